From an optimization exercise on the open Yosys and OpenROAD flow, aimed at small area, a short achievable clock period and few clock cycles per item; shortcuts taken in it are not production practice. At most, simulation tests tie the RTL to the original design; equivalence was not proved. Order is by start time. A run may have started before the one above it ended, and the first run may already hold edits. Some runs may be left out. An edit can pass the tests and still lose a function that they never use. The RTL of runs 8 and 9 was laid out without a check of its function.

### flow/config.mk
export PLATFORM = sky130hd
export DESIGN_NAME = c_like_lexical_tokenizer
export DESIGN_NICKNAME = c_like_lexical_tokenizer
export VERILOG_FILES = /design/flow/design.v
export SDC_FILE = /design/flow/constraint.sdc
export NUM_CORES = 4
export LEC_CHECK = 0
export CAP_MARGIN = 20
export CORE_MARGIN = 2
export CORE_UTILIZATION = 40
export SLEW_MARGIN = 20
### flow/constraint.sdc
create_clock -name core_clock -period 11.0 [get_ports {clk}]
set_input_delay 2.2000 -clock core_clock [delete_from_list [all_inputs] [get_ports {clk}]]
set_output_delay 2.2000 -clock core_clock [all_outputs]
set_load 0.01 [all_outputs]
### flow/design.v
`default_nettype none
package ctok_pkg;
    localparam int POS_BITS = 24;
    localparam int LEN_BITS = 16;
    localparam int KIND_BITS = 6;
    localparam int OUT_BITS = KIND_BITS + POS_BITS + LEN_BITS + 2;
    localparam int PREFIX_CHARS_DEF = 8;
    localparam logic [POS_BITS-1:0] POS_MAX = '1;
    localparam logic [LEN_BITS-1:0] LEN_MAX = '1;
    localparam logic [KIND_BITS-1:0] K_END      = 6'd0;
    localparam logic [KIND_BITS-1:0] K_ERR      = 6'd1;
    localparam logic [KIND_BITS-1:0] K_STR      = 6'd2;
    localparam logic [KIND_BITS-1:0] K_NUM      = 6'd3;
    localparam logic [KIND_BITS-1:0] K_ID       = 6'd4;
    localparam logic [KIND_BITS-1:0] K_KW0      = 6'd5;
    localparam logic [KIND_BITS-1:0] K_INC      = 6'd22;
    localparam logic [KIND_BITS-1:0] K_PLUS     = 6'd23;
    localparam logic [KIND_BITS-1:0] K_DEC      = 6'd24;
    localparam logic [KIND_BITS-1:0] K_MINUS    = 6'd25;
    localparam logic [KIND_BITS-1:0] K_DIV      = 6'd26;
    localparam logic [KIND_BITS-1:0] K_LPAREN   = 6'd27;
    localparam logic [KIND_BITS-1:0] K_RPAREN   = 6'd28;
    localparam logic [KIND_BITS-1:0] K_LBRACE   = 6'd29;
    localparam logic [KIND_BITS-1:0] K_RBRACE   = 6'd30;
    localparam logic [KIND_BITS-1:0] K_LBRACKET = 6'd31;
    localparam logic [KIND_BITS-1:0] K_RBRACKET = 6'd32;
    localparam logic [KIND_BITS-1:0] K_SEMI     = 6'd33;
    localparam logic [KIND_BITS-1:0] K_COMMA    = 6'd34;
    localparam logic [KIND_BITS-1:0] K_DOT      = 6'd35;
    localparam logic [KIND_BITS-1:0] K_MUL      = 6'd36;
    localparam logic [KIND_BITS-1:0] K_EQ       = 6'd37;
    localparam logic [KIND_BITS-1:0] K_ARROW    = 6'd38;
    localparam logic [KIND_BITS-1:0] K_ASSIGN   = 6'd39;
    localparam logic [KIND_BITS-1:0] K_NE       = 6'd40;
    localparam logic [KIND_BITS-1:0] K_NOT      = 6'd41;
    localparam logic [KIND_BITS-1:0] K_LE       = 6'd42;
    localparam logic [KIND_BITS-1:0] K_LT       = 6'd43;
    localparam logic [KIND_BITS-1:0] K_GE       = 6'd44;
    localparam logic [KIND_BITS-1:0] K_GT       = 6'd45;
    localparam logic [KIND_BITS-1:0] K_AND      = 6'd46;
    localparam logic [KIND_BITS-1:0] K_AMP      = 6'd47;
    localparam logic [KIND_BITS-1:0] K_OR       = 6'd48;
    localparam int KW_COUNT = 17;
    localparam int KW_CHARS = 7;
    function automatic logic [8*KW_CHARS-1:0] kw_text(input int j);
        logic [8*KW_CHARS-1:0] t;
        case (j)
            0: t = "struct";
            1: t = "int";
            2: t = "string";
            3: t = "bool";
            4: t = "if";
            5: t = "else";
            6: t = "while";
            7: t = "do";
            8: t = "for";
            9: t = "switch";
            10: t = "case";
            11: t = "default";
            12: t = "break";
            13: t = "true";
            14: t = "false";
            15: t = "printf";
            16: t = "return";
            default: t = '0;
        endcase
        kw_text = t;
    endfunction
    function automatic logic [2:0] kw_len(input int j);
        logic [2:0] l;
        case (j)
            0: l = 3'd6;
            1: l = 3'd3;
            2: l = 3'd6;
            3: l = 3'd4;
            4: l = 3'd2;
            5: l = 3'd4;
            6: l = 3'd5;
            7: l = 3'd2;
            8: l = 3'd3;
            9: l = 3'd6;
            10: l = 3'd4;
            11: l = 3'd7;
            12: l = 3'd5;
            13: l = 3'd4;
            14: l = 3'd5;
            15: l = 3'd6;
            16: l = 3'd6;
            default: l = 3'd0;
        endcase
        kw_len = l;
    endfunction
    typedef struct packed {
        logic [7:0] ch;
        logic       has_char;
        logic       end_of_input;
    } ctok_in_t;
    typedef struct packed {
        logic [KIND_BITS-1:0] token_kind;
        logic [POS_BITS-1:0]  token_start;
        logic [LEN_BITS-1:0]  token_length;
        logic                 unclosed_comment;
        logic                 last_of_run;
    } ctok_out_t;
    function automatic logic is_digit(input logic [7:0] c);
        is_digit = (c >= "0") && (c <= "9");
    endfunction
    function automatic logic is_alpha(input logic [7:0] c);
        is_alpha = ((c >= "a") && (c <= "z")) || ((c >= "A") && (c <= "Z"));
    endfunction
    function automatic logic [KIND_BITS-1:0] ctok_kw_kind(
        input logic [KW_CHARS-1:0][7:0] p,
        input logic [LEN_BITS-1:0]      n
    );
        logic [8*KW_CHARS-1:0] cand;
        logic [KIND_BITS-1:0]  k;
        cand = '0;
        k    = K_ID;
        for (int i = 0; i < KW_CHARS; i++)
        begin
            if (LEN_BITS'(i) < n)
                cand = {cand[8*KW_CHARS-9:0], p[i]};
        end
        for (int j = 0; j < KW_COUNT; j++)
        begin
            if ((n == LEN_BITS'(kw_len(j))) && (cand == kw_text(j)))
                k = KIND_BITS'(K_KW0 + KIND_BITS'(j));
        end
        ctok_kw_kind = k;
    endfunction
endpackage
`default_nettype wire
`default_nettype none
module ctok_scan #(
    parameter int PREFIX_CHARS = ctok_pkg::PREFIX_CHARS_DEF
) (
    input  wire logic               clk,
    input  wire logic               rst_n,
    input  wire logic               accept,
    input  wire ctok_pkg::ctok_in_t item,
    output logic [1:0]               burst_n,
    output ctok_pkg::ctok_out_t      burst_tok0,
    output ctok_pkg::ctok_out_t      burst_tok1,
    output ctok_pkg::ctok_out_t      burst_tok2
);
    localparam int IDX_BITS = (PREFIX_CHARS > 1) ? $clog2(PREFIX_CHARS) : 1;
    localparam logic [4:0] M_IDLE       = 5'd0;
    localparam logic [4:0] M_SLASH      = 5'd1;
    localparam logic [4:0] M_LINE       = 5'd2;
    localparam logic [4:0] M_BLOCK      = 5'd3;
    localparam logic [4:0] M_BLOCK_STAR = 5'd4;
    localparam logic [4:0] M_STR        = 5'd5;
    localparam logic [4:0] M_STR_ESC    = 5'd6;
    localparam logic [4:0] M_NUM        = 5'd7;
    localparam logic [4:0] M_IDENT      = 5'd8;
    localparam logic [4:0] M_PLUS       = 5'd9;
    localparam logic [4:0] M_MINUS      = 5'd10;
    localparam logic [4:0] M_EQ         = 5'd11;
    localparam logic [4:0] M_BANG       = 5'd12;
    localparam logic [4:0] M_LT         = 5'd13;
    localparam logic [4:0] M_GT         = 5'd14;
    localparam logic [4:0] M_AMP        = 5'd15;
    localparam logic [4:0] M_BAR        = 5'd16;
    logic [4:0]          mode_reg, mode_next;
    logic [ctok_pkg::POS_BITS-1:0] pos_reg, pos_next;
    logic [ctok_pkg::POS_BITS-1:0] start_reg, start_next;
    logic [ctok_pkg::LEN_BITS-1:0] cnt_reg, cnt_next;
    logic [7:0]          pfx_reg [PREFIX_CHARS];
    function automatic logic [ctok_pkg::KIND_BITS:0] pend(
        input logic [4:0]           m,
        input logic [ctok_pkg::KIND_BITS-1:0] kwk
    );
        logic [ctok_pkg::KIND_BITS:0] r;
        r = {1'b0, ctok_pkg::K_ERR};
        case (m)
            M_SLASH: r = {1'b1, ctok_pkg::K_DIV};
            M_NUM:   r = {1'b1, ctok_pkg::K_NUM};
            M_IDENT: r = {1'b1, kwk};
            M_PLUS:  r = {1'b1, ctok_pkg::K_PLUS};
            M_MINUS: r = {1'b1, ctok_pkg::K_MINUS};
            M_EQ:    r = {1'b1, ctok_pkg::K_ASSIGN};
            M_BANG:  r = {1'b1, ctok_pkg::K_NOT};
            M_LT:    r = {1'b1, ctok_pkg::K_LT};
            M_GT:    r = {1'b1, ctok_pkg::K_GT};
            M_AMP:   r = {1'b1, ctok_pkg::K_AMP};
            M_BAR:   r = {1'b1, ctok_pkg::K_ERR};
            default: r = {1'b0, ctok_pkg::K_ERR};
        endcase
        pend = r;
    endfunction
    logic [7:0]             c;
    logic [4:0]             mode1;
    logic [ctok_pkg::POS_BITS-1:0]    start1, pos1;
    logic [ctok_pkg::LEN_BITS-1:0]    cnt_base, cnt1;
    logic                   do_start, do_flush, do_count, str_close;
    logic                   a_v, b_v, f_v, unc;
    logic [ctok_pkg::KIND_BITS-1:0]   a_kind, b_kind, f_kind;
    logic [ctok_pkg::LEN_BITS-1:0]    a_len, f_len;
    logic [ctok_pkg::POS_BITS-1:0]    f_start;
    logic                   pfx_we;
    logic [IDX_BITS-1:0]    pfx_idx;
    logic [ctok_pkg::KW_CHARS-1:0][7:0] cur7, nxt7;
    logic [ctok_pkg::KIND_BITS-1:0]   kw_cur, kw_fin;
    logic [ctok_pkg::KIND_BITS:0]     pend_cur, pend_fin;
    logic [1:0]             k;
    assign c = item.ch;
    always_comb
    begin
        for (int i = 0; i < ctok_pkg::KW_CHARS; i++)
        begin
            cur7[i] = pfx_reg[i];
            nxt7[i] = (pfx_we && (pfx_idx == IDX_BITS'(i))) ? c : pfx_reg[i];
        end
    end
    assign kw_cur   = ctok_pkg::ctok_kw_kind(cur7, cnt_reg);
    assign pend_cur = pend(mode_reg, kw_cur);
    always_comb
    begin
        mode1     = mode_reg;
        start1    = start_reg;
        cnt_base  = cnt_reg;
        do_start  = 1'b0;
        do_flush  = 1'b0;
        do_count  = 1'b0;
        str_close = 1'b0;
        a_v       = 1'b0;
        a_kind    = ctok_pkg::K_ERR;
        a_len     = ctok_pkg::LEN_BITS'(2);
        b_v       = 1'b0;
        b_kind    = ctok_pkg::K_ERR;
        if (item.has_char)
        begin
            unique case (mode_reg)
                M_IDLE: do_start = 1'b1;
                M_LINE: if (c == "\n") mode1 = M_IDLE;
                M_BLOCK: if (c == "*") mode1 = M_BLOCK_STAR;
                M_BLOCK_STAR:
                begin
                    if (c == "/")
                        mode1 = M_IDLE;
                    else if (c != "*")
                        mode1 = M_BLOCK;
                end
                M_STR:
                begin
                    do_count = 1'b1;
                    if (c == "\"")
                    begin
                        str_close = 1'b1;
                        mode1     = M_IDLE;
                    end
                    else if (c == "\\")
                        mode1 = M_STR_ESC;
                end
                M_STR_ESC:
                begin
                    do_count = 1'b1;
                    mode1    = M_STR;
                end
                M_SLASH:
                begin
                    if (c == "/")
                        mode1 = M_LINE;
                    else if (c == "*")
                        mode1 = M_BLOCK;
                    else
                        do_flush = 1'b1;
                end
                M_NUM:
                begin
                    if (ctok_pkg::is_digit(c))
                        do_count = 1'b1;
                    else
                        do_flush = 1'b1;
                end
                M_IDENT:
                begin
                    if (ctok_pkg::is_alpha(c) || ctok_pkg::is_digit(c) || (c == "_"))
                        do_count = 1'b1;
                    else
                        do_flush = 1'b1;
                end
                M_PLUS:
                begin
                    if (c == "+") begin a_v = 1'b1; a_kind = ctok_pkg::K_INC; mode1 = M_IDLE; end
                    else do_flush = 1'b1;
                end
                M_MINUS:
                begin
                    if (c == "-") begin a_v = 1'b1; a_kind = ctok_pkg::K_DEC; mode1 = M_IDLE; end
                    else do_flush = 1'b1;
                end
                M_EQ:
                begin
                    if (c == "=") begin a_v = 1'b1; a_kind = ctok_pkg::K_EQ; mode1 = M_IDLE; end
                    else if (c == ">") begin a_v = 1'b1; a_kind = ctok_pkg::K_ARROW; mode1 = M_IDLE; end
                    else do_flush = 1'b1;
                end
                M_BANG:
                begin
                    if (c == "=") begin a_v = 1'b1; a_kind = ctok_pkg::K_NE; mode1 = M_IDLE; end
                    else do_flush = 1'b1;
                end
                M_LT:
                begin
                    if (c == "=") begin a_v = 1'b1; a_kind = ctok_pkg::K_LE; mode1 = M_IDLE; end
                    else do_flush = 1'b1;
                end
                M_GT:
                begin
                    if (c == "=") begin a_v = 1'b1; a_kind = ctok_pkg::K_GE; mode1 = M_IDLE; end
                    else do_flush = 1'b1;
                end
                M_AMP:
                begin
                    if (c == "&") begin a_v = 1'b1; a_kind = ctok_pkg::K_AND; mode1 = M_IDLE; end
                    else do_flush = 1'b1;
                end
                M_BAR:
                begin
                    if (c == "|") begin a_v = 1'b1; a_kind = ctok_pkg::K_OR; mode1 = M_IDLE; end
                    else do_flush = 1'b1;
                end
                default: do_start = 1'b1;
            endcase
        end
        if (do_flush)
        begin
            a_v      = 1'b1;
            a_kind   = pend_cur[ctok_pkg::KIND_BITS-1:0];
            a_len    = ((mode_reg == M_NUM) || (mode_reg == M_IDENT)) ?
                       cnt_reg : ctok_pkg::LEN_BITS'(1);
            do_start = 1'b1;
        end
        if (do_start)
        begin
            start1   = pos_reg;
            cnt_base = '0;
            mode1    = M_IDLE;
            if ((c == " ") || (c == "\t") || (c == "\r") || (c == "\n"))
                mode1 = M_IDLE;
            else if (c == "\"")
            begin
                do_count = 1'b1;
                mode1    = M_STR;
            end
            else if (ctok_pkg::is_digit(c))
            begin
                do_count = 1'b1;
                mode1    = M_NUM;
            end
            else if (ctok_pkg::is_alpha(c) || (c == "_"))
            begin
                do_count = 1'b1;
                mode1    = M_IDENT;
            end
            else
            begin
                case (c)
                    "/": mode1 = M_SLASH;
                    "+": mode1 = M_PLUS;
                    "-": mode1 = M_MINUS;
                    "=": mode1 = M_EQ;
                    "!": mode1 = M_BANG;
                    "<": mode1 = M_LT;
                    ">": mode1 = M_GT;
                    "&": mode1 = M_AMP;
                    "|": mode1 = M_BAR;
                    "(": begin b_v = 1'b1; b_kind = ctok_pkg::K_LPAREN;   end
                    ")": begin b_v = 1'b1; b_kind = ctok_pkg::K_RPAREN;   end
                    "{": begin b_v = 1'b1; b_kind = ctok_pkg::K_LBRACE;   end
                    "}": begin b_v = 1'b1; b_kind = ctok_pkg::K_RBRACE;   end
                    "[": begin b_v = 1'b1; b_kind = ctok_pkg::K_LBRACKET; end
                    "]": begin b_v = 1'b1; b_kind = ctok_pkg::K_RBRACKET; end
                    ";": begin b_v = 1'b1; b_kind = ctok_pkg::K_SEMI;     end
                    ",": begin b_v = 1'b1; b_kind = ctok_pkg::K_COMMA;    end
                    ".": begin b_v = 1'b1; b_kind = ctok_pkg::K_DOT;      end
                    "*": begin b_v = 1'b1; b_kind = ctok_pkg::K_MUL;      end
                    default: begin b_v = 1'b1; b_kind = ctok_pkg::K_ERR;  end
                endcase
            end
        end
        if (do_count)
            cnt1 = (cnt_base == ctok_pkg::LEN_MAX) ? cnt_base : cnt_base + ctok_pkg::LEN_BITS'(1);
        else
            cnt1 = cnt_base;
        pfx_we  = do_count && (cnt_base < ctok_pkg::LEN_BITS'(PREFIX_CHARS));
        pfx_idx = cnt_base[IDX_BITS-1:0];
        if (str_close)
        begin
            a_v    = 1'b1;
            a_kind = ctok_pkg::K_STR;
            a_len  = cnt1;
        end
        if (item.has_char && (pos_reg != ctok_pkg::POS_MAX))
            pos1 = pos_reg + ctok_pkg::POS_BITS'(1);
        else
            pos1 = pos_reg;
    end
    assign kw_fin   = ctok_pkg::ctok_kw_kind(nxt7, cnt1);
    assign pend_fin = pend(mode1, kw_fin);
    always_comb
    begin
        unc     = 1'b0;
        f_v     = 1'b0;
        f_kind  = ctok_pkg::K_ERR;
        f_start = start1;
        f_len   = ctok_pkg::LEN_BITS'(1);
        if ((mode1 == M_BLOCK) || (mode1 == M_BLOCK_STAR))
            unc = 1'b1;
        else if ((mode1 == M_STR) || (mode1 == M_STR_ESC))
        begin
            f_v   = 1'b1;
            f_len = cnt1;
        end
        else
        begin
            f_v    = pend_fin[ctok_pkg::KIND_BITS];
            f_kind = pend_fin[ctok_pkg::KIND_BITS-1:0];
            if ((mode1 == M_NUM) || (mode1 == M_IDENT))
                f_len = cnt1;
        end
        if (!item.end_of_input)
            f_v = 1'b0;
    end
    ctok_pkg::ctok_out_t t_a, t_b, t_f, t_e;
    ctok_pkg::ctok_out_t slot0, slot1, slot2, slot3;
    always_comb
    begin
        t_a = '0;
        t_a.token_kind   = a_kind;
        t_a.token_start  = start_reg;
        t_a.token_length = a_len;
        t_a.last_of_run  = !b_v && !f_v && !item.end_of_input;
        t_b = '0;
        t_b.token_kind   = b_kind;
        t_b.token_start  = pos_reg;
        t_b.token_length = ctok_pkg::LEN_BITS'(1);
        t_b.last_of_run  = !f_v && !item.end_of_input;
        t_f = '0;
        t_f.token_kind   = f_kind;
        t_f.token_start  = f_start;
        t_f.token_length = f_len;
        t_f.last_of_run  = !item.end_of_input;
        t_e = '0;
        t_e.token_kind       = ctok_pkg::K_END;
        t_e.token_start      = pos1;
        t_e.token_length     = '0;
        t_e.unclosed_comment = unc;
        t_e.last_of_run      = 1'b1;
        slot0 = '0;
        slot1 = '0;
        slot2 = '0;
        slot3 = '0;
        k = '0;
        if (a_v)
        begin
            case (k)
                2'd0: slot0 = t_a;
                2'd1: slot1 = t_a;
                2'd2: slot2 = t_a;
                default: slot3 = t_a;
            endcase
            k = k + 2'd1;
        end
        if (b_v)
        begin
            case (k)
                2'd0: slot0 = t_b;
                2'd1: slot1 = t_b;
                2'd2: slot2 = t_b;
                default: slot3 = t_b;
            endcase
            k = k + 2'd1;
        end
        if (f_v)
        begin
            case (k)
                2'd0: slot0 = t_f;
                2'd1: slot1 = t_f;
                2'd2: slot2 = t_f;
                default: slot3 = t_f;
            endcase
            k = k + 2'd1;
        end
        if (item.end_of_input)
        begin
            case (k)
                2'd0: slot0 = t_e;
                2'd1: slot1 = t_e;
                2'd2: slot2 = t_e;
                default: slot3 = t_e;
            endcase
            k = k + 2'd1;
        end
        burst_tok0 = slot0;
        burst_tok1 = slot1;
        burst_tok2 = slot2;
        burst_n    = k;
    end
    always_comb
    begin
        mode_next  = mode_reg;
        pos_next   = pos_reg;
        start_next = start_reg;
        cnt_next   = cnt_reg;
        if (accept)
        begin
            if (item.end_of_input)
            begin
                mode_next  = M_IDLE;
                pos_next   = '0;
                start_next = '0;
                cnt_next   = '0;
            end
            else
            begin
                mode_next  = mode1;
                pos_next   = pos1;
                start_next = start1;
                cnt_next   = cnt1;
            end
        end
    end
    always_ff @(posedge clk or negedge rst_n)
    begin
        if (!rst_n)
        begin
            mode_reg  <= M_IDLE;
            pos_reg   <= '0;
            start_reg <= '0;
            cnt_reg   <= '0;
        end
        else
        begin
            mode_reg  <= mode_next;
            pos_reg   <= pos_next;
            start_reg <= start_next;
            cnt_reg   <= cnt_next;
        end
    end
    always_ff @(posedge clk)
    begin
        for (int i = 0; i < PREFIX_CHARS; i++)
            if (accept && pfx_we && (pfx_idx == IDX_BITS'(i)))
                pfx_reg[i] <= c;
    end
endmodule
`default_nettype wire
`default_nettype none
module c_like_lexical_tokenizer #(
    parameter int PREFIX_CHARS = ctok_pkg::PREFIX_CHARS_DEF
) (
    input  wire logic               clk,
    input  wire logic               rst_n,
    input  wire logic               src_valid,
    output logic                    src_ready,
    input  wire ctok_pkg::ctok_in_t src_item,
    output logic                    tok_valid,
    input  wire logic               tok_ready,
    output ctok_pkg::ctok_out_t     tok_item
);
    localparam int BUF_DEPTH = 4;
    localparam int OUT_W     = ctok_pkg::OUT_BITS;
    logic        accept, pop;
    logic [1:0]            burst_n;
    ctok_pkg::ctok_out_t   burst_tok0, burst_tok1, burst_tok2;
    logic [2:0][OUT_W-1:0] burst_tok;
    logic [BUF_DEPTH-1:0][OUT_W-1:0] buf_reg;
    logic [BUF_DEPTH-1:0][OUT_W-1:0] buf_next;
    logic [2:0]  cnt_reg, cnt_next, base;
    assign src_ready = (cnt_reg <= 3'd1);
    assign accept    = src_valid && src_ready;
    assign tok_valid = (cnt_reg != 3'd0);
    assign tok_item  = buf_reg[0];
    assign pop       = tok_valid && tok_ready;
    ctok_scan #(
        .PREFIX_CHARS (PREFIX_CHARS)
    ) u_scan (
        .clk    (clk),
        .rst_n  (rst_n),
        .accept (accept),
        .item   (src_item),
        .burst_n    (burst_n),
        .burst_tok0 (burst_tok0),
        .burst_tok1 (burst_tok1),
        .burst_tok2 (burst_tok2)
    );
    assign burst_tok = {burst_tok2, burst_tok1, burst_tok0};
    always_comb
    begin
        for (int i = 0; i < BUF_DEPTH; i++)
            buf_next[i] = buf_reg[i];
        base = cnt_reg - {2'b00, pop};
        if (pop)
        begin
            for (int i = 0; i < BUF_DEPTH - 1; i++)
                buf_next[i] = buf_reg[i + 1];
        end
        if (accept)
        begin
            for (int i = 0; i < 3; i++)
            begin
                for (int j = 0; j < BUF_DEPTH; j++)
                    if ((2'(i) < burst_n) && (2'(base + 3'(i)) == 2'(j)))
                        buf_next[j] = burst_tok[i];
            end
            cnt_next = base + {1'b0, burst_n};
        end
        else
            cnt_next = base;
    end
    always_ff @(posedge clk or negedge rst_n)
    begin
        if (!rst_n)
            cnt_reg <= '0;
        else
            cnt_reg <= cnt_next;
    end
    always_ff @(posedge clk)
    begin
        for (int i = 0; i < BUF_DEPTH; i++)
            buf_reg[i] <= buf_next[i];
    end
endmodule
`default_nettype wire
### flow/run.sh
#!/bin/bash
# synth_recipe.tcl (not shown) runs the flow's synth.tcl, then flattens the netlist and writes it again
# the make line also repeats each setting of config.mk as NAME=value (left out here)
make -C /OpenROAD-flow-scripts/flow DESIGN_CONFIG=/design/flow/config.mk WORK_HOME=/design/flow/orfs CLKGATE_MAP_FILE= SYNTH_SCRIPT=/design/flow/synth_recipe.tcl finish
==> impl_metrics.py, run 1 <==
metrics = {
    "routing": {
        "drcViolationCount": 0,
        "drtIter0Drc": 5205,
        "vias": 34774,
        "wire_per_inst_um": 29.1,
        "drt_wl_total_mm": 145,
        "firstDrtPassIters": 8,
        "ant_nets": 0,
        "viasPerCell": 6.98,
    },
    "setup_path": {
        "cpMaxStageDelayCell": "o32ai_1",
        "cp.required_ps": 11500,
        "crit_type": "in -> reg",
        "worst-path-buf-inv": 5,
        "path_depth": 32,
        "critPathCaptureType": "register",
        "ff2ff_path_depth": 30,
        "critical-path-top-delay-family": "compound AO/OA/AOI/OAI gates",
        "worstSetupStartpointType": "input pin",
        "r2r_setup_slack_ps": 2060,
        "max_stage_delay_ps": 900,
        "cp.arrival_ps": 10970,
        "path_max_fanout": 13,
    },
    "cts": {
        "clock_path_buffers": 3,
        "cts_hold_buf": 0,
        "root_buffer": "clkbuf_16",
        "numCtsBuffers": 42,
        "cts.sinks": 320,
        "htreeDepth": 2,
        "clk_transition_reported_paths_ps": 60,
        "clk_latency_ps": 610,
        "cts_tree": "built",
        "post-cts-setup-buffer-count": 0,
        "cts-resized-gates": 0,
    },
    "sta": {
        "min_period_ps": 10480,
        "rsz0062_at_grt": "false",
        "tightest_slew_ps": 1080,
        "relSlewSlack": 0.260,
        "slew_viol_final": 0,
        "hold_violations": 0,
        "skew_ps": 40.8,
        "timing.final.crit_share": 0.952,
        "finalSetupViolations": 0,
        "max_freq_mhz": 95.5,
        "setup_tns_ps": 0,
    },
    "logic_synthesis": {
        "ys_async_sr_fraction": 0.225,
        "synth_edf_count": 104,
        "synth-seq-cells": 320,
        "syn_inst": 4083,
        "synth_common_cells": "nand2_1 (623), clkbuf_1 (321), o21ai_0 (283), nand3_1 (258), nor2_1 (237)",
        "syn_area_per_cell_um2": 7.33,
        "synth_top_area_frac": 0.104,
        "yosysWarnings": 3,
        "synth_area_mm2": 0.0299,
        "syn_nets": 4113,
        "post-synth-top-area-cell": "edfxtp_1",
        "yosysUniqueCellTypes": 108,
        "seq_area_frac_synth": 0.261,
        "yosys.cell_count.top_type": "nand2_1",
        "ys.flop_type": "dfxtp_1",
        "synth_area_leaders": "edfxtp_1 (10%), dfxtp_1 (9.6%), nand2_1 (7.8%)",
    },
    "global_route": {
        "grt_pass1_vias": 32279,
        "overflow": 0,
        "grt_usage": 0.363,
        "antenna_found_initial": 3,
        "grt_pass1_wl_mm": 216,
        "grt_max_degree": 99,
    },
    "final_layout": {
        "layout-drive-gt1-share": 0.0973,
        "fin_nets": 4005,
        "areaGrowthSynthToFinish_pct": 10.5,
        "largest_register_ffs": 192,
    },
    "floorplan": {
        "dieArea_mm2": 0.0770,
        "core_area_mm2": 0.0743,
        "fp.dieH_um": 278,
        "num_io_pins": 64,
        "chipWidth_um": 278,
        "start_util": 0.403,
        "rows": 100,
    },
    "worst_hold_path": {
        "holdPathStages": 2,
        "min-delay-path-class": "reg -> reg",
    },
    "placement": {
        "port_buffers": 63,
        "dp_hpwl_mm": 104,
        "gp_congestion": 1.02,
    },
    "run": {
        "cap_violations": 0,
    },
    "status": {
        "status": "timing/DRC/antenna clean",
    },
}
==> layout make-up <==
class,count,area [um2]
antenna,4,10.0
clock buffer,61,1200
clock inverter,15,180
fill,7710,41200
inverter,53,199
multi-input combinational,3296,20300
sequential,320,7810
tap,969,1210
timing repair buffer,262,2160
==> worst register-to-register path: cells and delay by family (launching register included) <==
family          cells  cell delay, ps
fa+ha+maj           1             220
simple gates       13            3280
compound gates     12            3580
flops               1             870
xor+xnor            1             150
buf+inv             3             550
==> logic make-up after synthesis <==
group           share of synthesized area
flops                               0.261
compound gates                      0.309
simple gates                        0.267
fa+ha+maj                         0.00694
mux                                0.0785
xor+xnor                           0.0123
buf+inv                            0.0651
==> worst paths after layout <==
kind	start	end
min in group asynchronous	rst_n	u_scan.start_reg[22]$_DFFE_PN0P_
worst max register to register	u_scan.mode_reg[0]$_DFFE_PN0P_	buf_reg[188]$_DFFE_PP_
max in group asynchronous	rst_n	u_scan.cnt_reg[7]$_DFFE_PN0P_
worst min register to register	u_scan.start_reg[18]$_DFFE_PN0P_	u_scan.start_reg[18]$_DFFE_PN0P_
worst max-delay path	src_item[6]	buf_reg[44]$_DFF_P_
worst min-delay path	u_scan.start_reg[18]$_DFFE_PN0P_	u_scan.start_reg[18]$_DFFE_PN0P_
==> per-layer routing <==
metal  GRT usage  vias to the layer above  share of wire
met3      0.0956                      397           0.12
met4       0.133                        0          0.040
met5           0                        -              0
met1       0.519                    16735           0.43
li1            -                    15259              -
met2       0.520                     2383           0.41
==> cells in the final DEF (no fill, tap or decap), drive strengths merged, types with 42 or more instances in the layout <==
master / count
nor2: 238
a21o: 48
nand2: 624
o21ai: 303
a211oi: 65
nand3: 258
buf: 200
dfrtp: 72
a31oi: 90
nor3: 109
clkdlybuf4s50: 62
mux2i: 192
o211ai: 120
a22oi: 42
o22ai: 94
edfxtp: 104
clkbuf: 61
o22a: 53
a21oi: 224
inv: 55
nor4: 50
dfxtp: 144
and3: 43
and2: 43
nand4: 59
a221oi: 50
==> metrics by stage <==
stage / instances / cell area (um2) / hold slack [ps] / utilization / setup WS (ps)
finish: 4980 / 33100 / 511 / 0.445 / 524
global route: 4976 / 33100 / 553 / 0.445 / 77.0
CTS: 4976 / 33100 / 512 / 0.445 / 725
detailed placement: 4900 / 31700 / 499 / 0.426 / 168
global placement: 4900 / 31700 / 489 / 0.426 / 360
floorplan: 4083 / 29900 / 471 / - / 444
Testbench counts, summed over its fixed seeds: cycles 36,706, items 34,820.
Power of run 1 is not shown: the default activity estimate is doubtful for this run.
==> run 2: changes to the inputs <==
==> flow/design.v (replaced) <==
`default_nettype none
package ctok_pkg;
    localparam int POS_BITS = 24;
    localparam int LEN_BITS = 16;
    localparam int KIND_BITS = 6;
    localparam int OUT_BITS = KIND_BITS + POS_BITS + LEN_BITS + 2;
    localparam logic [POS_BITS-1:0] POS_MAX = '1;
    localparam logic [LEN_BITS-1:0] LEN_MAX = '1;
    localparam logic [KIND_BITS-1:0] K_END      = 6'd0;
    localparam logic [KIND_BITS-1:0] K_ERR      = 6'd1;
    localparam logic [KIND_BITS-1:0] K_STR      = 6'd2;
    localparam logic [KIND_BITS-1:0] K_NUM      = 6'd3;
    localparam logic [KIND_BITS-1:0] K_ID       = 6'd4;
    localparam logic [KIND_BITS-1:0] K_KW0      = 6'd5;
    localparam logic [KIND_BITS-1:0] K_INC      = 6'd22;
    localparam logic [KIND_BITS-1:0] K_PLUS     = 6'd23;
    localparam logic [KIND_BITS-1:0] K_DEC      = 6'd24;
    localparam logic [KIND_BITS-1:0] K_MINUS    = 6'd25;
    localparam logic [KIND_BITS-1:0] K_DIV      = 6'd26;
    localparam logic [KIND_BITS-1:0] K_LPAREN   = 6'd27;
    localparam logic [KIND_BITS-1:0] K_RPAREN   = 6'd28;
    localparam logic [KIND_BITS-1:0] K_LBRACE   = 6'd29;
    localparam logic [KIND_BITS-1:0] K_RBRACE   = 6'd30;
    localparam logic [KIND_BITS-1:0] K_LBRACKET = 6'd31;
    localparam logic [KIND_BITS-1:0] K_RBRACKET = 6'd32;
    localparam logic [KIND_BITS-1:0] K_SEMI     = 6'd33;
    localparam logic [KIND_BITS-1:0] K_COMMA    = 6'd34;
    localparam logic [KIND_BITS-1:0] K_DOT      = 6'd35;
    localparam logic [KIND_BITS-1:0] K_MUL      = 6'd36;
    localparam logic [KIND_BITS-1:0] K_EQ       = 6'd37;
    localparam logic [KIND_BITS-1:0] K_ARROW    = 6'd38;
    localparam logic [KIND_BITS-1:0] K_ASSIGN   = 6'd39;
    localparam logic [KIND_BITS-1:0] K_NE       = 6'd40;
    localparam logic [KIND_BITS-1:0] K_NOT      = 6'd41;
    localparam logic [KIND_BITS-1:0] K_LE       = 6'd42;
    localparam logic [KIND_BITS-1:0] K_LT       = 6'd43;
    localparam logic [KIND_BITS-1:0] K_GE       = 6'd44;
    localparam logic [KIND_BITS-1:0] K_GT       = 6'd45;
    localparam logic [KIND_BITS-1:0] K_AND      = 6'd46;
    localparam logic [KIND_BITS-1:0] K_AMP      = 6'd47;
    localparam logic [KIND_BITS-1:0] K_OR       = 6'd48;
    function automatic logic [6:0] kw_first(input logic [7:0] c);
        logic [6:0] s;
        case (c)
            "b": s = 7'd27;
            "c": s = 7'd44;
            "d": s = 7'd37;
            "e": s = 7'd30;
            "f": s = 7'd38;
            "i": s = 7'd23;
            "p": s = 7'd61;
            "r": s = 7'd66;
            "s": s = 7'd1;
            "t": s = 7'd55;
            "w": s = 7'd33;
            default: s = 7'd0;
        endcase
        kw_first = s;
    endfunction
    function automatic logic [6:0] kw_next(input logic [6:0] st, input logic [7:0] c);
        logic [6:0] s;
        s = 7'd0;
        case (st)
            7'd1:
                case (c)
                    "t": s = 7'd2;
                    "w": s = 7'd40;
                    default: s = 7'd0;
                endcase
            7'd2:
                case (c)
                    "r": s = 7'd3;
                    default: s = 7'd0;
                endcase
            7'd3:
                case (c)
                    "i": s = 7'd25;
                    "u": s = 7'd4;
                    default: s = 7'd0;
                endcase
            7'd4:
                case (c)
                    "c": s = 7'd22;
                    default: s = 7'd0;
                endcase
            7'd22:
                case (c)
                    "t": s = 7'd5;
                    default: s = 7'd0;
                endcase
            7'd23:
                case (c)
                    "f": s = 7'd9;
                    "n": s = 7'd24;
                    default: s = 7'd0;
                endcase
            7'd24:
                case (c)
                    "t": s = 7'd6;
                    default: s = 7'd0;
                endcase
            7'd25:
                case (c)
                    "n": s = 7'd26;
                    default: s = 7'd0;
                endcase
            7'd26:
                case (c)
                    "g": s = 7'd7;
                    default: s = 7'd0;
                endcase
            7'd27:
                case (c)
                    "o": s = 7'd28;
                    "r": s = 7'd52;
                    default: s = 7'd0;
                endcase
            7'd28:
                case (c)
                    "o": s = 7'd29;
                    default: s = 7'd0;
                endcase
            7'd29:
                case (c)
                    "l": s = 7'd8;
                    default: s = 7'd0;
                endcase
            7'd30:
                case (c)
                    "l": s = 7'd31;
                    default: s = 7'd0;
                endcase
            7'd31:
                case (c)
                    "s": s = 7'd32;
                    default: s = 7'd0;
                endcase
            7'd32:
                case (c)
                    "e": s = 7'd10;
                    default: s = 7'd0;
                endcase
            7'd33:
                case (c)
                    "h": s = 7'd34;
                    default: s = 7'd0;
                endcase
            7'd34:
                case (c)
                    "i": s = 7'd35;
                    default: s = 7'd0;
                endcase
            7'd35:
                case (c)
                    "l": s = 7'd36;
                    default: s = 7'd0;
                endcase
            7'd36:
                case (c)
                    "e": s = 7'd11;
                    default: s = 7'd0;
                endcase
            7'd37:
                case (c)
                    "e": s = 7'd47;
                    "o": s = 7'd12;
                    default: s = 7'd0;
                endcase
            7'd38:
                case (c)
                    "a": s = 7'd58;
                    "o": s = 7'd39;
                    default: s = 7'd0;
                endcase
            7'd39:
                case (c)
                    "r": s = 7'd13;
                    default: s = 7'd0;
                endcase
            7'd40:
                case (c)
                    "i": s = 7'd41;
                    default: s = 7'd0;
                endcase
            7'd41:
                case (c)
                    "t": s = 7'd42;
                    default: s = 7'd0;
                endcase
            7'd42:
                case (c)
                    "c": s = 7'd43;
                    default: s = 7'd0;
                endcase
            7'd43:
                case (c)
                    "h": s = 7'd14;
                    default: s = 7'd0;
                endcase
            7'd44:
                case (c)
                    "a": s = 7'd45;
                    default: s = 7'd0;
                endcase
            7'd45:
                case (c)
                    "s": s = 7'd46;
                    default: s = 7'd0;
                endcase
            7'd46:
                case (c)
                    "e": s = 7'd15;
                    default: s = 7'd0;
                endcase
            7'd47:
                case (c)
                    "f": s = 7'd48;
                    default: s = 7'd0;
                endcase
            7'd48:
                case (c)
                    "a": s = 7'd49;
                    default: s = 7'd0;
                endcase
            7'd49:
                case (c)
                    "u": s = 7'd50;
                    default: s = 7'd0;
                endcase
            7'd50:
                case (c)
                    "l": s = 7'd51;
                    default: s = 7'd0;
                endcase
            7'd51:
                case (c)
                    "t": s = 7'd16;
                    default: s = 7'd0;
                endcase
            7'd52:
                case (c)
                    "e": s = 7'd53;
                    default: s = 7'd0;
                endcase
            7'd53:
                case (c)
                    "a": s = 7'd54;
                    default: s = 7'd0;
                endcase
            7'd54:
                case (c)
                    "k": s = 7'd17;
                    default: s = 7'd0;
                endcase
            7'd55:
                case (c)
                    "r": s = 7'd56;
                    default: s = 7'd0;
                endcase
            7'd56:
                case (c)
                    "u": s = 7'd57;
                    default: s = 7'd0;
                endcase
            7'd57:
                case (c)
                    "e": s = 7'd18;
                    default: s = 7'd0;
                endcase
            7'd58:
                case (c)
                    "l": s = 7'd59;
                    default: s = 7'd0;
                endcase
            7'd59:
                case (c)
                    "s": s = 7'd60;
                    default: s = 7'd0;
                endcase
            7'd60:
                case (c)
                    "e": s = 7'd19;
                    default: s = 7'd0;
                endcase
            7'd61:
                case (c)
                    "r": s = 7'd62;
                    default: s = 7'd0;
                endcase
            7'd62:
                case (c)
                    "i": s = 7'd63;
                    default: s = 7'd0;
                endcase
            7'd63:
                case (c)
                    "n": s = 7'd64;
                    default: s = 7'd0;
                endcase
            7'd64:
                case (c)
                    "t": s = 7'd65;
                    default: s = 7'd0;
                endcase
            7'd65:
                case (c)
                    "f": s = 7'd20;
                    default: s = 7'd0;
                endcase
            7'd66:
                case (c)
                    "e": s = 7'd67;
                    default: s = 7'd0;
                endcase
            7'd67:
                case (c)
                    "t": s = 7'd68;
                    default: s = 7'd0;
                endcase
            7'd68:
                case (c)
                    "u": s = 7'd69;
                    default: s = 7'd0;
                endcase
            7'd69:
                case (c)
                    "r": s = 7'd70;
                    default: s = 7'd0;
                endcase
            7'd70:
                case (c)
                    "n": s = 7'd21;
                    default: s = 7'd0;
                endcase
            default: s = 7'd0;
        endcase
        kw_next = s;
    endfunction
    function automatic logic [KIND_BITS-1:0] kw_kind(input logic [6:0] st);
        if ((st >= 7'd5) && (st <= 7'd21))
            kw_kind = st[KIND_BITS-1:0];
        else
            kw_kind = K_ID;
    endfunction
    typedef struct packed {
        logic [7:0] ch;
        logic       has_char;
        logic       end_of_input;
    } ctok_in_t;
    typedef struct packed {
        logic [KIND_BITS-1:0] token_kind;
        logic [POS_BITS-1:0]  token_start;
        logic [LEN_BITS-1:0]  token_length;
        logic                 unclosed_comment;
        logic                 last_of_run;
    } ctok_out_t;
    function automatic logic is_digit(input logic [7:0] c);
        is_digit = (c >= "0") && (c <= "9");
    endfunction
    function automatic logic is_alpha(input logic [7:0] c);
        is_alpha = ((c >= "a") && (c <= "z")) || ((c >= "A") && (c <= "Z"));
    endfunction
endpackage
`default_nettype wire
`default_nettype none
module ctok_scan (
    input  wire logic               clk,
    input  wire logic               rst_n,
    input  wire logic               src_valid,
    output logic                    src_ready,
    input  wire ctok_pkg::ctok_in_t item,
    output logic                    tok_valid,
    input  wire logic               tok_ready,
    output ctok_pkg::ctok_out_t     tok_item
);
    localparam logic [4:0] M_IDLE       = 5'd0;
    localparam logic [4:0] M_SLASH      = 5'd1;
    localparam logic [4:0] M_LINE       = 5'd2;
    localparam logic [4:0] M_BLOCK      = 5'd3;
    localparam logic [4:0] M_BLOCK_STAR = 5'd4;
    localparam logic [4:0] M_STR        = 5'd5;
    localparam logic [4:0] M_STR_ESC    = 5'd6;
    localparam logic [4:0] M_NUM        = 5'd7;
    localparam logic [4:0] M_IDENT      = 5'd8;
    localparam logic [4:0] M_PLUS       = 5'd9;
    localparam logic [4:0] M_MINUS      = 5'd10;
    localparam logic [4:0] M_EQ         = 5'd11;
    localparam logic [4:0] M_BANG       = 5'd12;
    localparam logic [4:0] M_LT         = 5'd13;
    localparam logic [4:0] M_GT         = 5'd14;
    localparam logic [4:0] M_AMP        = 5'd15;
    localparam logic [4:0] M_BAR        = 5'd16;
    localparam int PB = ctok_pkg::POS_BITS;
    localparam int LB = ctok_pkg::LEN_BITS;
    localparam int KB = ctok_pkg::KIND_BITS;
    function automatic logic [KB:0] pend(input logic [4:0] m, input logic [KB-1:0] kwk);
        logic [KB:0] r;
        case (m)
            M_SLASH: r = {1'b1, ctok_pkg::K_DIV};
            M_NUM:   r = {1'b1, ctok_pkg::K_NUM};
            M_IDENT: r = {1'b1, kwk};
            M_PLUS:  r = {1'b1, ctok_pkg::K_PLUS};
            M_MINUS: r = {1'b1, ctok_pkg::K_MINUS};
            M_EQ:    r = {1'b1, ctok_pkg::K_ASSIGN};
            M_BANG:  r = {1'b1, ctok_pkg::K_NOT};
            M_LT:    r = {1'b1, ctok_pkg::K_LT};
            M_GT:    r = {1'b1, ctok_pkg::K_GT};
            M_AMP:   r = {1'b1, ctok_pkg::K_AMP};
            M_BAR:   r = {1'b1, ctok_pkg::K_ERR};
            M_STR:   r = {1'b1, ctok_pkg::K_ERR};
            M_STR_ESC: r = {1'b1, ctok_pkg::K_ERR};
            default: r = {1'b0, ctok_pkg::K_ERR};
        endcase
        pend = r;
    endfunction
    function automatic logic [KB-1:0] one_kind(input logic [7:0] c);
        logic [KB-1:0] k;
        if ((c == " ") || (c == "\t") || (c == "\r") || (c == "\n") || (c == "\"") ||
            ctok_pkg::is_digit(c) || ctok_pkg::is_alpha(c) || (c == "_"))
            k = '0;
        else
        begin
            case (c)
                "/", "+", "-", "=", "!", "<", ">", "&", "|": k = '0;
                "(": k = ctok_pkg::K_LPAREN;
                ")": k = ctok_pkg::K_RPAREN;
                "{": k = ctok_pkg::K_LBRACE;
                "}": k = ctok_pkg::K_RBRACE;
                "[": k = ctok_pkg::K_LBRACKET;
                "]": k = ctok_pkg::K_RBRACKET;
                ";": k = ctok_pkg::K_SEMI;
                ",": k = ctok_pkg::K_COMMA;
                ".": k = ctok_pkg::K_DOT;
                "*": k = ctok_pkg::K_MUL;
                default: k = ctok_pkg::K_ERR;
            endcase
        end
        one_kind = k;
    endfunction
    logic [4:0]    mode_reg, mode_next;
    logic [PB-1:0] pos_reg, pos_next;
    logic [PB-1:0] start_reg, start_next;
    logic [LB-1:0] cnt_reg, cnt_next;
    logic [6:0]    kw_reg, kw_next;
    logic          b_owed, b_owed_next;
    logic [KB-1:0] b_kind_reg, b_kind_next;
    logic          eoi_owed, eoi_owed_next;
    logic          o_valid, o_valid_next;
    ctok_pkg::ctok_out_t o_reg, o_next;
    logic [7:0]    c;
    logic          o_free, accept, item_tok;
    logic [4:0]    mode1;
    logic [PB-1:0] start1, pos1;
    logic [LB-1:0] cnt_base, cnt1, cnt_inc;
    logic [6:0]    kw1;
    logic          do_start, do_flush, do_count, str_close;
    logic          a_v, b_v;
    logic [KB-1:0] a_kind, b_kind, c_kind;
    logic [LB-1:0] a_len;
    logic [KB:0]   pend_cur;
    assign c = item.ch;
    assign c_kind = one_kind(c);
    assign o_free = !o_valid || tok_ready;
    assign item_tok  = item.end_of_input || (item.has_char && (c_kind != '0));
    assign src_ready = o_free && !eoi_owed && !(b_owed && item_tok);
    assign accept    = src_valid && src_ready;
    assign tok_valid = o_valid;
    assign tok_item  = o_reg;
    assign pend_cur = pend(mode_reg, ctok_pkg::kw_kind(kw_reg));
    assign cnt_inc  = (cnt_reg == ctok_pkg::LEN_MAX) ? cnt_reg : cnt_reg + LB'(1);
    always_comb
    begin
        mode1     = mode_reg;
        start1    = start_reg;
        cnt_base  = cnt_reg;
        kw1       = kw_reg;
        do_start  = 1'b0;
        do_flush  = 1'b0;
        do_count  = 1'b0;
        str_close = 1'b0;
        a_v       = 1'b0;
        a_kind    = ctok_pkg::K_ERR;
        a_len     = LB'(2);
        b_v       = 1'b0;
        b_kind    = c_kind;
        if (item.has_char)
        begin
            unique case (mode_reg)
                M_IDLE: do_start = 1'b1;
                M_LINE: if (c == "\n") mode1 = M_IDLE;
                M_BLOCK: if (c == "*") mode1 = M_BLOCK_STAR;
                M_BLOCK_STAR:
                begin
                    if (c == "/")
                        mode1 = M_IDLE;
                    else if (c != "*")
                        mode1 = M_BLOCK;
                end
                M_STR:
                begin
                    do_count = 1'b1;
                    if (c == "\"")
                    begin
                        str_close = 1'b1;
                        mode1     = M_IDLE;
                    end
                    else if (c == "\\")
                        mode1 = M_STR_ESC;
                end
                M_STR_ESC:
                begin
                    do_count = 1'b1;
                    mode1    = M_STR;
                end
                M_SLASH:
                begin
                    if (c == "/")
                        mode1 = M_LINE;
                    else if (c == "*")
                        mode1 = M_BLOCK;
                    else
                        do_flush = 1'b1;
                end
                M_NUM:
                begin
                    if (ctok_pkg::is_digit(c))
                        do_count = 1'b1;
                    else
                        do_flush = 1'b1;
                end
                M_IDENT:
                begin
                    if (ctok_pkg::is_alpha(c) || ctok_pkg::is_digit(c) || (c == "_"))
                    begin
                        do_count = 1'b1;
                        kw1      = ctok_pkg::kw_next(kw_reg, c);
                    end
                    else
                        do_flush = 1'b1;
                end
                M_PLUS:
                begin
                    if (c == "+") begin a_v = 1'b1; a_kind = ctok_pkg::K_INC; mode1 = M_IDLE; end
                    else do_flush = 1'b1;
                end
                M_MINUS:
                begin
                    if (c == "-") begin a_v = 1'b1; a_kind = ctok_pkg::K_DEC; mode1 = M_IDLE; end
                    else do_flush = 1'b1;
                end
                M_EQ:
                begin
                    if (c == "=") begin a_v = 1'b1; a_kind = ctok_pkg::K_EQ; mode1 = M_IDLE; end
                    else if (c == ">") begin a_v = 1'b1; a_kind = ctok_pkg::K_ARROW; mode1 = M_IDLE; end
                    else do_flush = 1'b1;
                end
                M_BANG:
                begin
                    if (c == "=") begin a_v = 1'b1; a_kind = ctok_pkg::K_NE; mode1 = M_IDLE; end
                    else do_flush = 1'b1;
                end
                M_LT:
                begin
                    if (c == "=") begin a_v = 1'b1; a_kind = ctok_pkg::K_LE; mode1 = M_IDLE; end
                    else do_flush = 1'b1;
                end
                M_GT:
                begin
                    if (c == "=") begin a_v = 1'b1; a_kind = ctok_pkg::K_GE; mode1 = M_IDLE; end
                    else do_flush = 1'b1;
                end
                M_AMP:
                begin
                    if (c == "&") begin a_v = 1'b1; a_kind = ctok_pkg::K_AND; mode1 = M_IDLE; end
                    else do_flush = 1'b1;
                end
                M_BAR:
                begin
                    if (c == "|") begin a_v = 1'b1; a_kind = ctok_pkg::K_OR; mode1 = M_IDLE; end
                    else do_flush = 1'b1;
                end
                default: do_start = 1'b1;
            endcase
        end
        if (do_flush)
        begin
            a_v      = 1'b1;
            a_kind   = pend_cur[KB-1:0];
            a_len    = ((mode_reg == M_NUM) || (mode_reg == M_IDENT)) ? cnt_reg : LB'(1);
            do_start = 1'b1;
        end
        if (do_start)
        begin
            start1   = pos_reg;
            cnt_base = '0;
            mode1    = M_IDLE;
            kw1      = ctok_pkg::kw_first(c);
            if ((c == " ") || (c == "\t") || (c == "\r") || (c == "\n"))
                mode1 = M_IDLE;
            else if (c == "\"")
            begin
                do_count = 1'b1;
                mode1    = M_STR;
            end
            else if (ctok_pkg::is_digit(c))
            begin
                do_count = 1'b1;
                mode1    = M_NUM;
            end
            else if (ctok_pkg::is_alpha(c) || (c == "_"))
            begin
                do_count = 1'b1;
                mode1    = M_IDENT;
            end
            else
            begin
                case (c)
                    "/": mode1 = M_SLASH;
                    "+": mode1 = M_PLUS;
                    "-": mode1 = M_MINUS;
                    "=": mode1 = M_EQ;
                    "!": mode1 = M_BANG;
                    "<": mode1 = M_LT;
                    ">": mode1 = M_GT;
                    "&": mode1 = M_AMP;
                    "|": mode1 = M_BAR;
                    default: b_v = 1'b1;
                endcase
            end
        end
        if (do_count)
            cnt1 = do_start ? LB'(1) : cnt_inc;
        else
            cnt1 = cnt_base;
        if (str_close)
        begin
            a_v    = 1'b1;
            a_kind = ctok_pkg::K_STR;
            a_len  = cnt_inc;
        end
        if (item.has_char && (pos_reg != ctok_pkg::POS_MAX))
            pos1 = pos_reg + PB'(1);
        else
            pos1 = pos_reg;
    end
    always_comb
    begin
        mode_next     = mode_reg;
        pos_next      = pos_reg;
        start_next    = start_reg;
        cnt_next      = cnt_reg;
        kw_next       = kw_reg;
        b_owed_next   = b_owed;
        b_kind_next   = b_kind_reg;
        eoi_owed_next = eoi_owed;
        o_valid_next  = o_valid;
        o_next        = o_reg;
        if (accept)
        begin
            mode_next     = mode1;
            pos_next      = pos1;
            start_next    = start1;
            cnt_next      = cnt1;
            kw_next       = kw1;
            eoi_owed_next = item.end_of_input;
        end
        if (o_free)
        begin
            o_valid_next = 1'b0;
            o_next       = '0;
            if (b_owed)
            begin
                o_valid_next        = 1'b1;
                o_next.token_kind   = b_kind_reg;
                o_next.token_start  = start_reg;
                o_next.token_length = LB'(1);
                o_next.last_of_run  = !eoi_owed;
                b_owed_next         = 1'b0;
            end
            else if (eoi_owed)
            begin
                o_valid_next = 1'b1;
                if (pend_cur[KB])
                begin
                    o_next.token_kind   = pend_cur[KB-1:0];
                    o_next.token_start  = start_reg;
                    o_next.token_length = ((mode_reg == M_NUM) || (mode_reg == M_IDENT) ||
                                           (mode_reg == M_STR) || (mode_reg == M_STR_ESC)) ?
                                          cnt_reg : LB'(1);
                    mode_next           = M_IDLE;
                end
                else
                begin
                    o_next.token_kind       = ctok_pkg::K_END;
                    o_next.token_start      = pos_reg;
                    o_next.token_length     = '0;
                    o_next.unclosed_comment = (mode_reg == M_BLOCK) || (mode_reg == M_BLOCK_STAR);
                    o_next.last_of_run      = 1'b1;
                    mode_next               = M_IDLE;
                    pos_next                = '0;
                    eoi_owed_next           = 1'b0;
                end
            end
            else if (accept)
            begin
                if (a_v)
                begin
                    o_valid_next        = 1'b1;
                    o_next.token_kind   = a_kind;
                    o_next.token_start  = start_reg;
                    o_next.token_length = a_len;
                    o_next.last_of_run  = !b_v && !item.end_of_input;
                    b_owed_next         = b_v;
                    b_kind_next         = b_kind;
                end
                else if (b_v)
                begin
                    o_valid_next        = 1'b1;
                    o_next.token_kind   = b_kind;
                    o_next.token_start  = pos_reg;
                    o_next.token_length = LB'(1);
                    o_next.last_of_run  = !item.end_of_input;
                end
            end
        end
    end
    always_ff @(posedge clk or negedge rst_n)
    begin
        if (!rst_n)
        begin
            mode_reg <= M_IDLE;
            pos_reg  <= '0;
            b_owed   <= 1'b0;
            eoi_owed <= 1'b0;
            o_valid  <= 1'b0;
        end
        else
        begin
            mode_reg <= mode_next;
            pos_reg  <= pos_next;
            b_owed   <= b_owed_next;
            eoi_owed <= eoi_owed_next;
            o_valid  <= o_valid_next;
        end
    end
    always_ff @(posedge clk)
    begin
        start_reg  <= start_next;
        cnt_reg    <= cnt_next;
        kw_reg     <= kw_next;
        b_kind_reg <= b_kind_next;
        o_reg      <= o_next;
    end
endmodule
`default_nettype wire
`default_nettype none
module c_like_lexical_tokenizer (
    input  wire logic               clk,
    input  wire logic               rst_n,
    input  wire logic               src_valid,
    output logic                    src_ready,
    input  wire ctok_pkg::ctok_in_t src_item,
    output logic                    tok_valid,
    input  wire logic               tok_ready,
    output ctok_pkg::ctok_out_t     tok_item
);
    ctok_scan u_scan (
        .clk       (clk),
        .rst_n     (rst_n),
        .src_valid (src_valid),
        .src_ready (src_ready),
        .item      (src_item),
        .tok_valid (tok_valid),
        .tok_ready (tok_ready),
        .tok_item  (tok_item)
    );
endmodule
`default_nettype wire
==> impl_metrics.py, run 2 <==
metrics = {
    "sta": {
        "finalSetupViolations": 0,
        "relSlewSlack": 0.372,
        "min_period_ps": 7530,
        "max_freq_mhz": 133,
        "worst_slack_ps": 3470,
        "setup_tns_ps": 0,
        "slew_viol_final": 0,
        "hold_violations": 0,
        "skew_ps": 17.0,
        "tightest_slew_ps": 935,
        "timing.final.crit_share": 0.685,
        "rsz0062_at_grt": "false",
    },
    "setup_path": {
        "cp.required_ps": 8800,
        "crit_type": "in -> out",
        "critPathCaptureType": "primary output",
        "cp.arrival_ps": 5330,
        "worstSetupStartpointType": "input pin",
        "path_max_fanout": 16,
    },
    "global_route": {
        "grt_max_degree": 50,
        "grt_pass1_wl_mm": 52.9,
        "antenna_found_initial": 0,
        "grt_pass1_vias": 9076,
        "grt_usage": 0.257,
        "overflow": 0,
    },
    "placement": {
        "dp_hpwl_mm": 23.9,
        "port_buffers": 63,
        "dp_slack_ps": 3510,
        "gp_congestion": 0.930,
    },
    "cts": {
        "cts_tree": "built",
        "htreeDepth": 4,
        "cts.sinks": 132,
        "numCtsBuffers": 17,
        "clk_transition_reported_paths_ps": 70,
        "root_buffer": "clkbuf_16",
        "clk_latency_ps": 430,
        "cts-resized-gates": 0,
        "cts_hold_buf": 0,
        "post-cts-setup-buffer-count": 0,
        "clock_path_buffers": 2,
    },
    "final_layout": {
        "areaGrowthSynthToFinish_pct": 13.5,
        "final_common_cell": "nand2_1",
        "fin_nets": 1209,
        "layout-drive-gt1-share": 0.0862,
        "diodes": 0,
        "largest_register_ffs": 48,
        "final_cell_mix": "nand2_1 (155), nor2_1 (112), edfxtp_1 (100), o21ai_0 (64), clkdlybuf4s50_1 (63)",
    },
    "routing": {
        "firstDrtPassIters": 6,
        "drcViolationCount": 0,
        "vias": 9815,
        "viasPerCell": 6.39,
        "wire_per_inst_um": 21.9,
        "drt_wl_total_mm": 33.7,
        "ant_nets": 0,
        "drtIter0Drc": 1257,
    },
    "logic_synthesis": {
        "yosys.cell_count.top_type": "nand2_1",
        "synth_common_cells": "nand2_1 (155), nor2_1 (113), edfxtp_1 (100), o21ai_0 (64), clkbuf_1 (58)",
        "synth_edf_count": 100,
        "syn_nets": 1205,
        "synth_area_leaders": "edfxtp_1 (30%), dfrtp_1 (8.0%), nand2_1 (5.8%)",
        "post-synth-top-area-cell": "edfxtp_1",
        "synth_top_area_frac": 0.299,
        "synth-seq-cells": 132,
        "yosysUniqueCellTypes": 100,
        "syn_area_per_cell_um2": 8.46,
        "ys_async_sr_fraction": 0.242,
        "syn_inst": 1189,
        "seq_area_frac_synth": 0.378,
        "yosysWarnings": 1,
        "synth_area_mm2": 0.0101,
        "ys.flop_type": "edfxtp_1",
    },
    "floorplan": {
        "fp.dieH_um": 163,
        "rows": 58,
        "num_io_pins": 64,
        "dieArea_mm2": 0.0264,
        "chipWidth_um": 163,
        "start_util": 0.403,
        "core_area_mm2": 0.0250,
    },
    "worst_hold_path": {
        "min-delay-path-class": "reg -> reg",
    },
    "run": {
        "cap_violations": 0,
    },
    "status": {
        "status": "timing/DRC/antenna clean",
    },
}
==> run 2: cell count changes after synthesis, sizes merged, moves of 115 or more <==
cell    before  now
nand2      624  155
dfxtp      144    0
o211ai     120    5
clkbuf     321   58
nor2       238  115
mux2i      192    6
a21oi      224   58
o21ai      303   72
nand3      258   57
==> run 2: final timing paths <==
path	cells after the start	slack, ps	start	end
max	8	3470	src_item[8]	src_ready
min	2	540	u_scan.start_reg[15]$_DFFE_PP_	u_scan.o_reg[33]$_DFFE_PN_
max reg2reg	9	6610	u_scan.mode_reg[0]$_DFF_PN0_	u_scan.mode_reg[3]$_DFF_PN0_
min reg2reg	2	540	u_scan.start_reg[15]$_DFFE_PP_	u_scan.o_reg[33]$_DFFE_PN_
max in group asynchronous	2	8480	rst_n	u_scan.o_valid$_DFFE_PN0N_
min in group asynchronous	2	2190	rst_n	u_scan.pos_reg[16]$_DFF_PN0_
==> run 2: logic make-up (layout without fill, tap and decap cells) <==
logic type	count (synthesis)	count (layout)	synth area share
muxes	7	7	0.00709
AOI/OAI and AO/OA	338	338	0.240
adders and majority gates	2	2	0.00249
DFF	132	132	0.378
xor gates and xnor gates	33	33	0.0287
and+or+nand+nor	562	562	0.293
buffers and inverters	115	132	0.0510
==> run 2: layer usage <==
metal  track usage  wire [um]  vias up
li1              -          -     4532
met3        0.0387       2500       79
met2         0.384      14600      489
met4        0.0865       1050        0
met5             0          0        -
met1         0.381      15600     4715
==> run 2: area by class of cell <==
class	instances	area (um2)
clock inverters	14	139
flip-flops and latches	132	3800
clock buffers	18	439
inverters	18	67.6
fillers	2501	13500
repair buffers	82	793
multi-input cells	942	5760
well taps	330	413
==> run 2: metrics by stage <==
stage / std cells / hold slack [ps] / utilization / instance area, um2
floorplan: 1189 / 423 / - / 10100
CTS: 1535 / 543 / 0.456 / 11400
global route: 1536 / 560 / 0.457 / 11400
detailed placement: 1503 / 526 / 0.433 / 10800
global placement: 1503 / 520 / 0.433 / 10800
finish: 1536 / 541 / 0.457 / 11400
==> run 2: critical path, cell delays in order <==
cell	delay, ps
clkdlybuf4s50_1	910
nand4bb_1	520
a21o_1	180
o21ai_1	130
nor4_4	520
a31oi_1	150
o21a_1	240
clkdlybuf4s50_1	490
Testbench counts for the RTL of run 2, summed over its fixed seeds: cycles 35,333, items 34,820.
Power of run 2 is not shown: the default activity estimate is doubtful for this run.
==> run 3: changes to the inputs <==
--- a/flow/design.v
+++ b/flow/design.v
@@ -39,308 +39,89 @@
     localparam logic [KIND_BITS-1:0] K_AND      = 6'd46;
     localparam logic [KIND_BITS-1:0] K_AMP      = 6'd47;
     localparam logic [KIND_BITS-1:0] K_OR       = 6'd48;
-    function automatic logic [6:0] kw_first(input logic [7:0] c);
-        logic [6:0] s;
-        case (c)
-            "b": s = 7'd27;
-            "c": s = 7'd44;
-            "d": s = 7'd37;
-            "e": s = 7'd30;
-            "f": s = 7'd38;
-            "i": s = 7'd23;
-            "p": s = 7'd61;
-            "r": s = 7'd66;
-            "s": s = 7'd1;
-            "t": s = 7'd55;
-            "w": s = 7'd33;
-            default: s = 7'd0;
+    localparam int KW_COUNT = 17;
+    localparam int KW_CHARS = 7;
+    function automatic logic [8*KW_CHARS-1:0] kw_text(input int j);
+        logic [8*KW_CHARS-1:0] t;
+        case (j)
+            0: t = "struct";
+            1: t = "int";
+            2: t = "string";
+            3: t = "bool";
+            4: t = "if";
+            5: t = "else";
+            6: t = "while";
+            7: t = "do";
+            8: t = "for";
+            9: t = "switch";
+            10: t = "case";
+            11: t = "default";
+            12: t = "break";
+            13: t = "true";
+            14: t = "false";
+            15: t = "printf";
+            16: t = "return";
+            default: t = '0;
         endcase
-        kw_first = s;
+        kw_text = t;
     endfunction
-    function automatic logic [6:0] kw_next(input logic [6:0] st, input logic [7:0] c);
-        logic [6:0] s;
-        s = 7'd0;
-        case (st)
-            7'd1:
-                case (c)
-                    "t": s = 7'd2;
-                    "w": s = 7'd40;
-                    default: s = 7'd0;
-                endcase
-            7'd2:
-                case (c)
-                    "r": s = 7'd3;
-                    default: s = 7'd0;
-                endcase
-            7'd3:
-                case (c)
-                    "i": s = 7'd25;
-                    "u": s = 7'd4;
-                    default: s = 7'd0;
-                endcase
-            7'd4:
-                case (c)
-                    "c": s = 7'd22;
-                    default: s = 7'd0;
-                endcase
-            7'd22:
-                case (c)
-                    "t": s = 7'd5;
-                    default: s = 7'd0;
-                endcase
-            7'd23:
-                case (c)
-                    "f": s = 7'd9;
-                    "n": s = 7'd24;
-                    default: s = 7'd0;
-                endcase
-            7'd24:
-                case (c)
-                    "t": s = 7'd6;
-                    default: s = 7'd0;
-                endcase
-            7'd25:
-                case (c)
-                    "n": s = 7'd26;
-                    default: s = 7'd0;
-                endcase
-            7'd26:
-                case (c)
-                    "g": s = 7'd7;
-                    default: s = 7'd0;
-                endcase
-            7'd27:
-                case (c)
-                    "o": s = 7'd28;
-                    "r": s = 7'd52;
-                    default: s = 7'd0;
-                endcase
-            7'd28:
-                case (c)
-                    "o": s = 7'd29;
-                    default: s = 7'd0;
-                endcase
-            7'd29:
-                case (c)
-                    "l": s = 7'd8;
-                    default: s = 7'd0;
-                endcase
-            7'd30:
-                case (c)
-                    "l": s = 7'd31;
-                    default: s = 7'd0;
-                endcase
-            7'd31:
-                case (c)
-                    "s": s = 7'd32;
-                    default: s = 7'd0;
-                endcase
-            7'd32:
-                case (c)
-                    "e": s = 7'd10;
-                    default: s = 7'd0;
-                endcase
-            7'd33:
-                case (c)
-                    "h": s = 7'd34;
-                    default: s = 7'd0;
-                endcase
-            7'd34:
-                case (c)
-                    "i": s = 7'd35;
-                    default: s = 7'd0;
-                endcase
-            7'd35:
-                case (c)
-                    "l": s = 7'd36;
-                    default: s = 7'd0;
-                endcase
-            7'd36:
-                case (c)
-                    "e": s = 7'd11;
-                    default: s = 7'd0;
-                endcase
-            7'd37:
-                case (c)
-                    "e": s = 7'd47;
-                    "o": s = 7'd12;
-                    default: s = 7'd0;
-                endcase
-            7'd38:
-                case (c)
-                    "a": s = 7'd58;
-                    "o": s = 7'd39;
-                    default: s = 7'd0;
-                endcase
-            7'd39:
-                case (c)
-                    "r": s = 7'd13;
-                    default: s = 7'd0;
-                endcase
-            7'd40:
-                case (c)
-                    "i": s = 7'd41;
-                    default: s = 7'd0;
-                endcase
-            7'd41:
-                case (c)
-                    "t": s = 7'd42;
-                    default: s = 7'd0;
-                endcase
-            7'd42:
-                case (c)
-                    "c": s = 7'd43;
-                    default: s = 7'd0;
-                endcase
-            7'd43:
-                case (c)
-                    "h": s = 7'd14;
-                    default: s = 7'd0;
-                endcase
-            7'd44:
-                case (c)
-                    "a": s = 7'd45;
-                    default: s = 7'd0;
-                endcase
-            7'd45:
-                case (c)
-                    "s": s = 7'd46;
-                    default: s = 7'd0;
-                endcase
-            7'd46:
-                case (c)
-                    "e": s = 7'd15;
-                    default: s = 7'd0;
-                endcase
-            7'd47:
-                case (c)
-                    "f": s = 7'd48;
-                    default: s = 7'd0;
-                endcase
-            7'd48:
-                case (c)
-                    "a": s = 7'd49;
-                    default: s = 7'd0;
-                endcase
-            7'd49:
-                case (c)
-                    "u": s = 7'd50;
-                    default: s = 7'd0;
-                endcase
-            7'd50:
-                case (c)
-                    "l": s = 7'd51;
-                    default: s = 7'd0;
-                endcase
-            7'd51:
-                case (c)
-                    "t": s = 7'd16;
-                    default: s = 7'd0;
-                endcase
-            7'd52:
-                case (c)
-                    "e": s = 7'd53;
-                    default: s = 7'd0;
-                endcase
-            7'd53:
-                case (c)
-                    "a": s = 7'd54;
-                    default: s = 7'd0;
-                endcase
-            7'd54:
-                case (c)
-                    "k": s = 7'd17;
-                    default: s = 7'd0;
-                endcase
-            7'd55:
-                case (c)
-                    "r": s = 7'd56;
-                    default: s = 7'd0;
-                endcase
-            7'd56:
-                case (c)
-                    "u": s = 7'd57;
-                    default: s = 7'd0;
-                endcase
-            7'd57:
-                case (c)
-                    "e": s = 7'd18;
-                    default: s = 7'd0;
-                endcase
-            7'd58:
-                case (c)
-                    "l": s = 7'd59;
-                    default: s = 7'd0;
-                endcase
-            7'd59:
-                case (c)
-                    "s": s = 7'd60;
-                    default: s = 7'd0;
-                endcase
-            7'd60:
-                case (c)
-                    "e": s = 7'd19;
-                    default: s = 7'd0;
-                endcase
-            7'd61:
-                case (c)
-                    "r": s = 7'd62;
-                    default: s = 7'd0;
-                endcase
-            7'd62:
-                case (c)
-                    "i": s = 7'd63;
-                    default: s = 7'd0;
-                endcase
-            7'd63:
-                case (c)
-                    "n": s = 7'd64;
-                    default: s = 7'd0;
-                endcase
-            7'd64:
-                case (c)
-                    "t": s = 7'd65;
-                    default: s = 7'd0;
-                endcase
-            7'd65:
-                case (c)
-                    "f": s = 7'd20;
-                    default: s = 7'd0;
-                endcase
-            7'd66:
-                case (c)
-                    "e": s = 7'd67;
-                    default: s = 7'd0;
-                endcase
-            7'd67:
-                case (c)
-                    "t": s = 7'd68;
-                    default: s = 7'd0;
-                endcase
-            7'd68:
-                case (c)
-                    "u": s = 7'd69;
-                    default: s = 7'd0;
-                endcase
-            7'd69:
-                case (c)
-                    "r": s = 7'd70;
-                    default: s = 7'd0;
-                endcase
-            7'd70:
-                case (c)
-                    "n": s = 7'd21;
-                    default: s = 7'd0;
-                endcase
-            default: s = 7'd0;
+    function automatic int kw_len(input int j);
+        int l;
+        case (j)
+            0: l = 6;
+            1: l = 3;
+            2: l = 6;
+            3: l = 4;
+            4: l = 2;
+            5: l = 4;
+            6: l = 5;
+            7: l = 2;
+            8: l = 3;
+            9: l = 6;
+            10: l = 4;
+            11: l = 7;
+            12: l = 5;
+            13: l = 4;
+            14: l = 5;
+            15: l = 6;
+            16: l = 6;
+            default: l = 0;
         endcase
-        kw_next = s;
+        kw_len = l;
     endfunction
-    function automatic logic [KIND_BITS-1:0] kw_kind(input logic [6:0] st);
-        if ((st >= 7'd5) && (st <= 7'd21))
-            kw_kind = st[KIND_BITS-1:0];
-        else
-            kw_kind = K_ID;
+    function automatic logic [7:0] kw_char(input int j, input int i);
+        logic [8*KW_CHARS-1:0] t;
+        t = kw_text(j);
+        kw_char = t[8*(kw_len(j)-1-i) +: 8];
+    endfunction
+    function automatic logic [KW_COUNT-1:0] kw_step(
+        input logic [KW_COUNT-1:0] alive,
+        input logic [2:0]          p,
+        input logic                p_ok,
+        input logic [7:0]          c
+    );
+        logic [KW_COUNT-1:0] r;
+        logic m;
+        for (int j = 0; j < KW_COUNT; j++)
+        begin
+            m = 1'b0;
+            for (int i = 0; i < KW_CHARS; i++)
+                if ((i < kw_len(j)) && (p == 3'(i)) && (c == kw_char(j, i)))
+                    m = 1'b1;
+            r[j] = alive[j] && p_ok && m;
+        end
+        kw_step = r;
+    endfunction
+    function automatic logic [KIND_BITS-1:0] kw_kind(
+        input logic [KW_COUNT-1:0] alive,
+        input logic [LEN_BITS-1:0] n
+    );
+        logic [KIND_BITS-1:0] k;
+        k = K_ID;
+        for (int j = 0; j < KW_COUNT; j++)
+            if (alive[j] && (n == LEN_BITS'(kw_len(j))))
+                k = KIND_BITS'(K_KW0 + KIND_BITS'(j));
+        kw_kind = k;
     endfunction
     typedef struct packed {
         logic [7:0] ch;
@@ -368,7 +149,7 @@
     input  wire logic               rst_n,
     input  wire logic               src_valid,
     output logic                    src_ready,
-    input  wire ctok_pkg::ctok_in_t item,
+    input  wire ctok_pkg::ctok_in_t src_item,
     output logic                    tok_valid,
     input  wire logic               tok_ready,
     output ctok_pkg::ctok_out_t     tok_item
@@ -441,32 +222,69 @@
     logic [PB-1:0] pos_reg, pos_next;
     logic [PB-1:0] start_reg, start_next;
     logic [LB-1:0] cnt_reg, cnt_next;
-    logic [6:0]    kw_reg, kw_next;
+    logic [ctok_pkg::KW_COUNT-1:0] kw_reg, kw_next;
     logic          b_owed, b_owed_next;
     logic [KB-1:0] b_kind_reg, b_kind_next;
     logic          eoi_owed, eoi_owed_next;
     logic          o_valid, o_valid_next;
     ctok_pkg::ctok_out_t o_reg, o_next;
+    ctok_pkg::ctok_in_t q0, q1, item;
+    logic          v0, v1;
     logic [7:0]    c;
-    logic          o_free, accept, item_tok;
+    logic          o_free, accept, commit, item_tok;
     logic [4:0]    mode1;
     logic [PB-1:0] start1, pos1;
     logic [LB-1:0] cnt_base, cnt1, cnt_inc;
-    logic [6:0]    kw1;
+    logic [ctok_pkg::KW_COUNT-1:0] kw1;
     logic          do_start, do_flush, do_count, str_close;
     logic          a_v, b_v;
     logic [KB-1:0] a_kind, b_kind, c_kind;
     logic [LB-1:0] a_len;
     logic [KB:0]   pend_cur;
-    assign c = item.ch;
+    assign item   = q0;
+    assign c      = item.ch;
     assign c_kind = one_kind(c);
-    assign o_free = !o_valid || tok_ready;
-    assign item_tok  = item.end_of_input || (item.has_char && (c_kind != '0));
-    assign src_ready = o_free && !eoi_owed && !(b_owed && item_tok);
-    assign accept    = src_valid && src_ready;
+    assign src_ready = !v1;
+    assign accept    = src_valid && !v1;
+    assign o_free  = !o_valid || tok_ready;
+    assign item_tok = item.end_of_input || (item.has_char && (c_kind != '0));
+    assign commit = v0 && o_free && !eoi_owed && !(b_owed && item_tok);
+    always_ff @(posedge clk or negedge rst_n)
+    begin
+        if (!rst_n)
+        begin
+            v0 <= 1'b0;
+            v1 <= 1'b0;
+        end
+        else
+        begin
+            if (v1)
+            begin
+                if (commit) v1 <= 1'b0;
+            end
+            else if (v0)
+            begin
+                if (accept && !commit) v1 <= 1'b1;
+                if (!accept && commit) v0 <= 1'b0;
+            end
+            else
+                v0 <= accept;
+        end
+    end
+    always_ff @(posedge clk)
+    begin
+        if (v1)
+        begin
+            if (commit) q0 <= q1;
+        end
+        else if (!v0 || commit)
+            q0 <= src_item;
+        if (!v1)
+            q1 <= src_item;
+    end
     assign tok_valid = o_valid;
     assign tok_item  = o_reg;
-    assign pend_cur = pend(mode_reg, ctok_pkg::kw_kind(kw_reg));
+    assign pend_cur = pend(mode_reg, ctok_pkg::kw_kind(kw_reg, cnt_reg));
     assign cnt_inc  = (cnt_reg == ctok_pkg::LEN_MAX) ? cnt_reg : cnt_reg + LB'(1);
     always_comb
     begin
@@ -533,7 +351,7 @@
                     if (ctok_pkg::is_alpha(c) || ctok_pkg::is_digit(c) || (c == "_"))
                     begin
                         do_count = 1'b1;
-                        kw1      = ctok_pkg::kw_next(kw_reg, c);
+                        kw1      = ctok_pkg::kw_step(kw_reg, cnt_reg[2:0], cnt_reg < LB'(8), c);
                     end
                     else
                         do_flush = 1'b1;
@@ -594,7 +412,7 @@
             start1   = pos_reg;
             cnt_base = '0;
             mode1    = M_IDLE;
-            kw1      = ctok_pkg::kw_first(c);
+            kw1      = ctok_pkg::kw_step('1, 3'd0, 1'b1, c);
             if ((c == " ") || (c == "\t") || (c == "\r") || (c == "\n"))
                 mode1 = M_IDLE;
             else if (c == "\"")
@@ -655,7 +473,7 @@
         eoi_owed_next = eoi_owed;
         o_valid_next  = o_valid;
         o_next        = o_reg;
-        if (accept)
+        if (commit)
         begin
             mode_next     = mode1;
             pos_next      = pos1;
@@ -667,7 +485,8 @@
         if (o_free)
         begin
             o_valid_next = 1'b0;
-            o_next       = '0;
+            o_next.unclosed_comment = 1'b0;
+            o_next.last_of_run      = 1'b0;
             if (b_owed)
             begin
                 o_valid_next        = 1'b1;
@@ -701,7 +520,7 @@
                     eoi_owed_next           = 1'b0;
                 end
             end
-            else if (accept)
+            else if (commit)
             begin
                 if (a_v)
                 begin
@@ -769,7 +588,7 @@
         .rst_n     (rst_n),
         .src_valid (src_valid),
         .src_ready (src_ready),
-        .item      (src_item),
+        .src_item  (src_item),
         .tok_valid (tok_valid),
         .tok_ready (tok_ready),
         .tok_item  (tok_item)
==> impl_metrics.py, run 3 <==
metrics = {
    "status": {
        "status": "timing/DRC/antenna clean",
    },
    "worst_hold_path": {
        "holdPathStages": 0,
        "min-delay-path-class": "reg -> reg",
    },
    "final_layout": {
        "layout-drive-gt1-share": 0.102,
        "stdcell_count": 1422,
        "final_cell_mix": "edfxtp_1 (130), nand2_1 (102), nor2_1 (97), clkdlybuf4s50_1 (62), o21ai_0 (59)",
        "fin_nets": 1099,
        "areaGrowthSynthToFinish_pct": 14.0,
        "n_fill_cell": 2383,
        "largest_register_ffs": 48,
        "fin_area_mm2": 0.0117,
        "final_common_cell": "edfxtp_1",
        "diodes": 0,
        "utilization": 0.465,
    },
    "placement": {
        "dp_hpwl_mm": 20.3,
        "placedCellCount": 1390,
        "port_buffers": 63,
        "gp_congestion": 0.972,
        "dpl_cell_area_mm2": 0.0111,
    },
    "routing": {
        "firstDrtPassIters": 5,
        "drt_wl_total_mm": 29.1,
        "drtIter0Drc": 725,
        "ant_nets": 0,
        "wire_per_inst_um": 20.5,
        "viasPerCell": 6.18,
        "vias": 8788,
        "drcViolationCount": 0,
    },
    "floorplan": {
        "start_util": 0.408,
        "dieArea_mm2": 0.0270,
        "core_area_mm2": 0.0253,
        "rows": 58,
        "num_io_pins": 64,
        "fp.dieH_um": 164,
        "chipWidth_um": 164,
    },
    "cts": {
        "root_buffer": "clkbuf_16",
        "post-cts-setup-buffer-count": 0,
        "htreeDepth": 4,
        "clock_path_buffers": 2,
        "clk_transition_reported_paths_ps": 80,
        "numCtsBuffers": 17,
        "cts_hold_buf": 0,
        "cts-resized-gates": 0,
        "cts_tree": "built",
        "clk_latency_ps": 440,
        "cts.sinks": 164,
    },
    "logic_synthesis": {
        "seq_area_frac_synth": 0.462,
        "yosys.cell_count.top_type": "edfxtp_1",
        "post-synth-top-area-cell": "edfxtp_1",
        "ys_async_sr_fraction": 0.207,
        "synth_common_cells": "edfxtp_1 (130), nand2_1 (102), nor2_1 (98), o21ai_0 (59), clkbuf_1 (58)",
        "yosysUniqueCellTypes": 89,
        "syn_nets": 1077,
        "syn_area_per_cell_um2": 9.74,
        "syn_inst": 1057,
        "synth_area_leaders": "edfxtp_1 (38%), dfrtp_1 (8.3%), nand2_1 (3.7%)",
        "synth_edf_count": 130,
        "synth_area_mm2": 0.0103,
        "synth_top_area_frac": 0.379,
        "ys.flop_type": "edfxtp_1",
        "synth-seq-cells": 164,
        "yosysWarnings": 1,
    },
    "setup_path": {
        "critPathCaptureType": "register",
        "cp.arrival_ps": 5410,
        "crit_type": "in -> reg",
        "path_max_fanout": 19,
        "ff2ff_path_depth": 8,
        "worstSetupStartpointType": "input pin",
        "cp.required_ps": 11360,
    },
    "global_route": {
        "grt_pass1_vias": 8028,
        "grt_pass1_wl_mm": 45.9,
        "overflow": 0,
        "grt_max_degree": 47,
        "antenna_found_initial": 0,
        "grt_usage": 0.218,
    },
    "sta": {
        "rsz0062_at_grt": "false",
        "tightest_slew_ps": 984,
        "skew_ps": 11.6,
        "slew_viol_final": 0,
        "min_period_ps": 5050,
        "max_freq_mhz": 198,
        "finalSetupViolations": 0,
        "setup_tns_ps": 0,
        "timing.final.crit_share": 0.459,
        "relSlewSlack": 0.344,
        "hold_violations": 0,
    },
    "run": {
        "cap_violations": 0,
    },
}
-- run 3: changes by cell type after synthesis, moves of 10 or more --
cell	previous run	this run
nand2_1	155	102
edfxtp_1	100	130
nor3_1	49	20
mux2_4	0	20
a22oi_1	33	16
a22o_1	24	9
nor2_1	113	98
mux2_2	1	14
nand3_1	57	47
xnor2_1	26	16
-- run 3: cell families after synthesis --
kind of cell             synth area share
AND/OR/NAND/NOR                     0.218
AO/OA/AOI/OAI                       0.196
flip-flops                          0.462
buffers and inverters              0.0432
multiplexers                       0.0513
XOR/XNOR                           0.0221
adder cells (fa/ha/maj)           0.00729
-- run 3: stage by stage --
stage	setup WS [ps]	hold WS, ps
2_1_floorplan	6180	447
3_3_place_gp	5630	482
3_5_place_dp	5540	493
4_1_cts	5970	512
5_1_grt	5710	524
6_report	5950	511
-- run 3: cell type report --
class / count / area [um2] / share of cell area
Multi-Input combinational cell: 794 / 5110 / 0.435
Sequential cell: 164 / 4750 / 0.405
Timing Repair Buffer: 81 / 761 / 0.0648
Clock buffer: 17 / 425 / 0.0362
Tap cell: 330 / 413 / 0.0352
Clock inverter: 15 / 199 / 0.0169
Inverter: 21 / 78.8 / 0.00671
-- run 3: final timing paths --
path | startpoint | end | slack [ps]
max | tok_ready | u_scan.pos_reg[21]$_DFF_PN0_ | 5950
min reg2reg | u_scan.pos_reg[12]$_DFF_PN0_ | u_scan.start_reg[12]$_DFFE_PP_ | 510
min | u_scan.pos_reg[12]$_DFF_PN0_ | u_scan.start_reg[12]$_DFFE_PP_ | 510
min in group asynchronous | rst_n | u_scan.pos_reg[12]$_DFF_PN0_ | 1840
max reg2reg | u_scan.q0[4]$_DFFE_PP_ | u_scan.o_reg[20]$_DFFE_PP_ | 6800
max in group asynchronous | rst_n | u_scan.v1$_DFF_PN0_ | 8650
-- run 3: critical path: stages --
cell,delay [ps]
clkdlybuf4s50_1,460
nor2b_1,90
clkinv_1,190
nand4_1,180
or2_2,330
a41oi_1,530
nand4bb_1,650
or4_1,620
a21oi_1,160
-- run 3: layer usage --
layer  wire length (um)  global-route usage
met1              13800               0.325
met3               1980              0.0457
met4                558              0.0672
met5                  0                   0
met2              12800               0.316
Testbench counts for the RTL of run 3, summed over its fixed seeds: cycles 35,341, items 34,820.
Power of run 3 is not shown: the default activity estimate is doubtful for this run.
==> run 4: changes to the inputs <==
--- a/flow/design.v
+++ b/flow/design.v
@@ -223,6 +223,7 @@
     logic [PB-1:0] start_reg, start_next;
     logic [LB-1:0] cnt_reg, cnt_next;
     logic [ctok_pkg::KW_COUNT-1:0] kw_reg, kw_next;
+    logic          fresh;
     logic          b_owed, b_owed_next;
     logic [KB-1:0] b_kind_reg, b_kind_next;
     logic          eoi_owed, eoi_owed_next;
@@ -231,7 +232,7 @@
     ctok_pkg::ctok_in_t q0, q1, item;
     logic          v0, v1;
     logic [7:0]    c;
-    logic          o_free, accept, commit, item_tok;
+    logic          o_free, accept, commit;
     logic [4:0]    mode1;
     logic [PB-1:0] start1, pos1;
     logic [LB-1:0] cnt_base, cnt1, cnt_inc;
@@ -247,8 +248,7 @@
     assign src_ready = !v1;
     assign accept    = src_valid && !v1;
     assign o_free  = !o_valid || tok_ready;
-    assign item_tok = item.end_of_input || (item.has_char && (c_kind != '0));
-    assign commit = v0 && o_free && !eoi_owed && !(b_owed && item_tok);
+    assign commit = v0 && o_free && !eoi_owed;
     always_ff @(posedge clk or negedge rst_n)
     begin
         if (!rst_n)
@@ -494,7 +494,8 @@
                 o_next.token_start  = start_reg;
                 o_next.token_length = LB'(1);
                 o_next.last_of_run  = !eoi_owed;
-                b_owed_next         = 1'b0;
+                b_owed_next         = commit && b_v;
+                b_kind_next         = b_kind;
             end
             else if (eoi_owed)
             begin
@@ -542,21 +543,24 @@
                 end
             end
         end
+        if (fresh)
+        begin
+            mode_next = M_IDLE;
+            pos_next  = '0;
+        end
     end
     always_ff @(posedge clk or negedge rst_n)
     begin
         if (!rst_n)
         begin
-            mode_reg <= M_IDLE;
-            pos_reg  <= '0;
+            fresh    <= 1'b1;
             b_owed   <= 1'b0;
             eoi_owed <= 1'b0;
             o_valid  <= 1'b0;
         end
         else
         begin
-            mode_reg <= mode_next;
-            pos_reg  <= pos_next;
+            fresh    <= 1'b0;
             b_owed   <= b_owed_next;
             eoi_owed <= eoi_owed_next;
             o_valid  <= o_valid_next;
@@ -564,6 +568,8 @@
     end
     always_ff @(posedge clk)
     begin
+        mode_reg   <= mode_next;
+        pos_reg    <= pos_next;
         start_reg  <= start_next;
         cnt_reg    <= cnt_next;
         kw_reg     <= kw_next;
==> impl_metrics.py, run 4 <==
metrics = {
    "routing": {
        "wire_per_inst_um": 19.6,
        "firstDrtPassIters": 6,
        "top_layer_used": "met4",
        "drtIter0Drc": 872,
        "met1_length_mm": 12.3,
        "ant_nets": 0,
        "vias": 8213,
        "drcViolationCount": 0,
        "wl_met3_mm": 1.94,
        "routed-wl-met2_mm": 12.2,
        "viasPerCell": 5.96,
        "drt_wl_total_mm": 27.0,
    },
    "placement": {
        "dpl_cell_area_mm2": 0.0106,
        "dp_hpwl_mm": 19.0,
        "port_buffers": 63,
        "dp_slack_ps": 6020,
        "gp_congestion": 0.911,
    },
    "setup_path": {
        "worst-path-buf-inv": 2,
        "critical-path-top-delay-family": "simple AND/OR/NAND/NOR gates",
        "cp.required_ps": 11300,
        "max_stage_delay_ps": 520,
        "crit_type": "in -> reg",
        "cp.arrival_ps": 4860,
        "critPathCaptureType": "register",
        "path_max_fanout": 12,
        "cpMaxStageDelayCell": "a41oi_1",
        "worstPathCellList": "clkdlybuf4s50_1, nor2b_1, inv_1, nand4_1, a41oi_1, and4_1, nand3_1, nor4_1, xnor2_1, nor2_1",
        "worstSetupStartpointType": "input pin",
    },
    "sta": {
        "slew_viol_final": 0,
        "hold_violations": 0,
        "min_period_ps": 4550,
        "setup_tns_ps": 0,
        "finalSetupViolations": 0,
        "max_freq_mhz": 220,
        "tightest_slew_ps": 1090,
        "worst_slack_ps": 6450,
        "skew_ps": 14.1,
        "rsz0062_at_grt": "false",
        "timing.final.crit_share": 0.414,
        "relSlewSlack": 0.275,
    },
    "logic_synthesis": {
        "synth_area_mm2": 0.00980,
        "ys_async_sr_fraction": 0.0364,
        "syn_area_per_cell_um2": 9.68,
        "syn_nets": 1032,
        "synth_area_leaders": "edfxtp_1 (40%), dfxtp_1 (5.9%), nand2_1 (4.3%)",
        "yosysUniqueCellTypes": 85,
        "synth_edf_count": 130,
        "yosysWarnings": 1,
        "synth-seq-cells": 165,
        "syn_inst": 1012,
        "synth_top_area_frac": 0.399,
        "yosys.cell_count.top_type": "edfxtp_1",
        "ys.flop_type": "edfxtp_1",
        "seq_area_frac_synth": 0.473,
        "synth_common_cells": "edfxtp_1 (130), nand2_1 (113), nor2_1 (94), nand3_1 (58), o21ai_0 (58)",
        "post-synth-top-area-cell": "edfxtp_1",
    },
    "floorplan": {
        "num_io_pins": 64,
        "core_area_mm2": 0.0242,
        "dieArea_mm2": 0.0258,
        "start_util": 0.405,
        "chipWidth_um": 160,
        "rows": 57,
        "fp.dieH_um": 160,
    },
    "cts": {
        "root_buffer": "clkbuf_16",
        "cts_hold_buf": 0,
        "post-cts-setup-buffer-count": 0,
        "clk_latency_ps": 430,
        "clk_transition_reported_paths_ps": 70,
        "htreeDepth": 4,
        "cts_tree": "built",
        "cts-resized-gates": 0,
        "numCtsBuffers": 17,
        "cts.sinks": 165,
        "clock_path_buffers": 2,
    },
    "global_route": {
        "antenna_found_initial": 0,
        "overflow": 0,
        "grt_usage": 0.211,
        "grt_max_degree": 47,
        "grt_pass1_wl_mm": 43.4,
        "grt_pass1_vias": 7846,
    },
    "final_layout": {
        "areaGrowthSynthToFinish_pct": 15.1,
        "diodes": 0,
        "final_cell_mix": "edfxtp_1 (130), nand2_1 (113), nor2_1 (92), clkdlybuf4s50_1 (63)",
        "fin_nets": 1061,
        "utilization": 0.466,
        "final_common_cell": "edfxtp_1",
        "largest_register_ffs": 48,
        "fin_area_mm2": 0.0113,
        "layout-drive-gt1-share": 0.102,
    },
    "worst_hold_path": {
        "min-delay-path-class": "reg -> reg",
    },
    "status": {
        "status": "timing/DRC/antenna clean",
    },
    "run": {
        "cap_violations": 0,
    },
}
==> run 4: cell types whose count changed in the layout (fill, tap and decap cells not counted), moves of 7 or more <==
cell / delta
a22oi_1: -7
nand2_1: +11
o22ai_1: -8
dfrtp_1: -29
nand3_1: +11
dfxtp_1: +29
xor2_1: +9
and2_1: +8
==> run 4: metal layers <==
metal	track usage	vias up
met2	0.329	358
met5	0	-
met4	0.0651	0
li1	-	3869
met3	0.0364	36
met1	0.302	3950
==> run 4: worst reg2reg max path, stage by stage, from the launching register on <==
cell and delay (ps):
edfxtp_1 750, nor2b_1 690, nand2_1 310, nor2_1 360, and3_1 410, nor2_1 150, and2_4 210, a22oi_4 880
mux2_2 430
==> run 4: path summary, 6_finish.rpt <==
path	from	to	slack, ps	cells past startpoint
max in group asynchronous	rst_n	u_scan.fresh$_DFF_PN1_	8720	1
max reg2reg	u_scan.q0[2]$_DFFE_PP_	u_scan.o_reg[18]$_DFFE_PP_	6550	8
min	u_scan.pos_reg[22]$_SDFF_PP0_	u_scan.start_reg[22]$_DFFE_PP_	510	0
min reg2reg	u_scan.pos_reg[22]$_SDFF_PP0_	u_scan.start_reg[22]$_DFFE_PP_	510	0
max	tok_ready	u_scan.pos_reg[21]$_SDFF_PP0_	6450	10
min in group asynchronous	rst_n	u_scan.v1$_DFF_PN0_	2010	1
==> run 4: kinds of logic after synthesis <==
family                     synth area share
DFF                                   0.473
adders and majority gates           0.00766
and+or+nand+nor                       0.217
buffers and inverters                0.0410
xor gates and xnor gates             0.0367
AOI/OAI and AO/OA                     0.174
muxes                                0.0498
other                              0.000383
==> run 4: layout make-up <==
cell class                      instances  area, um2
Clock buffer                           17        425
Clock inverter                         15        198
Fill cell                            2289      12900
Inverter                               18       67.6
Multi-Input combinational cell        759       4780
Sequential cell                       165       4640
Tap cell                              324        405
Timing Repair Buffer                   80        758
==> run 4: stage by stage <==
stage | std cells | hold slack (ps)
2_1_floorplan | 1012 | 452
3_3_place_gp | 1346 | 497
3_5_place_dp | 1346 | 502
4_1_cts | 1378 | 513
5_1_grt | 1378 | 540
6_report | 1378 | 511
Testbench counts for the RTL of run 4, summed over its fixed seeds: cycles 34,932, items 34,820.
Power of run 4 is not shown: the default activity estimate is doubtful for this run.
==> run 5: changes to the inputs <==
==> flow/flow/run.sh (new file) <==
#!/bin/bash
# Standard layout, with timing repair aiming at 7.5 ns of setup slack
# (the clock period and constraints are unchanged). Each tool's output is
# in standard.log and in the ORFS logs under orfs/logs.
set -euo pipefail
bash standard.sh SETUP_SLACK_MARGIN=7.5 TNS_END_PERCENT=0 finish > standard.log 2>&1
==> flow/standard.sh (new file) <==
#!/bin/bash
# synth_recipe.tcl (not shown) runs the flow's synth.tcl, then flattens the netlist and writes it again
# the make line also repeats each setting of config.mk as NAME=value (left out here)
make -C /OpenROAD-flow-scripts/flow DESIGN_CONFIG=/design/flow/config.mk WORK_HOME=/design/flow/orfs CLKGATE_MAP_FILE= SYNTH_SCRIPT=/design/flow/synth_recipe.tcl "${@:-finish}"
removed: flow/run.sh
==> impl_metrics.py, run 5 <==
metrics = {
    "cts": {
        "clock_path_buffers": 2,
        "clk_latency_ps": 440,
        "cts_tree": "built",
        "cts_hold_buf": 0,
        "htreeDepth": 4,
        "clk_transition_reported_paths_ps": 70,
        "root_buffer": "clkbuf_16",
        "cts.sinks": 165,
        "numCtsBuffers": 17,
    },
    "routing": {
        "drtIter0Drc": 773,
        "wire_per_inst_um": 20.2,
        "firstDrtPassIters": 7,
        "drcViolationCount": 0,
        "vias": 8444,
        "viasPerCell": 5.96,
        "drt_wl_total_mm": 28.7,
        "ant_nets": 0,
    },
    "setup_path": {
        "worstPathCellList": "clkdlybuf4s50_1",
        "cp.required_ps": 8800,
        "crit_type": "reg -> out",
        "path_max_fanout": 1,
        "cpMaxStageDelayCell": "clkdlybuf4s50_1",
        "worst-path-buf-inv": 1,
        "max_stage_delay_ps": 560,
        "worstSetupStartpointType": "register",
        "critPathCaptureType": "primary output",
        "cp.arrival_ps": 1370,
        "critical-path-top-delay-family": "buffers and inverters",
    },
    "final_layout": {
        "largest_register_ffs": 48,
        "fin_nets": 1100,
        "layout-drive-gt1-share": 0.163,
        "n_fill_cell": 2238,
        "final_common_cell": "edfxtp_1",
        "areaGrowthSynthToFinish_pct": 20.9,
        "final_cell_mix": "edfxtp_1 (130), nand2_1 (113), nor2_1 (89), clkdlybuf4s50_1 (61)",
        "diodes": 0,
    },
    "logic_synthesis": {
        "post-synth-top-area-cell": "edfxtp_1",
        "synth_area_mm2": 0.00980,
        "ys_async_sr_fraction": 0.0364,
        "yosysUniqueCellTypes": 85,
        "synth-seq-cells": 165,
        "ys.flop_type": "edfxtp_1",
        "seq_area_frac_synth": 0.473,
        "syn_inst": 1012,
        "yosysWarnings": 1,
        "syn_nets": 1032,
        "synth_area_leaders": "edfxtp_1 (40%), dfxtp_1 (5.9%), nand2_1 (4.3%)",
        "synth_top_area_frac": 0.399,
        "yosys.cell_count.top_type": "edfxtp_1",
        "synth_common_cells": "edfxtp_1 (130), nand2_1 (113), nor2_1 (94), nand3_1 (58), o21ai_0 (58)",
        "synth_edf_count": 130,
        "syn_area_per_cell_um2": 9.68,
    },
    "global_route": {
        "grt_usage": 0.219,
        "grt_pass1_vias": 7900,
        "grt_max_degree": 47,
        "overflow": 0,
        "grt_pass1_wl_mm": 44.7,
        "antenna_found_initial": 0,
    },
    "floorplan": {
        "fp.dieH_um": 160,
        "dieArea_mm2": 0.0258,
        "rows": 57,
        "num_io_pins": 64,
        "chipWidth_um": 160,
        "core_area_mm2": 0.0242,
        "start_util": 0.405,
    },
    "sta": {
        "max_freq_mhz": 280,
        "relSlewSlack": 0.342,
        "timing.final.crit_share": 0.324,
        "setup_tns_ps": 0,
        "tightest_slew_ps": 979,
        "rsz0062_at_grt": "true",
        "min_period_ps": 3570,
        "skew_ps": 11.6,
        "slew_viol_final": 0,
        "finalSetupViolations": 0,
        "hold_violations": 0,
    },
    "status": {
        "status": "timing/DRC/antenna clean",
    },
    "placement": {
        "dp_hpwl_mm": 18.8,
        "gp_congestion": 0.954,
        "port_buffers": 63,
    },
    "worst_hold_path": {
        "min-delay-path-class": "reg -> reg",
    },
    "run": {
        "cap_violations": 0,
    },
}
-- run 5: per-layer routing --
layer | GRT usage | share of wire | vias up | wire (um)
li1 | - | - | 3965 | -
met5 | 0 | 0 | - | 0
met2 | 0.334 | 0.45 | 385 | 12900
met3 | 0.0372 | 0.070 | 37 | 2000
met4 | 0.0741 | 0.022 | 0 | 641
met1 | 0.316 | 0.46 | 4057 | 13100
-- run 5: final cells by class --
type                       count  area [um2]  area share
clock buffer                  17         425      0.0359
clock inverter                15         160      0.0135
inverter                      18        71.3     0.00602
multi-input combinational    761        4990       0.422
sequential                   165        4640       0.392
tap                          324         405      0.0342
timing repair buffer         117        1150      0.0967
-- run 5: kinds of logic (layout without fill, tap and decap cells) --
group                    after synthesis  count (layout)  share of synthesized area
AO/OA/AOI/OAI                        254             255                      0.174
XOR/XNOR                              41              41                     0.0367
adder cells (fa/ha/maj)                6               6                    0.00766
buffers and inverters                 88             167                     0.0410
flip-flops                           165             165                      0.473
multiplexers                          37              37                     0.0498
other                                  1               1                   0.000383
AND/OR/NAND/NOR                      420             421                      0.217
-- run 5: timing repair --
action,4_1_cts,5_1_grt
pin swaps,8,7
hold endpoints to repair,0,0
setup endpoints to repair,252,254
gates cloned,2,3
gates resized for setup,28,19
setup buffers,16,23
-- run 5: stage by stage --
stage / worst slack, ps / hold slack, ps / util / std cells / instance area, um2
6_report: 7430 / 516 / 0.490 / 1417 / 11800
2_1_floorplan: 7210 / 452 / - / 1012 / 9850
5_1_grt: 7330 / 542 / 0.490 / 1417 / 11800
3_3_place_gp: 6350 / 499 / 0.440 / 1341 / 10600
3_5_place_dp: 6270 / 499 / 0.440 / 1341 / 10600
4_1_cts: 7240 / 518 / 0.475 / 1391 / 11500
-- run 5: path summary, 6_finish.rpt --
kind,slack [ps],to,start,cells past startpoint
worst min register to register,520,u_scan.start_reg[22]$_DFFE_PP_,u_scan.pos_reg[22]$_SDFF_PP0_,0
worst max register to register,7440,u_scan.o_reg[8]$_SDFFCE_PP0P_,u_scan.q0[3]$_DFFE_PP_,11
max in group asynchronous,8700,u_scan.fresh$_DFF_PN1_,rst_n,1
min in group asynchronous,2020,u_scan.b_owed$_DFFE_PN0N_,rst_n,1
worst max-delay path,7430,tok_item[41],u_scan.o_reg[41]$_DFFE_PP_,1
worst min-delay path,520,u_scan.start_reg[22]$_DFFE_PP_,u_scan.pos_reg[22]$_SDFF_PP0_,0
Power of run 5 is not shown: the default activity estimate is doubtful for this run.
==> run 6: changes to the inputs <==
--- a/flow/design.v
+++ b/flow/design.v
@@ -484,64 +484,50 @@
         end
         if (o_free)
         begin
-            o_valid_next = 1'b0;
-            o_next.unclosed_comment = 1'b0;
-            o_next.last_of_run      = 1'b0;
+            o_valid_next = b_owed || eoi_owed || (v0 && (a_v || b_v));
+            b_kind_next  = b_kind;
+            b_owed_next  = commit && b_v && (b_owed || a_v);
             if (b_owed)
             begin
-                o_valid_next        = 1'b1;
-                o_next.token_kind   = b_kind_reg;
-                o_next.token_start  = start_reg;
-                o_next.token_length = LB'(1);
-                o_next.last_of_run  = !eoi_owed;
-                b_owed_next         = commit && b_v;
-                b_kind_next         = b_kind;
+                o_next.token_kind       = b_kind_reg;
+                o_next.token_length     = LB'(1);
+                o_next.unclosed_comment = 1'b0;
+                o_next.last_of_run      = !eoi_owed;
             end
             else if (eoi_owed)
             begin
-                o_valid_next = 1'b1;
-                if (pend_cur[KB])
-                begin
-                    o_next.token_kind   = pend_cur[KB-1:0];
-                    o_next.token_start  = start_reg;
-                    o_next.token_length = ((mode_reg == M_NUM) || (mode_reg == M_IDENT) ||
+                o_next.token_kind       = pend_cur[KB] ? pend_cur[KB-1:0] : ctok_pkg::K_END;
+                o_next.token_length     = !pend_cur[KB] ? LB'(0) :
+                                          ((mode_reg == M_NUM) || (mode_reg == M_IDENT) ||
                                            (mode_reg == M_STR) || (mode_reg == M_STR_ESC)) ?
                                           cnt_reg : LB'(1);
-                    mode_next           = M_IDLE;
-                end
-                else
+                o_next.unclosed_comment = (mode_reg == M_BLOCK) || (mode_reg == M_BLOCK_STAR);
+                o_next.last_of_run      = !pend_cur[KB];
+                mode_next               = M_IDLE;
+                if (!pend_cur[KB])
                 begin
-                    o_next.token_kind       = ctok_pkg::K_END;
-                    o_next.token_start      = pos_reg;
-                    o_next.token_length     = '0;
-                    o_next.unclosed_comment = (mode_reg == M_BLOCK) || (mode_reg == M_BLOCK_STAR);
-                    o_next.last_of_run      = 1'b1;
-                    mode_next               = M_IDLE;
-                    pos_next                = '0;
-                    eoi_owed_next           = 1'b0;
+                    pos_next      = '0;
+                    eoi_owed_next = 1'b0;
                 end
             end
-            else if (commit)
+            else
             begin
-                if (a_v)
-                begin
-                    o_valid_next        = 1'b1;
-                    o_next.token_kind   = a_kind;
-                    o_next.token_start  = start_reg;
-                    o_next.token_length = a_len;
-                    o_next.last_of_run  = !b_v && !item.end_of_input;
-                    b_owed_next         = b_v;
-                    b_kind_next         = b_kind;
-                end
-                else if (b_v)
-                begin
-                    o_valid_next        = 1'b1;
-                    o_next.token_kind   = b_kind;
-                    o_next.token_start  = pos_reg;
-                    o_next.token_length = LB'(1);
-                    o_next.last_of_run  = !item.end_of_input;
-                end
+                o_next.token_kind       = a_v ? a_kind : b_kind;
+                case (mode_reg)
+                    M_NUM, M_IDENT: o_next.token_length = cnt_reg;
+                    M_STR:          o_next.token_length = cnt_inc;
+                    M_IDLE:         o_next.token_length = LB'(1);
+                    default:        o_next.token_length = {{(LB-2){1'b0}}, !do_flush, do_flush};
+                endcase
+                o_next.unclosed_comment = 1'b0;
+                o_next.last_of_run      = !item.end_of_input && !(a_v && b_v);
             end
+            if (b_owed)
+                o_next.token_start = start_reg;
+            else if (eoi_owed)
+                o_next.token_start = pend_cur[KB] ? start_reg : pos_reg;
+            else
+                o_next.token_start = (mode_reg == M_IDLE) ? pos_reg : start_reg;
         end
         if (fresh)
         begin
==> flow/flow/run.sh (replaced) <==
#!/bin/bash
# Standard layout (standard synthesis, floorplan, placement, CTS, routing),
# with two changes to how it is made: timing repair aims at 7.8 ns of setup
# slack on the worst endpoints, and the port buffers are buf_4 cells. The
# clock period and constraints are unchanged. Each tool's output is in
# standard.log and in the ORFS logs under orfs/logs.
set -euo pipefail
bash standard.sh SETUP_SLACK_MARGIN=7.8 TNS_END_PERCENT=0 "BUFFER_PORTS_ARGS=-buffer_cell sky130_fd_sc_hd__buf_4" finish > standard.log 2>&1
==> impl_metrics.py, run 6 <==
metrics = {
    "setup_path": {
        "critPathMostFrequentCell": "nor3b_4",
        "critical-path-top-delay-family": "simple AND/OR/NAND/NOR gates",
        "worstSetupStartpointType": "input pin",
        "path_max_fanout": 5,
        "cp.required_ps": 11320,
        "cpMaxStageDelayCell": "or3b_4",
        "cp.arrival_ps": 3850,
        "worstPathCellList": "buf_4, nor2b_4, nor3b_4, nand2_2, a41oi_4, nor3b_4, or3b_4, xnor2_2, nor2_1",
        "r2r_setup_slack_ps": 7480,
        "critPathCaptureType": "register",
        "worst-path-buf-inv": 1,
        "crit_type": "in -> reg",
        "max_stage_delay_ps": 430,
    },
    "sta": {
        "finalSetupViolations": 0,
        "tightest_slew_ps": 1210,
        "max_freq_mhz": 283,
        "timing.final.crit_share": 0.321,
        "hold_violations": 0,
        "skew_ps": 12.5,
        "relSlewSlack": 0.176,
        "setup_tns_ps": 0,
        "rsz0062_at_grt": "true",
        "worst_slack_ps": 7470,
        "min_period_ps": 3530,
        "slew_viol_final": 0,
    },
    "placement": {
        "dp_slack_ps": 6180,
        "gp_congestion": 0.929,
        "port_buffers": 63,
        "dp_hpwl_mm": 19.0,
    },
    "status": {
        "status": "timing/DRC/antenna clean",
    },
    "logic_synthesis": {
        "synth_common_cells": "nand2_1 (133), edfxtp_1 (130), nor2_1 (108), o21ai_0 (80), a21oi_1 (67)",
        "synth_area_mm2": 0.00965,
        "syn_area_per_cell_um2": 9.33,
        "ys.flop_type": "edfxtp_1",
        "yosys.cell_count.top_type": "nand2_1",
        "yosysWarnings": 1,
        "seq_area_frac_synth": 0.480,
        "post-synth-top-area-cell": "edfxtp_1",
        "synth-seq-cells": 165,
        "syn_nets": 1055,
        "syn_inst": 1035,
        "synth_edf_count": 130,
        "yosysUniqueCellTypes": 83,
        "synth_area_leaders": "edfxtp_1 (40%), dfxtp_1 (6.0%), nand2_1 (5.2%)",
        "synth_top_area_frac": 0.404,
        "ys_async_sr_fraction": 0.0364,
    },
    "final_layout": {
        "largest_register_ffs": 48,
        "final_common_cell": "nand2_1",
        "final_cell_mix": "nand2_1 (131), edfxtp_1 (130), nor2_1 (106), buf_4 (87), o21ai_0 (79)",
        "diodes": 0,
        "areaGrowthSynthToFinish_pct": 16.2,
        "fin_nets": 1102,
        "multiInputGateArea_mm2": 0.00482,
        "layout-drive-gt1-share": 0.176,
        "n_fill_cell": 2253,
        "regArea_mm2": 0.00464,
    },
    "cts": {
        "htreeDepth": 4,
        "clock_path_buffers": 2,
        "root_buffer": "clkbuf_16",
        "numCtsBuffers": 17,
        "clk_latency_ps": 440,
        "cts.sinks": 165,
        "cts_tree": "built",
        "clk_transition_reported_paths_ps": 80,
        "cts_hold_buf": 0,
    },
    "routing": {
        "drcViolationCount": 0,
        "drt_wl_total_mm": 28.3,
        "vias": 8416,
        "firstDrtPassIters": 5,
        "viasPerCell": 5.95,
        "wire_per_inst_um": 20.0,
        "ant_nets": 0,
        "drtIter0Drc": 794,
    },
    "floorplan": {
        "fp.dieH_um": 159,
        "start_util": 0.409,
        "rows": 56,
        "core_area_mm2": 0.0236,
        "chipWidth_um": 159,
        "dieArea_mm2": 0.0254,
        "num_io_pins": 64,
    },
    "worst_hold_path": {
        "min-delay-path-class": "reg -> reg",
    },
    "global_route": {
        "antenna_found_initial": 0,
        "grt_usage": 0.224,
        "overflow": 0,
        "grt_pass1_wl_mm": 45.4,
        "grt_pass1_vias": 8037,
        "grt_max_degree": 59,
    },
    "run": {
        "cap_violations": 0,
    },
}
-- run 6: changes by cell type after synthesis, sizes merged, moves of 5 or more --
cell,before,now
a211oi,3,9
a21oi,56,67
a32oi,9,4
and3,18,10
and4,7,2
nand2,114,133
nand3,58,47
nand4,20,14
nor2,95,109
nor3,17,28
o21ai,65,81
or4,6,1
-- run 6: cell families (layout without fill, tap and decap cells) --
logic type      count (synthesis)  in the layout  share of synthesized area
xor+xnor                       37             37                     0.0336
simple gates                  445            446                      0.228
compound gates                263            264                      0.173
flops                         165            165                      0.480
other cells                     1              1                   0.000389
mux                            38             38                     0.0436
buf+inv                        80            138                     0.0336
fa+ha+maj                       6              6                    0.00778
-- run 6: per-stage QoR --
step / instance area, um2 / util / cells / hold slack [ps]
CTS: 11200 / 0.474 / 1413 / 518
floorplan: 9690 / - / 1035 / 460
global placement: 10400 / 0.440 / 1363 / 496
global route: 11200 / 0.475 / 1414 / 528
detailed placement: 10400 / 0.440 / 1363 / 492
finish: 11200 / 0.475 / 1414 / 513
-- run 6: per-layer routing --
| metal | vias to the layer above | GRT usage | wire length, um |
|---|---|---|---|
| li1 | 3957 | - | - |
| met1 | 4046 | 0.318 | 13000 |
| met2 | 350 | 0.342 | 12700 |
| met3 | 63 | 0.0365 | 1740 |
| met4 | 0 | 0.0880 | 867 |
| met5 | - | 0 | 0 |
-- run 6: worst paths after layout --
path,cells after the start,start,end
min in group asynchronous,1,rst_n,u_scan.o_valid$_DFFE_PN0N_
hold / removal,0,u_scan.pos_reg[17]$_SDFF_PP0_,u_scan.start_reg[17]$_DFFE_PP_
setup / recovery,9,tok_ready,u_scan.pos_reg[11]$_SDFF_PP0_
max in group asynchronous,1,rst_n,u_scan.fresh$_DFF_PN1_
setup reg to reg,8,u_scan.q0[3]$_DFFE_PP_,u_scan.o_reg[42]$_DFFE_PN_
hold reg to reg,0,u_scan.pos_reg[17]$_SDFF_PP0_,u_scan.start_reg[17]$_DFFE_PP_
-- run 6: cell type report --
cell class,instances,share of cell area
clock buffers,17,0.0379
clock inverters,15,0.0144
inverters,16,0.00602
multi-input cells,792,0.429
flip-flops and latches,165,0.414
well taps,319,0.0356
repair buffers,90,0.0628
-- run 6: repair_timing --
| action | CTS | global route |
|---|---|---|
| gates cloned | 2 | 0 |
| resized for setup | 13 | 3 |
| pin swaps | 3 | 1 |
| endpoints found under the setup margin | 142 | 157 |
| setup buffers | 16 | 1 |
Testbench counts for the RTL of run 6, summed over its fixed seeds: cycles 34,932, items 34,820.
Power of run 6 is not shown: the default activity estimate is doubtful for this run.
==> run 7: changes to the inputs <==
==> flow/flow/run.sh (replaced) <==
#!/bin/bash
# Standard layout (standard synthesis, floorplan, placement, CTS, routing),
# with two changes to how it is made: timing repair aims at 7.8 ns of setup
# slack on the worst endpoints, and the port buffers are buf_2 cells. The
# clock period and constraints are unchanged. Each tool's output is in
# standard.log and in the ORFS logs under orfs/logs.
set -euo pipefail
bash standard.sh SETUP_SLACK_MARGIN=7.8 TNS_END_PERCENT=0 "BUFFER_PORTS_ARGS=-buffer_cell sky130_fd_sc_hd__buf_2" finish > standard.log 2>&1
==> impl_metrics.py, run 7 <==
metrics = {
    "final_layout": {
        "final_common_cell": "nand2_1",
        "areaGrowthSynthToFinish_pct": 15.8,
        "utilization": 0.473,
        "layout-drive-gt1-share": 0.184,
        "largest_register_ffs": 48,
        "fin_nets": 1105,
        "final_cell_mix": "nand2_1 (131), edfxtp_1 (130), nor2_1 (107), o21ai_0 (79), a21oi_1 (65)",
        "diodes": 0,
    },
    "worst_hold_path": {
        "min-delay-path-class": "reg -> reg",
    },
    "cts": {
        "numCtsBuffers": 17,
        "clock_path_buffers": 2,
        "cts_tree": "built",
        "root_buffer": "clkbuf_16",
        "htreeDepth": 4,
        "clk_transition_reported_paths_ps": 80,
        "clk_latency_ps": 440,
        "cts.sinks": 165,
    },
    "logic_synthesis": {
        "ys_async_sr_fraction": 0.0364,
        "seq_area_frac_synth": 0.480,
        "synth_common_cells": "nand2_1 (133), edfxtp_1 (130), nor2_1 (108), o21ai_0 (80), a21oi_1 (67)",
        "synth_edf_count": 130,
        "synth_comb_area_leader": "simple AND/OR/NAND/NOR gates",
        "yosysUniqueCellTypes": 83,
        "synthSimpleGateAreaFrac": 0.228,
        "muxShareOfSynthArea": 0.0436,
        "synth_fa_ha_area_frac": 0.00778,
        "synth-seq-cells": 165,
        "synth_top_area_frac": 0.404,
        "yosys.cell_count.top_type": "nand2_1",
        "syn_inst": 1035,
        "yosysWarnings": 1,
        "ys.flop_type": "edfxtp_1",
        "synth-compound-area-share": 0.173,
        "synth_area_mm2": 0.00965,
        "synth_area_leaders": "edfxtp_1 (40%), dfxtp_1 (6.0%), nand2_1 (5.2%)",
        "syn_nets": 1055,
        "post-synth-top-area-cell": "edfxtp_1",
        "synth_xor_area_frac": 0.0336,
        "syn_area_per_cell_um2": 9.33,
    },
    "routing": {
        "met1_length_mm": 13.0,
        "viasPerCell": 5.93,
        "routed-wl-met2_mm": 12.9,
        "drt_wl_total_mm": 28.2,
        "wire_per_inst_um": 19.9,
        "ant_nets": 0,
        "drcViolationCount": 0,
        "wl_met3_mm": 1.58,
        "drtIter0Drc": 858,
        "firstDrtPassIters": 5,
        "vias": 8402,
        "top_layer_used": "met4",
    },
    "setup_path": {
        "worstSetupStartpointType": "register",
        "crit_type": "reg -> reg",
        "cp.arrival_ps": 3630,
        "worstPathCellList": "buf_4, nand4bb_1, nor2_1, o32ai_1, nor3_4, a41o_1, nand2_1, o21ai_0, o21ai_0",
        "critical-path-top-delay-family": "simple AND/OR/NAND/NOR gates",
        "critPathMostFrequentCell": "o21ai_0",
        "cp.required_ps": 11150,
        "worst-path-buf-inv": 1,
        "cpMaxStageDelayCell": "nor2_1",
        "path_max_fanout": 35,
        "critPathCaptureType": "register",
        "max_stage_delay_ps": 520,
    },
    "floorplan": {
        "fp.dieH_um": 159,
        "start_util": 0.409,
        "dieArea_mm2": 0.0254,
        "core_area_mm2": 0.0236,
        "num_io_pins": 64,
        "chipWidth_um": 159,
        "rows": 56,
    },
    "sta": {
        "slew_viol_final": 0,
        "min_period_ps": 3490,
        "skew_ps": 10.9,
        "whs_ps": 525,
        "hold_violations": 0,
        "setup_tns_ps": 0,
        "max_freq_mhz": 287,
        "worst_slack_ps": 7510,
        "relSlewSlack": 0.194,
        "tightest_slew_ps": 1180,
        "timing.final.crit_share": 0.317,
        "finalSetupViolations": 0,
        "rsz0062_at_grt": "true",
    },
    "run": {
        "cap_violations": 0,
    },
    "global_route": {
        "grt_usage": 0.221,
        "antenna_found_initial": 0,
        "grt_max_degree": 59,
        "grt_pass1_vias": 7995,
        "grt_pass1_wl_mm": 45.1,
        "overflow": 0,
    },
    "placement": {
        "port_buffers": 63,
        "dp_slack_ps": 6120,
        "dp_hpwl_mm": 18.8,
        "gp_congestion": 0.949,
    },
    "status": {
        "status": "timing/DRC/antenna clean",
    },
}
[run 7: cell counts after synthesis]
No cell type changed its count.
[run 7: cells by family after synthesis]
family / count (synthesis)
muxes: 38
adders and majority gates: 6
other: 1
xor gates and xnor gates: 37
and+or+nand+nor: 445
AOI/OAI and AO/OA: 263
DFF: 165
buffers and inverters: 80
[run 7: path summary, 6_finish.rpt]
check | startpoint | slack (ps) | to | cells after the start
setup / recovery | u_scan.q0[3]$_DFFE_PP_ | 7510 | u_scan.cnt_reg[0]$_SDFFCE_PN0P_ | 9
hold / removal | u_scan.pos_reg[14]$_SDFF_PP0_ | 530 | u_scan.start_reg[14]$_DFFE_PP_ | 0
setup reg to reg | u_scan.q0[3]$_DFFE_PP_ | 7510 | u_scan.cnt_reg[0]$_SDFFCE_PN0P_ | 9
hold reg to reg | u_scan.pos_reg[14]$_SDFF_PP0_ | 530 | u_scan.start_reg[14]$_DFFE_PP_ | 0
max in group asynchronous | rst_n | 9190 | u_scan.fresh$_DFF_PN1_ | 1
min in group asynchronous | rst_n | 1580 | u_scan.o_valid$_DFFE_PN0N_ | 1
[run 7: timing repair]
item,4_1_cts,5_1_grt
endpoints found under the setup margin,124,152
resized for setup,9,16
pin swaps,2,3
hold buffers,0,0
setup buffers,16,4
gates cloned,2,0
[run 7: metal layers]
| metal | up-vias | track usage |
|---|---|---|
| li1 | 3953 | - |
| met1 | 4052 | 0.314 |
| met2 | 335 | 0.338 |
| met3 | 62 | 0.0302 |
| met4 | 0 | 0.0955 |
| met5 | - | 0 |
[run 7: cell type report]
cell class | instances | area, um2
Fill cell | 2308 | 12400
Inverter | 16 | 67.6
Clock buffer | 17 | 425
Timing Repair Buffer | 93 | 597
Sequential cell | 165 | 4640
Tap cell | 319 | 399
Clock inverter | 15 | 201
Multi-Input combinational cell | 792 | 4840
[run 7: stage by stage]
stage               instances  area, um2
floorplan                1035       9690
global placement         1363      10200
detailed placement       1363      10200
CTS                      1413      11100
global route             1417      11200
finish                   1417      11200
Power of run 7 is not shown: the default activity estimate is doubtful for this run.
==> run 8: changes to the inputs <==
--- a/flow/design.v
+++ b/flow/design.v
@@ -229,7 +229,9 @@
     logic          eoi_owed, eoi_owed_next;
     logic          o_valid, o_valid_next;
     ctok_pkg::ctok_out_t o_reg, o_next;
-    ctok_pkg::ctok_in_t q0, q1, item;
+    ctok_pkg::ctok_in_t q0, q1, q0_in, item;
+    logic          q0_digit, q0_alpha, q0_ws;
+    logic [KB-1:0] q0_kind;
     logic          v0, v1;
     logic [7:0]    c;
     logic          o_free, accept, commit;
@@ -244,7 +246,7 @@
     logic [KB:0]   pend_cur;
     assign item   = q0;
     assign c      = item.ch;
-    assign c_kind = one_kind(c);
+    assign c_kind = q0_kind;
     assign src_ready = !v1;
     assign accept    = src_valid && !v1;
     assign o_free  = !o_valid || tok_ready;
@@ -271,14 +273,18 @@
                 v0 <= accept;
         end
     end
+    assign q0_in = v1 ? q1 : src_item;
     always_ff @(posedge clk)
     begin
-        if (v1)
+        if (v1 ? commit : (!v0 || commit))
         begin
-            if (commit) q0 <= q1;
+            q0       <= q0_in;
+            q0_digit <= ctok_pkg::is_digit(q0_in.ch);
+            q0_alpha <= ctok_pkg::is_alpha(q0_in.ch) || (q0_in.ch == "_");
+            q0_ws    <= (q0_in.ch == " ") || (q0_in.ch == "\t") ||
+                        (q0_in.ch == "\r") || (q0_in.ch == "\n");
+            q0_kind  <= one_kind(q0_in.ch);
         end
-        else if (!v0 || commit)
-            q0 <= src_item;
         if (!v1)
             q1 <= src_item;
     end
@@ -341,14 +347,14 @@
                 end
                 M_NUM:
                 begin
-                    if (ctok_pkg::is_digit(c))
+                    if (q0_digit)
                         do_count = 1'b1;
                     else
                         do_flush = 1'b1;
                 end
                 M_IDENT:
                 begin
-                    if (ctok_pkg::is_alpha(c) || ctok_pkg::is_digit(c) || (c == "_"))
+                    if (q0_alpha || q0_digit)
                     begin
                         do_count = 1'b1;
                         kw1      = ctok_pkg::kw_step(kw_reg, cnt_reg[2:0], cnt_reg < LB'(8), c);
@@ -413,19 +419,19 @@
             cnt_base = '0;
             mode1    = M_IDLE;
             kw1      = ctok_pkg::kw_step('1, 3'd0, 1'b1, c);
-            if ((c == " ") || (c == "\t") || (c == "\r") || (c == "\n"))
+            if (q0_ws)
                 mode1 = M_IDLE;
             else if (c == "\"")
             begin
                 do_count = 1'b1;
                 mode1    = M_STR;
             end
-            else if (ctok_pkg::is_digit(c))
+            else if (q0_digit)
             begin
                 do_count = 1'b1;
                 mode1    = M_NUM;
             end
-            else if (ctok_pkg::is_alpha(c) || (c == "_"))
+            else if (q0_alpha)
             begin
                 do_count = 1'b1;
                 mode1    = M_IDENT;
==> impl_metrics.py, run 8 <==
metrics = {
    "status": {
        "status": "timing/DRC/antenna clean",
    },
    "setup_path": {
        "crit_type": "in -> reg",
        "cp.arrival_ps": 3680,
        "cp.required_ps": 11180,
        "path_max_fanout": 3,
        "critPathMostFrequentCell": "or3_4",
        "worstPathCellList": "buf_2, or3_4, a21bo_4, or3_4, nor2_4, a311oi_1, nand3_1, a2111oi_1",
        "critPathCaptureType": "register",
        "max_stage_delay_ps": 410,
        "worstSetupStartpointType": "input pin",
        "cpMaxStageDelayCell": "or3_4",
    },
    "logic_synthesis": {
        "ys_async_sr_fraction": 0.0347,
        "ys.flop_type": "edfxtp_1",
        "yosys.cell_count.top_type": "edfxtp_1",
        "seq_area_frac_synth": 0.472,
        "synth_edf_count": 128,
        "yosysWarnings": 1,
        "synth_common_cells": "edfxtp_1 (128), nand2_1 (104), nor2_1 (91), o21ai_0 (74), a21oi_1 (68)",
        "synth_area_leaders": "edfxtp_1 (38%), dfxtp_1 (7.7%), nand2_1 (3.9%)",
        "synth-seq-cells": 173,
        "yosysUniqueCellTypes": 85,
        "synth_area_mm2": 0.0101,
        "syn_nets": 1097,
        "synth_top_area_frac": 0.380,
        "syn_area_per_cell_um2": 9.39,
        "post-synth-top-area-cell": "edfxtp_1",
        "syn_inst": 1077,
    },
    "worst_hold_path": {
        "min-delay-path-class": "reg -> reg",
    },
    "global_route": {
        "overflow": 0,
        "grt_max_degree": 58,
        "grt_pass1_wl_mm": 44.2,
        "grt_usage": 0.213,
        "grt_pass1_vias": 7906,
        "antenna_found_initial": 1,
    },
    "sta": {
        "finalSetupViolations": 0,
        "timing.final.crit_share": 0.318,
        "whs_ps": 450,
        "max_freq_mhz": 286,
        "rsz0062_at_grt": "true",
        "skew_ps": 11.3,
        "setup_tns_ps": 0,
        "tightest_slew_ps": 1140,
        "hold_violations": 0,
        "slew_viol_final": 0,
        "min_period_ps": 3500,
        "relSlewSlack": 0.233,
    },
    "cts": {
        "clock_path_buffers": 2,
        "clk_latency_ps": 430,
        "htreeDepth": 4,
        "numCtsBuffers": 17,
        "clk_transition_reported_paths_ps": 70,
        "cts_tree": "built",
        "cts.sinks": 173,
        "root_buffer": "clkbuf_16",
    },
    "final_layout": {
        "fin_nets": 1140,
        "final_common_cell": "edfxtp_1",
        "final_cell_mix": "edfxtp_1 (128), nand2_1 (102), nor2_1 (90), o21ai_0 (68), a21oi_1 (66)",
        "fin_area_mm2": 0.0117,
        "largest_register_ffs": 48,
        "n_fill_cell": 2421,
        "layout-drive-gt1-share": 0.182,
        "areaGrowthSynthToFinish_pct": 15.5,
        "diodes": 0,
        "stdcell_count": 1463,
    },
    "floorplan": {
        "num_io_pins": 64,
        "fp.dieH_um": 163,
        "chipWidth_um": 163,
        "rows": 58,
        "dieArea_mm2": 0.0266,
        "start_util": 0.405,
        "core_area_mm2": 0.0250,
    },
    "routing": {
        "ant_nets": 0,
        "firstDrtPassIters": 5,
        "wire_per_inst_um": 19.4,
        "viasPerCell": 6.02,
        "drcViolationCount": 0,
        "drt_wl_total_mm": 28.3,
        "drtIter0Drc": 867,
        "vias": 8813,
    },
    "placement": {
        "port_buffers": 63,
        "placedCellCount": 1407,
        "dpl_cell_area_mm2": 0.0107,
        "dp_hpwl_mm": 18.8,
        "gp_congestion": 0.966,
    },
    "run": {
        "cap_violations": 0,
    },
}
## run 8: changes by cell type in the layout (fill, tap and decap cells not counted), sizes merged, moves of 6 or more
cell,before,now
nand2,133,104
inv,22,41
nor2,110,91
dfxtp,29,39
or3,6,15
mux2,32,24
o211ai,6,14
o21ai,81,74
o22ai,14,20
o31ai,11,17
## run 8: per-stage QoR
step                       util  worst slack, ps
after floorplan               -             6960
after global placement    0.428             6490
after detailed placement  0.428             6470
after CTS                 0.462             7520
after global routing      0.468             7470
final                     0.468             7500
## run 8: worst paths after layout
check	startpoint	endpoint	slack [ps]	cells after the start
worst max-delay path	src_item[9]	u_scan.q0_kind[0]$_SDFFCE_PP0P_	7500	8
worst min-delay path	u_scan.q0_kind[1]$_SDFFCE_PP0P_	u_scan.b_kind_reg[1]$_DFFE_PN_	450	0
worst max register to register	u_scan.q0[6]$_DFFE_PP_	u_scan.o_reg[2]$_SDFFCE_PP1N_	7710	7
worst min register to register	u_scan.q0_kind[1]$_SDFFCE_PP0P_	u_scan.b_kind_reg[1]$_DFFE_PN_	450	0
max in group asynchronous	rst_n	u_scan.fresh$_DFF_PN1_	9200	1
min in group asynchronous	rst_n	u_scan.v1$_DFF_PN0_	1580	1
## run 8: cell type report
type                            count  area, um2  area share
Multi-Input combinational cell    795       5140       0.441
Sequential cell                   173       4780       0.409
Timing Repair Buffer               98        599      0.0513
Clock buffer                       19        453      0.0388
Tap cell                          330        413      0.0354
Clock inverter                     13        143      0.0122
Inverter                           34        135      0.0116
Timing Repair inverter              1       7.51    0.000643
## run 8: repair_timing
item	in CTS	in global routing
pin swaps	4	8
gates cloned	1	0
resized for setup	35	17
hold buffers	0	0
setup buffers	13	10
endpoints found under the setup margin	128	127
## run 8: cell families after synthesis
kind of cell               after synthesis  share of synthesized area
and+or+nand+nor                        414                      0.208
xor gates and xnor gates                32                     0.0277
adders and majority gates                6                    0.00743
muxes                                   35                     0.0376
other                                    1                   0.000371
AOI/OAI and AO/OA                      307                      0.203
buffers and inverters                  109                     0.0433
DFF                                    173                      0.472
## run 8: critical path: cells and delay by family
family	cells	cell delay (ps)
AOI/OAI and AO/OA	3	380
and+or+nand+nor	4	980
buffers and inverters	1	110
## run 8: layer usage
metal | vias up | track usage | part of all wire
li1 | 4165 | - | -
met3 | 47 | 0.0341 | 0.066
met5 | - | 0 | 0
met2 | 354 | 0.321 | 0.45
met1 | 4247 | 0.309 | 0.46
met4 | 0 | 0.0760 | 0.023
Power of run 8 is not shown: the default activity estimate is doubtful for this run.
==> run 9: changes to the inputs <==
--- a/flow/design.v
+++ b/flow/design.v
@@ -218,8 +218,9 @@
         end
         one_kind = k;
     endfunction
-    logic [4:0]    mode_reg, mode_next;
-    logic [PB-1:0] pos_reg, pos_next;
+    logic [4:0]    mode_reg, mode_next, mode_d;
+    logic          mode_clr, mode_en, pos_clr, pos_en;
+    logic [PB-1:0] pos_reg, pos_next, pos_d;
     logic [PB-1:0] start_reg, start_next;
     logic [LB-1:0] cnt_reg, cnt_next;
     logic [ctok_pkg::KW_COUNT-1:0] kw_reg, kw_next;
@@ -229,9 +230,7 @@
     logic          eoi_owed, eoi_owed_next;
     logic          o_valid, o_valid_next;
     ctok_pkg::ctok_out_t o_reg, o_next;
-    ctok_pkg::ctok_in_t q0, q1, q0_in, item;
-    logic          q0_digit, q0_alpha, q0_ws;
-    logic [KB-1:0] q0_kind;
+    ctok_pkg::ctok_in_t q0, q1, item;
     logic          v0, v1;
     logic [7:0]    c;
     logic          o_free, accept, commit;
@@ -246,7 +245,7 @@
     logic [KB:0]   pend_cur;
     assign item   = q0;
     assign c      = item.ch;
-    assign c_kind = q0_kind;
+    assign c_kind = one_kind(c);
     assign src_ready = !v1;
     assign accept    = src_valid && !v1;
     assign o_free  = !o_valid || tok_ready;
@@ -273,18 +272,14 @@
                 v0 <= accept;
         end
     end
-    assign q0_in = v1 ? q1 : src_item;
     always_ff @(posedge clk)
     begin
-        if (v1 ? commit : (!v0 || commit))
+        if (v1)
         begin
-            q0       <= q0_in;
-            q0_digit <= ctok_pkg::is_digit(q0_in.ch);
-            q0_alpha <= ctok_pkg::is_alpha(q0_in.ch) || (q0_in.ch == "_");
-            q0_ws    <= (q0_in.ch == " ") || (q0_in.ch == "\t") ||
-                        (q0_in.ch == "\r") || (q0_in.ch == "\n");
-            q0_kind  <= one_kind(q0_in.ch);
+            if (commit) q0 <= q1;
         end
+        else if (!v0 || commit)
+            q0 <= src_item;
         if (!v1)
             q1 <= src_item;
     end
@@ -347,14 +342,14 @@
                 end
                 M_NUM:
                 begin
-                    if (q0_digit)
+                    if (ctok_pkg::is_digit(c))
                         do_count = 1'b1;
                     else
                         do_flush = 1'b1;
                 end
                 M_IDENT:
                 begin
-                    if (q0_alpha || q0_digit)
+                    if (ctok_pkg::is_alpha(c) || ctok_pkg::is_digit(c) || (c == "_"))
                     begin
                         do_count = 1'b1;
                         kw1      = ctok_pkg::kw_step(kw_reg, cnt_reg[2:0], cnt_reg < LB'(8), c);
@@ -419,19 +414,19 @@
             cnt_base = '0;
             mode1    = M_IDLE;
             kw1      = ctok_pkg::kw_step('1, 3'd0, 1'b1, c);
-            if (q0_ws)
+            if ((c == " ") || (c == "\t") || (c == "\r") || (c == "\n"))
                 mode1 = M_IDLE;
             else if (c == "\"")
             begin
                 do_count = 1'b1;
                 mode1    = M_STR;
             end
-            else if (q0_digit)
+            else if (ctok_pkg::is_digit(c))
             begin
                 do_count = 1'b1;
                 mode1    = M_NUM;
             end
-            else if (q0_alpha)
+            else if (ctok_pkg::is_alpha(c) || (c == "_"))
             begin
                 do_count = 1'b1;
                 mode1    = M_IDENT;
@@ -541,6 +536,12 @@
             pos_next  = '0;
         end
     end
+    assign mode_clr = fresh || (o_free && !b_owed && eoi_owed);
+    assign mode_en  = mode_clr || commit;
+    assign mode_d   = mode_clr ? M_IDLE : mode1;
+    assign pos_clr  = fresh || (o_free && !b_owed && eoi_owed && !pend_cur[KB]);
+    assign pos_en   = pos_clr || commit;
+    assign pos_d    = pos_clr ? '0 : pos1;
     always_ff @(posedge clk or negedge rst_n)
     begin
         if (!rst_n)
@@ -560,8 +561,10 @@
     end
     always_ff @(posedge clk)
     begin
-        mode_reg   <= mode_next;
-        pos_reg    <= pos_next;
+        if (mode_en)
+            mode_reg <= mode_d;
+        if (pos_en)
+            pos_reg  <= pos_d;
         start_reg  <= start_next;
         cnt_reg    <= cnt_next;
         kw_reg     <= kw_next;
==> flow/flow/run.sh (replaced) <==
#!/bin/bash
# Standard layout (standard synthesis, floorplan, placement, CTS, routing),
# with changes to how it is made: timing repair aims at 7.8 ns of setup
# slack on the worst endpoints, the port buffers are buf_2 cells, and the
# clock tree uses these settings: CTS_BUF_LIST=sky130_fd_sc_hd__clkbuf_8 CTS_CLUSTER_SIZE=30 CTS_CLUSTER_DIAMETER=60
# The clock period and constraints are unchanged. Each tool's output is
# in standard.log and in the ORFS logs under orfs/logs.
set -euo pipefail
bash standard.sh SETUP_SLACK_MARGIN=7.8 TNS_END_PERCENT=0 "BUFFER_PORTS_ARGS=-buffer_cell sky130_fd_sc_hd__buf_2" CTS_BUF_LIST=sky130_fd_sc_hd__clkbuf_8 CTS_CLUSTER_SIZE=30 CTS_CLUSTER_DIAMETER=60 finish > standard.log 2>&1
==> impl_metrics.py, run 9 <==
metrics = {
    "logic_synthesis": {
        "synth_fa_ha_area_frac": 0.00760,
        "synth_xor_area_frac": 0.0293,
        "post-synth-top-area-cell": "edfxtp_1",
        "synth_area_leaders": "edfxtp_1 (48%), nand2_1 (4.4%), mux2_2 (3.9%)",
        "synth_area_mm2": 0.00988,
        "synth_top_area_frac": 0.483,
        "synth_common_cells": "edfxtp_1 (159), nand2_1 (116), nor2_1 (98), o21ai_0 (68)",
        "yosysWarnings": 1,
        "ys_async_sr_fraction": 0.0364,
        "synth-compound-area-share": 0.174,
        "yosysUniqueCellTypes": 80,
        "synth-seq-cells": 165,
        "synth_comb_area_leader": "simple AND/OR/NAND/NOR gates",
        "synth_edf_count": 159,
        "syn_nets": 1031,
        "syn_area_per_cell_um2": 9.77,
        "yosys.cell_count.top_type": "edfxtp_1",
        "muxShareOfSynthArea": 0.0408,
        "syn_inst": 1011,
        "synthSimpleGateAreaFrac": 0.214,
        "ys.flop_type": "edfxtp_1",
        "seq_area_frac_synth": 0.499,
    },
    "sta": {
        "rsz0062_at_grt": "true",
        "relSlewSlack": 0.375,
        "setup_tns_ps": 0,
        "hold_violations": 0,
        "max_freq_mhz": 298,
        "skew_ps": 27.1,
        "timing.final.crit_share": 0.305,
        "min_period_ps": 3360,
        "slew_viol_final": 0,
        "finalSetupViolations": 0,
        "tightest_slew_ps": 930,
    },
    "setup_path": {
        "cp.arrival_ps": 3490,
        "crit_type": "in -> reg",
        "cp.required_ps": 11130,
        "path_max_fanout": 16,
        "worstSetupStartpointType": "input pin",
        "critPathCaptureType": "register",
    },
    "routing": {
        "firstDrtPassIters": 7,
        "wire_per_inst_um": 20.7,
        "vias": 8475,
        "ant_nets": 0,
        "drcViolationCount": 0,
        "drt_wl_total_mm": 28.9,
        "viasPerCell": 6.08,
        "drtIter0Drc": 990,
    },
    "cts": {
        "numCtsBuffers": 17,
        "clk_transition_reported_paths_ps": 120,
        "clock_path_buffers": 2,
        "clk_latency_ps": 490,
        "cts_hold_buf": 0,
        "cts.sinks": 165,
        "htreeDepth": 4,
        "cts_tree": "built",
        "root_buffer": "clkbuf_8",
    },
    "global_route": {
        "grt_pass1_vias": 7955,
        "grt_pass1_wl_mm": 45.5,
        "antenna_found_initial": 2,
        "grt_max_degree": 36,
        "grt_usage": 0.222,
        "overflow": 0,
    },
    "placement": {
        "port_buffers": 63,
        "dp_hpwl_mm": 18.7,
        "gp_congestion": 0.920,
    },
    "run": {
        "cap_violations": 0,
    },
    "final_layout": {
        "fin_nets": 1078,
        "utilization": 0.464,
        "multiInputGateArea_mm2": 0.00478,
        "final_common_cell": "edfxtp_1",
        "largest_register_ffs": 48,
        "diodes": 0,
        "final_cell_mix": "edfxtp_1 (159), nand2_1 (113), nor2_1 (96), o21ai_0 (67), buf_2 (63)",
        "areaGrowthSynthToFinish_pct": 13.8,
        "n_fill_cell": 2340,
        "regArea_mm2": 0.00493,
        "layout-drive-gt1-share": 0.193,
    },
    "status": {
        "status": "timing/DRC/antenna clean",
    },
    "floorplan": {
        "num_io_pins": 64,
        "dieArea_mm2": 0.0260,
        "fp.dieH_um": 161,
        "rows": 57,
        "start_util": 0.407,
        "core_area_mm2": 0.0242,
        "chipWidth_um": 161,
    },
    "worst_hold_path": {
        "min-delay-path-class": "reg -> reg",
    },
}
[run 9: cells by family after synthesis]
kind of cell             count (synthesis)
XOR/XNOR                                33
AND/OR/NAND/NOR                        419
buffers and inverters                   89
adder cells (fa/ha/maj)                  6
AO/OA/AOI/OAI                          262
flip-flops                             165
other                                    1
multiplexers                            36
[run 9: final cells by class]
| cell class | count | share of cell area |
|---|---|---|
| Timing Repair Buffer | 96 | 0.0544 |
| Inverter | 17 | 0.00601 |
| Tap cell | 324 | 0.0361 |
| Multi-Input combinational cell | 761 | 0.426 |
| Sequential cell | 165 | 0.438 |
| Clock inverter | 15 | 0.0185 |
| Clock buffer | 17 | 0.0208 |
[run 9: through the flow]
step	std cells	setup slack (ps)	area (um2)	hold slack, ps
2_1_floorplan	1011	7290	9960	471
3_3_place_gp	1332	6450	10400	512
3_5_place_dp	1332	6420	10400	508
4_1_cts	1383	7510	11100	518
5_1_grt	1395	7550	11200	545
6_report	1395	7640	11200	519
[run 9: worst paths after layout]
| check | from | endpoint | depth (start not counted) | slack, ps |
|---|---|---|---|---|
| max in group asynchronous | rst_n | u_scan.fresh$_DFF_PN1_ | 1 | 9240 |
| hold reg to reg | u_scan.pos_reg[18]$_SDFFCE_PP0P_ | u_scan.start_reg[18]$_DFFE_PP_ | 0 | 520 |
| setup / recovery | tok_ready | u_scan.pos_reg[2]$_SDFFCE_PP0P_ | 6 | 7640 |
| min in group asynchronous | rst_n | u_scan.o_valid$_DFFE_PN0N_ | 1 | 1540 |
| setup reg to reg | u_scan.mode_reg[0]$_SDFFCE_PN0P_ | u_scan.o_reg[44]$_DFFE_PN_ | 7 | 7700 |
| hold / removal | u_scan.pos_reg[18]$_SDFFCE_PP0P_ | u_scan.start_reg[18]$_DFFE_PP_ | 0 | 520 |
[run 9: what timing repair did]
action | CTS | global route
cloned | 3 | 1
setup buffers | 16 | 11
setup endpoints to repair | 221 | 227
pin swaps | 3 | 2
resized for setup | 12 | 12
[run 9: worst max-delay path: stages]
cell      delay (ps)
buf_2            160
nand2b_4         320
nand2_4           70
nor2_2           120
nand2_2          190
o21bai_4         420
[run 9: metal layers]
| layer | part of all wire | GRT usage | up-vias |
|---|---|---|---|
| met5 | 0 | 0 | - |
| met4 | 0.029 | 0.0909 | 0 |
| met3 | 0.075 | 0.0298 | 58 |
| met2 | 0.45 | 0.329 | 383 |
| met1 | 0.45 | 0.329 | 4102 |
| li1 | - | - | 3932 |
Power of run 9 is not shown: the default activity estimate is doubtful for this run.
==> run 10: changes to the inputs <==
--- a/flow/design.v
+++ b/flow/design.v
@@ -218,9 +218,8 @@
         end
         one_kind = k;
     endfunction
-    logic [4:0]    mode_reg, mode_next, mode_d;
-    logic          mode_clr, mode_en, pos_clr, pos_en;
-    logic [PB-1:0] pos_reg, pos_next, pos_d;
+    logic [4:0]    mode_reg, mode_next;
+    logic [PB-1:0] pos_reg, pos_next;
     logic [PB-1:0] start_reg, start_next;
     logic [LB-1:0] cnt_reg, cnt_next;
     logic [ctok_pkg::KW_COUNT-1:0] kw_reg, kw_next;
@@ -536,12 +535,6 @@
             pos_next  = '0;
         end
     end
-    assign mode_clr = fresh || (o_free && !b_owed && eoi_owed);
-    assign mode_en  = mode_clr || commit;
-    assign mode_d   = mode_clr ? M_IDLE : mode1;
-    assign pos_clr  = fresh || (o_free && !b_owed && eoi_owed && !pend_cur[KB]);
-    assign pos_en   = pos_clr || commit;
-    assign pos_d    = pos_clr ? '0 : pos1;
     always_ff @(posedge clk or negedge rst_n)
     begin
         if (!rst_n)
@@ -561,10 +554,8 @@
     end
     always_ff @(posedge clk)
     begin
-        if (mode_en)
-            mode_reg <= mode_d;
-        if (pos_en)
-            pos_reg  <= pos_d;
+        mode_reg   <= mode_next;
+        pos_reg    <= pos_next;
         start_reg  <= start_next;
         cnt_reg    <= cnt_next;
         kw_reg     <= kw_next;
==> flow/flow/run.sh (replaced) <==
#!/bin/bash
# Standard layout (standard synthesis, floorplan, placement, CTS, routing),
# with changes to how it is made: timing repair aims at 7.8 ns of setup
# slack on the worst endpoints, the port buffers are buf_2 cells, and the
# clock tree uses these settings: "CTS_BUF_LIST=sky130_fd_sc_hd__clkbuf_4 sky130_fd_sc_hd__clkbuf_8" CTS_CLUSTER_SIZE=16
# The clock period and constraints are unchanged. Each tool's output is
# in standard.log and in the ORFS logs under orfs/logs.
set -euo pipefail
bash standard.sh SETUP_SLACK_MARGIN=7.8 TNS_END_PERCENT=0 "BUFFER_PORTS_ARGS=-buffer_cell sky130_fd_sc_hd__buf_2" "CTS_BUF_LIST=sky130_fd_sc_hd__clkbuf_4 sky130_fd_sc_hd__clkbuf_8" CTS_CLUSTER_SIZE=16 finish > standard.log 2>&1
==> impl_metrics.py, run 10 <==
metrics = {
    "logic_synthesis": {
        "yosys.cell_count.top_type": "nand2_1",
        "synth_top_area_frac": 0.404,
        "post-synth-top-area-cell": "edfxtp_1",
        "synth_area_mm2": 0.00965,
        "ys_async_sr_fraction": 0.0364,
        "ys.flop_type": "edfxtp_1",
        "synth-seq-cells": 165,
        "synth_area_leaders": "edfxtp_1 (40%), dfxtp_1 (6.0%), nand2_1 (5.2%)",
        "yosysUniqueCellTypes": 83,
        "syn_inst": 1035,
        "synth_edf_count": 130,
        "synth_common_cells": "nand2_1 (133), edfxtp_1 (130), nor2_1 (108), o21ai_0 (80), a21oi_1 (67)",
        "seq_area_frac_synth": 0.480,
        "yosysWarnings": 1,
        "syn_area_per_cell_um2": 9.33,
        "syn_nets": 1055,
    },
    "sta": {
        "tightest_slew_ps": 1200,
        "max_freq_mhz": 297,
        "min_period_ps": 3370,
        "setup_tns_ps": 0,
        "hold_violations": 0,
        "relSlewSlack": 0.178,
        "skew_ps": 20.7,
        "slew_viol_final": 0,
        "timing.final.crit_share": 0.306,
        "rsz0062_at_grt": "true",
        "finalSetupViolations": 0,
    },
    "setup_path": {
        "r2r_setup_slack_ps": 7710,
        "crit_type": "in -> reg",
        "r2r-end": "u_scan.cnt_reg[0]$_SDFFCE_PN0P_",
        "cp.arrival_ps": 3720,
        "r2r_start": "u_scan.q0[3]$_DFFE_PP_",
        "ff2ff_path_depth": 9,
        "critPathCaptureType": "register",
        "cp.required_ps": 11360,
        "worstSetupStartpointType": "input pin",
        "path_max_fanout": 3,
    },
    "worst_hold_path": {
        "holdPathStages": 0,
        "holdCritStartpoint": "u_scan.pos_reg[7]$_SDFF_PP0_",
        "min-delay-path-class": "reg -> reg",
        "whs_endpoint": "u_scan.start_reg[7]$_DFFE_PP_",
    },
    "routing": {
        "drcViolationCount": 0,
        "ant_nets": 0,
        "firstDrtPassIters": 7,
        "drtIter0Drc": 868,
        "wire_per_inst_um": 19.8,
        "viasPerCell": 5.97,
        "vias": 8526,
        "drt_wl_total_mm": 28.3,
    },
    "floorplan": {
        "start_util": 0.409,
        "fp.dieH_um": 159,
        "dieArea_mm2": 0.0254,
        "rows": 56,
        "chipWidth_um": 159,
        "core_area_mm2": 0.0236,
        "num_io_pins": 64,
    },
    "final_layout": {
        "areaGrowthSynthToFinish_pct": 14.8,
        "final_cell_mix": "nand2_1 (130), edfxtp_1 (130), nor2_1 (106), o21ai_0 (79), a21oi_1 (65)",
        "fin_nets": 1115,
        "diodes": 0,
        "layout-drive-gt1-share": 0.196,
        "largest_register_ffs": 48,
    },
    "cts": {
        "clk_transition_reported_paths_ps": 110,
        "root_buffer": "clkbuf_8",
        "cts_tree": "built",
        "htreeDepth": 4,
        "clk_latency_ps": 480,
        "numCtsBuffers": 17,
        "clock_path_buffers": 2,
        "cts.sinks": 165,
        "cts_hold_buf": 0,
    },
    "global_route": {
        "grt_usage": 0.221,
        "grt_pass1_vias": 8035,
        "grt_pass1_wl_mm": 45.1,
        "grt_max_degree": 59,
        "antenna_found_initial": 0,
        "overflow": 0,
    },
    "placement": {
        "gp_congestion": 0.949,
        "port_buffers": 63,
        "dp_hpwl_mm": 18.8,
    },
    "run": {
        "cap_violations": 0,
    },
    "status": {
        "status": "timing/DRC/antenna clean",
    },
}
run 10: cell count changes in the layout (fill, tap and decap cells not counted), moves of 10 or more:
| cell | change |
|---|---|
| edfxtp_1 | -29 |
| dfxtp_1 | +27 |
| nand2_1 | +17 |
| o21ai_0 | +12 |
| a21oi_1 | +11 |
| nor2_1 | +10 |
run 10: cell families (layout without fill, tap and decap cells):
group                      Yosys count  after routing  synth area share
and+or+nand+nor                    445            446             0.228
AOI/OAI and AO/OA                  263            265             0.173
DFF                                165            165             0.480
buffers and inverters               80            150            0.0336
muxes                               38             38            0.0436
xor gates and xnor gates            37             37            0.0336
adders and majority gates            6              6           0.00778
other                                1              1          0.000389
run 10: final cells by class:
| cell class | instances | area, um2 |
|---|---|---|
| Sequential cell | 165 | 4640 |
| Multi-Input combinational cell | 793 | 4880 |
| Tap cell | 319 | 399 |
| Clock buffer | 17 | 234 |
| Inverter | 16 | 67.6 |
| Timing Repair Buffer | 102 | 664 |
| Fill cell | 2313 | 12500 |
| Clock inverter | 15 | 201 |
run 10: worst max-delay path by stage:
stage,from,end,slack (ps),cells past startpoint
final,tok_ready,u_scan.pos_reg[11]$_SDFF_PP0_,7630,9
after floorplan,tok_ready,u_scan.start_reg[0]$_DFFE_PP_,6710,4
after detailed placement,tok_ready,u_scan.start_reg[21]$_DFFE_PP_,6120,6
after global routing,tok_ready,u_scan.pos_reg[11]$_SDFF_PP0_,7580,9
after CTS,tok_ready,u_scan.pos_reg[11]$_SDFF_PP0_,7660,9
after global placement,tok_ready,u_scan.start_reg[21]$_DFFE_PP_,6170,6
run 10: what timing repair did:
item,4_1_cts,5_1_grt
pin swaps,5,4
setup buffers,21,8
gates cloned,3,0
setup endpoints to repair,147,173
gates resized for setup,22,9
run 10: through the flow:
stage / worst slack, ps / std cells / util / hold slack (ps) / cell area, um2
6_report: 7630 / 1427 / 0.469 / 528 / 11100
5_1_grt: 7580 / 1427 / 0.469 / 545 / 11100
4_1_cts: 7660 / 1419 / 0.465 / 530 / 11000
3_5_place_dp: 6120 / 1363 / 0.433 / 488 / 10200
3_3_place_gp: 6170 / 1363 / 0.433 / 492 / 10200
2_1_floorplan: 6710 / 1035 / - / 460 / 9690
run 10: routing by layer:
| metal | global-route usage | vias to the layer above | wire [um] |
|---|---|---|---|
| li1 | - | 3984 | - |
| met1 | 0.313 | 4081 | 12800 |
| met4 | 0.0963 | 0 | 966 |
| met3 | 0.0310 | 79 | 1870 |
| met2 | 0.340 | 382 | 12700 |
| met5 | 0 | - | 0 |
run 10: worst max-delay path, cell delays in order:
cell	delay [ps]
buf_6	70
nor2b_4	50
nor3b_4	200
nand2_2	120
a41oi_4	240
nor3b_4	250
or3b_4	410
xnor2_2	130
nor2_1	50
Testbench counts for the RTL of run 10, summed over its fixed seeds: cycles 34,932, items 34,820.
Power of run 10 is not shown: the default activity estimate is doubtful for this run.
==> run 11: changes to the inputs <==
==> flow/flow/run.sh (replaced) <==
#!/bin/bash
# Standard layout (standard synthesis, floorplan, placement, CTS, routing),
# with changes to how it is made: timing repair aims at 7.8 ns of setup
# slack on the worst endpoints, the port buffers are buf_2 cells, and the
# clock tree uses these settings: CTS_BUF_LIST=sky130_fd_sc_hd__clkbuf_8 CTS_CLUSTER_SIZE=30 CTS_CLUSTER_DIAMETER=60
# The clock period and constraints are unchanged. Each tool's output is
# in standard.log and in the ORFS logs under orfs/logs.
set -euo pipefail
bash standard.sh SETUP_SLACK_MARGIN=7.8 TNS_END_PERCENT=0 "BUFFER_PORTS_ARGS=-buffer_cell sky130_fd_sc_hd__buf_2" CTS_BUF_LIST=sky130_fd_sc_hd__clkbuf_8 CTS_CLUSTER_SIZE=30 CTS_CLUSTER_DIAMETER=60 finish > standard.log 2>&1
==> impl_metrics.py, run 11 <==
metrics = {
    "logic_synthesis": {
        "synth-seq-cells": 165,
        "yosys.cell_count.top_type": "nand2_1",
        "synth_top_area_frac": 0.404,
        "ys_async_sr_fraction": 0.0364,
        "yosysUniqueCellTypes": 83,
        "synth_common_cells": "nand2_1 (133), edfxtp_1 (130), nor2_1 (108), o21ai_0 (80), a21oi_1 (67)",
        "syn_inst": 1035,
        "synth_edf_count": 130,
        "yosysWarnings": 1,
        "synth_area_leaders": "edfxtp_1 (40%), dfxtp_1 (6.0%), nand2_1 (5.2%)",
        "syn_area_per_cell_um2": 9.33,
        "ys.flop_type": "edfxtp_1",
        "synth_area_mm2": 0.00965,
        "seq_area_frac_synth": 0.480,
        "post-synth-top-area-cell": "edfxtp_1",
        "syn_nets": 1055,
    },
    "setup_path": {
        "crit_type": "in -> reg",
        "max_stage_delay_ps": 410,
        "r2r_setup_slack_ps": 7710,
        "r2r_start": "u_scan.q0[3]$_DFFE_PP_",
        "endpoint": "u_scan.pos_reg[11]$_SDFF_PP0_",
        "r2r-end": "u_scan.cnt_reg[0]$_SDFFCE_PN0P_",
        "critPathMostFrequentCell": "nor3b_4",
        "path_depth": 9,
        "worst-path-buf-inv": 1,
        "path_max_fanout": 3,
        "cp.required_ps": 11360,
        "cp.arrival_ps": 3720,
        "critical-path-top-delay-family": "simple AND/OR/NAND/NOR gates",
        "worstPathCellList": "buf_6, nor2b_4, nor3b_4, nand2_2, a41oi_4, nor3b_4, or3b_4, xnor2_2, nor2_1",
        "cp-startpoint": "tok_ready",
        "cpMaxStageDelayCell": "or3b_4",
        "critPathCaptureType": "register",
        "worstSetupStartpointType": "input pin",
        "ff2ff_path_depth": 9,
    },
    "routing": {
        "wire_per_inst_um": 19.8,
        "firstDrtPassIters": 7,
        "vias": 8526,
        "drt_wl_total_mm": 28.3,
        "drtIter0Drc": 868,
        "drcViolationCount": 0,
        "viasPerCell": 5.97,
        "ant_nets": 0,
    },
    "sta": {
        "slew_viol_final": 0,
        "relSlewSlack": 0.178,
        "tightest_slew_ps": 1200,
        "timing.final.crit_share": 0.306,
        "min_period_ps": 3370,
        "finalSetupViolations": 0,
        "max_freq_mhz": 297,
        "rsz0062_at_grt": "true",
        "skew_ps": 20.7,
        "setup_tns_ps": 0,
        "hold_violations": 0,
    },
    "placement": {
        "port_buffers": 63,
        "dp_hpwl_mm": 18.8,
        "gp_congestion": 0.949,
    },
    "global_route": {
        "grt_pass1_vias": 8035,
        "grt_pass1_wl_mm": 45.1,
        "grt_max_degree": 59,
        "antenna_found_initial": 0,
        "grt_usage": 0.221,
        "overflow": 0,
    },
    "floorplan": {
        "num_io_pins": 64,
        "rows": 56,
        "start_util": 0.409,
        "dieArea_mm2": 0.0254,
        "core_area_mm2": 0.0236,
        "fp.dieH_um": 159,
        "chipWidth_um": 159,
    },
    "final_layout": {
        "n_fill_cell": 2313,
        "diodes": 0,
        "multiInputGateArea_mm2": 0.00488,
        "regArea_mm2": 0.00464,
        "largest_register_ffs": 48,
        "areaGrowthSynthToFinish_pct": 14.8,
        "final_cell_mix": "nand2_1 (130), edfxtp_1 (130), nor2_1 (106), o21ai_0 (79), a21oi_1 (65)",
        "fin_nets": 1115,
        "layout-drive-gt1-share": 0.196,
    },
    "cts": {
        "clock_path_buffers": 2,
        "htreeDepth": 4,
        "numCtsBuffers": 17,
        "cts_tree": "built",
        "clk_latency_ps": 480,
        "clk_transition_reported_paths_ps": 110,
        "root_buffer": "clkbuf_8",
        "cts.sinks": 165,
        "cts_hold_buf": 0,
    },
    "status": {
        "status": "timing/DRC/antenna clean",
    },
    "run": {
        "cap_violations": 0,
    },
    "worst_hold_path": {
        "min-delay-path-class": "reg -> reg",
    },
}
==> run 11: cell counts after synthesis <==
Identical to the previous run, type by type.
==> run 11: metrics by stage <==
| step | std cells | setup WS, ps | cell area, um2 | hold slack, ps | utilization |
|---|---|---|---|---|---|
| 3_3_place_gp | 1363 | 6170 | 10200 | 492 | 0.433 |
| 4_1_cts | 1419 | 7660 | 11000 | 530 | 0.465 |
| 2_1_floorplan | 1035 | 6710 | 9690 | 460 | - |
| 3_5_place_dp | 1363 | 6120 | 10200 | 488 | 0.433 |
| 6_report | 1427 | 7630 | 11100 | 528 | 0.469 |
| 5_1_grt | 1427 | 7580 | 11100 | 545 | 0.469 |
==> run 11: how the worst min path moves through the flow <==
stage	startpoint	endpoint	slack (ps)	cells past startpoint
2_1_floorplan	u_scan.pos_reg[17]$_SDFF_PP0_	u_scan.start_reg[17]$_DFFE_PP_	460	0
3_3_place_gp	u_scan.pos_reg[7]$_SDFF_PP0_	u_scan.start_reg[7]$_DFFE_PP_	490	0
3_5_place_dp	u_scan.pos_reg[7]$_SDFF_PP0_	u_scan.start_reg[7]$_DFFE_PP_	490	0
4_1_cts	u_scan.pos_reg[7]$_SDFF_PP0_	u_scan.start_reg[7]$_DFFE_PP_	530	0
5_1_grt	u_scan.pos_reg[14]$_SDFF_PP0_	u_scan.start_reg[14]$_DFFE_PP_	540	0
6_report	u_scan.pos_reg[7]$_SDFF_PP0_	u_scan.start_reg[7]$_DFFE_PP_	530	0
==> run 11: worst register-to-register path, cell delays in order, from the launching register on <==
cell       delay, ps
edfxtp_1         380
buf_4            250
nand4bb_1        410
nor2_2           370
o32ai_1          200
nor3_4           290
a41o_1           300
nand2_1          330
o21ai_0          310
o21ai_0          180
==> run 11: area by class of cell <==
type,count,share of cell area
clock buffers,17,0.0211
flip-flops and latches,165,0.419
well taps,319,0.0360
inverters,16,0.00610
multi-input cells,793,0.440
repair buffers,102,0.0599
clock inverters,15,0.0182
==> run 11: kinds of logic after synthesis <==
logic type      after synthesis  synth area share
flops                       165             0.480
other cells                   1          0.000389
mux                          38            0.0436
xor+xnor                     37            0.0336
fa+ha+maj                     6           0.00778
simple gates                445             0.228
compound gates              263             0.173
buf+inv                      80            0.0336
==> run 11: metal layers <==
metal | vias up | part of all wire | GRT usage
li1 | 3984 | - | -
met1 | 4081 | 0.45 | 0.313
met2 | 382 | 0.45 | 0.340
met3 | 79 | 0.066 | 0.0310
met4 | 0 | 0.034 | 0.0963
met5 | - | 0 | 0
==> run 11: what timing repair did <==
item / in CTS / in global routing
setup endpoints to repair: 147 / 173
pin swaps: 5 / 4
gates cloned: 3 / 0
setup buffers: 21 / 8
resized for setup: 22 / 9
Power of run 11 is not shown: the default activity estimate is doubtful for this run.
==> run 12: changes to the inputs <==
==> flow/flow/run.sh (replaced) <==
#!/bin/bash
# Standard layout (standard synthesis, floorplan, placement, CTS, routing),
# with changes to how it is made: timing repair aims at 8.5 ns of setup
# slack on the worst endpoints, the port buffers are buf_2 cells, and the
# clock tree uses these settings: CTS_BUF_LIST=sky130_fd_sc_hd__clkbuf_8 CTS_CLUSTER_SIZE=30 CTS_CLUSTER_DIAMETER=60
# The clock period and constraints are unchanged. Each tool's output is
# in standard.log and in the ORFS logs under orfs/logs.
set -euo pipefail
bash standard.sh SETUP_SLACK_MARGIN=8.5 TNS_END_PERCENT=0 "BUFFER_PORTS_ARGS=-buffer_cell sky130_fd_sc_hd__buf_2" CTS_BUF_LIST=sky130_fd_sc_hd__clkbuf_8 CTS_CLUSTER_SIZE=30 CTS_CLUSTER_DIAMETER=60 finish > standard.log 2>&1
==> impl_metrics.py, run 12 <==
metrics = {
    "logic_synthesis": {
        "syn_area_per_cell_um2": 9.33,
        "yosysUniqueCellTypes": 83,
        "synth_area_leaders": "edfxtp_1 (40%), dfxtp_1 (6.0%), nand2_1 (5.2%)",
        "ys.flop_type": "edfxtp_1",
        "post-synth-top-area-cell": "edfxtp_1",
        "ys_async_sr_fraction": 0.0364,
        "yosysWarnings": 1,
        "synth_common_cells": "nand2_1 (133), edfxtp_1 (130), nor2_1 (108), o21ai_0 (80), a21oi_1 (67)",
        "syn_nets": 1055,
        "synth-seq-cells": 165,
        "synth_edf_count": 130,
        "synth_top_area_frac": 0.404,
        "synth_area_mm2": 0.00965,
        "yosys.cell_count.top_type": "nand2_1",
        "seq_area_frac_synth": 0.480,
        "syn_inst": 1035,
    },
    "setup_path": {
        "r2r_setup_slack_ps": 7710,
        "worstPathCellList": "buf_6, nor2b_4, nor3b_4, nand2_2, a41oi_4, nor3b_4, or3b_4, xnor2_2, nor2_1",
        "critPathCaptureType": "register",
        "critPathMostFrequentCell": "nor3b_4",
        "critical-path-top-delay-family": "simple AND/OR/NAND/NOR gates",
        "cp.arrival_ps": 3720,
        "path_max_fanout": 3,
        "crit_type": "in -> reg",
        "worst-path-buf-inv": 1,
        "cp.required_ps": 11360,
        "ff2ff_path_depth": 9,
        "r2r_start": "u_scan.q0[3]$_DFFE_PP_",
        "max_stage_delay_ps": 410,
        "worstSetupStartpointType": "input pin",
        "r2r-end": "u_scan.cnt_reg[0]$_SDFFCE_PN0P_",
        "cpMaxStageDelayCell": "or3b_4",
    },
    "cts": {
        "htreeDepth": 4,
        "cts.sinks": 165,
        "clock_path_buffers": 2,
        "root_buffer": "clkbuf_8",
        "clk_latency_ps": 480,
        "cts_hold_buf": 0,
        "clk_transition_reported_paths_ps": 110,
        "cts_tree": "built",
        "numCtsBuffers": 17,
    },
    "global_route": {
        "grt_max_degree": 59,
        "use_met2": 0.340,
        "busiest_layer": "met2",
        "grt_pass1_wl_mm": 45.1,
        "grt_use_met3": 0.0310,
        "grt_pass1_vias": 8035,
        "grt_usage": 0.221,
        "overflow": 0,
        "antenna_found_initial": 0,
        "use_met1": 0.313,
    },
    "sta": {
        "finalSetupViolations": 0,
        "tightest_slew_ps": 1200,
        "min_period_ps": 3370,
        "setup_tns_ps": 0,
        "skew_ps": 20.7,
        "max_freq_mhz": 297,
        "relSlewSlack": 0.178,
        "rsz0062_at_grt": "true",
        "hold_violations": 0,
        "timing.final.crit_share": 0.306,
        "slew_viol_final": 0,
    },
    "floorplan": {
        "rows": 56,
        "core_area_mm2": 0.0236,
        "chipWidth_um": 159,
        "start_util": 0.409,
        "dieArea_mm2": 0.0254,
        "fp.dieH_um": 159,
        "num_io_pins": 64,
    },
    "run": {
        "cap_violations": 0,
    },
    "status": {
        "status": "timing/DRC/antenna clean",
    },
    "final_layout": {
        "largest_register_ffs": 48,
        "layout-drive-gt1-share": 0.196,
        "diodes": 0,
        "utilization": 0.469,
        "areaGrowthSynthToFinish_pct": 14.8,
        "final_cell_mix": "nand2_1 (130), edfxtp_1 (130), nor2_1 (106), o21ai_0 (79), a21oi_1 (65)",
        "fin_nets": 1115,
    },
    "routing": {
        "drtIter0Drc": 868,
        "vias": 8526,
        "ant_nets": 0,
        "drcViolationCount": 0,
        "viasPerCell": 5.97,
        "drt_wl_total_mm": 28.3,
        "firstDrtPassIters": 7,
        "wire_per_inst_um": 19.8,
    },
    "worst_hold_path": {
        "min-delay-path-class": "reg -> reg",
        "whs_endpoint": "u_scan.start_reg[7]$_DFFE_PP_",
        "holdCritStartpoint": "u_scan.pos_reg[7]$_SDFF_PP0_",
        "holdPathStages": 0,
    },
    "placement": {
        "gp_congestion": 0.949,
        "port_buffers": 63,
        "dp_hpwl_mm": 18.8,
    },
}
## run 12: cell counts after synthesis
Identical to the previous run, type by type.
## run 12: stage by stage
stage	hold slack, ps	area, um2	setup slack [ps]	instances
floorplan	460	9690	6710	1035
global placement	492	10200	6170	1363
detailed placement	488	10200	6120	1363
CTS	530	11000	7660	1419
global route	545	11100	7580	1427
finish	528	11100	7630	1427
## run 12: worst max path at each step
| stage | from | end | cells past startpoint |
|---|---|---|---|
| CTS | tok_ready | u_scan.pos_reg[11]$_SDFF_PP0_ | 9 |
| global route | tok_ready | u_scan.pos_reg[11]$_SDFF_PP0_ | 9 |
| detailed placement | tok_ready | u_scan.start_reg[21]$_DFFE_PP_ | 6 |
| finish | tok_ready | u_scan.pos_reg[11]$_SDFF_PP0_ | 9 |
| floorplan | tok_ready | u_scan.start_reg[0]$_DFFE_PP_ | 4 |
| global placement | tok_ready | u_scan.start_reg[21]$_DFFE_PP_ | 6 |
## run 12: cell type report
cell class	instances	area (um2)
fill	2313	12500
multi-input combinational	793	4880
sequential	165	4640
timing repair buffer	102	664
tap	319	399
clock buffer	17	234
clock inverter	15	201
inverter	16	67.6
## run 12: per-layer routing
metal / wire [um] / vias up
met5: 0 / -
met1: 12800 / 4081
li1: - / 3984
met4: 966 / 0
met2: 12700 / 382
met3: 1870 / 79
## run 12: cells by family after synthesis
group,after synthesis,share of synthesized area
AOI/OAI and AO/OA,263,0.173
xor gates and xnor gates,37,0.0336
adders and majority gates,6,0.00778
buffers and inverters,80,0.0336
DFF,165,0.480
muxes,38,0.0436
other,1,0.000389
and+or+nand+nor,445,0.228
## run 12: worst reg2reg max path, delay by kind of cell, from the launching register on
kind | cells | cell delay, ps
compound gates | 4 | 990
flops | 1 | 380
simple gates | 4 | 1400
buf+inv | 1 | 250
## run 12: timing repair
action	in CTS	in global routing
pin swaps	5	4
hold endpoints to repair	0	0
gates resized for setup	22	9
setup buffers	21	8
endpoints found under the setup margin	285	287
gates cloned	3	0
Power of run 12 is not shown: the default activity estimate is doubtful for this run.
==> run 13: changes to the inputs <==
==> flow/flow/run.sh (replaced) <==
#!/bin/bash
# Standard layout (standard synthesis, floorplan, placement, CTS, routing),
# with changes to how it is made: timing repair aims at 7.8 ns of setup
# slack on the worst endpoints, the port buffers are buf_2 cells, and the
# clock tree uses these settings: CTS_BUF_LIST=sky130_fd_sc_hd__clkbuf_8 CTS_CLUSTER_SIZE=30 CTS_CLUSTER_DIAMETER=60
# Core utilisation 70%. The clock period and constraints are unchanged. Each tool's output is
# in standard.log and in the ORFS logs under orfs/logs.
set -euo pipefail
bash standard.sh SETUP_SLACK_MARGIN=7.8 TNS_END_PERCENT=0 "BUFFER_PORTS_ARGS=-buffer_cell sky130_fd_sc_hd__buf_2" CTS_BUF_LIST=sky130_fd_sc_hd__clkbuf_8 CTS_CLUSTER_SIZE=30 CTS_CLUSTER_DIAMETER=60 CORE_UTILIZATION=70 finish > standard.log 2>&1
==> impl_metrics.py, run 13 <==
metrics = {
    "status": {
        "status": "timing/DRC/antenna clean",
    },
    "logic_synthesis": {
        "post-synth-top-area-cell": "edfxtp_1",
        "synth_area_mm2": 0.00965,
        "syn_nets": 1055,
        "syn_area_per_cell_um2": 9.33,
        "synth_edf_count": 130,
        "synth_area_leaders": "edfxtp_1 (40%), dfxtp_1 (6.0%), nand2_1 (5.2%)",
        "seq_area_frac_synth": 0.480,
        "synthSimpleGateAreaFrac": 0.228,
        "synth-seq-cells": 165,
        "muxShareOfSynthArea": 0.0436,
        "yosys.cell_count.top_type": "nand2_1",
        "yosysUniqueCellTypes": 83,
        "ys.flop_type": "edfxtp_1",
        "synth_common_cells": "nand2_1 (133), edfxtp_1 (130), nor2_1 (108), o21ai_0 (80), a21oi_1 (67)",
        "syn_inst": 1035,
        "ys_async_sr_fraction": 0.0364,
        "synth-compound-area-share": 0.173,
        "synth_xor_area_frac": 0.0336,
        "synth_top_area_frac": 0.404,
        "yosysWarnings": 1,
        "synth_comb_area_leader": "simple AND/OR/NAND/NOR gates",
        "synth_fa_ha_area_frac": 0.00778,
    },
    "cts": {
        "clk_latency_ps": 480,
        "cts_tree": "built",
        "root_buffer": "clkbuf_8",
        "clock_path_buffers": 2,
        "cts_hold_buf": 0,
        "numCtsBuffers": 17,
        "htreeDepth": 4,
        "clk_transition_reported_paths_ps": 100,
        "cts.sinks": 165,
    },
    "floorplan": {
        "start_util": 0.723,
        "dieArea_mm2": 0.0147,
        "num_io_pins": 64,
        "rows": 42,
        "chipWidth_um": 121,
        "core_area_mm2": 0.0133,
        "fp.dieH_um": 121,
    },
    "final_layout": {
        "fin_nets": 1104,
        "layout-drive-gt1-share": 0.184,
        "largest_register_ffs": 48,
        "final_cell_mix": "nand2_1 (131), edfxtp_1 (130), nor2_1 (106), o21ai_0 (79), a21oi_1 (65)",
        "diodes": 0,
        "areaGrowthSynthToFinish_pct": 11.3,
        "fin_area_mm2": 0.0107,
        "final_common_cell": "nand2_1",
    },
    "setup_path": {
        "path_depth": 8,
        "critPathCaptureType": "register",
        "critical-path-top-delay-family": "simple AND/OR/NAND/NOR gates",
        "worst-path-buf-inv": 1,
        "cp.required_ps": 11140,
        "crit_type": "reg -> reg",
        "worstSetupStartpointType": "register",
        "worstPathCellList": "nor4_1, and2_1, a31o_2, nand2_1, a41oi_4, a21oi_4, buf_12, nor2_4",
        "path_max_fanout": 24,
        "max_stage_delay_ps": 620,
        "cpMaxStageDelayCell": "dfxtp_1",
        "cp.arrival_ps": 3610,
        "ff2ff_path_depth": 8,
    },
    "routing": {
        "drcViolationCount": 0,
        "viasPerCell": 7.30,
        "vias": 9291,
        "drt_wl_total_mm": 30.2,
        "wire_per_inst_um": 23.8,
        "ant_nets": 0,
        "drtIter0Drc": 1764,
        "firstDrtPassIters": 7,
    },
    "global_route": {
        "antenna_found_initial": 0,
        "grt_pass1_wl_mm": 46.1,
        "grt_max_degree": 59,
        "grt_usage": 0.409,
        "overflow": 0,
        "grt_pass1_vias": 8544,
    },
    "sta": {
        "skew_ps": 22.3,
        "setup_tns_ps": 0,
        "hold_violations": 0,
        "finalSetupViolations": 0,
        "worst_slack_ps": 7520,
        "relSlewSlack": 0.331,
        "max_freq_mhz": 288,
        "min_period_ps": 3480,
        "tightest_slew_ps": 978,
        "rsz0062_at_grt": "true",
        "slew_viol_final": 0,
        "timing.final.crit_share": 0.316,
    },
    "placement": {
        "gp_congestion": 1.01,
        "dp_hpwl_mm": 18.5,
        "dp_slack_ps": 6200,
        "port_buffers": 63,
        "dpl_cell_area_mm2": 0.0100,
    },
    "worst_hold_path": {
        "min-delay-path-class": "reg -> reg",
        "holdPathStages": 0,
    },
    "run": {
        "cap_violations": 0,
    },
}
-- run 13: cell counts after synthesis --
No cell type changed its count.
-- run 13: cell type report --
cell class | count | area (um2)
clock inverters | 15 | 149
repair buffers | 92 | 572
clock buffers | 17 | 234
fillers | 819 | 2610
well taps | 176 | 220
flip-flops and latches | 165 | 4640
inverters | 16 | 67.6
multi-input cells | 792 | 4850
-- run 13: layer usage --
metal | up-vias | track usage | wire length, um
li1 | 3952 | - | -
met5 | - | 0 | 0
met2 | 865 | 0.648 | 13900
met4 | 0 | 0.188 | 1610
met3 | 187 | 0.0785 | 3660
met1 | 4287 | 0.549 | 11100
-- run 13: cell families (layout without fill, tap and decap cells) --
kind of cell / Yosys count / in the layout
mux: 38 / 38
buf+inv: 80 / 140
flops: 165 / 165
fa+ha+maj: 6 / 6
simple gates: 445 / 446
xor+xnor: 37 / 37
compound gates: 263 / 264
other cells: 1 / 1
-- run 13: final timing paths --
kind	endpoint	slack, ps	start
setup / recovery	u_scan.start_reg[13]$_DFFE_PP_	7520	u_scan.mode_reg[4]$_SDFF_PP0_
hold / removal	u_scan.start_reg[23]$_DFFE_PP_	530	u_scan.pos_reg[23]$_SDFF_PP0_
setup reg to reg	u_scan.start_reg[13]$_DFFE_PP_	7520	u_scan.mode_reg[4]$_SDFF_PP0_
hold reg to reg	u_scan.start_reg[23]$_DFFE_PP_	530	u_scan.pos_reg[23]$_SDFF_PP0_
max in group asynchronous	u_scan.fresh$_DFF_PN1_	9210	rst_n
min in group asynchronous	u_scan.b_owed$_DFFE_PN0N_	1540	rst_n
-- run 13: metrics by stage --
stage           util  std cells  hold WS, ps
6_report       0.804       1273          532
5_1_grt        0.804       1273          536
4_1_cts        0.798       1269          527
3_5_place_dp   0.752       1218          504
3_3_place_gp   0.752       1218          496
2_1_floorplan      -       1035          460
-- run 13: what timing repair did --
action | in CTS | in global routing
endpoints found under the setup margin | 145 | 194
resized for setup | 16 | 12
cloned | 2 | 0
pin swaps | 4 | 2
setup buffers | 17 | 4
hold endpoints to repair | 0 | 0
Power of run 13 is not shown: the default activity estimate is doubtful for this run.
==> run 14: changes to the inputs <==
==> flow/flow/run.sh (replaced) <==
#!/bin/bash
# Standard layout (standard synthesis, floorplan, placement, CTS, routing),
# with changes to how it is made: timing repair aims at 7.8 ns of setup
# slack on the worst endpoints, the port buffers are buf_2 cells, and the
# clock tree uses these settings: CTS_BUF_LIST=sky130_fd_sc_hd__clkbuf_8 CTS_CLUSTER_SIZE=30 CTS_CLUSTER_DIAMETER=60
# Core utilisation 62%. The clock period and constraints are unchanged. Each tool's output is
# in standard.log and in the ORFS logs under orfs/logs.
set -euo pipefail
bash standard.sh SETUP_SLACK_MARGIN=7.8 TNS_END_PERCENT=0 "BUFFER_PORTS_ARGS=-buffer_cell sky130_fd_sc_hd__buf_2" CTS_BUF_LIST=sky130_fd_sc_hd__clkbuf_8 CTS_CLUSTER_SIZE=30 CTS_CLUSTER_DIAMETER=60 CORE_UTILIZATION=62 finish > standard.log 2>&1
==> impl_metrics.py, run 14 <==
metrics = {
    "sta": {
        "skew_ps": 26.9,
        "max_freq_mhz": 296,
        "min_period_ps": 3380,
        "slew_viol_final": 0,
        "finalSetupViolations": 0,
        "hold_violations": 0,
        "rsz0062_at_grt": "true",
        "setup_tns_ps": 0,
        "tightest_slew_ps": 812,
        "relSlewSlack": 0.445,
        "timing.final.crit_share": 0.308,
    },
    "run": {
        "cap_violations": 0,
    },
    "logic_synthesis": {
        "synth_area_leaders": "edfxtp_1 (40%), dfxtp_1 (6.0%), nand2_1 (5.2%)",
        "synth-seq-cells": 165,
        "syn_inst": 1035,
        "synth_common_cells": "nand2_1 (133), edfxtp_1 (130), nor2_1 (108), o21ai_0 (80), a21oi_1 (67)",
        "synth_area_mm2": 0.00965,
        "syn_nets": 1055,
        "seq_area_frac_synth": 0.480,
        "yosysUniqueCellTypes": 83,
        "yosys.cell_count.top_type": "nand2_1",
        "post-synth-top-area-cell": "edfxtp_1",
        "yosysWarnings": 1,
        "synth_top_area_frac": 0.404,
        "syn_area_per_cell_um2": 9.33,
        "synth_edf_count": 130,
        "ys_async_sr_fraction": 0.0364,
        "ys.flop_type": "edfxtp_1",
    },
    "final_layout": {
        "diodes": 0,
        "largest_register_ffs": 48,
        "n_fill_cell": 1116,
        "final_cell_mix": "nand2_1 (131), edfxtp_1 (130), nor2_1 (106), o21ai_0 (79), a21oi_1 (65)",
        "layout-drive-gt1-share": 0.180,
        "fin_nets": 1100,
        "utilization": 0.704,
        "final_common_cell": "nand2_1",
        "areaGrowthSynthToFinish_pct": 10.9,
    },
    "cts": {
        "clk_transition_reported_paths_ps": 100,
        "clk_latency_ps": 470,
        "cts.sinks": 165,
        "cts_hold_buf": 0,
        "cts_tree": "built",
        "numCtsBuffers": 17,
        "htreeDepth": 4,
        "root_buffer": "clkbuf_8",
        "clock_path_buffers": 2,
    },
    "worst_hold_path": {
        "min-delay-path-class": "reg -> reg",
    },
    "floorplan": {
        "core_area_mm2": 0.0152,
        "num_io_pins": 64,
        "fp.dieH_um": 129,
        "rows": 45,
        "dieArea_mm2": 0.0166,
        "start_util": 0.635,
        "chipWidth_um": 129,
    },
    "global_route": {
        "grt_pass1_wl_mm": 41.6,
        "overflow": 0,
        "grt_usage": 0.323,
        "grt_max_degree": 59,
        "grt_pass1_vias": 7804,
        "antenna_found_initial": 0,
    },
    "routing": {
        "drtIter0Drc": 1068,
        "drcViolationCount": 0,
        "drt_wl_total_mm": 26.1,
        "viasPerCell": 6.64,
        "wire_per_inst_um": 20.4,
        "ant_nets": 0,
        "vias": 8510,
        "firstDrtPassIters": 6,
    },
    "setup_path": {
        "crit_type": "in -> reg",
        "cp.required_ps": 11340,
        "critPathCaptureType": "register",
        "path_max_fanout": 3,
        "cp.arrival_ps": 3720,
        "worstSetupStartpointType": "input pin",
    },
    "placement": {
        "dp_hpwl_mm": 17.8,
        "gp_congestion": 0.998,
        "port_buffers": 63,
    },
    "status": {
        "status": "timing/DRC/antenna clean",
    },
}
==> run 14: area by class of cell <==
class                           instances  area [um2]  share of cell area
Multi-Input combinational cell        791        4820               0.450
Clock buffer                           17         234              0.0219
Clock inverter                         15         168              0.0157
Tap cell                              188         235              0.0220
Inverter                               16        67.6             0.00631
Sequential cell                       165        4640               0.434
Timing Repair Buffer                   89         541              0.0505
==> run 14: path summary, 6_finish.rpt <==
kind	to	cells after the start	slack, ps	from
max	u_scan.pos_reg[11]$_SDFF_PP0_	9	7620	tok_ready
min	u_scan.start_reg[14]$_DFFE_PP_	0	510	u_scan.pos_reg[14]$_SDFF_PP0_
max reg2reg	u_scan.cnt_reg[0]$_SDFFCE_PN0P_	8	7690	u_scan.q0[6]$_DFFE_PP_
min reg2reg	u_scan.start_reg[14]$_DFFE_PP_	0	510	u_scan.pos_reg[14]$_SDFF_PP0_
max in group asynchronous	u_scan.fresh$_DFF_PN1_	1	9220	rst_n
min in group asynchronous	u_scan.v0$_DFFE_PN0N_	1	1540	rst_n
==> run 14: logic make-up (layout without fill, tap and decap cells) <==
logic type / Yosys count / in the layout / synth area share
DFF: 165 / 165 / 0.480
xor gates and xnor gates: 37 / 37 / 0.0336
other: 1 / 1 / 0.000389
muxes: 38 / 38 / 0.0436
adders and majority gates: 6 / 6 / 0.00778
buffers and inverters: 80 / 137 / 0.0336
AOI/OAI and AO/OA: 263 / 263 / 0.173
and+or+nand+nor: 445 / 446 / 0.228
==> run 14: repair_timing <==
action	in CTS	in global routing
cloned	1	0
endpoints found under the setup margin	141	178
hold endpoints to repair	0	0
pin swaps	4	3
setup buffers	14	2
gates resized for setup	18	6
==> run 14: layer usage <==
metal / GRT usage / share of wire / vias to the layer above
met3: 0.0524 / 0.080 / 73
met4: 0.138 / 0.033 / 0
met1: 0.464 / 0.44 / 4030
met2: 0.488 / 0.45 / 458
li1: - / - / 3949
met5: 0 / 0 / -
==> run 14: per-stage QoR <==
step	cells	setup slack (ps)	hold slack [ps]	cell area, um2
after floorplan	1035	6710	460	9690
after global placement	1232	6280	492	10100
after CTS	1279	7640	507	10700
after detailed placement	1232	6250	485	10100
final	1281	7620	513	10700
after global routing	1281	7550	516	10700
==> run 14: worst max-delay path, stage by stage <==
cell	delay, ps
buf_6	80
nor2b_4	50
nor3b_4	210
nand2_2	120
a41oi_4	220
nor3b_4	230
or3b_4	420
xnor2_2	140
nor2_1	60
Power of run 14 is not shown: the default activity estimate is doubtful for this run.
==> run 15: changes to the inputs <==
==> flow/flow/run.sh (replaced) <==
#!/bin/bash
# Standard layout (standard synthesis, floorplan, placement, CTS, routing),
# with changes to how it is made: timing repair aims at 7.8 ns of setup
# slack on the worst endpoints, the port buffers are buf_2 cells, and the
# clock tree uses these settings: CTS_BUF_LIST=sky130_fd_sc_hd__clkbuf_8 CTS_CLUSTER_SIZE=30 CTS_CLUSTER_DIAMETER=60
# Core utilisation 55%. The clock period and constraints are unchanged. Each tool's output is
# in standard.log and in the ORFS logs under orfs/logs.
set -euo pipefail
bash standard.sh SETUP_SLACK_MARGIN=7.8 TNS_END_PERCENT=0 "BUFFER_PORTS_ARGS=-buffer_cell sky130_fd_sc_hd__buf_2" CTS_BUF_LIST=sky130_fd_sc_hd__clkbuf_8 CTS_CLUSTER_SIZE=30 CTS_CLUSTER_DIAMETER=60 CORE_UTILIZATION=55 finish > standard.log 2>&1
==> impl_metrics.py, run 15 <==
metrics = {
    "status": {
        "status": "timing/DRC/antenna clean",
    },
    "sta": {
        "tightest_slew_ps": 806,
        "worst_slack_ps": 7660,
        "relSlewSlack": 0.449,
        "skew_ps": 24.0,
        "hold_violations": 0,
        "rsz0062_at_grt": "true",
        "setup_tns_ps": 0,
        "max_freq_mhz": 299,
        "min_period_ps": 3340,
        "whs_ps": 522,
        "finalSetupViolations": 0,
        "timing.final.crit_share": 0.304,
        "slew_viol_final": 0,
    },
    "final_layout": {
        "n_fill_cell": 1477,
        "largest_register_ffs": 48,
        "fin_nets": 1103,
        "areaGrowthSynthToFinish_pct": 12.1,
        "diodes": 0,
        "utilization": 0.628,
        "layout-drive-gt1-share": 0.188,
        "final_cell_mix": "edfxtp_1 (130), nand2_1 (129), nor2_1 (106), o21ai_0 (79), a21oi_1 (65)",
        "final_common_cell": "edfxtp_1",
    },
    "routing": {
        "firstDrtPassIters": 9,
        "viasPerCell": 6.37,
        "drt_wl_total_mm": 26.5,
        "vias": 8409,
        "wire_per_inst_um": 20.1,
        "drtIter0Drc": 870,
        "ant_nets": 0,
        "drcViolationCount": 0,
    },
    "setup_path": {
        "path_max_fanout": 3,
        "r2r-end": "u_scan.o_reg[42]$_DFFE_PN_",
        "ff2ff_path_depth": 9,
        "crit_type": "in -> reg",
        "r2r_setup_slack_ps": 7730,
        "critPathCaptureType": "register",
        "r2r_start": "u_scan.q0[2]$_DFFE_PP_",
        "cp.required_ps": 11340,
        "worstSetupStartpointType": "input pin",
        "cp.arrival_ps": 3680,
    },
    "logic_synthesis": {
        "synth-compound-area-share": 0.173,
        "synth-seq-cells": 165,
        "ys.flop_type": "edfxtp_1",
        "synth_comb_area_leader": "simple AND/OR/NAND/NOR gates",
        "synthSimpleGateAreaFrac": 0.228,
        "yosysUniqueCellTypes": 83,
        "synth_area_leaders": "edfxtp_1 (40%), dfxtp_1 (6.0%), nand2_1 (5.2%)",
        "synth_edf_count": 130,
        "ys_async_sr_fraction": 0.0364,
        "synth_top_area_frac": 0.404,
        "post-synth-top-area-cell": "edfxtp_1",
        "syn_nets": 1055,
        "synth_xor_area_frac": 0.0336,
        "syn_inst": 1035,
        "muxShareOfSynthArea": 0.0436,
        "syn_area_per_cell_um2": 9.33,
        "seq_area_frac_synth": 0.480,
        "synth_common_cells": "nand2_1 (133), edfxtp_1 (130), nor2_1 (108), o21ai_0 (80), a21oi_1 (67)",
        "synth_fa_ha_area_frac": 0.00778,
        "synth_area_mm2": 0.00965,
        "yosys.cell_count.top_type": "nand2_1",
        "yosysWarnings": 1,
    },
    "global_route": {
        "grt_usage": 0.288,
        "grt_pass1_vias": 7634,
        "overflow": 0,
        "grt_pass1_wl_mm": 41.5,
        "grt_max_degree": 58,
        "antenna_found_initial": 1,
    },
    "cts": {
        "root_buffer": "clkbuf_8",
        "cts_tree": "built",
        "htreeDepth": 4,
        "clk_latency_ps": 470,
        "cts.sinks": 165,
        "numCtsBuffers": 17,
        "clk_transition_reported_paths_ps": 100,
        "clock_path_buffers": 2,
        "cts_hold_buf": 0,
    },
    "placement": {
        "dp_slack_ps": 6350,
        "dp_hpwl_mm": 18.2,
        "gp_congestion": 0.953,
        "port_buffers": 63,
    },
    "worst_hold_path": {
        "holdPathStages": 0,
        "min-delay-path-class": "reg -> reg",
        "holdCritStartpoint": "u_scan.pos_reg[18]$_SDFF_PP0_",
        "whs_endpoint": "u_scan.start_reg[18]$_DFFE_PP_",
    },
    "floorplan": {
        "num_io_pins": 64,
        "core_area_mm2": 0.0172,
        "rows": 48,
        "chipWidth_um": 136,
        "start_util": 0.560,
        "dieArea_mm2": 0.0186,
        "fp.dieH_um": 136,
    },
    "run": {
        "cap_violations": 0,
    },
}
## run 15: metal layers
| layer | up-vias | track usage | share of wire |
|---|---|---|---|
| met1 | 3991 | 0.419 | 0.45 |
| met5 | - | 0 | 0.00049 |
| met3 | 60 | 0.0474 | 0.072 |
| met2 | 407 | 0.437 | 0.45 |
| li1 | 3949 | - | - |
| met4 | 2 | 0.0961 | 0.024 |
## run 15: worst max-delay path by stage
stage | end | from | cells past startpoint
3_5_place_dp | u_scan.pos_reg[11]$_SDFF_PP0_ | tok_ready | 9
5_1_grt | u_scan.pos_reg[11]$_SDFF_PP0_ | tok_ready | 9
3_3_place_gp | u_scan.pos_reg[11]$_SDFF_PP0_ | tok_ready | 9
4_1_cts | u_scan.pos_reg[23]$_SDFF_PP0_ | tok_ready | 10
6_report | u_scan.pos_reg[11]$_SDFF_PP0_ | tok_ready | 9
2_1_floorplan | u_scan.start_reg[0]$_DFFE_PP_ | tok_ready | 4
## run 15: what timing repair did
item,4_1_cts,5_1_grt
cloned,1,0
pin swaps,4,4
gates resized for setup,13,15
endpoints found under the setup margin,147,195
setup buffers,11,7
## run 15: cell families after synthesis
group / after synthesis
AO/OA/AOI/OAI: 263
multiplexers: 38
adder cells (fa/ha/maj): 6
AND/OR/NAND/NOR: 445
other: 1
flip-flops: 165
XOR/XNOR: 37
buffers and inverters: 80
## run 15: per-stage QoR
| step | std cells | instance area, um2 |
|---|---|---|
| 6_report | 1321 | 10800 |
| 5_1_grt | 1321 | 10800 |
| 4_1_cts | 1314 | 10700 |
| 3_5_place_dp | 1270 | 10100 |
| 3_3_place_gp | 1270 | 10100 |
| 2_1_floorplan | 1035 | 9690 |
## run 15: layout make-up
cell class	instances	area (um2)	area share
timing repair buffer	92	581	0.0536
tap	225	282	0.0260
clock buffer	18	248	0.0229
inverter	16	67.6	0.00624
clock inverter	14	160	0.0148
multi-input combinational	791	4850	0.448
sequential	165	4640	0.429
## run 15: worst max-delay path, stage by stage
cell	delay (ps)
buf_6	70
nor2b_4	40
nor3b_4	200
nand2_2	110
a41oi_4	210
nor3b_4	220
or3b_4	410
xnor2_2	150
nor2_1	60
Power of run 15 is not shown: the default activity estimate is doubtful for this run.
==> run 16: changes to the inputs <==
==> flow/flow/run.sh (replaced) <==
#!/bin/bash
# Standard layout (standard synthesis, floorplan, placement, CTS, routing),
# with changes to how it is made: timing repair aims at 7.8 ns of setup
# slack on all endpoints, the port buffers are buf_2 cells, and the
# clock tree uses these settings: CTS_BUF_LIST=sky130_fd_sc_hd__clkbuf_8 CTS_CLUSTER_SIZE=30 CTS_CLUSTER_DIAMETER=60
# Core utilisation 55%. The clock period and constraints are unchanged. Each tool's output is
# in standard.log and in the ORFS logs under orfs/logs.
set -euo pipefail
bash standard.sh SETUP_SLACK_MARGIN=7.8 TNS_END_PERCENT=100 "BUFFER_PORTS_ARGS=-buffer_cell sky130_fd_sc_hd__buf_2" CTS_BUF_LIST=sky130_fd_sc_hd__clkbuf_8 CTS_CLUSTER_SIZE=30 CTS_CLUSTER_DIAMETER=60 CORE_UTILIZATION=55 finish > standard.log 2>&1
==> impl_metrics.py, run 16 <==
metrics = {
    "status": {
        "status": "timing/DRC/antenna clean",
    },
    "cts": {
        "clock_path_buffers": 2,
        "cts.sinks": 165,
        "cts_hold_buf": 0,
        "clk_transition_reported_paths_ps": 90,
        "numCtsBuffers": 17,
        "htreeDepth": 4,
        "root_buffer": "clkbuf_8",
        "cts_tree": "built",
        "clk_latency_ps": 480,
    },
    "global_route": {
        "use_met1": 0.423,
        "busiest_layer": "met2",
        "overflow": 0,
        "grt_pass1_vias": 7809,
        "grt_use_met3": 0.0522,
        "grt_max_degree": 58,
        "grt_pass1_wl_mm": 42.5,
        "antenna_found_initial": 0,
        "grt_usage": 0.295,
        "use_met2": 0.444,
    },
    "sta": {
        "finalSetupViolations": 0,
        "hold_violations": 0,
        "tightest_slew_ps": 848,
        "timing.final.crit_share": 0.310,
        "setup_tns_ps": 0,
        "skew_ps": 26.0,
        "slew_viol_final": 0,
        "rsz0062_at_grt": "true",
        "max_freq_mhz": 293,
        "min_period_ps": 3410,
        "relSlewSlack": 0.430,
    },
    "floorplan": {
        "num_io_pins": 64,
        "dieArea_mm2": 0.0186,
        "fp.dieH_um": 136,
        "start_util": 0.560,
        "rows": 48,
        "core_area_mm2": 0.0172,
        "chipWidth_um": 136,
    },
    "run": {
        "cap_violations": 0,
    },
    "placement": {
        "gp_congestion": 0.981,
        "dp_hpwl_mm": 18.4,
        "port_buffers": 63,
    },
    "setup_path": {
        "critPathCaptureType": "register",
        "r2r_start": "u_scan.q0[2]$_DFFE_PP_",
        "cp.required_ps": 11340,
        "path_max_fanout": 3,
        "worstSetupStartpointType": "input pin",
        "cp.arrival_ps": 3760,
        "endpoint": "u_scan.pos_reg[11]$_SDFF_PP0_",
        "cp-startpoint": "tok_ready",
        "r2r_setup_slack_ps": 7880,
        "ff2ff_path_depth": 9,
        "r2r-end": "u_scan.cnt_reg[2]$_SDFFCE_PP0P_",
        "crit_type": "in -> reg",
    },
    "final_layout": {
        "final_common_cell": "nand2_1",
        "multiInputGateArea_mm2": 0.00499,
        "diodes": 0,
        "largest_register_ffs": 48,
        "areaGrowthSynthToFinish_pct": 16.4,
        "final_cell_mix": "nand2_1 (131), edfxtp_1 (130), nor2_1 (105), o21ai_0 (78), a21oi_1 (64)",
        "n_fill_cell": 1416,
        "layout-drive-gt1-share": 0.219,
        "fin_nets": 1127,
        "regArea_mm2": 0.00464,
    },
    "routing": {
        "drcViolationCount": 0,
        "viasPerCell": 6.40,
        "ant_nets": 0,
        "vias": 8605,
        "wire_per_inst_um": 20.6,
        "firstDrtPassIters": 5,
        "drt_wl_total_mm": 27.7,
        "drtIter0Drc": 1060,
    },
    "logic_synthesis": {
        "post-synth-top-area-cell": "edfxtp_1",
        "ys_async_sr_fraction": 0.0364,
        "synth-seq-cells": 165,
        "ys.flop_type": "edfxtp_1",
        "synth_edf_count": 130,
        "syn_nets": 1055,
        "seq_area_frac_synth": 0.480,
        "yosysWarnings": 1,
        "syn_inst": 1035,
        "yosysUniqueCellTypes": 83,
        "synth_area_leaders": "edfxtp_1 (40%), dfxtp_1 (6.0%), nand2_1 (5.2%)",
        "synth_top_area_frac": 0.404,
        "synth_area_mm2": 0.00965,
        "syn_area_per_cell_um2": 9.33,
        "yosys.cell_count.top_type": "nand2_1",
        "synth_common_cells": "nand2_1 (133), edfxtp_1 (130), nor2_1 (108), o21ai_0 (80), a21oi_1 (67)",
    },
    "worst_hold_path": {
        "holdPathStages": 0,
        "min-delay-path-class": "reg -> reg",
        "holdCritStartpoint": "u_scan.pos_reg[19]$_SDFF_PP0_",
    },
}
run 16: changes by cell type in the layout (fill, tap and decap cells not counted), sizes merged:
cell | previous run | this run
buf | 92 | 115
bufinv | 0 | 2
clkinv | 6 | 4
clkinvlp | 4 | 5
run 16: kinds of logic after synthesis:
family	Yosys count	synth area share
simple gates	445	0.228
compound gates	263	0.173
flops	165	0.480
buf+inv	80	0.0336
mux	38	0.0436
xor+xnor	37	0.0336
fa+ha+maj	6	0.00778
other cells	1	0.000389
run 16: cell type report:
cell class              instances  share of cell area
inverters                      16             0.00602
clock buffers                  17              0.0208
clock inverters                15              0.0172
multi-input cells             791               0.445
repair buffers                116              0.0733
well taps                     225              0.0251
flip-flops and latches        165               0.413
run 16: worst min-delay path by stage:
stage / endpoint / slack [ps]
final: u_scan.start_reg[19]$_DFFE_PP_ / 510
after global routing: u_scan.start_reg[19]$_DFFE_PP_ / 530
after CTS: u_scan.start_reg[19]$_DFFE_PP_ / 520
after detailed placement: u_scan.start_reg[19]$_DFFE_PP_ / 490
after global placement: u_scan.start_reg[19]$_DFFE_PP_ / 500
after floorplan: u_scan.start_reg[17]$_DFFE_PP_ / 460
run 16: stage by stage:
step	area, um2	hold WS (ps)	util	worst slack (ps)	instances
after floorplan	9740	460	-	6720	1035
after global placement	10100	497	0.588	6640	1268
after detailed placement	10200	493	0.590	6620	1269
after CTS	10900	519	0.631	7650	1322
after global routing	11200	528	0.652	7510	1345
final	11200	512	0.652	7590	1345
run 16: metal layers:
metal  vias up  share of wire
met5         -              0
met4         0          0.027
met3        71          0.080
met2       464           0.46
met1      4086           0.44
li1       3984              -
run 16: repair_timing:
action,CTS,global route
endpoints found under the setup margin,138,151
gates resized for setup,15,39
pin swaps,6,12
gates cloned,1,0
setup buffers,20,23
run 16: worst max-delay path, stage by stage:
cell and delay [ps]:
buf_6 70, nor2b_4 40, nor3b_4 250, nand2_4 100
a41oi_4 220, nor3b_4 240, or3b_4 430, xnor2_2 150
nor2_1 50
Power of run 16 is not shown: the default activity estimate is doubtful for this run.

## what the ideal ports hide
The results above use ideal ports. As a check the final layouts listed here were re-extracted and re-timed, cells and wires unchanged.
Step 1: set_driving_cell puts a clkbuf_16 on clk and a buf_2 on each other input, an assumption about the parent block.
Step 2 also shifts input and output timing later by t, the mid clock arrival at the registers, as if the neighbouring blocks saw the same clock.
Slacks: ideal ports / drivers / drivers and shift; pairs: ideal ports / drivers.
| run | t (ns) | setup WS [ns] | worst hold slack (ns) | worst setup path after step 2 | worst data-port slew with drivers (ns) |
|---|---|---|---|---|---|
| run 1 | 0.651 | 0.524 / 0.568 / -0.083 | 0.511 / 0.511 / 0.511 | input to register | 0.09 |
| run 2 | 0.468 | 3.469 / 3.446 / 3.446 | 0.541 / 0.541 / 0.541 | input to output | 0.05 |
| run 3 | 0.478 | 5.949 / 5.971 / 5.493 | 0.511 / 0.511 / 0.511 | input to register | 0.04 |
| run 4 | 0.475 | 6.446 / 6.470 / 5.995 | 0.511 / 0.511 / 0.511 | input to register | 0.03 |
| run 5 | 0.476 | 7.434 / 7.388 / 7.111 | 0.516 / 0.516 / 0.516 | input to register | 0.03 |
| run 6 | 0.475 | 7.472 / 7.481 / 7.016 | 0.513 / 0.513 / 0.513 | input to register | 0.03 |
| run 7 | 0.481 | 7.515 / 7.473 / 7.044 | 0.525 / 0.525 / 0.525 | input to register | 0.04 |
| run 8 | 0.474 | 7.501 / 7.528 / 7.054 | 0.450 / 0.450 / 0.450 | input to register | 0.03 |
| run 9 | 0.516 | 7.643 / 7.611 / 7.149 | 0.519 / 0.519 / 0.519 | input to register | 0.03 |
| run 10 | 0.510 | 7.635 / 7.639 / 7.129 | 0.528 / 0.528 / 0.528 | input to register | 0.04 |
| run 11 | 0.510 | 7.635 / 7.639 / 7.129 | 0.528 / 0.528 / 0.528 | input to register | 0.04 |
| run 12 | 0.510 | 7.635 / 7.639 / 7.129 | 0.528 / 0.528 / 0.528 | input to register | 0.04 |
| run 13 | 0.508 | 7.523 / 7.523 / 7.034 | 0.532 / 0.532 / 0.532 | input to register | 0.04 |
| run 14 | 0.500 | 7.616 / 7.615 / 7.115 | 0.513 / 0.513 / 0.513 | input to register | 0.04 |
| run 15 | 0.496 | 7.658 / 7.657 / 7.161 | 0.522 / 0.522 / 0.522 | input to register | 0.04 |
| run 16 | 0.507 | 7.589 / 7.594 / 7.087 | 0.512 / 0.512 / 0.512 | input to register | 0.04 |
Met with ideal ports but missed after step 2: setup timing in run 1. For run 1, which loses most, drivers alone change the setup slack by +0.044 ns; drivers and shift together by -0.607 ns.
